Context: an optimization exercise on an open-source flow, tuned for small area. The choices shown serve that exercise and are no tape-out recipe.
Where RTL was checked, it was by simulation tests only, not by an equivalence proof against the original.
The runs stand in the order in which they began. Some may have run side by side, so a run need not build on the results above it, and the first need not be the original design.
Some runs may be left out. An edit can pass the tests and still lose a function that they never use.
The RTL of runs 3 to 8 was laid out without a check of its function.
Power figures rest on the tool's default switching activity, not on a simulated workload.

==> flow/config.mk <==
export PLATFORM = sky130hd
export DESIGN_NAME = multi_tone_generator
export DESIGN_NICKNAME = multi_tone_generator
export VERILOG_FILES = /design/flow/design.v
export SDC_FILE = /design/flow/constraint.sdc
export NUM_CORES = 4
export LEC_CHECK = 0
export CAP_MARGIN = 20
export CORE_MARGIN = 2
export CORE_UTILIZATION = 40
export SLEW_MARGIN = 20
==> flow/run.sh <==
#!/bin/bash
# synth_recipe.tcl (not shown) runs the flow's synth.tcl, then flattens the netlist and writes it again
# the make line also repeats each setting of config.mk as NAME=value (left out here)
make -C /OpenROAD-flow-scripts/flow DESIGN_CONFIG=/design/flow/config.mk WORK_HOME=/design/flow/orfs CLKGATE_MAP_FILE= SYNTH_SCRIPT=/design/flow/synth_recipe.tcl finish
==> flow/constraint.sdc <==
create_clock -name core_clock -period 8.0 [get_ports {clk}]
set_input_delay 1.6000 -clock core_clock [delete_from_list [all_inputs] [get_ports {clk}]]
set_output_delay 1.6000 -clock core_clock [all_outputs]
set_load 0.01 [all_outputs]
==> flow/design.v <==
module multi_tone_generator #(
    parameter int CLK_HZ   = 125000000,
    parameter int CHANNELS = 4,
    parameter int NUM_W    = 40,
    parameter int CNT_W    = 32,
    parameter int MAX_FREQ = 999999,
    localparam int CH_W    = (CHANNELS > 1) ? $clog2(CHANNELS) : 1
) (
    input  logic                clk,
    input  logic                rst,
    input  logic                cfg_valid,
    output logic                cfg_ready,
    input  logic [CH_W-1:0]     cfg_chan,
    input  logic [31:0]         cfg_freq,
    input  logic [7:0]          cfg_duty,
    output logic                cfg_err,
    input  logic [CHANNELS-1:0] chan_en,
    output logic [CHANNELS-1:0] wave_out,
    output logic [CHANNELS-1:0] period_strb
);
    localparam int BC_W = $clog2(NUM_W + 1);
    localparam logic [63:0]      NUMER64 = 64'(CLK_HZ) * 64'd100;
    localparam logic [NUM_W-1:0] NUMER   = NUMER64[NUM_W-1:0];
    localparam logic [BC_W-1:0]  BC_INIT = (NUM_W - 1);
    localparam logic [BC_W-1:0]  BC_ONE  = 1;
    localparam logic [CNT_W-1:0] CNT_ONE = 1;
    localparam logic [1:0] S_IDLE   = 2'd0;
    localparam logic [1:0] S_DIV    = 2'd1;
    localparam logic [1:0] S_MUL    = 2'd2;
    localparam logic [1:0] S_COMMIT = 2'd3;
    function automatic logic [CNT_W-1:0] scale_duty(input logic [CNT_W-1:0] per,
                                                    input logic [7:0] duty);
        logic [CNT_W+7:0] prod;
        prod = {8'b0, per} * {{CNT_W{1'b0}}, duty};
        scale_duty = prod[CNT_W+7:8];
    endfunction
    logic [1:0]       state;
    logic [CH_W-1:0]  chan_r;
    logic [31:0]      freq_r;
    logic [7:0]       duty_r;
    logic [NUM_W-1:0] num_r;
    logic [31:0]      rem_r;
    logic [BC_W-1:0]  bit_cnt;
    logic [CNT_W-1:0] period_r;
    logic [CNT_W-1:0] high_r;
    logic             bad_req;
    logic             commit;
    logic [32:0]      shifted;
    logic             ge;
    logic [31:0]      diff;
    assign cfg_ready = (state == S_IDLE);
    assign commit    = (state == S_COMMIT);
    assign bad_req   = (cfg_freq > 32'(MAX_FREQ)) || (32'(cfg_chan) >= 32'(CHANNELS));
    assign shifted = {rem_r, num_r[NUM_W-1]};
    assign ge      = (shifted >= {1'b0, freq_r});
    assign diff    = 32'(shifted - {1'b0, freq_r});
    always_ff @(posedge clk) begin
        if (rst) begin
            state   <= S_IDLE;
            cfg_err <= 1'b0;
        end else begin
            cfg_err <= 1'b0;
            case (state)
                S_IDLE: if (cfg_valid) begin
                    if (bad_req)              cfg_err <= 1'b1;
                    else if (cfg_freq == '0)  state   <= S_COMMIT;
                    else                      state   <= S_DIV;
                end
                S_DIV:   if (bit_cnt == '0) state <= S_MUL;
                S_MUL:   state <= S_COMMIT;
                default: state <= S_IDLE;
            endcase
        end
    end
    always_ff @(posedge clk) begin
        case (state)
            S_IDLE: if (cfg_valid) begin
                chan_r   <= cfg_chan;
                freq_r   <= cfg_freq;
                duty_r   <= cfg_duty;
                num_r    <= NUMER;
                rem_r    <= '0;
                bit_cnt  <= BC_INIT;
                period_r <= '0;
                high_r   <= '0;
            end
            S_DIV: begin
                rem_r   <= ge ? diff : shifted[31:0];
                num_r   <= {num_r[NUM_W-2:0], ge};
                bit_cnt <= bit_cnt - BC_ONE;
            end
            S_MUL: begin
                period_r <= num_r[CNT_W-1:0];
                high_r   <= scale_duty(num_r[CNT_W-1:0], duty_r);
            end
            default: ;
        endcase
    end
    for (genvar i = 0; i < CHANNELS; i++) begin : g_chan
        logic [CNT_W-1:0] act_per, act_high, pend_per, pend_high, cnt;
        logic             pend_vld;
        logic             run, wrap, load, commit_here;
        assign run         = chan_en[i] && (act_per != '0);
        assign wrap        = run && (cnt == act_per - CNT_ONE);
        assign load        = pend_vld && (wrap || !run);
        assign commit_here = commit && (32'(chan_r) == i);
        always_ff @(posedge clk) begin
            if (rst) begin
                act_per   <= '0;
                act_high  <= '0;
                pend_per  <= '0;
                pend_high <= '0;
                pend_vld  <= 1'b0;
                cnt       <= '0;
            end else begin
                if (load) begin
                    act_per  <= pend_per;
                    act_high <= pend_high;
                end
                if (commit_here) begin
                    pend_per  <= period_r;
                    pend_high <= high_r;
                    pend_vld  <= 1'b1;
                end else if (load) begin
                    pend_vld <= 1'b0;
                end
                if (!run || wrap) cnt <= '0;
                else              cnt <= cnt + CNT_ONE;
            end
        end
        assign wave_out[i]    = run && (cnt < act_high);
        assign period_strb[i] = run && (cnt == '0);
    end
endmodule
==> results of run 1 <==
-- worst paths after layout --
path / from / end / slack [ns] / depth (start not counted)
max: duty_r[5]$_DFFE_PP_ / high_r[31]$_SDFFCE_PN0P_ / 1.72 / 17
min: g_chan[3].pend_per[10]$_SDFFE_PP0P_ / g_chan[3].act_per[10]$_SDFFE_PP0P_ / 0.45 / 2
max reg2reg: duty_r[5]$_DFFE_PP_ / high_r[31]$_SDFFCE_PN0P_ / 1.72 / 17
min reg2reg: g_chan[3].pend_per[10]$_SDFFE_PP0P_ / g_chan[3].act_per[10]$_SDFFE_PP0P_ / 0.45 / 2
-- cell usage after synthesis (166+ instances only) --
library cell / instances / area [sq um]
nand2_1: 955 / 3585
dfxtp_1: 647 / 12950
a21oi_1: 466 / 2332
nor2_1: 426 / 1599
inv_1: 388 / 1456
clkbuf_1: 315 / 1182
and2_1: 263 / 1645
ha_1: 236 / 2953
mux2i_1: 195 / 1952
nand3_1: 194 / 970.9
nor3_1: 191 / 955.9
edfxtp_1: 184 / 5525
fa_1: 180 / 3603
xnor2_1: 175 / 1533
nand2b_1: 166 / 1039
-- through the flow --
step | util | setup WS [ns] | area, sq um | cells | power, mW
after floorplan | - | 1.131 | 51880 | 6113 | 6.313
after detailed placement | 0.4136 | 1.743 | 53420 | 7570 | 6.865
final | 0.4409 | 1.721 | 56940 | 7754 | 11.51
after global routing | 0.4409 | 1.389 | 56940 | 7753 | 12.07
after CTS | 0.4402 | 1.728 | 56850 | 7749 | 11.60
after global placement | 0.4134 | 1.843 | 53390 | 7569 | 6.850
-- logic make-up (layout without fill, tap and decap cells) --
kind of cell | Yosys count | after routing | share of synthesized area
AO/OA/AOI/OAI | 859 | 859 | 0.1006
XOR/XNOR | 334 | 334 | 0.05639
adder cells (fa/ha/maj) | 416 | 416 | 0.1264
buffers and inverters | 769 | 667 | 0.06008
flip-flops | 831 | 831 | 0.3562
multiplexers | 195 | 195 | 0.03762
other | 0 | 1 | 0
AND/OR/NAND/NOR | 2709 | 2709 | 0.2628
-- state kept, by name (all words and copies together) (netlist names), 2 cells and up --
| name | count |
|---|---|
| freq_r | 32 |
| state | 2 |
| duty_r | 8 |
| period_r | 32 |
| g_chan.pend_high | 128 |
| high_r | 32 |
| g_chan.act_per | 128 |
| g_chan.pend_per | 128 |
| g_chan.pend_vld | 4 |
| bit_cnt | 6 |
| rem_r | 32 |
| g_chan.act_high | 128 |
| chan_r | 2 |
| num_r | 40 |
| g_chan.cnt | 128 |
-- cell type report --
| type | instances | area, sq um | share of cell area |
|---|---|---|---|
| multi-input combinational | 4513 | 30400 | 0.5339 |
| inverter | 388 | 1456 | 0.02558 |
| antenna | 1 | 2.502 | 0.00004395 |
| tap | 1742 | 2180 | 0.03828 |
| clock buffer | 125 | 2729 | 0.04792 |
| sequential | 831 | 18490 | 0.3246 |
| timing repair buffer | 100 | 983.4 | 0.01727 |
| clock inverter | 54 | 703.2 | 0.01235 |
-- metal layers --
layer | wire (um) | vias up | part of all wire | global-route usage
met5 | 37 | - | 0.00026 | 0
met4 | 5569 | 6 | 0.039 | 0.07973
met3 | 7810 | 244 | 0.054 | 0.03501
met2 | 64100 | 901 | 0.45 | 0.3366
met1 | 66120 | 20030 | 0.46 | 0.2948
li1 | - | 20440 | - | -
-- critical path, stage by stage (launching register included) --
cell	delay, ns
edfxtp_1	1.06
and2_1	0.26
fa_1	0.44
fa_1	0.53
fa_1	0.55
inv_1	0.06
fa_1	0.54
inv_1	0.04
ha_1	0.38
a21o_1	0.19
a21o_1	0.18
a221oi_1	0.52
o21a_1	0.24
a21oi_1	0.08
nand2b_1	0.21
a21o_1	0.24
a2111o_1	0.41
a31oi_1	0.18
-- cells in the final DEF, fill, tap and decap left out, types with 18 or more instances in the layout --
cell / n
nand2_1: 955
dfxtp_1: 645
a21oi_1: 466
nor2_1: 424
inv_1: 387
and2_1: 263
ha_1: 236
mux2i_1: 195
nand3_1: 193
nor3_1: 191
edfxtp_1: 184
fa_1: 180
xnor2_1: 175
nand2b_1: 166
xor2_1: 159
clkbuf_16: 99
a21o_1: 93
nor4_1: 84
nand4_1: 74
o21ai_0: 73
nor3b_1: 63
or4b_2: 61
clkdlybuf4s50_1: 57
or4_1: 49
and3_1: 39
buf_4: 34
or3_1: 30
a31oi_1: 29
o311ai_1: 26
clkinv_2: 22
nor2b_1: 19
a211oi_1: 18
-- report_power, final --
part	internal, mW	switching [mW]	leakage [nW]
Combinational	1.01	1.39	13.2
Clock	2.77	1.94	1.68
Sequential	4.32	0.0937	7.02
==> impl_metrics.tcl, run 1 <==
set metrics [dict create \
    power.density_nw_per_um2 202.2 \
    grt_max_degree 216 \
    ys_seq_area_frac 0.3562 \
    port_buffers 58 \
    worstPathRequired_ns 8.51 \
    whs_ns 0.4451 \
    insertion_delay_ns 0.71 \
    hold_viol 0 \
    netlist_area_sq_um 51880 \
    grt_pass1_vias 39460 \
    final_nets 6394 \
    synth-seq-cells 831 \
    power.leakage_nw 21.95 \
    syn2layout_area_growth_pct 9.756 \
    cp_max_fo 32 \
    holdBufCountCts 0 \
    cts_root_buf "clkbuf_16" \
    cts_sinks 831 \
    die_y_um 364.1 \
    arrival_ns 6.79 \
    finalSetupTns_ns 0 \
    outcome "finished clean" \
    grt_usage 0.2140 \
    gr-total-overflow 0 \
    clk_pin_slew_ns 0.07 \
    die_w_um 364.1 \
    fin_crit_sh 0.7848 \
    setup_viol 0 \
    rsz0062_at_grt "no" \
    layout-drive-gt1-share 0.05523 \
    synth.avg_cell_area_sq_um 8.487 \
    yosys_warnings 1 \
    clock_skew_ns 0.05631 \
    clock_path_buffers 3 \
    crit_path_start_kind "flop" \
    drt-pass1-iter-count 5 \
    wl_per_cell_um 18.52 \
    fmax_mhz 159.3 \
    async_flop_share 0 \
    start_util 0.4017 \
    ctsResizeCount 0 \
    peakVddDrop_mv 0.2224 \
    synth_nets 6578 \
    routed_via_density 5.368 \
    worstMarginPinSlew_ns 1.106 \
    slew_violations 0 \
    hp-class "flop to flop" \
    wirelength_um 143600 \
    gp_congestion 0.9001 \
    post-cts-setup-buffers 0 \
    critical_path_class "flop to flop" \
    postRouteAntennaNets 0 \
    h-tree-depth 3 \
    antenna_found_initial 6 \
    end_kind "flop" \
    yosysUniqueCellTypes 88 \
    hpwl_um 97710 \
    coreArea_sq_um 129200 \
    fillers 12850 \
    dieArea_sq_um 132600 \
    grt_pass1_wl_um 225800 \
    vias 41630 \
    drc 0 \
    io_pins 59 \
    std_cell_rows 132 \
    cap_violations 0 \
    syn_inst 6113 \
    period_needed_ns 6.279 \
    ys.flop_type "dfxtp_1" \
    relSlewSlack 0.2627 \
    cts_tree "done" \
    synth_edf_count 184 \
    cts_made_buffers 95 \
    drt_iter0_markers 3207 \
]
==> run 2: changes to the inputs <==
==> flow/design.v (replaced) <==
module multi_tone_generator #(
    parameter int CLK_HZ   = 125000000,
    parameter int CHANNELS = 4,
    parameter int NUM_W    = 40,
    parameter int CNT_W    = 32,
    parameter int MAX_FREQ = 999999,
    localparam int CH_W    = (CHANNELS > 1) ? $clog2(CHANNELS) : 1
) (
    input  logic                clk,
    input  logic                rst,
    input  logic                cfg_valid,
    output logic                cfg_ready,
    input  logic [CH_W-1:0]     cfg_chan,
    input  logic [31:0]         cfg_freq,
    input  logic [7:0]          cfg_duty,
    output logic                cfg_err,
    input  logic [CHANNELS-1:0] chan_en,
    output logic [CHANNELS-1:0] wave_out,
    output logic [CHANNELS-1:0] period_strb
);
    localparam logic [63:0] NUMER64 = 64'(CLK_HZ) * 64'd100;
    localparam logic [33:0] NUMER   = NUMER64[33:0];
    logic [5:0]  step;
    logic [1:0]  chan_r;
    logic [7:0]  duty_r;
    logic [19:0] f_r;
    logic [19:0] rem_r;
    logic [31:0] q_r;
    logic        zf_r;
    logic        accept, commit, div_ph, div_last, mul_ph;
    logic        nbit, ge;
    logic [20:0] sh, df;
    logic [31:0] acc;
    logic [32:0] msum;
    logic [31:0] mul_out;
    assign cfg_ready = (step == 6'd0);
    assign accept    = cfg_ready && cfg_valid;
    assign commit    = (step == 6'd1);
    assign div_ph    = (step >= 6'd9);
    assign div_last  = (step == 6'd9);
    assign mul_ph    = !cfg_ready && !div_ph;
    assign nbit = NUMER[step - 6'd9];
    assign sh   = {rem_r, nbit};
    assign df   = sh - {1'b0, f_r};
    assign ge   = !df[20];
    assign acc     = {f_r[11:0], rem_r};
    assign msum    = {1'b0, acc} + (duty_r[0] ? {1'b0, q_r} : 33'd0);
    assign mul_out = msum[32:1];
    always_ff @(posedge clk) begin
        if (rst) begin
            step    <= 6'd0;
            cfg_err <= 1'b0;
        end else begin
            cfg_err <= accept && (cfg_freq > 32'(MAX_FREQ));
            if (accept) begin
                if (cfg_freq > 32'(MAX_FREQ)) step <= 6'd0;
                else if (cfg_freq == 32'd0)   step <= 6'd1;
                else                          step <= 6'd42;
            end else if (!cfg_ready) begin
                step <= step - 6'd1;
            end
        end
    end
    always_ff @(posedge clk) begin
        if (accept) begin
            chan_r <= cfg_chan;
            duty_r <= cfg_duty;
            f_r    <= cfg_freq[19:0];
            rem_r  <= 20'd0;
            zf_r   <= (cfg_freq == 32'd0);
        end else if (div_ph) begin
            q_r <= {q_r[30:0], ge};
            if (div_last) begin
                rem_r <= 20'd0;
                f_r   <= 20'd0;
            end else begin
                rem_r <= ge ? df[19:0] : sh[19:0];
            end
        end else if (mul_ph) begin
            duty_r          <= {1'b0, duty_r[7:1]};
            {f_r[11:0], rem_r} <= mul_out;
        end
    end
    for (genvar i = 0; i < CHANNELS; i++) begin : g_chan
        logic [31:0] act_per, act_high, pend_per, pend_high, cnt;
        logic [31:0] inc;
        logic        act_nz, pend_nz, pend_vld, first;
        logic        run, wrap, load, clr, commit_here;
        assign run         = chan_en[i] && act_nz;
        assign inc         = cnt + 32'd1;
        assign wrap        = run && (inc == act_per);
        assign load        = pend_vld && (wrap || !run);
        assign clr         = rst || !run || wrap;
        assign commit_here = commit && (chan_r == i);
        always_ff @(posedge clk) begin
            cnt   <= clr ? 32'd0 : inc;
            first <= clr;
            if (load) begin
                act_per  <= pend_per;
                act_high <= pend_high;
            end
            if (commit_here) begin
                pend_per  <= q_r;
                pend_high <= mul_out;
                pend_nz   <= !zf_r;
            end
            if (rst) begin
                act_nz   <= 1'b0;
                pend_vld <= 1'b0;
            end else begin
                if (load) act_nz <= pend_nz;
                if (commit_here)   pend_vld <= 1'b1;
                else if (load)     pend_vld <= 1'b0;
            end
        end
        assign wave_out[i]    = run && (cnt < act_high);
        assign period_strb[i] = run && first;
    end
endmodule
==> impl_metrics.tcl, run 2 <==
set metrics [dict create \
    clk_pin_slew_ns 0.06 \
    crit_path_max_incr_delay_ns 0.63 \
    finalSetupTns_ns 0 \
    cts_sinks 746 \
    insertion_delay_ns 0.63 \
    worstPathRequired_ns 6.40 \
    setup_viol 0 \
    synth_nets 3016 \
    drt-pass1-iter-count 6 \
    grt_usage 0.2154 \
    synth_top_area_frac 0.5056 \
    synth-seq-cells 746 \
    drt_iter0_markers 2233 \
    critical_path_class "flop to primary output" \
    slew_violations 0 \
    vias 22480 \
    holdBufCountCts 0 \
    async_flop_share 0 \
    grt_pass1_vias 22030 \
    ys_top_cells_by_area "edfxtp_1, dfxtp_1, ha_1" \
    drc 0 \
    clock_skew_ns 0.02805 \
    yosysMostFrequentCell "edfxtp_1" \
    cp_common_cell "a21oi_1" \
    coreArea_sq_um 85150 \
    grt_max_degree 67 \
    post-cts-setup-buffers 0 \
    cp_cell_sequence "ha_1, nor2b_1, o21ai_0, a21oi_1, or4_1, a311o_1, a21oi_1, o211ai_1, o311ai_0, clkdlybuf4s50_1" \
    power.leakage_nw 14.44 \
    seqCellArea_sq_um 20730 \
    cp_max_fo 8 \
    fin_crit_sh 0.6765 \
    port_buffers 58 \
    yosysUniqueCellTypes 83 \
    syn_inst 2781 \
    final_cell_mix "edfxtp_1, nor2_1, inv_1, ha_1, dfxtp_1" \
    cts_made_buffers 79 \
    grt_pass1_wl_um 141900 \
    cts_tree "done" \
    synth_edf_count 579 \
    gr-total-overflow 0 \
    crit_buf_inv 1 \
    clock_path_buffers 3 \
    ys_top_cells_by_count "edfxtp_1, nor2_1, inv_1, ha_1, dfxtp_1" \
    wl_per_cell_um 23.49 \
    ctsResizeCount 0 \
    dieArea_sq_um 88330 \
    hp-class "flop to flop" \
    syn2layout_area_growth_pct 13.56 \
    ys_seq_area_frac 0.6028 \
    multi_input_area_sq_um 12790 \
    final_nets 3121 \
    rsz0062_at_grt "no" \
    hold_viol 0 \
    hpwl_um 67760 \
    whs_ns 0.4030 \
    h-tree-depth 3 \
    fmax_mhz 184.8 \
    crit_path_start_kind "flop" \
    cp_top_family "compound AO/OA/AOI/OAI gates" \
    cap_violations 0 \
    arrival_ns 3.81 \
    std_cell_rows 107 \
    antenna_found_initial 14 \
    netlist_area_sq_um 34390 \
    outcome "finished clean" \
    wirelength_um 96300 \
    start_util 0.4039 \
    ys.flop_type "edfxtp_1" \
    postLayoutCoreUtil 0.4586 \
    cts_root_buf "clkbuf_16" \
    synth.avg_cell_area_sq_um 12.37 \
    io_pins 59 \
    fillers 7764 \
    power.density_nw_per_um2 366.0 \
    end_kind "primary output" \
    yosys_warnings 1 \
    routed_via_density 5.485 \
    worstMarginPinSlew_ns 1.162 \
    layout-drive-gt1-share 0.07215 \
    relSlewSlack 0.2246 \
    gp_congestion 0.9151 \
    yosysTopAreaCell "edfxtp_1" \
    die_y_um 297.2 \
    cp_slowest_cell "clkdlybuf4s50_1" \
    period_needed_ns 5.412 \
    peakVddDrop_mv 0.2976 \
    postRouteAntennaNets 0 \
    final_common_cell "edfxtp_1" \
    die_w_um 297.2 \
]
-- run 2: changes by cell type after synthesis, moves of 131 or more --
cell	delta
a21oi_1	-353
and2_1	-209
clkbuf_1	-272
dfxtp_1	-480
edfxtp_1	+395
fa_1	-178
inv_1	-190
mux2i_1	-176
nand2_1	-819
nand2b_1	-138
nor2_1	-203
nor3_1	-131
-- run 2: metrics by stage --
stage / power [mW] / area (sq um) / worst slack [ns] / std cells
5_1_grt: 14.81 / 39040 / 2.311 / 4096
3_5_place_dp: 10.68 / 36520 / 2.622 / 3949
3_3_place_gp: 10.63 / 36510 / 2.774 / 3949
2_1_floorplan: 8.066 / 34390 / 1.755 / 2781
4_1_cts: 14.28 / 39040 / 2.543 / 4096
6_report: 14.29 / 39050 / 2.588 / 4099
-- run 2: power breakdown --
| part | internal (mW) | switching [mW] | leakage (nW) | total, mW |
|---|---|---|---|---|
| clock | 2.03 | 1.55 | 1.22 | 3.57 |
| combinational | 1.45 | 3.55 | 6.59 | 5.01 |
| sequential | 5.22 | 0.492 | 6.62 | 5.71 |
-- run 2: cell type report --
class | count | share of cell area
diodes | 3 | 0.0001922
clock buffers | 102 | 0.05440
clock inverters | 45 | 0.01012
inverters | 200 | 0.01922
multi-input cells | 1769 | 0.3275
flip-flops and latches | 746 | 0.5308
well taps | 1144 | 0.03665
repair buffers | 90 | 0.02102
-- run 2: final timing paths --
check,slack (ns),startpoint,to,cells after the start
min reg2reg,0.40,g_chan[0].pend_per[15]$_DFFE_PP_,g_chan[0].act_per[15]$_DFFE_PP_,0
max,2.59,g_chan[3].cnt[2]$_SDFF_PP0_,wave_out[3],10
min,0.40,g_chan[0].pend_per[15]$_DFFE_PP_,g_chan[0].act_per[15]$_DFFE_PP_,0
max reg2reg,2.84,step[0]$_SDFFE_PP0P_,rem_r[8]$_SDFFE_PP0P_,23
-- run 2: layer usage --
| metal | track usage | vias to the layer above | wire length, um |
|---|---|---|---|
| li1 | - | 10420 | - |
| met1 | 0.2890 | 11110 | 41540 |
| met3 | 0.03221 | 185 | 6132 |
| met4 | 0.09187 | 2 | 3979 |
| met2 | 0.3487 | 762 | 44630 |
| met5 | 0 | - | 18 |
-- run 2: cells by family (layout without fill, tap and decap cells) --
group           after synthesis  count (layout)  share of synthesized area
flops                       746             746                     0.6028
other cells                   0               3                          0
buf+inv                     266             437                    0.03103
compound gates              433             433                    0.08368
simple gates                845             845                     0.1278
fa+ha+maj                   186             186                    0.06811
mux                          24              24                   0.007167
xor+xnor                    281             281                    0.07939
==> run 3: changes to the inputs <==
--- a/flow/design.v
+++ b/flow/design.v
@@ -24,14 +24,12 @@
     logic [1:0]  chan_r;
     logic [7:0]  duty_r;
-    logic [19:0] f_r;
+    logic [19:0] nf_r;      
     logic [19:0] rem_r;
     logic [31:0] q_r;
     logic        zf_r;
-    logic        accept, commit, div_ph, div_last, mul_ph;
+    logic        accept, commit, div_ph, div_last, mul_ph, bad, fzero;
     logic        nbit, ge;
     logic [20:0] sh, df;
-    logic [31:0] acc;
-    logic [32:0] msum;
-    logic [31:0] mul_out;
+    logic [31:0] acc, mul_out;
     assign cfg_ready = (step == 6'd0);
     assign accept    = cfg_ready && cfg_valid;
@@ -40,11 +38,32 @@
     assign div_last  = (step == 6'd9);
     assign mul_ph    = !cfg_ready && !div_ph;
+    assign bad       = (|cfg_freq[31:20]) || (cfg_freq[19:0] > 20'(MAX_FREQ));
+    assign fzero     = ~|cfg_freq;
     assign nbit = NUMER[step - 6'd9];
     assign sh   = {rem_r, nbit};
-    assign df   = sh - {1'b0, f_r};
-    assign ge   = !df[20];
-    assign acc     = {f_r[11:0], rem_r};
-    assign msum    = {1'b0, acc} + (duty_r[0] ? {1'b0, q_r} : 33'd0);
-    assign mul_out = msum[32:1];
+    always_comb begin
+        logic c;
+        c = 1'b1;
+        for (int i = 0; i < 21; i++) begin
+            logic b;
+            b     = (i < 20) ? nf_r[i] : 1'b1;
+            df[i] = sh[i] ^ b ^ c;
+            c     = (sh[i] & b) | (sh[i] & c) | (b & c);
+        end
+        ge = c;
+    end
+    assign acc = {nf_r[11:0], rem_r};
+    always_comb begin
+        logic c;
+        logic [31:0] s;
+        c = 1'b0;
+        for (int i = 0; i < 32; i++) begin
+            logic b;
+            b    = q_r[i] & duty_r[0];
+            s[i] = acc[i] ^ b ^ c;
+            c    = (acc[i] & b) | (acc[i] & c) | (b & c);
+        end
+        mul_out = {c, s[31:1]};
+    end
     always_ff @(posedge clk) begin
         if (rst) begin
@@ -52,9 +71,9 @@
             cfg_err <= 1'b0;
         end else begin
-            cfg_err <= accept && (cfg_freq > 32'(MAX_FREQ));
+            cfg_err <= accept && bad;
             if (accept) begin
-                if (cfg_freq > 32'(MAX_FREQ)) step <= 6'd0;
-                else if (cfg_freq == 32'd0)   step <= 6'd1;
-                else                          step <= 6'd42;
+                if (bad)        step <= 6'd0;
+                else if (fzero) step <= 6'd1;
+                else            step <= 6'd42;
             end else if (!cfg_ready) begin
                 step <= step - 6'd1;
@@ -66,18 +85,18 @@
             chan_r <= cfg_chan;
             duty_r <= cfg_duty;
-            f_r    <= cfg_freq[19:0];
+            nf_r   <= ~cfg_freq[19:0];
             rem_r  <= 20'd0;
-            zf_r   <= (cfg_freq == 32'd0);
+            zf_r   <= fzero;
         end else if (div_ph) begin
             q_r <= {q_r[30:0], ge};
             if (div_last) begin
                 rem_r <= 20'd0;
-                f_r   <= 20'd0;
+                nf_r  <= 20'd0;
             end else begin
                 rem_r <= ge ? df[19:0] : sh[19:0];
             end
         end else if (mul_ph) begin
-            duty_r          <= {1'b0, duty_r[7:1]};
-            {f_r[11:0], rem_r} <= mul_out;
+            duty_r              <= {1'b0, duty_r[7:1]};
+            {nf_r[11:0], rem_r} <= mul_out;
         end
     end
@@ -86,8 +105,19 @@
         logic [31:0] inc;
         logic        act_nz, pend_nz, pend_vld, first;
-        logic        run, wrap, load, clr, commit_here;
+        logic        run, wrap, load, clr, commit_here, hit, below;
+        always_comb begin
+            logic c;
+            c = 1'b1;
+            for (int k = 0; k < 32; k++) begin
+                inc[k] = cnt[k] ^ c;
+                c      = cnt[k] & c;
+            end
+            hit   = ~|(inc ^ act_per);
+            below = 1'b0;
+            for (int k = 0; k < 32; k++)
+                below = (~cnt[k] & act_high[k]) | (~(cnt[k] ^ act_high[k]) & below);
+        end
         assign run         = chan_en[i] && act_nz;
-        assign inc         = cnt + 32'd1;
-        assign wrap        = run && (inc == act_per);
+        assign wrap        = run && hit;
         assign load        = pend_vld && (wrap || !run);
         assign clr         = rst || !run || wrap;
@@ -109,10 +139,10 @@
                 pend_vld <= 1'b0;
             end else begin
-                if (load) act_nz <= pend_nz;
-                if (commit_here)   pend_vld <= 1'b1;
-                else if (load)     pend_vld <= 1'b0;
+                if (load)        act_nz   <= pend_nz;
+                if (commit_here) pend_vld <= 1'b1;
+                else if (load)   pend_vld <= 1'b0;
             end
         end
-        assign wave_out[i]    = run && (cnt < act_high);
+        assign wave_out[i]    = run && below;
         assign period_strb[i] = run && first;
     end
--- a/flow/config.mk
+++ b/flow/config.mk
@@ -9,3 +9,5 @@
 export CORE_MARGIN = 2
 export CORE_UTILIZATION = 40
+export CTS_BUF_LIST = sky130_fd_sc_hd__clkbuf_8
+export CTS_CLUSTER_SIZE = 20
 export SLEW_MARGIN = 20
==> impl_metrics.tcl, run 3 <==
set metrics [dict create \
    relSlewSlack 0.3074 \
    power.density_nw_per_um2 376.8 \
    hp-class "flop to flop" \
    port_buffers 58 \
    ys_top_cells_by_count "edfxtp_1, ha_1, inv_1, dfxtp_1, and2_1" \
    cts_root_buf "clkbuf_8" \
    die_y_um 281.5 \
    layout-drive-gt1-share 0.1967 \
    reg2reg_depth 36 \
    cts_made_buffers 119 \
    arrival_ns 10.92 \
    dpl.cell_count 3145 \
    vias 17240 \
    synth_edf_count 579 \
    io_pins 59 \
    coreArea_sq_um 76080 \
    violations "negative setup slack" \
    ys_top_cells_by_area "edfxtp_1, dfxtp_1, ha_1" \
    finalNonFillerCells 3415 \
    async_flop_share 0 \
    critical_path_class "flop to flop" \
    netlist_area_sq_um 30790 \
    synth_top_area_frac 0.5646 \
    drc 0 \
    dieArea_sq_um 79210 \
    clock_path_buffers 3 \
    cts_sinks 746 \
    synth-seq-cells 746 \
    worstPathRequired_ns 8.54 \
    startpoint "duty_r[0]$_DFFE_PP_" \
    gr-total-overflow 0 \
    fin_crit_sh 1.297 \
    synth.avg_cell_area_sq_um 15.35 \
    outcome "failed layout checks" \
    cp_slowest_cell "fa_2" \
    ys_seq_area_frac 0.6732 \
    hold_viol 0 \
    worstMarginPinSlew_ns 1.026 \
    ys.flop_type "edfxtp_1" \
    rsz0062_at_grt "yes" \
    grt_usage 0.1986 \
    crit_path_max_incr_delay_ns 0.46 \
    start_util 0.4048 \
    peakVddDrop_mv 0.4372 \
    wirelength_um 79030 \
    clock_skew_ns 0.03797 \
    design_area_sq_um 36770 \
    cap_violations 0 \
    std_cell_rows 101 \
    drt-pass1-iter-count 5 \
    final_nets 2616 \
    synth_nets 2354 \
    cts_tree "done" \
    clk_pin_slew_ns 0.06 \
    crit_path_end "nf_r[10]$_DFFE_PP_" \
    worst-r2r-setup-slack_ns -2.38 \
    syn_inst 2006 \
    fmax_mhz 96.34 \
    yosys_warnings 1 \
    cp_common_cell "fa_2" \
    final_common_cell "edfxtp_1" \
    final_cell_mix "edfxtp_1, ha_1, inv_1, dfxtp_1, clkbuf_8" \
    h-tree-depth 3 \
    yosysTopAreaCell "edfxtp_1" \
    timing.rr.end "nf_r[10]$_DFFE_PP_" \
    postRouteAntennaNets 0 \
    syn2layout_area_growth_pct 19.42 \
    total_power_mw 13.85 \
    antenna_found_initial 27 \
    grt_max_degree 67 \
    fin_ws_ns -2.379 \
    cp_max_fo 3 \
    preCtsSetupSlack_ns -2.268 \
    postLayoutCoreUtil 0.4834 \
    yosysUniqueCellTypes 61 \
    setup_viol 85 \
    post_dp_cell_area_sq_um 33560 \
    hpwl_um 52850 \
    drt_iter0_markers 1554 \
    crit_path_start_kind "flop" \
    grt_pass1_vias 17410 \
    wl_per_cell_um 23.14 \
    power.leakage_nw 13.49 \
    yosysMostFrequentCell "edfxtp_1" \
    gp_congestion 0.8604 \
    period_needed_ns 10.38 \
    end_kind "flop" \
    routed_via_density 5.047 \
    die_w_um 281.5 \
    insertion_delay_ns 0.73 \
    grt_pass1_wl_um 112900 \
    r2r_start "duty_r[0]$_DFFE_PP_" \
    slew_violations 0 \
]
## run 3: cell types whose count changed in the layout (fill, tap and decap cells not counted), sizes merged, moves of 50 or more
cell	previous run	this run
and2	54	146
nand2	136	29
nand3	77	18
nor2	223	55
nor3	60	10
o21ai	81	21
xor2	106	26
ha	184	249
buf	32	113
a21oi	113	31
## run 3: logic make-up after synthesis
logic type,share of synthesized area
flops,0.6732
simple gates,0.06766
fa+ha+maj,0.1337
buf+inv,0.03060
compound gates,0.05128
xor+xnor,0.03868
mux,0.004876
## run 3: worst min path at each step
stage                                                 from                         endpoint  slack [ns]  cells past startpoint
after global routing       g_chan[1].pend_per[3]$_DFFE_PP_   g_chan[1].act_per[3]$_DFFE_PP_        0.40                      0
after CTS                  g_chan[1].pend_per[3]$_DFFE_PP_   g_chan[1].act_per[3]$_DFFE_PP_        0.40                      0
final                      g_chan[1].pend_per[3]$_DFFE_PP_   g_chan[1].act_per[3]$_DFFE_PP_        0.39                      0
after global placement    g_chan[1].pend_high[7]$_DFFE_PP_  g_chan[1].act_high[7]$_DFFE_PP_        0.40                      0
after floorplan           g_chan[0].pend_high[0]$_DFFE_PP_  g_chan[0].act_high[0]$_DFFE_PP_        0.40                      0
after detailed placement  g_chan[0].pend_high[0]$_DFFE_PP_  g_chan[0].act_high[0]$_DFFE_PP_        0.40                      0
## run 3: stage by stage
stage / TNS (ns) / hold WS (ns)
floorplan: -82.84 / 0.4003
global placement: -102.91 / 0.4007
detailed placement: -109.24 / 0.4045
CTS: -109.45 / 0.4003
global route: -131.12 / 0.4041
finish: -114.35 / 0.3906
## run 3: area by class of cell
type                       count  area [sq um]
antenna                       11         27.53
clock buffer                 134          1844
clock inverter                93         425.4
fill                        6576         39300
inverter                     195         749.5
multi-input combinational   1025          9672
sequential                   746         20730
tap                         1030          1289
timing repair buffer         181          2031
## run 3: metal layers
layer	routed length [um]	track usage	vias up
met5	0	0	-
met2	37490	0.3198	664
li1	-	-	7886
met4	1644	0.06642	0
met1	33850	0.2713	8567
met3	6049	0.03712	120
## run 3: timing repair
item	CTS	global route
pin swaps	11	26
gates cloned	2	16
hold buffers	0	0
resized for setup	21	72
setup buffers	3	12
setup endpoints to repair	200	426
## run 3: report_power, final
group	internal, mW	switching (mW)
registers	5.31	0.437
clock network	1.57	1.50
logic	1.76	3.29
total	8.63	5.22
## run 3: worst max-delay path, delay by kind of cell (launching register included)
family,cells,cell delay (ns)
adder cells (fa/ha/maj),31,9.30
flip-flops,1,0.42
AND/OR/NAND/NOR,1,0.20
buffers and inverters,3,0.17
AO/OA/AOI/OAI,1,0.12
==> run 4: changes to the inputs <==
--- a/flow/config.mk
+++ b/flow/config.mk
@@ -9,5 +9,5 @@
 export CORE_MARGIN = 2
 export CORE_UTILIZATION = 40
-export CTS_BUF_LIST = sky130_fd_sc_hd__clkbuf_8
-export CTS_CLUSTER_SIZE = 20
+export CTS_BUF_LIST = sky130_fd_sc_hd__clkbuf_4
+export CTS_CLUSTER_SIZE = 15
 export SLEW_MARGIN = 20
==> impl_metrics.tcl, run 4 <==
set metrics [dict create \
    synth_edf_count 579 \
    coreArea_sq_um 76080 \
    drt_iter0_markers 1447 \
    outcome "failed layout checks" \
    drt-pass1-iter-count 5 \
    yosys_warnings 1 \
    die_y_um 281.5 \
    cts_sinks 746 \
    finalNonFillerCells 3546 \
    syn2layout_area_growth_pct 20.21 \
    yosysMostFrequentCell "edfxtp_1" \
    dieArea_sq_um 79210 \
    cap_violations 0 \
    gr-total-overflow 0 \
    cp_slowest_cell "fa_2" \
    holdBufCountCts 0 \
    port_buffers 58 \
    final_cell_mix "edfxtp_1, clkbuf_4, ha_1, inv_1, dfxtp_1" \
    hold_viol 0 \
    dpl.cell_count 3145 \
    post_dp_cell_area_sq_um 33560 \
    peakVddDrop_mv 0.4333 \
    rsz0062_at_grt "yes" \
    netlist_area_sq_um 30790 \
    std_cell_rows 101 \
    vias 17610 \
    synth-seq-cells 746 \
    drc 0 \
    routed_via_density 4.967 \
    postLayoutCoreUtil 0.4865 \
    power.leakage_nw 13.64 \
    ys_seq_area_frac 0.6732 \
    clk_pin_slew_ns 0.07 \
    cts_tree "done" \
    power.density_nw_per_um2 380.6 \
    insertion_delay_ns 0.99 \
    cts_root_buf "clkbuf_4" \
    period_needed_ns 10.39 \
    worstPathRequired_ns 8.81 \
    grt_pass1_wl_um 113400 \
    h-tree-depth 4 \
    slew_violations 0 \
    synth.avg_cell_area_sq_um 15.35 \
    worst-r2r-setup-slack_ns -2.39 \
    syn_inst 2006 \
    ys_top_cells_by_count "edfxtp_1, ha_1, inv_1, dfxtp_1, and2_1" \
    clock_skew_ns 0.04107 \
    synth_nets 2354 \
    end_kind "flop" \
    wirelength_um 79350 \
    ys.flop_type "edfxtp_1" \
    fin_crit_sh 1.298 \
    cp_max_fo 3 \
    layout-drive-gt1-share 0.2469 \
    total_power_mw 14.09 \
    gp_congestion 0.8604 \
    hpwl_um 52850 \
    final_nets 2683 \
    final_common_cell "edfxtp_1" \
    critical_path_class "flop to flop" \
    yosysTopAreaCell "edfxtp_1" \
    synth_top_area_frac 0.5646 \
    yosysUniqueCellTypes 61 \
    worstMarginPinSlew_ns 0.9665 \
    relSlewSlack 0.3472 \
    arrival_ns 11.19 \
    grt_usage 0.2012 \
    crit_path_start_kind "flop" \
    cp_common_cell "fa_2" \
    ys_top_cells_by_area "edfxtp_1, dfxtp_1, ha_1" \
    fmax_mhz 96.28 \
    antenna_found_initial 31 \
    grt_pass1_vias 17950 \
    crit_path_max_incr_delay_ns 0.45 \
    start_util 0.4048 \
    hp-class "flop to flop" \
    design_area_sq_um 37010 \
    clock_path_buffers 3 \
    fin_ws_ns -2.386 \
    violations "negative setup slack" \
    io_pins 59 \
    cts_made_buffers 188 \
    postRouteAntennaNets 0 \
    die_w_um 281.5 \
    finalSetupTns_ns -114.04 \
    async_flop_share 0 \
    wl_per_cell_um 22.38 \
    grt_max_degree 67 \
    setup_viol 85 \
]
==> run 4: cell counts after synthesis <==
No cell type changed its count.
==> run 4: final timing paths <==
path                                         start                         endpoint  depth (start not counted)
hold / removal    g_chan[0].pend_per[20]$_DFFE_PP_  g_chan[0].act_per[20]$_DFFE_PP_                          0
hold reg to reg   g_chan[0].pend_per[20]$_DFFE_PP_  g_chan[0].act_per[20]$_DFFE_PP_                          0
setup reg to reg               duty_r[0]$_DFFE_PP_               nf_r[10]$_DFFE_PP_                         36
setup / recovery               duty_r[0]$_DFFE_PP_               nf_r[10]$_DFFE_PP_                         36
==> run 4: kinds of logic (layout without fill, tap and decap cells) <==
| family | Yosys count | count (layout) | synth area share |
|---|---|---|---|
| buf+inv | 236 | 729 | 0.03060 |
| other cells | 0 | 17 | 0 |
| compound gates | 222 | 222 | 0.05128 |
| mux | 14 | 14 | 0.004876 |
| fa+ha+maj | 299 | 299 | 0.1337 |
| simple gates | 353 | 353 | 0.06766 |
| xor+xnor | 136 | 136 | 0.03868 |
| flops | 746 | 746 | 0.6732 |
==> run 4: cell type report <==
class,count,area [sq um]
fillers,6661,39060
diodes,17,42.54
clock inverters,63,426.7
inverters,195,749.5
multi-input cells,1024,9643
well taps,1030,1289
flip-flops and latches,746,20730
clock buffers,291,2185
repair buffers,180,1946
==> run 4: critical path: cells and delay by family (launching register included) <==
family | cells | cell delay [ns]
AOI/OAI and AO/OA | 1 | 0.12
adders and majority gates | 31 | 9.29
buffers and inverters | 3 | 0.17
DFF | 1 | 0.43
and+or+nand+nor | 1 | 0.20
==> run 4: per-layer routing <==
| metal | share of wire | vias up | wire [um] | track usage |
|---|---|---|---|---|
| met4 | 0.022 | 0 | 1780 | 0.07597 |
| met2 | 0.47 | 710 | 37560 | 0.3186 |
| met5 | 0 | - | 0 | 0 |
| met3 | 0.087 | 121 | 6888 | 0.05196 |
| li1 | - | 8135 | - | - |
| met1 | 0.42 | 8648 | 33120 | 0.2666 |
==> run 4: power by group <==
part	switching, mW	leakage, nW	total [mW]	internal, mW
combinational	3.25	5.48	4.95	1.70
clock	1.54	1.54	3.40	1.86
sequential	0.434	6.62	5.74	5.31
==> run 4: per-stage QoR <==
step | worst slack [ns] | hold slack (ns)
detailed placement | -2.268 | 0.4045
global route | -2.576 | 0.3878
CTS | -2.316 | 0.3893
floorplan | -1.978 | 0.4003
global placement | -2.231 | 0.4007
finish | -2.386 | 0.3955
==> run 4: repair_timing <==
| item | CTS | global route |
|---|---|---|
| setup endpoints to repair | 196 | 432 |
| pin swaps | 13 | 25 |
| setup buffers | 5 | 16 |
| cloned | 2 | 9 |
| gates resized for setup | 23 | 58 |
==> run 5: changes to the inputs <==
--- a/flow/design.v
+++ b/flow/design.v
@@ -26,8 +26,8 @@
     logic [19:0] nf_r;      
     logic [19:0] rem_r;
-    logic [31:0] q_r;
-    logic        zf_r;
+    logic [31:0] nq_r;      
+    logic        zf_r, zd_r, seen_r;
     logic        accept, commit, div_ph, div_last, mul_ph, bad, fzero;
-    logic        nbit, ge;
+    logic        nbit, ge, ebit;
     logic [20:0] sh, df;
     logic [31:0] acc, mul_out;
@@ -53,4 +53,5 @@
         ge = c;
     end
+    assign ebit = duty_r[0] ^ seen_r;
     assign acc = {nf_r[11:0], rem_r};
     always_comb begin
@@ -60,9 +61,9 @@
         for (int i = 0; i < 32; i++) begin
             logic b;
-            b    = q_r[i] & duty_r[0];
+            b    = ebit & ~nq_r[i];
             s[i] = acc[i] ^ b ^ c;
             c    = (acc[i] & b) | (acc[i] & c) | (b & c);
         end
-        mul_out = {c, s[31:1]};
+        mul_out = {c | zd_r, s[31:1]};
     end
     always_ff @(posedge clk) begin
@@ -85,12 +86,14 @@
             chan_r <= cfg_chan;
             duty_r <= cfg_duty;
+            zd_r   <= ~|cfg_duty;
             nf_r   <= ~cfg_freq[19:0];
             rem_r  <= 20'd0;
             zf_r   <= fzero;
         end else if (div_ph) begin
-            q_r <= {q_r[30:0], ge};
+            nq_r <= {nq_r[30:0], ~ge};
             if (div_last) begin
-                rem_r <= 20'd0;
-                nf_r  <= 20'd0;
+                rem_r  <= {{12{zd_r}}, 8'hff};
+                nf_r   <= {20{zd_r}};
+                seen_r <= 1'b0;
             end else begin
                 rem_r <= ge ? df[19:0] : sh[19:0];
@@ -98,23 +101,26 @@
         end else if (mul_ph) begin
             duty_r              <= {1'b0, duty_r[7:1]};
+            seen_r              <= seen_r | duty_r[0];
             {nf_r[11:0], rem_r} <= mul_out;
         end
     end
     for (genvar i = 0; i < CHANNELS; i++) begin : g_chan
-        logic [31:0] act_per, act_high, pend_per, pend_high, cnt;
-        logic [31:0] inc;
+        logic [31:0] act_np, act_lo, pend_np, pend_lo, cnt;
+        logic [31:0] cur, inc;
         logic        act_nz, pend_nz, pend_vld, first;
-        logic        run, wrap, load, clr, commit_here, hit, below;
+        logic        run, wrap, load, clr, commit_here, hit, high;
         always_comb begin
             logic c;
-            c = 1'b1;
+            cur = first ? act_np : cnt;
+            c   = 1'b1;
             for (int k = 0; k < 32; k++) begin
-                inc[k] = cnt[k] ^ c;
-                c      = cnt[k] & c;
+                inc[k] = cur[k] ^ c;
+                c      = cur[k] & c;
             end
-            hit   = ~|(inc ^ act_per);
-            below = 1'b0;
+            hit = (&cur[31:1]) & ~cur[0];
+            c   = 1'b1;
             for (int k = 0; k < 32; k++)
-                below = (~cnt[k] & act_high[k]) | (~(cnt[k] ^ act_high[k]) & below);
+                c = (cur[k] & act_lo[k]) | (cur[k] & c) | (act_lo[k] & c);
+            high = ~c;
         end
         assign run         = chan_en[i] && act_nz;
@@ -124,14 +130,14 @@
         assign commit_here = commit && (chan_r == i);
         always_ff @(posedge clk) begin
-            cnt   <= clr ? 32'd0 : inc;
+            cnt   <= inc;
             first <= clr;
             if (load) begin
-                act_per  <= pend_per;
-                act_high <= pend_high;
+                act_np <= pend_np;
+                act_lo <= pend_lo;
             end
             if (commit_here) begin
-                pend_per  <= q_r;
-                pend_high <= mul_out;
-                pend_nz   <= !zf_r;
+                pend_np <= nq_r;
+                pend_lo <= mul_out;
+                pend_nz <= !zf_r;
             end
             if (rst) begin
@@ -144,5 +150,5 @@
             end
         end
-        assign wave_out[i]    = run && below;
+        assign wave_out[i]    = run && high;
         assign period_strb[i] = run && first;
     end
--- a/flow/config.mk
+++ b/flow/config.mk
@@ -9,5 +9,3 @@
 export CORE_MARGIN = 2
 export CORE_UTILIZATION = 40
-export CTS_BUF_LIST = sky130_fd_sc_hd__clkbuf_4
-export CTS_CLUSTER_SIZE = 15
 export SLEW_MARGIN = 20
==> impl_metrics.tcl, run 5 <==
set metrics [dict create \
    grt_usage 0.2004 \
    dieArea_sq_um 75640 \
    cp_slowest_cell "fa_2" \
    peakVddDrop_mv 0.5052 \
    hold_viol 0 \
    ys.flop_type "edfxtp_1" \
    syn_inst 1859 \
    drc 0 \
    yosysTopAreaCell "edfxtp_1" \
    cts_tree "done" \
    swShare 0.3627 \
    cap_violations 0 \
    period_needed_ns 12.18 \
    synth.avg_cell_area_sq_um 15.81 \
    async_flop_share 0 \
    worstPathRequired_ns 8.46 \
    std_cell_rows 99 \
    wl_per_cell_um 24.36 \
    end_kind "flop" \
    io_pins 59 \
    power.density_nw_per_um2 443.0 \
    coreArea_sq_um 72830 \
    die_w_um 275.0 \
    fmax_mhz 82.07 \
    crit_path_start_kind "flop" \
    syn2layout_area_growth_pct 19.35 \
    ys_top_cells_by_area "edfxtp_1, dfxtp_1, ha_1" \
    fillers 6148 \
    clock_skew_ns 0.02624 \
    die_y_um 275.0 \
    yosysUniqueCellTypes 81 \
    cts_root_buf "clkbuf_16" \
    cp_common_cell "fa_2" \
    power.leakage_nw 12.51 \
    port_buffers 58 \
    yosys_warnings 1 \
    final_cell_mix "edfxtp_1, dfxtp_1, ha_1, mux2_2, buf_4" \
    crit_buf_inv 4 \
    gp_congestion 0.8789 \
    clock_path_buffers 3 \
    synth-seq-cells 748 \
    rsz0062_at_grt "yes" \
    switching_power_mw 5.634 \
    cp_max_fo 3 \
    routed_via_density 5.543 \
    clk_pin_slew_ns 0.06 \
    critical_path_class "flop to flop" \
    cts_sinks 748 \
    combPwrFrac 0.377 \
    finalNonFillerCells 3088 \
    p_clk_frac 0.239 \
    finalSetupTns_ns -180.38 \
    hp-class "flop to flop" \
    grt_pass1_wl_um 109700 \
    relSlewSlack 0.2680 \
    vias 17120 \
    cp_top_family "adder cells" \
    p_seq_frac 0.384 \
    crit_path_max_incr_delay_ns 0.43 \
    ys_top_cells_by_count "edfxtp_1, dfxtp_1, ha_1, mux2_2, nand2_1" \
    synth_top_area_frac 0.5938 \
    drt_iter0_markers 1687 \
    worstMarginPinSlew_ns 1.094 \
    wirelength_um 75220 \
    setup_viol 85 \
    arrival_ns 12.65 \
    hpwl_um 51560 \
    final_nets 2287 \
    slew_violations 0 \
    h-tree-depth 3 \
    layout-drive-gt1-share 0.2286 \
    gr-total-overflow 0 \
    final_common_cell "edfxtp_1" \
    netlist_area_sq_um 29380 \
    start_util 0.4034 \
    synth_edf_count 581 \
    antenna_found_initial 16 \
    insertion_delay_ns 0.62 \
    grt_max_degree 67 \
    outcome "failed layout checks" \
    fin_ws_ns -4.185 \
    drt-pass1-iter-count 5 \
    holdBufCountCts 0 \
    violations "negative setup slack" \
    fin_crit_sh 1.523 \
    dpl.cell_count 2930 \
    synth_nets 2084 \
    postRouteAntennaNets 0 \
    power.internal_mw 9.901 \
    yosysMostFrequentCell "edfxtp_1" \
    ys_seq_area_frac 0.7075 \
    cts_made_buffers 76 \
    grt_pass1_vias 16970 \
]
==> run 5: changes by cell type in the layout (fill, tap and decap cells not counted), moves of 24 or more <==
cell / previous run / this run
clkbuf_4: 291 / 0
inv_1: 176 / 35
ha_1: 241 / 123
mux2_2: 7 / 113
and2_1: 111 / 10
xnor2_1: 105 / 6
clkbuf_16: 8 / 80
a21oi_1: 31 / 89
nand2_1: 28 / 74
nor2_1: 45 / 84
clkinv_1: 43 / 5
and2_4: 33 / 0
xor2_1: 24 / 0
==> run 5: final cells by class <==
cell class,count,area [sq um],share of cell area
clock buffers,105,2186,0.06233
well taps,959,1200,0.03422
repair inverters,1,8.758,0.0002498
repair buffers,171,1574,0.04488
diodes,3,7.507,0.0002141
inverters,46,187.7,0.005352
clock inverters,37,465.4,0.01327
multi-input cells,1018,8640,0.2464
flip-flops and latches,748,20800,0.5931
==> run 5: cells by family (layout without fill, tap and decap cells) <==
group,Yosys count,count (layout),synth area share
xor+xnor,7,7,0.002087
buf+inv,93,360,0.01392
flops,748,748,0.7075
compound gates,302,302,0.06737
mux,130,130,0.04999
other cells,0,3,0
fa+ha+maj,184,184,0.09044
simple gates,395,395,0.06864
==> run 5: stage by stage <==
| stage | hold WS (ns) | util | worst slack (ns) | area [sq um] | power, mW |
|---|---|---|---|---|---|
| 2_1_floorplan | 0.4003 | - | -3.842 | 29660 | 8.272 |
| 3_3_place_gp | 0.4004 | 0.4387 | -4.024 | 31950 | 11.07 |
| 3_5_place_dp | 0.4045 | 0.4387 | -4.110 | 31950 | 11.23 |
| 4_1_cts | 0.4023 | 0.4788 | -4.143 | 34880 | 15.33 |
| 5_1_grt | 0.4123 | 0.4814 | -4.442 | 35060 | 16.12 |
| 6_report | 0.3981 | 0.4815 | -4.185 | 35070 | 15.54 |
==> run 5: metal layers <==
layer	vias to the layer above	share of wire	track usage
met5	-	0	0
met1	8649	0.43	0.2786
met2	721	0.44	0.3071
li1	7597	-	-
met3	150	0.075	0.03142
met4	0	0.052	0.09943
==> run 5: what timing repair did <==
action / in CTS / in global routing
cloned: 1 / 0
setup endpoints to repair: 88 / 89
setup buffers: 11 / 11
pin swaps: 22 / 28
resized for setup: 55 / 39
==> run 5: worst paths after layout <==
path	from	to	slack, ns	cells past startpoint
worst max-delay path	duty_r[0]$_DFFE_PP_	nf_r[10]$_DFFE_PP_	-4.18	40
worst min-delay path	g_chan[2].pend_lo[23]$_DFFE_PP_	g_chan[2].act_lo[23]$_DFFE_PP_	0.40	0
worst max register to register	duty_r[0]$_DFFE_PP_	nf_r[10]$_DFFE_PP_	-4.18	40
worst min register to register	g_chan[2].pend_lo[23]$_DFFE_PP_	g_chan[2].act_lo[23]$_DFFE_PP_	0.40	0
==> run 5: power by group through the flow <==
stage                     sequential, mW  combinational (mW)  clock [mW]
after floorplan                     5.84                2.43           0
final                               5.97                5.85        3.71
after global placement              6.02                5.05           0
after global routing                6.00                6.17        3.94
after detailed placement            6.04                5.19           0
after CTS                           5.96                5.59        3.78
==> run 6: changes to the inputs <==
--- a/flow/config.mk
+++ b/flow/config.mk
@@ -9,3 +9,5 @@
 export CORE_MARGIN = 2
 export CORE_UTILIZATION = 40
+export CTS_BUF_LIST = sky130_fd_sc_hd__clkbuf_8
+export CTS_CLUSTER_SIZE = 20
 export SLEW_MARGIN = 20
==> impl_metrics.tcl, run 6 <==
set metrics [dict create \
    port_buffers 58 \
    switching_power_mw 5.659 \
    worstMarginPinSlew_ns 1.025 \
    path_depth 40 \
    postRouteAntennaNets 0 \
    crit_path_max_incr_delay_ns 0.44 \
    routed_via_density 5.474 \
    p_clk_frac 0.210 \
    fmax_mhz 82.15 \
    syn2layout_area_growth_pct 18.16 \
    power.leakage_nw 12.57 \
    std_cell_rows 99 \
    start_util 0.4034 \
    peakVddDrop_mv 0.5028 \
    rsz0062_at_grt "yes" \
    ys_seq_area_frac 0.7075 \
    hold_end "g_chan[2].act_np[13]$_DFFE_PP_" \
    yosys_warnings 1 \
    synth_top_area_frac 0.5938 \
    grt_max_degree 67 \
    clock_path_buffers 3 \
    crit_buf_inv 7 \
    final_cell_mix "edfxtp_1, dfxtp_1, clkbuf_8, ha_1, mux2_2" \
    h-tree-depth 3 \
    hp-class "flop to flop" \
    worstPathRequired_ns 8.60 \
    netlist_area_sq_um 29380 \
    cp_max_fo 4 \
    setup_viol 85 \
    crit_path_start_kind "flop" \
    wirelength_um 75640 \
    synth-seq-cells 748 \
    outcome "failed layout checks" \
    reg2reg_depth 40 \
    swShare 0.3768 \
    worstHoldStart "g_chan[2].pend_np[13]$_DFFE_PP_" \
    clock_skew_ns 0.04273 \
    drt_iter0_markers 1721 \
    yosysTopAreaCell "edfxtp_1" \
    die_y_um 275.0 \
    yosysMostFrequentCell "edfxtp_1" \
    drc 0 \
    hold_viol 0 \
    synth_nets 2084 \
    grt_pass1_vias 17300 \
    gp_congestion 0.8789 \
    gr-total-overflow 0 \
    synth_edf_count 581 \
    antenna_found_initial 15 \
    period_needed_ns 12.17 \
    violations "negative setup slack" \
    power.internal_mw 9.358 \
    grt_usage 0.2012 \
    ys.flop_type "edfxtp_1" \
    timing.rr.end "g_chan[3].pend_lo[30]$_DFFE_PP_" \
    coreArea_sq_um 72830 \
    relSlewSlack 0.3138 \
    insertion_delay_ns 0.74 \
    combPwrFrac 0.392 \
    cts_made_buffers 116 \
    worstHoldPathCells 0 \
    dieArea_sq_um 75640 \
    cts_root_buf "clkbuf_8" \
    holdBufCountCts 0 \
    cts_tree "done" \
    fin_ws_ns -4.172 \
    grt_pass1_wl_um 110100 \
    drt-pass1-iter-count 6 \
    layout-drive-gt1-share 0.2376 \
    worst-r2r-setup-slack_ns -4.17 \
    io_pins 59 \
    syn_inst 1859 \
    cp_top_family "adder cells" \
    critical_path_class "flop to flop" \
    synth.avg_cell_area_sq_um 15.81 \
    die_w_um 275.0 \
    yosysUniqueCellTypes 81 \
    wl_per_cell_um 23.88 \
    r2r_start "duty_r[0]$_DFFE_PP_" \
    power.density_nw_per_um2 432.5 \
    hpwl_um 51560 \
    cts_sinks 748 \
    vias 17340 \
    fin_crit_sh 1.522 \
    fillers 6266 \
    postLayoutCoreUtil 0.4767 \
    async_flop_share 0 \
    p_seq_frac 0.398 \
    ys_top_cells_by_area "edfxtp_1, dfxtp_1, ha_1" \
    cp_slowest_cell "fa_2" \
    ys_top_cells_by_count "edfxtp_1, dfxtp_1, ha_1, mux2_2, nand2_1" \
    clk_pin_slew_ns 0.06 \
    final_common_cell "edfxtp_1" \
    end_kind "flop" \
    slew_violations 0 \
    arrival_ns 12.78 \
    cp_common_cell "fa_2" \
    final_nets 2324 \
    finalSetupTns_ns -178.43 \
    cap_violations 0 \
]
run 6: cell counts after synthesis:
Identical to the previous run, type by type.
run 6: worst max path at each step:
stage | from | endpoint | slack [ns]
CTS | seen_r$_SDFFCE_PN0P_ | nf_r[10]$_DFFE_PP_ | -4.14
finish | duty_r[0]$_DFFE_PP_ | g_chan[3].pend_lo[30]$_DFFE_PP_ | -4.17
global route | seen_r$_SDFFCE_PN0P_ | nf_r[10]$_DFFE_PP_ | -4.43
global placement | seen_r$_SDFFCE_PN0P_ | nf_r[10]$_DFFE_PP_ | -4.02
detailed placement | duty_r[0]$_DFFE_PP_ | nf_r[10]$_DFFE_PP_ | -4.11
floorplan | seen_r$_SDFFCE_PN0P_ | nf_r[10]$_DFFE_PP_ | -3.84
run 6: cell type report:
cell class,instances,area (sq um),share of cell area
diodes,7,17.52,0.0005045
repair buffers,168,1539,0.04433
flip-flops and latches,748,20800,0.5991
multi-input cells,1018,8641,0.2489
clock buffers,130,1789,0.05153
repair inverters,1,11.26,0.0003243
inverters,46,187.7,0.005406
well taps,959,1200,0.03456
clock inverters,90,534.3,0.01539
run 6: cells by family after synthesis:
logic type / count (synthesis) / synth area share
DFF: 748 / 0.7075
and+or+nand+nor: 395 / 0.06864
AOI/OAI and AO/OA: 302 / 0.06737
adders and majority gates: 184 / 0.09044
muxes: 130 / 0.04999
buffers and inverters: 93 / 0.01392
xor gates and xnor gates: 7 / 0.002087
run 6: layer usage:
metal  up-vias  wire (um)  global-route usage  part of all wire
met4         2       4022              0.1151             0.053
met3       173       5212             0.03264             0.069
met5         -         12                   0           0.00016
li1       7702          -                   -                 -
met2       739      33460              0.3017              0.44
met1      8719      32930              0.2785              0.44
run 6: per-stage QoR:
step	setup slack [ns]	area, sq um	total power, mW	cells	hold WS (ns)
global route	-4.431	34700	15.58	3161	0.4089
floorplan	-3.842	29660	8.272	1859	0.4003
global placement	-4.024	31950	11.07	2930	0.4004
finish	-4.172	34720	15.02	3167	0.3966
detailed placement	-4.110	31950	11.23	2930	0.4045
CTS	-4.144	34590	14.83	3160	0.4053
run 6: power by group through the flow:
stage          combinational, mW  sequential (mW)  clock (mW)
6_report                    5.89             5.98        3.15
3_3_place_gp                5.05             6.02           0
3_5_place_dp                5.19             6.04           0
2_1_floorplan               2.43             5.84           0
4_1_cts                     5.65             5.96        3.22
5_1_grt                     6.18             6.01        3.40
run 6: what timing repair did:
action | CTS | global route
gates resized for setup | 56 | 42
pin swaps | 20 | 29
setup endpoints to repair | 87 | 89
hold endpoints to repair | 0 | 0
setup buffers | 10 | 7
cloned | 2 | 0
run 6: worst register-to-register path, delay by kind of cell, from the launching register on:
kind | cells | cell delay [ns]
flops | 1 | 0.39
buf+inv | 7 | 0.56
simple gates | 1 | 0.18
fa+ha+maj | 32 | 10.91
==> run 7: changes to the inputs <==
--- a/flow/design.v
+++ b/flow/design.v
@@ -43,27 +43,56 @@
     assign sh   = {rem_r, nbit};
     always_comb begin
-        logic c;
+        logic c, c0, c1;
+        logic [20:0] b;
+        logic [20:11] s0, s1;
+        b = {1'b1, nf_r};
         c = 1'b1;
-        for (int i = 0; i < 21; i++) begin
-            logic b;
-            b     = (i < 20) ? nf_r[i] : 1'b1;
-            df[i] = sh[i] ^ b ^ c;
-            c     = (sh[i] & b) | (sh[i] & c) | (b & c);
+        for (int i = 0; i < 11; i++) begin
+            df[i] = sh[i] ^ b[i] ^ c;
+            c     = (sh[i] & b[i]) | (sh[i] & c) | (b[i] & c);
         end
-        ge = c;
+        c0 = 1'b0;
+        c1 = 1'b1;
+        for (int i = 11; i < 21; i++) begin
+            s0[i] = sh[i] ^ b[i] ^ c0;
+            c0    = (sh[i] & b[i]) | (sh[i] & c0) | (b[i] & c0);
+            s1[i] = sh[i] ^ b[i] ^ c1;
+            c1    = (sh[i] & b[i]) | (sh[i] & c1) | (b[i] & c1);
+        end
+        df[20:11] = c ? s1 : s0;
+        ge        = c ? c1 : c0;
     end
     assign ebit = duty_r[0] ^ seen_r;
     assign acc = {nf_r[11:0], rem_r};
     always_comb begin
-        logic c;
-        logic [31:0] s;
+        logic c, c0, c1;
+        logic [31:0] b, s, s0, s1;
+        for (int i = 0; i < 32; i++) b[i] = ebit & ~nq_r[i];
         c = 1'b0;
-        for (int i = 0; i < 32; i++) begin
-            logic b;
-            b    = ebit & ~nq_r[i];
-            s[i] = acc[i] ^ b ^ c;
-            c    = (acc[i] & b) | (acc[i] & c) | (b & c);
+        for (int i = 0; i < 11; i++) begin
+            s[i] = acc[i] ^ b[i] ^ c;
+            c    = (acc[i] & b[i]) | (acc[i] & c) | (b[i] & c);
         end
-        mul_out = {c | zd_r, s[31:1]};
+        c0 = 1'b0;
+        c1 = 1'b1;
+        for (int i = 11; i < 22; i++) begin
+            s0[i] = acc[i] ^ b[i] ^ c0;
+            c0    = (acc[i] & b[i]) | (acc[i] & c0) | (b[i] & c0);
+            s1[i] = acc[i] ^ b[i] ^ c1;
+            c1    = (acc[i] & b[i]) | (acc[i] & c1) | (b[i] & c1);
+        end
+        s[21:11] = c ? s1[21:11] : s0[21:11];
+        c        = c ? c1 : c0;
+        c0 = 1'b0;
+        c1 = 1'b1;
+        for (int i = 22; i < 32; i++) begin
+            s0[i] = acc[i] ^ b[i] ^ c0;
+            c0    = (acc[i] & b[i]) | (acc[i] & c0) | (b[i] & c0);
+            s1[i] = acc[i] ^ b[i] ^ c1;
+            c1    = (acc[i] & b[i]) | (acc[i] & c1) | (b[i] & c1);
+        end
+        s[31:22] = c ? s1[31:22] : s0[31:22];
+        c        = c ? c1 : c0;
+        mul_out  = {c | zd_r, s[31:1]};
     end
     always_ff @(posedge clk) begin
--- a/flow/config.mk
+++ b/flow/config.mk
@@ -9,5 +9,3 @@
 export CORE_MARGIN = 2
 export CORE_UTILIZATION = 40
-export CTS_BUF_LIST = sky130_fd_sc_hd__clkbuf_8
-export CTS_CLUSTER_SIZE = 20
 export SLEW_MARGIN = 20
==> impl_metrics.tcl, run 7 <==
set metrics [dict create \
    synth_nets 2178 \
    yosysTopAreaCell "edfxtp_1" \
    arrival_ns 8.67 \
    gr-total-overflow 0 \
    preCtsSetupSlack_ns -0.4668 \
    hpwl_um 53060 \
    ys_seq_area_frac 0.6950 \
    coreArea_sq_um 74200 \
    cts_root_buf "clkbuf_16" \
    hp-class "flop to flop" \
    maxUsedRoutingLayer "met4" \
    relSlewSlack 0.3620 \
    fillers 6284 \
    crit_path_max_incr_delay_ns 0.51 \
    yosysUniqueCellTypes 76 \
    power.density_nw_per_um2 449.1 \
    grt_pass1_vias 17220 \
    grt_pass1_wl_um 113000 \
    wl_met2_um 36390 \
    final_common_cell "edfxtp_1" \
    worstPathRequired_ns 8.49 \
    worstMarginPinSlew_ns 0.9570 \
    wl_met3_um 6081 \
    peakVddDrop_mv 0.3309 \
    hold_end "g_chan[2].act_lo[13]$_DFFE_PP_" \
    syn_inst 1950 \
    switching_power_mw 6.016 \
    multi_input_area_sq_um 9047 \
    port_buffers 58 \
    dieArea_sq_um 76980 \
    rsz0062_at_grt "yes" \
    fin_crit_sh 1.022 \
    synth.avg_cell_area_sq_um 15.34 \
    crit_path_start_kind "flop" \
    start_util 0.4032 \
    reg2reg_depth 30 \
    worstHoldStart "g_chan[2].pend_lo[13]$_DFFE_PP_" \
    power.internal_mw 9.700 \
    hold_viol 0 \
    drt-pass1-iter-count 5 \
    synth-seq-cells 748 \
    critical_path_class "flop to flop" \
    grt_usage 0.2010 \
    cap_violations 0 \
    p_clk_frac 0.225 \
    p_seq_frac 0.396 \
    clk_pin_slew_ns 0.06 \
    finalSetupTns_ns -1.678 \
    syn2layout_area_growth_pct 17.00 \
    insertion_delay_ns 0.62 \
    io_pins 59 \
    h-tree-depth 3 \
    timing.rr.end "rem_r[17]$_SDFFE_PP0P_" \
    cp_common_cell "fa_2" \
    fin_ws_ns -0.1769 \
    worstHoldPathCells 0 \
    antenna_found_initial 19 \
    cts_made_buffers 78 \
    grt_max_degree 67 \
    slew_violations 0 \
    die_w_um 277.5 \
    netlist_area_sq_um 29910 \
    clock_skew_ns 0.01987 \
    gp_congestion 0.8599 \
    cp_slowest_cell "mux4_2" \
    outcome "failed layout checks" \
    setup_viol 14 \
    yosys_warnings 1 \
    layout-drive-gt1-share 0.1819 \
    wirelength_um 77580 \
    r2r_start "step[1]$_SDFFE_PP0P_" \
    m1WireLength_um 33060 \
    vias 17520 \
    ys_top_cells_by_area "edfxtp_1, dfxtp_1, ha_1" \
    worst-r2r-setup-slack_ns -0.18 \
    final_cell_mix "edfxtp_1, dfxtp_1, ha_1, mux2_2, nor2_1" \
    swShare 0.3828 \
    drc 0 \
    cts_tree "done" \
    total_power_mw 15.72 \
    postRouteAntennaNets 0 \
    fmax_mhz 122.3 \
    power.leakage_nw 12.68 \
    combPwrFrac 0.379 \
    violations "negative setup slack" \
    routed_via_density 5.523 \
    die_y_um 277.5 \
    std_cell_rows 100 \
    yosysMostFrequentCell "edfxtp_1" \
    wl_per_cell_um 24.46 \
    drt_iter0_markers 1790 \
    final_nets 2363 \
    seqCellArea_sq_um 20790 \
    end_kind "flop" \
    ys_top_cells_by_count "edfxtp_1, dfxtp_1, ha_1, mux2_2, nor2_1" \
    clock_path_buffers 3 \
    synth_top_area_frac 0.5833 \
    cp_max_fo 14 \
    period_needed_ns 8.177 \
    cts_sinks 748 \
    async_flop_share 0 \
    synth_edf_count 581 \
    ys.flop_type "edfxtp_1" \
]
==> run 7: cell count changes after synthesis, moves of 9 or more <==
cell / change
nor2_1: +37
ha_1: +33
o21ai_0: +32
fa_1: -30
xor2_1: +24
nand2_1: -23
mux2_2: +14
nand3_1: -11
a21o_1: +10
or2_2: +10
maj3_1: +9
==> run 7: cells by family after synthesis <==
family	share of synthesized area
flops	0.6950
simple gates	0.06546
compound gates	0.07538
fa+ha+maj	0.08558
mux	0.05643
buf+inv	0.01100
xor+xnor	0.01113
==> run 7: per-layer routing <==
layer	track usage	vias to the layer above
met1	0.2782	8811
met3	0.03091	110
met5	0	-
met2	0.3253	685
li1	-	7909
met4	0.06466	0
==> run 7: power groups by stage <==
stage | Combinational, mW | Clock (mW) | Sequential (mW)
6_report | 5.96 | 3.54 | 6.22
5_1_grt | 6.28 | 3.78 | 6.26
4_1_cts | 5.84 | 3.61 | 6.22
3_5_place_dp | 5.74 | 0 | 6.30
3_3_place_gp | 5.64 | 0 | 6.29
2_1_floorplan | 2.80 | 0 | 5.87
==> run 7: stage by stage <==
step                      instances  hold WS, ns  cell area, sq um  utilization
final                          3171       0.4069             35000       0.4717
after detailed placement       3021       0.4045             32310       0.4355
after CTS                      3168       0.4050             34920       0.4706
after global placement         3021       0.4007             32310       0.4355
after global routing           3168       0.4075             34990       0.4716
after floorplan                1950       0.4003             30020            -
==> run 7: worst max-delay path by stage <==
stage,from,to,depth (start not counted)
after floorplan,step[0]$_SDFFE_PP0P_,rem_r[10]$_SDFFE_PP0P_,30
after global placement,step[0]$_SDFFE_PP0P_,rem_r[17]$_SDFFE_PP0P_,30
after detailed placement,step[0]$_SDFFE_PP0P_,rem_r[17]$_SDFFE_PP0P_,30
after CTS,step[1]$_SDFFE_PP0P_,rem_r[9]$_SDFFE_PP0P_,29
after global routing,step[1]$_SDFFE_PP0P_,rem_r[10]$_SDFFE_PP0P_,29
final,step[1]$_SDFFE_PP0P_,rem_r[17]$_SDFFE_PP0P_,30
==> run 7: worst max-delay path: cells and delay by family, from the launching register on <==
kind                       cells  cell delay, ns
adders and majority gates     11            3.65
muxes                          4            1.22
xor gates and xnor gates       1            0.16
DFF                            1            0.34
and+or+nand+nor                1            0.40
AOI/OAI and AO/OA             10            1.89
buffers and inverters          3            0.39
==> run 7: timing repair <==
item	4_1_cts	5_1_grt
gates resized for setup	11	13
hold buffers	0	0
setup buffers	3	0
endpoints found under the setup margin	20	52
pin swaps	8	2
cloned	0	0
==> run 7: cell type report <==
class                      instances  area share
sequential                       748      0.5942
multi-input combinational       1122      0.2585
clock buffer                     115     0.06500
timing repair buffer             149     0.03622
tap                              969     0.03464
clock inverter                    29    0.007365
inverter                          36    0.003861
antenna                            3   0.0002145
==> run 8: changes to the inputs <==
--- a/flow/config.mk
+++ b/flow/config.mk
@@ -9,3 +9,5 @@
 export CORE_MARGIN = 2
 export CORE_UTILIZATION = 40
+export CTS_BUF_LIST = sky130_fd_sc_hd__clkbuf_8
+export CTS_CLUSTER_SIZE = 20
 export SLEW_MARGIN = 20
==> impl_metrics.tcl, run 8 <==
set metrics [dict create \
    post_dp_cell_area_sq_um 32310 \
    period_needed_ns 8.252 \
    fmax_mhz 121.2 \
    hp-class "flop to flop" \
    synth.avg_cell_area_sq_um 15.34 \
    critical_path_class "flop to flop" \
    design_area_sq_um 34830 \
    start_util 0.4032 \
    cap_violations 0 \
    die_y_um 277.5 \
    power.density_nw_per_um2 441.8 \
    drt_iter0_markers 1767 \
    rsz0062_at_grt "yes" \
    finalNonFillerCells 3261 \
    drc 0 \
    grt_pass1_wl_um 114300 \
    arrival_ns 8.83 \
    dieArea_sq_um 76980 \
    hpwl_um 53060 \
    grt_pass1_vias 17740 \
    clk_pin_slew_ns 0.06 \
    layout-drive-gt1-share 0.1968 \
    vias 17790 \
    cts_tree "done" \
    multi_input_area_sq_um 9092 \
    fin_ws_ns -0.2519 \
    gp_congestion 0.8599 \
    clock_skew_ns 0.05164 \
    crit_path_max_incr_delay_ns 0.51 \
    final_cell_mix "edfxtp_1, dfxtp_1, ha_1, mux2_2, clkbuf_8" \
    ys_top_cells_by_count "edfxtp_1, dfxtp_1, ha_1, mux2_2, nor2_1" \
    clock_path_buffers 3 \
    yosysTopAreaCell "edfxtp_1" \
    cts_sinks 748 \
    worstPathRequired_ns 8.58 \
    final_common_cell "edfxtp_1" \
    wl_per_cell_um 23.99 \
    h-tree-depth 3 \
    ys.flop_type "edfxtp_1" \
    coreArea_sq_um 74200 \
    cts_made_buffers 116 \
    fillers 6351 \
    routed_via_density 5.457 \
    worstHoldPathCells 0 \
    final_nets 2406 \
    std_cell_rows 100 \
    dpl.cell_count 3021 \
    cp_max_fo 6 \
    insertion_delay_ns 0.73 \
    yosys_warnings 1 \
    cp_common_cell "fa_2" \
    worst-r2r-setup-slack_ns -0.25 \
    synth_edf_count 581 \
    cts_root_buf "clkbuf_8" \
    slew_violations 0 \
    drt-pass1-iter-count 5 \
    reg2reg_depth 29 \
    netlist_area_sq_um 29910 \
    ys_seq_area_frac 0.6950 \
    seqCellArea_sq_um 20800 \
    relSlewSlack 0.3478 \
    syn_inst 1950 \
    peakVddDrop_mv 0.3277 \
    synth-seq-cells 748 \
    syn2layout_area_growth_pct 16.46 \
    grt_max_degree 67 \
    worstMarginPinSlew_ns 0.9762 \
    die_w_um 277.5 \
    fin_crit_sh 1.031 \
    setup_viol 19 \
    wirelength_um 78240 \
    violations "negative setup slack" \
    power.leakage_nw 12.81 \
    ys_top_cells_by_area "edfxtp_1, dfxtp_1, ha_1" \
    io_pins 59 \
    outcome "failed layout checks" \
    antenna_found_initial 18 \
    end_kind "flop" \
    cp_slowest_cell "mux4_2" \
    whs_ns 0.3716 \
    hold_viol 0 \
    yosysMostFrequentCell "edfxtp_1" \
    crit_path_start_kind "flop" \
    yosysUniqueCellTypes 76 \
    grt_usage 0.2027 \
    port_buffers 58 \
    postRouteAntennaNets 0 \
    async_flop_share 0 \
    gr-total-overflow 0 \
    synth_nets 2178 \
    synth_top_area_frac 0.5833 \
]
==> run 8: metrics by stage <==
step | setup slack (ns) | power, mW | setup TNS (ns) | util
3_3_place_gp | -0.3373 | 11.93 | -4.194 | 0.4355
2_1_floorplan | -0.1676 | 8.673 | -0.8836 | -
4_1_cts | -0.2251 | 15.31 | -3.054 | 0.4680
5_1_grt | -0.4847 | 15.99 | -8.052 | 0.4692
3_5_place_dp | -0.4668 | 12.05 | -6.645 | 0.4355
6_report | -0.2519 | 15.39 | -3.472 | 0.4695
==> run 8: critical path: cells and delay by family, from the launching register on <==
| family | cells | cell delay [ns] |
|---|---|---|
| adders and majority gates | 11 | 3.64 |
| AOI/OAI and AO/OA | 10 | 2.02 |
| muxes | 4 | 1.30 |
| and+or+nand+nor | 1 | 0.40 |
| DFF | 1 | 0.35 |
| buffers and inverters | 2 | 0.21 |
| xor gates and xnor gates | 1 | 0.18 |
==> run 8: report_power, final <==
part | internal (mW) | switching (mW)
Sequential | 5.53 | 0.701
Clock | 1.56 | 1.48
Combinational | 2.19 | 3.92
Total | 9.28 | 6.11
==> run 8: layer usage <==
layer  vias up  part of all wire  global-route usage
li1       8036                 -                   -
met1      8870              0.42              0.2762
met2       758              0.47              0.3282
met3       130             0.083             0.03217
met4         0             0.027             0.07414
met5         -                 0                   0
==> run 8: final timing paths <==
path                                        from                            end
hold / removal    g_chan[1].pend_lo[3]$_DFFE_PP_  g_chan[1].act_lo[3]$_DFFE_PP_
setup reg to reg            step[1]$_SDFFE_PP0P_         rem_r[10]$_SDFFE_PP0P_
setup / recovery            step[1]$_SDFFE_PP0P_         rem_r[10]$_SDFFE_PP0P_
hold reg to reg   g_chan[1].pend_lo[3]$_DFFE_PP_  g_chan[1].act_lo[3]$_DFFE_PP_
==> run 8: cells by family after synthesis <==
kind of cell    after synthesis  synth area share
buf+inv                      80           0.01100
mux                         150           0.05643
fa+ha+maj                   196           0.08558
simple gates                395           0.06546
xor+xnor                     38           0.01113
flops                       748            0.6950
compound gates              343           0.07538
==> run 8: area by class of cell <==
| type | instances | share of cell area |
|---|---|---|
| multi-input combinational | 1122 | 0.2610 |
| inverter | 36 | 0.003879 |
| antenna | 10 | 0.0007184 |
| sequential | 748 | 0.5970 |
| clock buffer | 123 | 0.04860 |
| clock inverter | 99 | 0.01555 |
| tap | 969 | 0.03480 |
| timing repair buffer | 154 | 0.03840 |
==> run 8: what timing repair did <==
action,in CTS,in global routing
endpoints found under the setup margin,20,52
gates resized for setup,26,15
pin swaps,13,4
hold buffers,0,0
setup buffers,6,1
gates cloned,1,0
==> run 9: changes to the inputs <==
--- a/flow/design.v
+++ b/flow/design.v
@@ -21,4 +21,5 @@
     localparam logic [63:0] NUMER64 = 64'(CLK_HZ) * 64'd100;
     localparam logic [33:0] NUMER   = NUMER64[33:0];
+    localparam logic [63:0] NBIT_AT = {21'd0, NUMER, 9'd0};
     logic [5:0]  step;
     logic [1:0]  chan_r;
@@ -40,5 +41,5 @@
     assign bad       = (|cfg_freq[31:20]) || (cfg_freq[19:0] > 20'(MAX_FREQ));
     assign fzero     = ~|cfg_freq;
-    assign nbit = NUMER[step - 6'd9];
+    assign nbit = NBIT_AT[step];
     assign sh   = {rem_r, nbit};
     always_comb begin
@@ -135,20 +136,19 @@
     end
     for (genvar i = 0; i < CHANNELS; i++) begin : g_chan
-        logic [31:0] act_np, act_lo, pend_np, pend_lo, cnt;
-        logic [31:0] cur, inc;
+        logic [31:0] pend_np, pend_lo, act_lo, cnt;
+        logic [31:0] inc;
         logic        act_nz, pend_nz, pend_vld, first;
         logic        run, wrap, load, clr, commit_here, hit, high;
         always_comb begin
             logic c;
-            cur = first ? act_np : cnt;
-            c   = 1'b1;
+            c = 1'b1;
             for (int k = 0; k < 32; k++) begin
-                inc[k] = cur[k] ^ c;
-                c      = cur[k] & c;
+                inc[k] = cnt[k] ^ c;
+                c      = cnt[k] & c;
             end
-            hit = (&cur[31:1]) & ~cur[0];
+            hit = (&cnt[31:1]) & ~cnt[0];
             c   = 1'b1;
             for (int k = 0; k < 32; k++)
-                c = (cur[k] & act_lo[k]) | (cur[k] & c) | (act_lo[k] & c);
+                c = (cnt[k] & act_lo[k]) | (cnt[k] & c) | (act_lo[k] & c);
             high = ~c;
         end
@@ -159,10 +159,7 @@
         assign commit_here = commit && (chan_r == i);
         always_ff @(posedge clk) begin
-            cnt   <= inc;
+            cnt   <= clr ? pend_np : inc;
             first <= clr;
-            if (load) begin
-                act_np <= pend_np;
-                act_lo <= pend_lo;
-            end
+            if (load) act_lo <= pend_lo;
             if (commit_here) begin
                 pend_np <= nq_r;
--- a/flow/config.mk
+++ b/flow/config.mk
@@ -8,6 +8,6 @@
 export CAP_MARGIN = 20
 export CORE_MARGIN = 2
-export CORE_UTILIZATION = 40
-export CTS_BUF_LIST = sky130_fd_sc_hd__clkbuf_8
-export CTS_CLUSTER_SIZE = 20
+export CORE_UTILIZATION = 70
+export CTS_CLUSTER_DIAMETER = 150
+export CTS_CLUSTER_SIZE = 25
 export SLEW_MARGIN = 20
==> impl_metrics.tcl, run 9 <==
set metrics [dict create \
    outcome "finished clean" \
    synth_comb_area_leader "adder cells" \
    dpl.cell_count 2294 \
    setup_viol 0 \
    worstPathRequired_ns 8.49 \
    synth-seq-cells 620 \
    crit_buf_inv 3 \
    io_pins 59 \
    synth_fa_ha_area_frac 0.09548 \
    crit_path_start_kind "flop" \
    crit_path_max_incr_delay_ns 0.43 \
    yosysMostFrequentCell "edfxtp_1" \
    diodes 0 \
    grt_max_degree 66 \
    cap_violations 0 \
    hp-class "flop to flop" \
    design_area_sq_um 27970 \
    finalSetupTns_ns 0 \
    clock_path_buffers 3 \
    ys_seq_area_frac 0.6544 \
    grt_pass1_vias 15470 \
    peakVddDrop_mv 0.6402 \
    whs_ns 0.4201 \
    post-cts-setup-buffers 0 \
    yosysUniqueCellTypes 81 \
    power.leakage_nw 10.08 \
    synth_top_area_frac 0.5253 \
    slew_violations 0 \
    synth_edf_count 453 \
    routed_via_density 6.635 \
    arrival_ns 8.06 \
    cts_tree "done" \
    std_cell_rows 70 \
    h-tree-depth 1 \
    preCtsSetupSlack_ns 0.2161 \
    drt-pass1-iter-count 5 \
    cts_root_buf "clkbuf_16" \
    syn_inst 1788 \
    clock_skew_ns 0.02709 \
    async_flop_share 0 \
    synth.avg_cell_area_sq_um 14.48 \
    power.density_nw_per_um2 391.1 \
    drt_iter0_markers 1474 \
    final_cell_mix "edfxtp_1, dfxtp_1, ha_1, mux2_2, nor2_1" \
    fillers 2168 \
    postRouteAntennaNets 0 \
    synth_nets 2017 \
    grt_pass1_wl_um 90550 \
    post_dp_cell_area_sq_um 27120 \
    hpwl_um 44390 \
    rsz0062_at_grt "no" \
    layout-drive-gt1-share 0.1134 \
    yosysTopAreaCell "edfxtp_1" \
    netlist_area_sq_um 25890 \
    critical_path_class "flop to flop" \
    cts_sinks 620 \
    cp_slowest_cell "fa_1" \
    end_kind "flop" \
    port_buffers 58 \
    wirelength_um 59860 \
    holdBufCountCts 0 \
    final_nets 2086 \
    yosys_warnings 1 \
    synth_simple_gate_area_frac 0.07944 \
    period_needed_ns 7.575 \
    postLayoutCoreUtil 0.7659 \
    grt_usage 0.3166 \
    ys.flop_type "edfxtp_1" \
    die_w_um 196.3 \
    drc 0 \
    gp_congestion 0.9082 \
    coreArea_sq_um 36520 \
    die_y_um 196.3 \
    ys_top_cells_by_area "edfxtp_1, dfxtp_1, ha_1" \
    vias 15570 \
    finalNonFillerCells 2347 \
    fin_ws_ns 0.4251 \
    cp_common_cell "fa_1" \
    cp_max_fo 12 \
    cp_top_family "adder cells" \
    syn2layout_area_growth_pct 8.021 \
    antenna_found_initial 3 \
    total_power_mw 10.94 \
    cts_made_buffers 28 \
    start_util 0.7090 \
    clk_pin_slew_ns 0.11 \
    insertion_delay_ns 0.60 \
    gr-total-overflow 0 \
    wl_per_cell_um 25.51 \
    fin_crit_sh 0.9469 \
    yosys.area_share.xor_xnor 0.01150 \
    relSlewSlack 0.2615 \
    ctsResizeCount 0 \
    fmax_mhz 132.0 \
    final_common_cell "edfxtp_1" \
    ys_top_cells_by_count "edfxtp_1, dfxtp_1, ha_1, mux2_2, nor2_1" \
    worstMarginPinSlew_ns 1.105 \
    dieArea_sq_um 38550 \
    hold_viol 0 \
    synth_compound_area_frac 0.08818 \
    synthMuxAreaShare 0.05958 \
]
[run 9: path summary, 6_finish.rpt]
check	depth (start not counted)	from	endpoint	slack (ns)
worst max-delay path	28	step[0]$_SDFFE_PP0P_	rem_r[16]$_SDFFE_PP0P_	0.43
worst min-delay path	0	g_chan[0].pend_lo[10]$_DFFE_PP_	g_chan[0].act_lo[10]$_DFFE_PP_	0.42
worst max register to register	28	step[0]$_SDFFE_PP0P_	rem_r[16]$_SDFFE_PP0P_	0.43
worst min register to register	0	g_chan[0].pend_lo[10]$_DFFE_PP_	g_chan[0].act_lo[10]$_DFFE_PP_	0.42
[run 9: power breakdown]
part / internal (mW) / switching [mW] / total, mW
clock network: 0.690 / 0.938 / 1.63
registers: 4.68 / 0.566 / 5.25
logic: 1.47 / 2.60 / 4.07
total: 6.84 / 4.10 / 10.9
[run 9: metal layers]
metal  part of all wire  global-route usage  wire (um)
met1               0.41              0.4503      24670
met2               0.48              0.5307      28940
met3              0.080             0.03645       4798
met4              0.024             0.07912       1439
met5            0.00022                   0         13
[run 9: final cells by class]
| type | instances | area [sq um] | area share |
|---|---|---|---|
| sequential | 620 | 16950 | 0.6059 |
| multi-input combinational | 1094 | 8755 | 0.3130 |
| clock inverter | 1 | 6.256 | 0.0002237 |
| clock buffer | 51 | 808.3 | 0.02890 |
| timing repair buffer | 77 | 734.5 | 0.02626 |
| inverter | 36 | 135.1 | 0.004831 |
| tap | 468 | 585.6 | 0.02093 |
[run 9: cells by family after synthesis]
family                   Yosys count
flip-flops                       620
AND/OR/NAND/NOR                  399
AO/OA/AOI/OAI                    335
adder cells (fa/ha/maj)          187
multiplexers                     139
buffers and inverters             74
XOR/XNOR                          34
[run 9: worst reg2reg max path, delay by kind of cell, from the launching register on]
kind	cells	cell delay, ns
adder cells (fa/ha/maj)	12	4.41
AO/OA/AOI/OAI	9	1.77
flip-flops	1	0.41
buffers and inverters	3	0.36
AND/OR/NAND/NOR	3	0.33
multiplexers	1	0.18
==> run 10: changes to the inputs <==
--- a/flow/design.v
+++ b/flow/design.v
@@ -113,4 +113,8 @@
     end
     always_ff @(posedge clk) begin
+        if (mul_ph)        rem_r <= mul_out[19:0];
+        else if (div_last) rem_r <= {{12{zd_r}}, 8'hff};   
+        else if (div_ph)   rem_r <= ge ? df[19:0] : sh[19:0];
+        else               rem_r <= 20'd0;
         if (accept) begin
             chan_r <= cfg_chan;
@@ -118,19 +122,15 @@
             zd_r   <= ~|cfg_duty;
             nf_r   <= ~cfg_freq[19:0];
-            rem_r  <= 20'd0;
             zf_r   <= fzero;
         end else if (div_ph) begin
             nq_r <= {nq_r[30:0], ~ge};
             if (div_last) begin
-                rem_r  <= {{12{zd_r}}, 8'hff};
                 nf_r   <= {20{zd_r}};
                 seen_r <= 1'b0;
-            end else begin
-                rem_r <= ge ? df[19:0] : sh[19:0];
             end
         end else if (mul_ph) begin
-            duty_r              <= {1'b0, duty_r[7:1]};
-            seen_r              <= seen_r | duty_r[0];
-            {nf_r[11:0], rem_r} <= mul_out;
+            duty_r     <= {1'b0, duty_r[7:1]};
+            seen_r     <= seen_r | duty_r[0];
+            nf_r[11:0] <= mul_out[31:20];
         end
     end
--- a/flow/config.mk
+++ b/flow/config.mk
@@ -8,6 +8,7 @@
 export CAP_MARGIN = 20
 export CORE_MARGIN = 2
-export CORE_UTILIZATION = 70
-export CTS_CLUSTER_DIAMETER = 150
-export CTS_CLUSTER_SIZE = 25
+export CORE_UTILIZATION = 80
+export CTS_BUF_LIST = sky130_fd_sc_hd__clkbuf_8
+export CTS_CLUSTER_DIAMETER = 100
+export CTS_CLUSTER_SIZE = 18
 export SLEW_MARGIN = 20
==> impl_metrics.tcl, run 10 <==
set metrics [dict create \
    crit_buf_inv 3 \
    holdBufCountCts 0 \
    ys_seq_area_frac 0.6642 \
    crit_path_max_incr_delay_ns 0.45 \
    layout-drive-gt1-share 0.1273 \
    port_buffers 58 \
    cts_made_buffers 40 \
    wirelength_um 59130 \
    dpl.cell_count 2205 \
    hp-class "flop to flop" \
    final_nets 2077 \
    power.leakage_nw 10.05 \
    grt_usage 0.3582 \
    postRouteAntennaNets 0 \
    routed_via_density 6.840 \
    die_w_um 182.6 \
    grt_max_degree 66 \
    coreArea_sq_um 31470 \
    async_flop_share 0 \
    cts_sinks 620 \
    arrival_ns 8.01 \
    final_common_cell "edfxtp_1" \
    hpwl_um 41500 \
    rsz0062_at_grt "no" \
    yosys_warnings 1 \
    cp_top_family "adder cells" \
    synth-seq-cells 620 \
    std_cell_rows 65 \
    netlist_area_sq_um 25510 \
    insertion_delay_ns 0.59 \
    die_y_um 182.6 \
    worstMarginPinSlew_ns 1.099 \
    antenna_found_initial 2 \
    cp_max_fo 10 \
    gr-total-overflow 0 \
    slew_violations 0 \
    vias 15610 \
    synth_edf_count 453 \
    outcome "finished clean" \
    h-tree-depth 2 \
    ys.flop_type "edfxtp_1" \
    ys_top_cells_by_area "edfxtp_1, dfxtp_1, ha_1" \
    power.density_nw_per_um2 369.9 \
    cap_violations 0 \
    clock_skew_ns 0.02268 \
    gp_congestion 0.9034 \
    clk_pin_slew_ns 0.12 \
    hold_viol 0 \
    drt-pass1-iter-count 6 \
    yosysUniqueCellTypes 61 \
    worstPathRequired_ns 8.30 \
    peakVddDrop_mv 0.4259 \
    cp_common_cell "fa_1" \
    period_needed_ns 7.716 \
    relSlewSlack 0.2656 \
    synth_nets 1991 \
    io_pins 59 \
    fin_crit_sh 0.9646 \
    final_cell_mix "edfxtp_1, dfxtp_1, ha_1, nor2_1, mux2_2" \
    dieArea_sq_um 33330 \
    drc 0 \
    grt_pass1_wl_um 88380 \
    fmax_mhz 129.6 \
    fin_ws_ns 0.2835 \
    syn2layout_area_growth_pct 7.666 \
    grt_pass1_vias 15600 \
    critical_path_class "flop to flop" \
    yosysMostFrequentCell "edfxtp_1" \
    start_util 0.8106 \
    cp_slowest_cell "fa_1" \
    yosysTopAreaCell "edfxtp_1" \
    clock_path_buffers 3 \
    syn_inst 1762 \
    synth.avg_cell_area_sq_um 14.48 \
    drt_iter0_markers 1813 \
    end_kind "flop" \
    wl_per_cell_um 25.91 \
    setup_viol 0 \
    finalNonFillerCells 2282 \
    ys_top_cells_by_count "edfxtp_1, dfxtp_1, ha_1, nor2_1, mux2_2" \
    crit_path_start_kind "flop" \
    finalSetupTns_ns 0 \
    preCtsSetupSlack_ns 0.08201 \
    cts_root_buf "clkbuf_8" \
    cts_tree "done" \
    synth_top_area_frac 0.5332 \
]
-- run 10: stage by stage --
| stage | hold WS [ns] | power [mW] | cell area, sq um | util |
|---|---|---|---|---|
| after global routing | 0.4237 | 10.59 | 27460 | 0.8726 |
| after global placement | 0.4006 | 8.278 | 26680 | 0.8477 |
| final | 0.4218 | 10.16 | 27470 | 0.8727 |
| after CTS | 0.4171 | 9.906 | 27370 | 0.8696 |
| after floorplan | 0.4003 | 7.080 | 25510 | - |
| after detailed placement | 0.4045 | 8.506 | 26680 | 0.8477 |
-- run 10: final cells by class --
cell class                      count  area, sq um
Sequential cell                   620        16950
Clock buffer                       41        564.3
Antenna cell                        2        5.005
Inverter                           50        188.9
Clock inverter                     31        123.9
Fill cell                        1378         4006
Multi-Input combinational cell   1058         8401
Tap cell                          402        503.0
Timing Repair Buffer               78        734.5
-- run 10: kinds of logic after synthesis --
| family | share of synthesized area |
|---|---|
| buffers and inverters | 0.01251 |
| multiplexers | 0.05571 |
| XOR/XNOR | 0.01167 |
| AO/OA/AOI/OAI | 0.07352 |
| adder cells (fa/ha/maj) | 0.1047 |
| flip-flops | 0.6642 |
| AND/OR/NAND/NOR | 0.07763 |
-- run 10: what timing repair did --
| action | 4_1_cts | 5_1_grt |
|---|---|---|
| resized for setup | 0 | 15 |
| setup buffers | 0 | 3 |
| endpoints found under the setup margin | 0 | 60 |
| endpoints found under the hold margin | 0 | 0 |
-- run 10: final timing paths --
path         slack (ns)                       endpoint  depth (start not counted)                            from
max                0.28              nf_r[9]$_DFFE_PP_                         26            seen_r$_SDFFCE_PN0P_
max reg2reg        0.28              nf_r[9]$_DFFE_PP_                         26            seen_r$_SDFFCE_PN0P_
min reg2reg        0.42  g_chan[0].act_lo[3]$_DFFE_PP_                          0  g_chan[0].pend_lo[3]$_DFFE_PP_
min                0.42  g_chan[0].act_lo[3]$_DFFE_PP_                          0  g_chan[0].pend_lo[3]$_DFFE_PP_
-- run 10: routing by layer --
metal | wire, um | part of all wire | track usage
met5 | 0 | 0 | 0
met4 | 3014 | 0.051 | 0.1658
met3 | 6235 | 0.11 | 0.05907
met2 | 28290 | 0.48 | 0.5900
met1 | 21590 | 0.37 | 0.4759
-- run 10: report_power, final --
part	leakage, nW	internal [mW]	switching (mW)	total (mW)
clock network	0.461	0.487	0.946	1.43
logic	4.06	1.30	2.37	3.67
registers	5.53	4.57	0.486	5.05
==> run 11: changes to the inputs <==
==> flow/flow/run.sh (new file) <==
#!/bin/bash
set -euo pipefail
export BUFFER_PORTS_ARGS="-buffer_cell sky130_fd_sc_hd__buf_1"
bash standard.sh > standard_flow.log 2>&1
==> flow/standard.sh (new file) <==
#!/bin/bash
# synth_recipe.tcl (not shown) runs the flow's synth.tcl, then flattens the netlist and writes it again
# the make line also repeats each setting of config.mk as NAME=value (left out here)
make -C /OpenROAD-flow-scripts/flow DESIGN_CONFIG=/design/flow/config.mk WORK_HOME=/design/flow/orfs CLKGATE_MAP_FILE= SYNTH_SCRIPT=/design/flow/synth_recipe.tcl "${@:-finish}"
removed: flow/run.sh
==> impl_metrics.tcl, run 11 <==
set metrics [dict create \
    dpl.cell_count 2206 \
    preCtsSetupSlack_ns -0.008464 \
    postRouteAntennaNets 0 \
    ys_top_cells_by_count "edfxtp_1, dfxtp_1, ha_1, nor2_1, mux2_2" \
    cp_top_family "adder cells" \
    synth-seq-cells 620 \
    clock_skew_ns 0.05954 \
    diodes 0 \
    worstMarginPinSlew_ns 1.101 \
    yosysTopAreaCell "edfxtp_1" \
    syn_inst 1762 \
    final_cell_mix "edfxtp_1, dfxtp_1, ha_1, nor2_1, mux2_2" \
    cp_common_cell "fa_1" \
    outcome "finished clean" \
    swShare 0.3710 \
    end_kind "flop" \
    power.internal_mw 6.382 \
    synth_comb_area_leader "adder cells" \
    yosys_warnings 1 \
    synth_compound_area_frac 0.07352 \
    vias 15420 \
    power.density_nw_per_um2 373.3 \
    period_needed_ns 7.698 \
    cap_violations 0 \
    layout-drive-gt1-share 0.1312 \
    relSlewSlack 0.2647 \
    antenna_found_initial 2 \
    final_common_cell "edfxtp_1" \
    fin_ws_ns 0.3018 \
    hpwl_um 40440 \
    cts_root_buf "clkbuf_8" \
    grt_pass1_vias 15270 \
    peakVddDrop_mv 0.3620 \
    wl_per_cell_um 25.01 \
    p_clk_frac 0.141 \
    yosysMostFrequentCell "edfxtp_1" \
    drt_iter0_markers 1857 \
    start_util 0.8106 \
    postLayoutCoreUtil 0.8636 \
    h-tree-depth 2 \
    power.leakage_nw 9.909 \
    ys.flop_type "edfxtp_1" \
    crit_path_start_kind "flop" \
    final_nets 2081 \
    crit_buf_inv 3 \
    slew_violations 0 \
    fillers 1435 \
    yosys.area_share.xor_xnor 0.01167 \
    ys_seq_area_frac 0.6642 \
    synth_simple_gate_area_frac 0.07764 \
    arrival_ns 8.05 \
    synth.avg_cell_area_sq_um 14.48 \
    synthMuxAreaShare 0.05571 \
    routed_via_density 6.750 \
    worstPathRequired_ns 8.35 \
    setup_viol 0 \
    syn2layout_area_growth_pct 6.537 \
    finalNonFillerCells 2284 \
    insertion_delay_ns 0.62 \
    grt_usage 0.3480 \
    yosysUniqueCellTypes 61 \
    fin_crit_sh 0.9623 \
    crit_path_max_incr_delay_ns 0.44 \
    grt_max_degree 66 \
    synth_top_area_frac 0.5332 \
    gr-total-overflow 0 \
    netlist_area_sq_um 25510 \
    holdBufCountCts 0 \
    die_y_um 182.6 \
    hp-class "flop to flop" \
    ys_top_cells_by_area "edfxtp_1, dfxtp_1, ha_1" \
    cts_tree "done" \
    io_pins 59 \
    p_seq_frac 0.497 \
    std_cell_rows 65 \
    cts_sinks 620 \
    gp_congestion 0.9142 \
    async_flop_share 0 \
    drt-pass1-iter-count 8 \
    synth_fa_ha_area_frac 0.1047 \
    grt_pass1_wl_um 85880 \
    die_w_um 182.6 \
    dieArea_sq_um 33330 \
    drc 0 \
    cp_max_fo 10 \
    clock_path_buffers 3 \
    fmax_mhz 129.9 \
    cts_made_buffers 40 \
    port_buffers 58 \
    critical_path_class "flop to flop" \
    coreArea_sq_um 31470 \
    seqCellArea_sq_um 16950 \
    cp_slowest_cell "fa_1" \
    wirelength_um 57120 \
    switching_power_mw 3.764 \
    multi_input_area_sq_um 8438 \
    rsz0062_at_grt "no" \
    clk_pin_slew_ns 0.11 \
    synth_edf_count 453 \
    hold_viol 0 \
    synth_nets 1991 \
    combPwrFrac 0.362 \
]
## run 11: layout make-up
cell class,count,share of cell area
clock inverter,31,0.004557
multi-input combinational,1058,0.3105
inverter,50,0.006951
tap,402,0.01851
sequential,620,0.6235
clock buffer,41,0.02076
timing repair buffer,82,0.01524
## run 11: cells by family after synthesis
group,after synthesis
xor+xnor,34
buf+inv,84
compound gates,282
flops,620
fa+ha+maj,205
mux,127
simple gates,410
## run 11: path summary, 6_finish.rpt
kind	startpoint	to	slack [ns]	depth (start not counted)
worst min-delay path	g_chan[1].pend_lo[15]$_DFFE_PP_	g_chan[1].act_lo[15]$_DFFE_PP_	0.41	0
worst max register to register	seen_r$_SDFFCE_PN0P_	nf_r[8]$_DFFE_PP_	0.30	26
worst max-delay path	seen_r$_SDFFCE_PN0P_	nf_r[8]$_DFFE_PP_	0.30	26
worst min register to register	g_chan[1].pend_lo[15]$_DFFE_PP_	g_chan[1].act_lo[15]$_DFFE_PP_	0.41	0
## run 11: stage by stage
stage,setup TNS [ns],cell area [sq um],hold slack (ns),total power [mW]
6_report,0,27180,0.4146,10.15
5_1_grt,0,27180,0.4311,10.62
4_1_cts,0,27040,0.4246,9.893
3_5_place_dp,-0.008464,26340,0.4045,8.501
3_3_place_gp,0,26340,0.4006,8.282
2_1_floorplan,0,25510,0.4003,7.080
## run 11: power groups by stage
stage / Clock (mW) / Combinational, mW / Sequential [mW]
2_1_floorplan: 0 / 2.22 / 4.86
4_1_cts: 1.43 / 3.44 / 5.02
5_1_grt: 1.54 / 4.00 / 5.08
6_report: 1.43 / 3.67 / 5.04
3_3_place_gp: 0 / 3.23 / 5.05
3_5_place_dp: 0 / 3.41 / 5.09
## run 11: repair_timing
item / 4_1_cts / 5_1_grt
setup buffers: 0 / 6
setup endpoints to repair: 1 / 69
pin swaps: 0 / 6
hold endpoints to repair: 0 / 0
resized for setup: 1 / 20
## run 11: layer usage
layer,vias to the layer above,global-route usage,share of wire
met5,-,0,0
met4,0,0.1532,0.051
met3,187,0.06286,0.10
met2,881,0.5647,0.47
met1,7478,0.4697,0.37
li1,6871,-,-
==> run 12: changes to the inputs <==
--- a/flow/design.v
+++ b/flow/design.v
@@ -21,5 +21,5 @@
     localparam logic [63:0] NUMER64 = 64'(CLK_HZ) * 64'd100;
     localparam logic [33:0] NUMER   = NUMER64[33:0];
-    localparam logic [63:0] NBIT_AT = {21'd0, NUMER, 9'd0};
+    localparam logic [63:0] NBIT_AT = {28'd0, NUMER, 2'd0};
     logic [5:0]  step;
     logic [1:0]  chan_r;
@@ -28,15 +28,16 @@
     logic [19:0] rem_r;
     logic [31:0] nq_r;      
-    logic        zf_r, zd_r, seen_r;
-    logic        accept, commit, div_ph, div_last, mul_ph, bad, fzero;
-    logic        nbit, ge, ebit;
+    logic [38:0] acc_r;
+    logic        zf_r;
+    logic        accept, commit, div_ph, acc_ph, bad, fzero;
+    logic        nbit, ge, q;
     logic [20:0] sh, df;
-    logic [31:0] acc, mul_out;
+    logic [8:0]  addend, lsum;
+    logic [39:0] acc_nx;
     assign cfg_ready = (step == 6'd0);
     assign accept    = cfg_ready && cfg_valid;
     assign commit    = (step == 6'd1);
-    assign div_ph    = (step >= 6'd9);
-    assign div_last  = (step == 6'd9);
-    assign mul_ph    = !cfg_ready && !div_ph;
+    assign div_ph    = (step <= 6'd35) && (step >= 6'd2);
+    assign acc_ph    = (step <= 6'd32) && (step != 6'd0);
     assign bad       = (|cfg_freq[31:20]) || (cfg_freq[19:0] > 20'(MAX_FREQ));
     assign fzero     = ~|cfg_freq;
@@ -64,36 +65,27 @@
         ge        = c ? c1 : c0;
     end
-    assign ebit = duty_r[0] ^ seen_r;
-    assign acc = {nf_r[11:0], rem_r};
+    assign q = ~nq_r[0] & acc_ph;
     always_comb begin
-        logic c, c0, c1;
-        logic [31:0] b, s, s0, s1;
-        for (int i = 0; i < 32; i++) b[i] = ebit & ~nq_r[i];
+        logic [7:0] negd;
+        logic       c, seen;
+        seen = 1'b0;
+        for (int i = 0; i < 8; i++) begin
+            negd[i] = duty_r[i] ^ seen;
+            seen    = seen | duty_r[i];
+        end
+        if (commit) addend = q ? {1'b1, ~duty_r} : 9'h0ff;
+        else        addend = q ? {~seen, negd} : 9'h000;
         c = 1'b0;
-        for (int i = 0; i < 11; i++) begin
-            s[i] = acc[i] ^ b[i] ^ c;
-            c    = (acc[i] & b[i]) | (acc[i] & c) | (b[i] & c);
+        for (int i = 0; i < 9; i++) begin
+            logic a;
+            a       = (i == 0) ? 1'b0 : acc_r[i-1];
+            lsum[i] = a ^ addend[i] ^ c;
+            c       = (a & addend[i]) | (a & c) | (addend[i] & c);
         end
-        c0 = 1'b0;
-        c1 = 1'b1;
-        for (int i = 11; i < 22; i++) begin
-            s0[i] = acc[i] ^ b[i] ^ c0;
-            c0    = (acc[i] & b[i]) | (acc[i] & c0) | (b[i] & c0);
-            s1[i] = acc[i] ^ b[i] ^ c1;
-            c1    = (acc[i] & b[i]) | (acc[i] & c1) | (b[i] & c1);
+        for (int i = 9; i < 40; i++) begin
+            acc_nx[i] = acc_r[i-1] ^ c;
+            c         = acc_r[i-1] & c;
         end
-        s[21:11] = c ? s1[21:11] : s0[21:11];
-        c        = c ? c1 : c0;
-        c0 = 1'b0;
-        c1 = 1'b1;
-        for (int i = 22; i < 32; i++) begin
-            s0[i] = acc[i] ^ b[i] ^ c0;
-            c0    = (acc[i] & b[i]) | (acc[i] & c0) | (b[i] & c0);
-            s1[i] = acc[i] ^ b[i] ^ c1;
-            c1    = (acc[i] & b[i]) | (acc[i] & c1) | (b[i] & c1);
-        end
-        s[31:22] = c ? s1[31:22] : s0[31:22];
-        c        = c ? c1 : c0;
-        mul_out  = {c | zd_r, s[31:1]};
+        acc_nx[8:0] = lsum;
     end
     always_ff @(posedge clk) begin
@@ -113,24 +105,12 @@
     end
     always_ff @(posedge clk) begin
-        if (mul_ph)        rem_r <= mul_out[19:0];
-        else if (div_last) rem_r <= {{12{zd_r}}, 8'hff};   
-        else if (div_ph)   rem_r <= ge ? df[19:0] : sh[19:0];
-        else               rem_r <= 20'd0;
+        nq_r  <= {nq_r[30:0], ~ge};
+        rem_r <= div_ph ? (ge ? df[19:0] : sh[19:0]) : 20'd0;
+        acc_r <= acc_nx[38:0];
         if (accept) begin
             chan_r <= cfg_chan;
             duty_r <= cfg_duty;
-            zd_r   <= ~|cfg_duty;
             nf_r   <= ~cfg_freq[19:0];
             zf_r   <= fzero;
-        end else if (div_ph) begin
-            nq_r <= {nq_r[30:0], ~ge};
-            if (div_last) begin
-                nf_r   <= {20{zd_r}};
-                seen_r <= 1'b0;
-            end
-        end else if (mul_ph) begin
-            duty_r     <= {1'b0, duty_r[7:1]};
-            seen_r     <= seen_r | duty_r[0];
-            nf_r[11:0] <= mul_out[31:20];
         end
     end
@@ -164,5 +144,5 @@
             if (commit_here) begin
                 pend_np <= nq_r;
-                pend_lo <= mul_out;
+                pend_lo <= acc_nx[39:8];
                 pend_nz <= !zf_r;
             end
==> flow/run.sh (new file) <==
#!/bin/bash
# synth_recipe.tcl (not shown) runs the flow's synth.tcl, then flattens the netlist and writes it again
# the make line also repeats each setting of config.mk as NAME=value (left out here)
make -C /OpenROAD-flow-scripts/flow DESIGN_CONFIG=/design/flow/config.mk WORK_HOME=/design/flow/orfs CLKGATE_MAP_FILE= SYNTH_SCRIPT=/design/flow/synth_recipe.tcl finish
removed: flow/flow/run.sh
removed: flow/standard.sh
==> impl_metrics.tcl, run 12 <==
set metrics [dict create \
    clock_path_buffers 3 \
    crit_path_start_kind "flop" \
    rsz0062_at_grt "yes" \
    synth-seq-cells 657 \
    grt_pass1_wl_um 84500 \
    hp-class "flop to flop" \
    end_kind "flop" \
    drc 0 \
    swShare 0.2907 \
    holdBufCountCts 0 \
    wl_met3_um 5117 \
    ys_top_cells_by_count "edfxtp_1, dfxtp_1, ha_1, mux2_2, nor2_1" \
    h-tree-depth 2 \
    grt_pass1_vias 14790 \
    period_needed_ns 8.516 \
    cts_tree "done" \
    wirelength_um 55730 \
    synth_compound_area_frac 0.06339 \
    wl_per_cell_um 26.09 \
    final_cell_mix "edfxtp_1, dfxtp_1, ha_1, mux2_2, nor2_1" \
    outcome "failed layout checks" \
    die_y_um 180.3 \
    combPwrFrac 0.200 \
    power.internal_mw 5.608 \
    antenna_found_initial 0 \
    io_pins 59 \
    diodes 0 \
    start_util 0.8131 \
    cp_slowest_cell "fa_2" \
    yosysTopAreaCell "edfxtp_1" \
    yosysMostFrequentCell "edfxtp_1" \
    syn_inst 1597 \
    relSlewSlack 0.2407 \
    violations "negative setup slack" \
    cts_root_buf "clkbuf_8" \
    power.density_nw_per_um2 287.8 \
    seqCellArea_sq_um 17350 \
    crit_path_max_incr_delay_ns 0.38 \
    setup_viol 18 \
    drt-pass1-iter-count 6 \
    yosysUniqueCellTypes 57 \
    wl_met2_um 27670 \
    cp_common_cell "ha_4" \
    routed_via_density 6.766 \
    yosys_warnings 1 \
    grt_max_degree 67 \
    power.leakage_nw 10.08 \
    synthMuxAreaShare 0.06077 \
    slew_violations 0 \
    arrival_ns 8.86 \
    worstMarginPinSlew_ns 1.137 \
    port_buffers 58 \
    critical_path_class "flop to flop" \
    insertion_delay_ns 0.61 \
    cts_made_buffers 42 \
    ys_seq_area_frac 0.6975 \
    synth_nets 1835 \
    ys_top_cells_by_area "edfxtp_1, dfxtp_1, ha_1" \
    synth_fa_ha_area_frac 0.1075 \
    peakVddDrop_mv 0.2922 \
    grt_usage 0.3446 \
    hold_viol 0 \
    p_clk_frac 0.192 \
    fmax_mhz 117.4 \
    switching_power_mw 2.298 \
    fillers 1130 \
    gp_congestion 0.9111 \
    std_cell_rows 64 \
    yosys.area_share.xor_xnor 0.005634 \
    synth_simple_gate_area_frac 0.05121 \
    gr-total-overflow 0 \
    synth_comb_area_leader "adder cells" \
    cap_violations 0 \
    coreArea_sq_um 30590 \
    clk_pin_slew_ns 0.11 \
    synth_top_area_frac 0.5059 \
    hpwl_um 36690 \
    fin_ws_ns -0.5155 \
    syn2layout_area_growth_pct 10.46 \
    drt_iter0_markers 1851 \
    maxUsedRoutingLayer "met4" \
    netlist_area_sq_um 24870 \
    m1WireLength_um 20680 \
    final_common_cell "edfxtp_1" \
    p_seq_frac 0.607 \
    async_flop_share 0 \
    layout-drive-gt1-share 0.1592 \
    worstPathRequired_ns 8.35 \
    synth_edf_count 419 \
    dieArea_sq_um 32520 \
    clock_skew_ns 0.02884 \
    postRouteAntennaNets 0 \
    vias 14450 \
    final_nets 1945 \
    cts_sinks 657 \
    whs_ns 0.4119 \
    fin_crit_sh 1.064 \
    postLayoutCoreUtil 0.8982 \
    cp_max_fo 4 \
    multi_input_area_sq_um 7712 \
    ys.flop_type "edfxtp_1" \
    synth.avg_cell_area_sq_um 15.57 \
    die_w_um 180.3 \
]
run 12: cell types whose count changed in the layout (fill, tap and decap cells not counted), sizes merged, moves of 14 or more:
| cell | delta |
|---|---|
| nor2 | -44 |
| a211oi | -14 |
| edfxtp | -34 |
| dfxtp | +71 |
| o21ai | -17 |
| clkdlybuf4s50 | +58 |
| buf | -45 |
| nor2b | -34 |
| nand2 | -50 |
run 12: logic make-up (layout without fill, tap and decap cells):
kind of cell | after synthesis | in the layout
AND/OR/NAND/NOR | 257 | 257
adder cells (fa/ha/maj) | 207 | 207
buffers and inverters | 85 | 228
multiplexers | 136 | 136
flip-flops | 657 | 657
XOR/XNOR | 16 | 16
AO/OA/AOI/OAI | 239 | 239
run 12: final cells by class:
type	instances	share of cell area
Inverter	56	0.007651
Tap cell	396	0.01803
Multi-Input combinational cell	855	0.2807
Clock inverter	32	0.004645
Sequential cell	657	0.6315
Clock buffer	45	0.02254
Timing Repair Buffer	95	0.03488
run 12: per-stage QoR:
| stage | setup WS (ns) | instance area (sq um) | cells | TNS [ns] | power (mW) |
|---|---|---|---|---|---|
| floorplan | -0.3892 | 25330 | 1597 | -3.686 | 5.704 |
| global placement | -0.3225 | 26550 | 2052 | -3.266 | 6.220 |
| detailed placement | -0.5555 | 26550 | 2052 | -7.378 | 6.363 |
| CTS | -0.4451 | 27340 | 2131 | -4.168 | 7.879 |
| global route | -0.6818 | 27470 | 2136 | -8.782 | 8.216 |
| finish | -0.5155 | 27470 | 2136 | -5.532 | 7.906 |
run 12: power groups by stage:
stage	registers, mW	logic (mW)	clock network, mW
3_5_place_dp	4.85	1.52	0
2_1_floorplan	4.68	1.02	0
5_1_grt	4.83	1.75	1.63
3_3_place_gp	4.81	1.41	0
6_report	4.80	1.59	1.52
4_1_cts	4.79	1.57	1.52
run 12: worst paths after layout:
| path | startpoint | to | slack (ns) | cells after the start |
|---|---|---|---|---|
| setup / recovery | step[4]$_SDFFE_PP0P_ | g_chan[0].pend_lo[31]$_DFFE_PP_ | -0.52 | 48 |
| hold / removal | nq_r[16]$_DFF_P_ | nq_r[17]$_DFF_P_ | 0.41 | 0 |
| setup reg to reg | step[4]$_SDFFE_PP0P_ | g_chan[0].pend_lo[31]$_DFFE_PP_ | -0.52 | 48 |
| hold reg to reg | nq_r[16]$_DFF_P_ | nq_r[17]$_DFF_P_ | 0.41 | 0 |
run 12: repair_timing:
item / CTS / global route
setup endpoints to repair: 28 / 23
resized for setup: 5 / 0
pin swaps: 30 / 0
setup buffers: 2 / 0
cloned: 0 / 0
run 12: metal layers:
metal / global-route usage / vias up
met5: 0 / -
met3: 0.04911 / 174
met1: 0.4604 / 7049
li1: - / 6314
met2: 0.5867 / 915
met4: 0.1261 / 0
run 12: worst max-delay path, delay by kind of cell, from the launching register on:
family / cells / cell delay (ns)
XOR/XNOR: 1 / 0.16
buffers and inverters: 4 / 0.35
flip-flops: 1 / 0.35
AND/OR/NAND/NOR: 2 / 0.45
adder cells (fa/ha/maj): 38 / 6.75
AO/OA/AOI/OAI: 3 / 0.21
==> run 13: changes to the inputs <==
--- a/flow/design.v
+++ b/flow/design.v
@@ -83,7 +83,17 @@
             c       = (a & addend[i]) | (a & c) | (addend[i] & c);
         end
-        for (int i = 9; i < 40; i++) begin
-            acc_nx[i] = acc_r[i-1] ^ c;
-            c         = acc_r[i-1] & c;
+        begin
+            logic cb, pb;
+            cb = c;
+            for (int blk = 0; blk < 4; blk++) begin
+                c  = cb;
+                pb = 1'b1;
+                for (int i = 9 + 8 * blk; i < 17 + 8 * blk && i < 40; i++) begin
+                    acc_nx[i] = acc_r[i-1] ^ c;
+                    c         = acc_r[i-1] & c;
+                    pb        = pb & acc_r[i-1];
+                end
+                cb = cb & pb;
+            end
         end
         acc_nx[8:0] = lsum;
==> impl_metrics.tcl, run 13 <==
set metrics [dict create \
    reg2reg_depth 26 \
    ys.flop_type "edfxtp_1" \
    slew_violations 0 \
    rsz0062_at_grt "no" \
    design_area_sq_um 26830 \
    yosys_warnings 1 \
    clock_skew_ns 0.01999 \
    worstMarginPinSlew_ns 1.164 \
    netlist_area_sq_um 24920 \
    drt-pass1-iter-count 6 \
    synth_compound_area_frac 0.06270 \
    async_flop_share 0 \
    final_cell_mix "edfxtp_1, dfxtp_1, ha_1, mux2_2" \
    period_needed_ns 7.569 \
    grt_util_met2 0.5391 \
    cts_made_buffers 42 \
    synth_top_area_frac 0.5048 \
    use_met3 0.04568 \
    h-tree-depth 2 \
    hp-class "flop to flop" \
    crit_path_start_kind "flop" \
    swShare 0.2913 \
    cts_sinks 657 \
    layout-drive-gt1-share 0.1165 \
    clock_path_buffers 3 \
    postRouteAntennaNets 0 \
    routed_via_density 6.722 \
    grt_use_met1 0.4432 \
    end_kind "flop" \
    grt_max_degree 67 \
    wirelength_um 52880 \
    cap_violations 0 \
    std_cell_rows 64 \
    ctsResizeCount 0 \
    final_common_cell "edfxtp_1" \
    switching_power_mw 2.222 \
    insertion_delay_ns 0.60 \
    setup_viol 0 \
    yosysMostFrequentCell "edfxtp_1" \
    vias 14260 \
    worstPathRequired_ns 8.46 \
    synth_fa_ha_area_frac 0.1057 \
    grt_pass1_wl_um 80260 \
    power.internal_mw 5.406 \
    syn2layout_area_growth_pct 7.661 \
    syn_inst 1611 \
    p_clk_frac 0.198 \
    start_util 0.8127 \
    synth_nets 1846 \
    post_dp_cell_area_sq_um 25980 \
    antenna_found_initial 0 \
    synth.avg_cell_area_sq_um 15.47 \
    relSlewSlack 0.2223 \
    combPwrFrac 0.175 \
    drt_iter0_markers 1729 \
    ys_seq_area_frac 0.6960 \
    arrival_ns 8.03 \
    power.leakage_nw 9.958 \
    drc 0 \
    holdBufCountCts 0 \
    fmax_mhz 132.1 \
    hold_viol 0 \
    power.density_nw_per_um2 284.3 \
    ys_top_cells_by_area "edfxtp_1, dfxtp_1, ha_1" \
    cp_max_fo 24 \
    diodes 0 \
    post-cts-setup-buffers 0 \
    gp_congestion 0.8747 \
    grt_pass1_vias 14440 \
    fin_crit_sh 0.9461 \
    die_y_um 180.5 \
    outcome "finished clean" \
    gr-total-overflow 0 \
    cts_tree "done" \
    ys_top_cells_by_count "edfxtp_1, dfxtp_1, ha_1, mux2_2, nor2_1" \
    synth_edf_count 419 \
    hpwl_um 36300 \
    grt_busiest_layer "met2" \
    yosysUniqueCellTypes 57 \
    clk_pin_slew_ns 0.11 \
    finalSetupTns_ns 0 \
    yosys.area_share.xor_xnor 0.006677 \
    coreArea_sq_um 30670 \
    yosysTopAreaCell "edfxtp_1" \
    synth-seq-cells 657 \
    port_buffers 58 \
    worstHoldPathCells 0 \
    wl_per_cell_um 24.93 \
    dieArea_sq_um 32580 \
    synthMuxAreaShare 0.06064 \
    critical_path_class "flop to flop" \
    peakVddDrop_mv 0.3296 \
    p_seq_frac 0.626 \
    die_w_um 180.5 \
    synth_simple_gate_area_frac 0.05407 \
    final_nets 1928 \
    io_pins 59 \
    synth_comb_area_leader "adder cells" \
    cts_root_buf "clkbuf_8" \
    grt_usage 0.3253 \
]
-- run 13: worst paths after layout --
check / from / end / slack [ns]
worst max register to register: step[0]$_SDFFE_PP0P_ / rem_r[7]$_SDFF_PN0_ / 0.43
worst min register to register: nq_r[12]$_DFF_P_ / nq_r[13]$_DFF_P_ / 0.40
worst max-delay path: step[0]$_SDFFE_PP0P_ / rem_r[7]$_SDFF_PN0_ / 0.43
worst min-delay path: nq_r[12]$_DFF_P_ / nq_r[13]$_DFF_P_ / 0.40
-- run 13: logic make-up after synthesis --
family	Yosys count
DFF	657
muxes	136
and+or+nand+nor	271
xor gates and xnor gates	19
buffers and inverters	86
adders and majority gates	204
AOI/OAI and AO/OA	238
-- run 13: critical path, cell delays in order (launching register included) --
cell and delay [ns]:
dfxtp_1 0.46, inv_1 0.12, ha_1 0.25, nand2_1 0.09, o221ai_1 0.14, a21oi_1 0.20, nor2_1 0.06, a21oi_1 0.20
ha_1 0.19, inv_1 0.05, fa_1 0.39, fa_1 0.40, fa_1 0.40, fa_1 0.40, fa_1 0.40, fa_1 0.39
fa_1 0.39, fa_1 0.41, fa_1 0.40, fa_1 0.44, nand2b_1 0.12, a211o_1 0.16, a21oi_2 0.08, a2111oi_2 0.45
o311a_4 0.50, mux2i_1 0.28, nor2_1 0.06
-- run 13: area by class of cell --
| class | instances | area (sq um) |
|---|---|---|
| multi-input combinational | 868 | 7313 |
| sequential | 657 | 17350 |
| tap | 396 | 495.5 |
| timing repair buffer | 67 | 720.7 |
| inverter | 57 | 214.0 |
| clock buffer | 45 | 619.3 |
| clock inverter | 31 | 123.9 |
| fill | 1322 | 3836 |
-- run 13: routing by layer --
metal,part of all wire,up-vias
met5,0,-
met4,0.040,0
met3,0.087,133
met2,0.49,815
met1,0.39,7015
li1,-,6295
-- run 13: per-stage QoR --
| stage | std cells | power (mW) | hold slack [ns] | utilization | worst slack (ns) |
|---|---|---|---|---|---|
| floorplan | 1611 | 5.588 | 0.3651 | - | 1.112 |
| global placement | 2041 | 6.006 | 0.3967 | 0.8470 | 0.3008 |
| detailed placement | 2041 | 6.140 | 0.3867 | 0.8470 | 0.3341 |
| CTS | 2117 | 7.614 | 0.4027 | 0.8712 | 0.2637 |
| global route | 2121 | 7.920 | 0.4164 | 0.8749 | 0.04778 |
| finish | 2121 | 7.629 | 0.4036 | 0.8749 | 0.4314 |
-- run 13: power by group through the flow --
| stage | Sequential (mW) | Clock, mW | Combinational (mW) |
|---|---|---|---|
| after floorplan | 4.66 | 0 | 0.932 |
| after global placement | 4.80 | 0 | 1.21 |
| after detailed placement | 4.83 | 0 | 1.31 |
| after CTS | 4.76 | 1.52 | 1.33 |
| after global routing | 4.82 | 1.62 | 1.48 |
| final | 4.78 | 1.51 | 1.34 |
==> run 14: changes to the inputs <==
==> flow/flow/run.sh (new file) <==
#!/bin/bash
set -euo pipefail
export BUFFER_PORTS_ARGS="-buffer_cell sky130_fd_sc_hd__buf_1"
bash standard.sh > standard_flow.log 2>&1
==> flow/standard.sh (new file) <==
#!/bin/bash
# synth_recipe.tcl (not shown) runs the flow's synth.tcl, then flattens the netlist and writes it again
# the make line also repeats each setting of config.mk as NAME=value (left out here)
make -C /OpenROAD-flow-scripts/flow DESIGN_CONFIG=/design/flow/config.mk WORK_HOME=/design/flow/orfs CLKGATE_MAP_FILE= SYNTH_SCRIPT=/design/flow/synth_recipe.tcl "${@:-finish}"
removed: flow/run.sh
==> impl_metrics.tcl, run 14 <==
set metrics [dict create \
    wirelength_um 51220 \
    cp_top_family "adder cells" \
    peakVddDrop_mv 0.2628 \
    yosysTopAreaCell "edfxtp_1" \
    hold_viol 0 \
    synth_top_area_frac 0.5048 \
    start_util 0.8127 \
    worstMarginPinSlew_ns 1.112 \
    finalSetupTns_ns 0 \
    ys_seq_area_frac 0.6960 \
    cap_violations 0 \
    io_pins 59 \
    postRouteAntennaNets 0 \
    fillers 1376 \
    end_kind "flop" \
    crit_path_start_kind "flop" \
    crit_path_max_incr_delay_ns 0.53 \
    hp-class "flop to flop" \
    layout-drive-gt1-share 0.1175 \
    ys.flop_type "edfxtp_1" \
    ys_top_cells_by_area "edfxtp_1, dfxtp_1, ha_1" \
    antenna_found_initial 0 \
    cp_slowest_cell "o311a_4" \
    fmax_mhz 135.0 \
    cp_max_fo 24 \
    final_common_cell "edfxtp_1" \
    synth_edf_count 419 \
    worstPathRequired_ns 8.44 \
    crit_buf_inv 2 \
    hpwl_um 35300 \
    fin_crit_sh 0.9261 \
    vias 14070 \
    h-tree-depth 2 \
    coreArea_sq_um 30670 \
    rsz0062_at_grt "no" \
    path_depth 26 \
    cts_sinks 657 \
    dpl.cell_count 2042 \
    timing.rr.end "rem_r[12]$_SDFF_PN0_" \
    netlist_area_sq_um 24920 \
    die_y_um 180.5 \
    std_cell_rows 64 \
    outcome "finished clean" \
    postLayoutCoreUtil 0.8648 \
    wl_per_cell_um 24.12 \
    die_w_um 180.5 \
    clock_skew_ns 0.03262 \
    yosysMostFrequentCell "edfxtp_1" \
    critical_path_class "flop to flop" \
    final_cell_mix "edfxtp_1, dfxtp_1, ha_1, mux2_2" \
    final_nets 1931 \
    post-cts-setup-buffers 0 \
    dieArea_sq_um 32580 \
    grt_max_degree 67 \
    worst-r2r-setup-slack_ns 0.59 \
    grt_pass1_wl_um 77030 \
    grt_usage 0.3120 \
    drt_iter0_markers 1565 \
    arrival_ns 7.85 \
    cp_common_cell "fa_1" \
    synth_nets 1846 \
    drc 0 \
    slew_violations 0 \
    grt_pass1_vias 13910 \
    cts_root_buf "clkbuf_8" \
    clock_path_buffers 3 \
    r2r_start "step[0]$_SDFFE_PP0P_" \
    syn2layout_area_growth_pct 6.421 \
    routed_via_density 6.627 \
    port_buffers 58 \
    relSlewSlack 0.2571 \
    whs_ns 0.4169 \
    synth-seq-cells 657 \
    clk_pin_slew_ns 0.11 \
    power.density_nw_per_um2 284.1 \
    syn_inst 1611 \
    cts_made_buffers 42 \
    drt-pass1-iter-count 6 \
    ys_top_cells_by_count "edfxtp_1, dfxtp_1, ha_1, mux2_2, nor2_1" \
    yosys_warnings 1 \
    power.leakage_nw 9.820 \
    yosysUniqueCellTypes 57 \
    period_needed_ns 7.409 \
    synth.avg_cell_area_sq_um 15.47 \
    async_flop_share 0 \
    gp_congestion 0.8755 \
    insertion_delay_ns 0.61 \
    crit_path_end "rem_r[12]$_SDFF_PN0_" \
    holdBufCountCts 0 \
    cts_tree "done" \
    reg2reg_depth 26 \
    diodes 0 \
    setup_viol 0 \
    finalNonFillerCells 2123 \
    gr-total-overflow 0 \
    startpoint "step[0]$_SDFFE_PP0P_" \
]
==> run 14: changes by cell type in the layout (fill, tap and decap cells not counted), sizes merged <==
cell           delta
buf              +61
clkdlybuf4s50    -58
clkbuf            -2
clkinvlp          +1
==> run 14: cell families after synthesis <==
kind of cell             Yosys count  synth area share
AND/OR/NAND/NOR                  271           0.05407
adder cells (fa/ha/maj)          204            0.1057
flip-flops                       657            0.6960
XOR/XNOR                          19          0.006677
AO/OA/AOI/OAI                    238           0.06270
buffers and inverters             86           0.01421
multiplexers                     136           0.06064
==> run 14: metrics by stage <==
stage	instance area, sq um	power, mW	setup WS, ns
floorplan	24920	5.588	1.112
global placement	25620	5.987	0.2925
detailed placement	25630	6.099	0.4620
CTS	26350	7.532	0.4299
global route	26520	7.867	0.1483
finish	26520	7.536	0.5912
==> run 14: layout make-up <==
cell class                 count  area, sq um  area share
tap                          396        495.5     0.01868
clock buffer                  43        591.8     0.02231
clock inverter                32        131.4    0.004953
timing repair buffer          70        427.9     0.01613
multi-input combinational    868         7317      0.2759
sequential                   657        17350      0.6540
inverter                      57        214.0    0.008066
==> run 14: how the worst min path moves through the flow <==
| stage | startpoint | end | slack (ns) | depth (start not counted) |
|---|---|---|---|---|
| after CTS | g_chan[1].pend_lo[15]$_DFFE_PP_ | g_chan[1].act_lo[15]$_DFFE_PP_ | 0.42 | 0 |
| final | g_chan[1].pend_lo[7]$_DFFE_PP_ | g_chan[1].act_lo[7]$_DFFE_PP_ | 0.42 | 0 |
| after global placement | g_chan[3].pend_lo[14]$_DFFE_PP_ | g_chan[3].act_lo[14]$_DFFE_PP_ | 0.40 | 0 |
| after detailed placement | g_chan[1].pend_lo[15]$_DFFE_PP_ | g_chan[1].act_lo[15]$_DFFE_PP_ | 0.40 | 0 |
| after global routing | g_chan[2].pend_lo[15]$_DFFE_PP_ | g_chan[2].act_lo[15]$_DFFE_PP_ | 0.43 | 0 |
| after floorplan | nq_r[9]$_DFF_P_ | nq_r[10]$_DFF_P_ | 0.37 | 0 |
==> run 14: power breakdown <==
group          switching, mW  total, mW  internal (mW)
Combinational          0.782       1.28          0.495
Clock                  0.980       1.49          0.510
Sequential             0.413       4.77           4.35
==> run 14: what timing repair did <==
action	in CTS	in global routing
endpoints found under the hold margin	0	0
setup endpoints to repair	0	3
resized for setup	0	1
==> run 14: per-layer routing <==
metal	vias to the layer above	routed length, um	GRT usage
met5	-	0	0
met4	0	1943	0.1048
met3	121	4466	0.04406
met2	798	24690	0.5090
met1	6839	20110	0.4424
li1	6312	-	-
==> run 14: worst register-to-register path, cell delays in order (launching register included) <==
cell and delay (ns):
dfxtp_1 0.44, inv_1 0.11, ha_1 0.24, nand2_1 0.08
o221ai_1 0.12, a21oi_1 0.17, nor2_1 0.06, a21oi_1 0.21
ha_1 0.19, inv_1 0.05, fa_1 0.37, fa_1 0.39
fa_1 0.39, fa_1 0.39, fa_1 0.39, fa_1 0.39
fa_1 0.40, fa_1 0.39, fa_1 0.40, fa_1 0.43
nand2b_1 0.19, a211o_1 0.33, a21oi_2 0.20, a2111oi_2 0.11
o311a_4 0.53, mux2i_1 0.22, nor2_1 0.06
==> run 15: changes to the inputs <==
==> flow/flow/run.sh (replaced) <==
#!/bin/bash
# The standard layout (standard.sh: standard synthesis, floorplan, place,
# CTS, route), with two changes:
#  * every input and output port gets the smallest buffer, buf_1, instead of
#    the default port buffer cell;
#  * clock tree synthesis uses clkbuf_8 buffers in clusters of at most 18
#    sinks and inserts no dummy loads.
# The make output goes to standard_flow.log; each ORFS step keeps its own log
# under orfs/logs/.
set -euo pipefail
export BUFFER_PORTS_ARGS="-buffer_cell sky130_fd_sc_hd__buf_1"
export CTS_ARGS="-sink_clustering_enable -repair_clock_nets -dont_use_dummy_load -buf_list sky130_fd_sc_hd__clkbuf_8 -sink_clustering_size 18 -sink_clustering_max_diameter 100"
bash standard.sh > standard_flow.log 2>&1
--- a/flow/config.mk
+++ b/flow/config.mk
@@ -9,6 +9,3 @@
 export CORE_MARGIN = 2
 export CORE_UTILIZATION = 80
-export CTS_BUF_LIST = sky130_fd_sc_hd__clkbuf_8
-export CTS_CLUSTER_DIAMETER = 100
-export CTS_CLUSTER_SIZE = 18
 export SLEW_MARGIN = 20
==> impl_metrics.tcl, run 15 <==
set metrics [dict create \
    worstHoldStart "nq_r[29]$_DFF_P_" \
    final_common_cell "edfxtp_1" \
    ys_top_cells_by_count "edfxtp_1, dfxtp_1, ha_1, mux2_2, nor2_1" \
    critical_path_class "flop to flop" \
    fmax_mhz 134.3 \
    worstPathRequired_ns 8.41 \
    final_cell_mix "edfxtp_1, dfxtp_1, ha_1, mux2_2, nor2_1" \
    cts_sinks 657 \
    drt_iter0_markers 1559 \
    finalSetupTns_ns 0 \
    start_util 0.8127 \
    period_needed_ns 7.447 \
    syn_inst 1611 \
    grt_max_degree 67 \
    synth-seq-cells 657 \
    clock_skew_ns 0.03833 \
    maxUsedRoutingLayer "met4" \
    yosysTopAreaCell "edfxtp_1" \
    clk_pin_slew_ns 0.10 \
    m1WireLength_um 20030 \
    port_buffers 58 \
    power.leakage_nw 9.646 \
    relSlewSlack 0.2488 \
    antenna_found_initial 0 \
    synth_nets 1846 \
    syn2layout_area_growth_pct 5.838 \
    worst-r2r-setup-slack_ns 0.55 \
    ys_seq_area_frac 0.6960 \
    drt-pass1-iter-count 6 \
    layout-drive-gt1-share 0.1181 \
    peakVddDrop_mv 0.2647 \
    yosysMostFrequentCell "edfxtp_1" \
    rsz0062_at_grt "no" \
    timing.rr.end "rem_r[12]$_SDFF_PN0_" \
    yosys_warnings 1 \
    slew_violations 0 \
    total_power_mw 7.452 \
    wl_per_cell_um 24.59 \
    worstMarginPinSlew_ns 1.124 \
    cap_violations 0 \
    grt_usage 0.3142 \
    synth_edf_count 419 \
    post-cts-setup-buffers 0 \
    die_w_um 180.5 \
    async_flop_share 0 \
    hpwl_um 35300 \
    wl_met3_um 4544 \
    hold_viol 0 \
    preCtsSetupSlack_ns 0.4620 \
    diodes 0 \
    cp_max_fo 24 \
    synth_top_area_frac 0.5048 \
    cts_tree "done" \
    dieArea_sq_um 32580 \
    insertion_delay_ns 0.59 \
    grt_pass1_wl_um 77540 \
    arrival_ns 7.85 \
    fin_ws_ns 0.5532 \
    coreArea_sq_um 30670 \
    std_cell_rows 64 \
    outcome "finished clean" \
    final_nets 1931 \
    power.density_nw_per_um2 282.5 \
    netlist_area_sq_um 24920 \
    h-tree-depth 2 \
    ys_top_cells_by_area "edfxtp_1, dfxtp_1, ha_1" \
    cts_root_buf "clkbuf_8" \
    postRouteAntennaNets 0 \
    cts_made_buffers 42 \
    wirelength_um 51400 \
    ys.flop_type "edfxtp_1" \
    startpoint "step[0]$_SDFFE_PP0P_" \
    postLayoutCoreUtil 0.8601 \
    gp_congestion 0.8755 \
    io_pins 59 \
    fillers 1413 \
    hp-class "flop to flop" \
    setup_viol 0 \
    gr-total-overflow 0 \
    routed_via_density 6.722 \
    hold_end "nq_r[30]$_DFF_P_" \
    reg2reg_depth 26 \
    worstHoldPathCells 0 \
    die_y_um 180.5 \
    r2r_start "step[0]$_SDFFE_PP0P_" \
    yosysUniqueCellTypes 57 \
    grt_pass1_vias 13980 \
    drc 0 \
    synth.avg_cell_area_sq_um 15.47 \
    wl_met2_um 24680 \
    vias 14050 \
    end_kind "flop" \
    crit_path_start_kind "flop" \
    fin_crit_sh 0.9308 \
    clock_path_buffers 3 \
]
-- run 15: cell count changes in the layout (fill, tap and decap cells not counted) --
cell / previous run / this run
clkbuf_8: 43 / 42
clkinvlp_4: 1 / 0
inv_1: 86 / 56
inv_8: 1 / 0
-- run 15: kinds of logic after synthesis --
kind of cell               count (synthesis)  share of synthesized area
DFF                                      657                     0.6960
xor gates and xnor gates                  19                   0.006677
muxes                                    136                    0.06064
AOI/OAI and AO/OA                        238                    0.06270
buffers and inverters                     86                    0.01421
and+or+nand+nor                          271                    0.05407
adders and majority gates                204                     0.1057
-- run 15: worst max-delay path, stage by stage (launching register included) --
cell	delay, ns
dfxtp_1	0.44
inv_1	0.11
ha_1	0.24
nand2_1	0.08
o221ai_1	0.12
a21oi_1	0.17
nor2_1	0.06
a21oi_1	0.21
ha_1	0.20
inv_1	0.05
fa_1	0.37
fa_1	0.39
fa_1	0.39
fa_1	0.39
fa_1	0.39
fa_1	0.39
fa_1	0.40
fa_1	0.39
fa_1	0.40
fa_1	0.43
nand2b_1	0.19
a211o_1	0.33
a21oi_2	0.20
a2111oi_2	0.11
o311a_4	0.53
mux2i_1	0.22
nor2_1	0.06
-- run 15: stage by stage --
step	instances	hold WS [ns]	cell area [sq um]
after floorplan	1611	0.3651	24920
after global placement	2042	0.4004	25620
after detailed placement	2042	0.4045	25630
after CTS	2084	0.4117	26200
after global routing	2090	0.4109	26380
final	2090	0.4132	26380
-- run 15: routing by layer --
layer  GRT usage  vias up
li1            -     6280
met1      0.4373     6884
met2      0.5098      760
met3     0.04648      125
met4      0.1268        0
met5           0        -
-- run 15: timing repair --
item / in CTS / in global routing
endpoints found under the hold margin: 0 / 0
endpoints found under the setup margin: 0 / 6
resized for setup: 0 / 1
hold buffers: 0 / 0
-- run 15: where the power goes --
group          switching [mW]  leakage (nW)  internal, mW  total [mW]
registers               0.414          5.77          4.35        4.77
logic                   0.782          3.57         0.495        1.28
clock network           0.931         0.302         0.476        1.41
-- run 15: worst max-delay path by stage --
stage                                       to  slack, ns  cells after the start
after CTS                 rem_r[12]$_SDFF_PN0_       0.39                     26
final                     rem_r[12]$_SDFF_PN0_       0.55                     26
after global placement     rem_r[3]$_SDFF_PN0_       0.29                     26
after global routing      rem_r[15]$_SDFF_PN0_       0.11                     26
after floorplan           rem_r[18]$_SDFF_PN0_       1.11                     27
after detailed placement   rem_r[2]$_SDFF_PN0_       0.46                     26
-- run 15: final cells by class --
| class | instances | area (sq um) | share of cell area |
|---|---|---|---|
| multi-input combinational | 868 | 7317 | 0.2774 |
| timing repair buffer | 70 | 427.9 | 0.01622 |
| clock buffer | 42 | 578.1 | 0.02191 |
| sequential | 657 | 17350 | 0.6576 |
| inverter | 57 | 214.0 | 0.008111 |
| tap | 396 | 495.5 | 0.01878 |
==> run 16: changes to the inputs <==
--- a/flow/config.mk
+++ b/flow/config.mk
@@ -8,4 +8,5 @@
 export CAP_MARGIN = 20
 export CORE_MARGIN = 2
-export CORE_UTILIZATION = 80
+export CORE_UTILIZATION = 85
+export GPL_TIMING_DRIVEN = 0
 export SLEW_MARGIN = 20
==> impl_metrics.tcl, run 16 <==
set metrics [dict create \
    crit_path_max_incr_delay_ns 0.49 \
    final_common_cell "edfxtp_1" \
    synth_edf_count 419 \
    vias 14860 \
    gp_congestion 0.8718 \
    combPwrFrac 0.187 \
    yosysTopAreaCell "edfxtp_1" \
    fmax_mhz 122.6 \
    h-tree-depth 2 \
    crit_path_start_kind "flop" \
    setup_viol 4 \
    wl_per_cell_um 27.56 \
    holdBufCountCts 0 \
    yosys_warnings 1 \
    postLayoutCoreUtil 0.9231 \
    cp_slowest_cell "xor2_2" \
    p_clk_frac 0.187 \
    grt_pass1_wl_um 87620 \
    synth_nets 1846 \
    grt_max_degree 37 \
    final_cell_mix "edfxtp_1, dfxtp_1, ha_1, mux2_2, nor2_1" \
    hp-class "flop to flop" \
    start_util 0.8660 \
    post_dp_cell_area_sq_um 25960 \
    gr-total-overflow 0 \
    postRouteAntennaNets 0 \
    ys.flop_type "edfxtp_1" \
    coreArea_sq_um 28780 \
    ys_top_cells_by_area "edfxtp_1, dfxtp_1, ha_1" \
    yosysUniqueCellTypes 57 \
    synth.avg_cell_area_sq_um 15.47 \
    grt_pass1_vias 15150 \
    crit_buf_inv 6 \
    final_nets 1969 \
    netlist_area_sq_um 24920 \
    violations "negative setup slack" \
    worstPathRequired_ns 8.32 \
    finalSetupTns_ns -0.6043 \
    reg2reg_depth 30 \
    cts_sinks 657 \
    path_depth 30 \
    diodes 0 \
    slew_violations 0 \
    layout-drive-gt1-share 0.1264 \
    preCtsSetupSlack_ns 0.08666 \
    ys_top_cells_by_count "edfxtp_1, dfxtp_1, ha_1, mux2_2, nor2_1" \
    ys_seq_area_frac 0.6960 \
    worstHoldPathCells 0 \
    die_w_um 175.2 \
    fin_ws_ns -0.1541 \
    cts_made_buffers 42 \
    p_seq_frac 0.626 \
    clock_skew_ns 0.03603 \
    die_y_um 175.2 \
    drt-pass1-iter-count 7 \
    cp_max_fo 10 \
    switching_power_mw 2.284 \
    wirelength_um 58320 \
    cap_violations 0 \
    arrival_ns 8.48 \
    dieArea_sq_um 30710 \
    hold_viol 0 \
    peakVddDrop_mv 0.2942 \
    clk_pin_slew_ns 0.11 \
    outcome "failed layout checks" \
    end_kind "flop" \
    fillers 891 \
    power.leakage_nw 9.778 \
    period_needed_ns 8.154 \
    power.internal_mw 5.378 \
    routed_via_density 7.022 \
    antenna_found_initial 0 \
    cts_root_buf "clkbuf_8" \
    fin_crit_sh 1.019 \
    synth-seq-cells 657 \
    std_cell_rows 62 \
    critical_path_class "flop to flop" \
    hpwl_um 40100 \
    swShare 0.2981 \
    clock_path_buffers 3 \
    worstMarginPinSlew_ns 1.002 \
    syn2layout_area_growth_pct 6.596 \
    design_area_sq_um 26570 \
    synth_top_area_frac 0.5048 \
    cp_top_family "adder cells" \
    relSlewSlack 0.3261 \
    io_pins 59 \
    drc 0 \
    grt_usage 0.3874 \
    port_buffers 57 \
    syn_inst 1611 \
    yosysMostFrequentCell "edfxtp_1" \
    drt_iter0_markers 2139 \
    insertion_delay_ns 0.59 \
    total_power_mw 7.661 \
    power.density_nw_per_um2 288.4 \
    async_flop_share 0 \
    cts_tree "done" \
]
-- run 16: cell counts after synthesis --
Identical to the previous run, type by type.
-- run 16: stage by stage --
stage | hold WS (ns) | cells
floorplan | 0.3651 | 1611
global placement | 0.3867 | 2052
detailed placement | 0.3985 | 2074
CTS | 0.4049 | 2116
global route | 0.4237 | 2116
finish | 0.4133 | 2116
-- run 16: kinds of logic after synthesis --
| kind of cell | synth area share |
|---|---|
| xor gates and xnor gates | 0.006677 |
| and+or+nand+nor | 0.05407 |
| AOI/OAI and AO/OA | 0.06270 |
| adders and majority gates | 0.1057 |
| muxes | 0.06064 |
| DFF | 0.6960 |
| buffers and inverters | 0.01421 |
-- run 16: worst paths after layout --
path                         from                              end  slack, ns
max          step[5]$_SDFFE_PP0P_  g_chan[0].pend_lo[31]$_DFFE_PP_      -0.15
min              nq_r[16]$_DFF_P_                 nq_r[17]$_DFF_P_       0.41
max reg2reg  step[5]$_SDFFE_PP0P_  g_chan[0].pend_lo[31]$_DFFE_PP_      -0.15
min reg2reg      nq_r[16]$_DFF_P_                 nq_r[17]$_DFF_P_       0.41
-- run 16: metal layers --
layer	global-route usage	wire length, um	vias up
li1	-	-	6353
met1	0.5070	20430	7246
met2	0.6572	28800	1059
met3	0.05287	5837	200
met4	0.1747	3245	0
met5	0	0	-
-- run 16: power groups by stage --
stage                     registers (mW)  clock network (mW)  logic [mW]
after CTS                           4.77                1.42        1.41
final                               4.80                1.43        1.43
after global placement              4.80                   0        1.22
after global routing                4.83                1.54        1.57
after detailed placement            4.83                   0        1.36
after floorplan                     4.66                   0       0.932
-- run 16: cell type report --
| type | count | area [sq um] | share of cell area |
|---|---|---|---|
| well taps | 384 | 480.5 | 0.01808 |
| repair buffers | 79 | 504.2 | 0.01898 |
| inverters | 57 | 214.0 | 0.008053 |
| plain buffers | 29 | 140.1 | 0.005275 |
| multi-input cells | 868 | 7305 | 0.2749 |
| flip-flops and latches | 657 | 17350 | 0.6529 |
| clock buffers | 42 | 578.1 | 0.02176 |
-- run 16: repair_timing --
| action | CTS | global route |
|---|---|---|
| gates resized for setup | 1 | 4 |
| setup endpoints to repair | 8 | 16 |
| setup buffers | 0 | 0 |
==> run 17: changes to the inputs <==
--- a/flow/config.mk
+++ b/flow/config.mk
@@ -6,7 +6,7 @@
 export NUM_CORES = 4
 export LEC_CHECK = 0
+export ABC_AREA = 1
 export CAP_MARGIN = 20
 export CORE_MARGIN = 2
-export CORE_UTILIZATION = 85
-export GPL_TIMING_DRIVEN = 0
+export CORE_UTILIZATION = 80
 export SLEW_MARGIN = 20
==> impl_metrics.tcl, run 17 <==
set metrics [dict create \
    outcome "finished clean" \
    grt_use_met1 0.4440 \
    grt_max_degree 67 \
    drc 0 \
    h-tree-depth 2 \
    yosys_warnings 1 \
    grt_busiest_layer "met2" \
    power.leakage_nw 12.17 \
    routed_via_density 5.852 \
    design_area_sq_um 27150 \
    synth_top_area_frac 0.4887 \
    setup_viol 0 \
    insertion_delay_ns 0.60 \
    cp_top_family "adder cells" \
    cp_slowest_cell "fa_1" \
    postRouteAntennaNets 0 \
    relSlewSlack 0.2688 \
    fmax_mhz 132.3 \
    fin_crit_sh 0.9446 \
    cp_common_cell "fa_1" \
    ys_seq_area_frac 0.6738 \
    power.density_nw_per_um2 293.3 \
    postLayoutCoreUtil 0.8582 \
    synthMuxAreaShare 0 \
    clk_pin_slew_ns 0.11 \
    grt_util_met2 0.5626 \
    antenna_found_initial 0 \
    grt_usage 0.3296 \
    ys.flop_type "edfxtp_1" \
    yosysTopAreaCell "edfxtp_1" \
    worstPathRequired_ns 8.48 \
    critical_path_class "flop to flop" \
    grt_pass1_wl_um 83730 \
    synth_edf_count 419 \
    synth_compound_area_frac 0.05098 \
    drt-pass1-iter-count 7 \
    final_common_cell "nand2_1" \
    start_util 0.8138 \
    rsz0062_at_grt "no" \
    hpwl_um 37050 \
    holdBufCountCts 0 \
    die_w_um 183.4 \
    final_nets 2530 \
    use_met3 0.04468 \
    drt_iter0_markers 1602 \
    slew_violations 0 \
    period_needed_ns 7.556 \
    vias 15770 \
    gp_congestion 0.8654 \
    diodes 0 \
    die_y_um 183.4 \
    gr-total-overflow 0 \
    clock_path_buffers 3 \
    crit_path_max_incr_delay_ns 0.40 \
    cts_sinks 657 \
    yosysMostFrequentCell "nand2_1" \
    ys_top_cells_by_area "edfxtp_1, dfxtp_1, ha_1" \
    async_flop_share 0 \
    arrival_ns 8.04 \
    layout-drive-gt1-share 0.04056 \
    syn2layout_area_growth_pct 5.453 \
    end_kind "flop" \
    netlist_area_sq_um 25750 \
    hold_viol 0 \
    coreArea_sq_um 31640 \
    yosys.area_share.xor_xnor 0.006464 \
    hp-class "flop to flop" \
    peakVddDrop_mv 0.2731 \
    synth-seq-cells 657 \
    std_cell_rows 65 \
    port_buffers 58 \
    crit_buf_inv 2 \
    final_cell_mix "nand2_1, edfxtp_1, inv_1, dfxtp_1, ha_1" \
    synth_fa_ha_area_frac 0.09535 \
    preCtsSetupSlack_ns 0.1829 \
    synth_simple_gate_area_frac 0.1104 \
    post_dp_cell_area_sq_um 26500 \
    cts_root_buf "clkbuf_8" \
    finalSetupTns_ns 0 \
    ys_top_cells_by_count "nand2_1, edfxtp_1, inv_1, dfxtp_1, ha_1" \
    yosysUniqueCellTypes 38 \
    wl_per_cell_um 19.83 \
    clock_skew_ns 0.05243 \
    cap_violations 0 \
    cts_made_buffers 42 \
    io_pins 59 \
    worstMarginPinSlew_ns 1.087 \
    synth_nets 2438 \
    dieArea_sq_um 33630 \
    fin_ws_ns 0.4436 \
    synth_comb_area_leader "simple AND/OR/NAND/NOR gates" \
    wirelength_um 53440 \
    crit_path_start_kind "flop" \
    syn_inst 2203 \
    synth.avg_cell_area_sq_um 11.69 \
    grt_pass1_vias 16200 \
    cts_tree "done" \
    cp_max_fo 7 \
]
-- run 17: area by class of cell --
class,instances,area (sq um)
Fill cell,1597,4487
Tap cell,402,503.0
Inverter,393,1488
Multi-Input combinational cell,1122,6859
Clock buffer,42,578.1
Timing Repair Buffer,79,375.4
Sequential cell,657,17350
-- run 17: kinds of logic after synthesis --
| logic type | count (synthesis) |
|---|---|
| DFF | 657 |
| buffers and inverters | 426 |
| AOI/OAI and AO/OA | 209 |
| and+or+nand+nor | 706 |
| xor gates and xnor gates | 19 |
| adders and majority gates | 186 |
-- run 17: routing by layer --
layer	vias to the layer above	part of all wire	routed length (um)
met5	-	0	0
met4	0	0.029	1548
met3	113	0.082	4372
met2	681	0.49	26230
met1	7537	0.40	21290
li1	7439	-	-
-- run 17: power by group --
part | switching, mW | internal, mW
logic | 1.10 | 0.570
registers | 0.414 | 4.47
clock network | 0.928 | 0.476
-- run 17: through the flow --
stage | cells | total power, mW | hold WS (ns)
floorplan | 2203 | 5.942 | 0.3651
global placement | 2649 | 6.388 | 0.3962
global route | 2695 | 8.360 | 0.4028
finish | 2695 | 7.962 | 0.4027
detailed placement | 2649 | 6.546 | 0.3945
CTS | 2691 | 7.901 | 0.4050
-- run 17: final timing paths --
check                           cells past startpoint                        endpoint  slack [ns]                             from
worst max-delay path                               33             rem_r[8]$_SDFF_PN0_        0.44             step[0]$_SDFFE_PP0P_
worst min-delay path                                0  g_chan[3].act_lo[11]$_DFFE_PP_        0.40  g_chan[3].pend_lo[11]$_DFFE_PP_
worst max register to register                     33             rem_r[8]$_SDFF_PN0_        0.44             step[0]$_SDFFE_PP0P_
worst min register to register                      0  g_chan[3].act_lo[11]$_DFFE_PP_        0.40  g_chan[3].pend_lo[11]$_DFFE_PP_
-- run 17: repair_timing --
action / in CTS / in global routing
endpoints found under the setup margin: 0 / 21
setup buffers: 0 / 2
gates resized for setup: 0 / 13
==> run 18: changes to the inputs <==
==> flow/flow/run.sh (replaced) <==
#!/bin/bash
# The standard layout (standard.sh: standard synthesis, floorplan, place,
# CTS, route), with two changes:
#  * every input and output port gets the smallest buffer, buf_1, instead of
#    the default port buffer cell;
#  * clock tree synthesis uses clkbuf_8 buffers in clusters of at most 16
#    sinks and inserts no dummy loads.
# The make output goes to standard_flow.log; each ORFS step keeps its own log
# under orfs/logs/.
set -euo pipefail
export BUFFER_PORTS_ARGS="-buffer_cell sky130_fd_sc_hd__buf_1"
export CTS_ARGS="-sink_clustering_enable -repair_clock_nets -dont_use_dummy_load -buf_list sky130_fd_sc_hd__clkbuf_8 -sink_clustering_size 16 -sink_clustering_max_diameter 90"
bash standard.sh > standard_flow.log 2>&1
--- a/flow/config.mk
+++ b/flow/config.mk
@@ -6,5 +6,4 @@
 export NUM_CORES = 4
 export LEC_CHECK = 0
-export ABC_AREA = 1
 export CAP_MARGIN = 20
 export CORE_MARGIN = 2
==> impl_metrics.tcl, run 18 <==
set metrics [dict create \
    syn2layout_area_growth_pct 6.115 \
    synth_compound_area_frac 0.06270 \
    combPwrFrac 0.170 \
    layout-drive-gt1-share 0.1207 \
    relSlewSlack 0.2644 \
    finalSetupTns_ns 0 \
    fmax_mhz 134.7 \
    worstPathRequired_ns 8.45 \
    ys_top_cells_by_area "edfxtp_1, dfxtp_1, ha_1" \
    synth_edf_count 419 \
    cp_top_family "adder cells" \
    yosysMostFrequentCell "edfxtp_1" \
    final_cell_mix "edfxtp_1, dfxtp_1, ha_1, mux2_2, nor2_1" \
    worst-r2r-setup-slack_ns 0.57 \
    synth_nets 1846 \
    dieArea_sq_um 32580 \
    grt_pass1_wl_um 78310 \
    period_needed_ns 7.426 \
    die_y_um 180.5 \
    post-cts-setup-buffers 0 \
    io_pins 59 \
    async_flop_share 0 \
    synth-seq-cells 657 \
    hp-class "flop to flop" \
    swShare 0.2853 \
    peakVddDrop_mv 0.2837 \
    yosysUniqueCellTypes 57 \
    worstHoldPathCells 0 \
    gr-total-overflow 0 \
    ys_seq_area_frac 0.6960 \
    reg2reg_depth 26 \
    power.internal_mw 5.378 \
    std_cell_rows 64 \
    power.density_nw_per_um2 284.5 \
    clk_pin_slew_ns 0.09 \
    gp_congestion 0.8755 \
    wl_per_cell_um 24.65 \
    h-tree-depth 2 \
    final_nets 1936 \
    diodes 0 \
    synthMuxAreaShare 0.06064 \
    total_power_mw 7.524 \
    antenna_found_initial 0 \
    synth_comb_area_leader "adder cells" \
    crit_path_max_incr_delay_ns 0.53 \
    yosys_warnings 1 \
    crit_buf_inv 2 \
    worstHoldStart "nq_r[14]$_DFF_P_" \
    routed_via_density 6.713 \
    vias 14060 \
    cts_made_buffers 47 \
    p_clk_frac 0.196 \
    outcome "finished clean" \
    start_util 0.8127 \
    hpwl_um 35300 \
    cp_slowest_cell "o311a_4" \
    synth_fa_ha_area_frac 0.1057 \
    grt_max_degree 67 \
    drt_iter0_markers 1655 \
    end_kind "flop" \
    drc 0 \
    worstMarginPinSlew_ns 1.101 \
    synth_simple_gate_area_frac 0.05407 \
    fin_crit_sh 0.9282 \
    p_seq_frac 0.634 \
    grt_usage 0.3184 \
    insertion_delay_ns 0.60 \
    postRouteAntennaNets 0 \
    yosysTopAreaCell "edfxtp_1" \
    cts_root_buf "clkbuf_8" \
    final_common_cell "edfxtp_1" \
    cts_sinks 657 \
    cp_max_fo 24 \
    syn_inst 1611 \
    yosys.area_share.xor_xnor 0.006677 \
    hold_viol 0 \
    cap_violations 0 \
    hold_end "nq_r[15]$_DFF_P_" \
    rsz0062_at_grt "no" \
    crit_path_start_kind "flop" \
    cts_tree "done" \
    die_w_um 180.5 \
    switching_power_mw 2.146 \
    arrival_ns 7.88 \
    drt-pass1-iter-count 6 \
    ys_top_cells_by_count "edfxtp_1, dfxtp_1, ha_1, mux2_2, nor2_1" \
    netlist_area_sq_um 24920 \
    synth.avg_cell_area_sq_um 15.47 \
    power.leakage_nw 9.682 \
    ys.flop_type "edfxtp_1" \
    critical_path_class "flop to flop" \
    setup_viol 0 \
    port_buffers 58 \
    timing.rr.end "rem_r[12]$_SDFF_PN0_" \
    wirelength_um 51650 \
    synth_top_area_frac 0.5048 \
    grt_pass1_vias 14030 \
    slew_violations 0 \
    r2r_start "step[0]$_SDFFE_PP0P_" \
    coreArea_sq_um 30670 \
    cp_common_cell "fa_1" \
    clock_skew_ns 0.06231 \
    clock_path_buffers 3 \
]
run 18: cell types whose count changed after synthesis, moves of 8 or more:
| cell | change |
|---|---|
| inv_1 | -331 |
| maj3_1 | +18 |
| o21ai_0 | -20 |
| nand2_1 | -504 |
| a21oi_1 | +18 |
| mux2_2 | +120 |
| a22oi_1 | -29 |
| o22ai_1 | -15 |
| nor2_1 | +8 |
| mux2i_1 | +16 |
| a31oi_1 | +19 |
| clkbuf_1 | -10 |
| nor2b_1 | +10 |
| and2_1 | +14 |
run 18: logic make-up after synthesis:
family / count (synthesis)
AO/OA/AOI/OAI: 238
XOR/XNOR: 19
adder cells (fa/ha/maj): 204
buffers and inverters: 86
flip-flops: 657
multiplexers: 136
AND/OR/NAND/NOR: 271
run 18: power groups by stage:
stage / Clock, mW / Sequential [mW] / Combinational (mW)
after global placement: 0 / 4.80 / 1.19
after CTS: 1.50 / 4.76 / 1.28
after floorplan: 0 / 4.66 / 0.932
after global routing: 1.60 / 4.81 / 1.44
final: 1.48 / 4.77 / 1.28
after detailed placement: 0 / 4.83 / 1.27
run 18: timing repair:
action | 4_1_cts | 5_1_grt
gates resized for setup | 0 | 1
setup endpoints to repair | 0 | 7
hold buffers | 0 | 0
run 18: per-stage QoR:
| stage | instances | cell area [sq um] | utilization | hold slack, ns | worst slack [ns] |
|---|---|---|---|---|---|
| 2_1_floorplan | 1611 | 24920 | - | 0.3651 | 1.112 |
| 3_5_place_dp | 2042 | 25630 | 0.8356 | 0.4045 | 0.4620 |
| 4_1_cts | 2089 | 26270 | 0.8566 | 0.3996 | 0.4139 |
| 3_3_place_gp | 2042 | 25620 | 0.8355 | 0.4004 | 0.2925 |
| 5_1_grt | 2095 | 26450 | 0.8624 | 0.4175 | 0.1471 |
| 6_report | 2095 | 26450 | 0.8624 | 0.4159 | 0.5740 |
run 18: worst max-delay path by stage:
stage | startpoint | endpoint | slack, ns | cells after the start
floorplan | step[0]$_SDFFE_PP0P_ | rem_r[18]$_SDFF_PN0_ | 1.11 | 27
global placement | step[0]$_SDFFE_PP0P_ | rem_r[3]$_SDFF_PN0_ | 0.29 | 26
detailed placement | step[0]$_SDFFE_PP0P_ | rem_r[2]$_SDFF_PN0_ | 0.46 | 26
CTS | step[0]$_SDFFE_PP0P_ | rem_r[9]$_SDFF_PN0_ | 0.41 | 26
global route | step[0]$_SDFFE_PP0P_ | rem_r[2]$_SDFF_PN0_ | 0.15 | 26
finish | step[0]$_SDFFE_PP0P_ | rem_r[12]$_SDFF_PN0_ | 0.57 | 26
run 18: worst register-to-register path: stages, from the launching register on:
cell and delay, ns:
dfxtp_1 0.44, inv_1 0.11, ha_1 0.24, nand2_1 0.08
o221ai_1 0.12, a21oi_1 0.17, nor2_1 0.06, a21oi_1 0.21
ha_1 0.19, inv_1 0.05, fa_1 0.37, fa_1 0.39
fa_1 0.39, fa_1 0.39, fa_1 0.39, fa_1 0.39
fa_1 0.40, fa_1 0.39, fa_1 0.40, fa_1 0.43
nand2b_1 0.19, a211o_1 0.33, a21oi_2 0.20, a2111oi_2 0.11
o311a_4 0.53, mux2i_1 0.23, nor2_1 0.06
run 18: layout make-up:
cell class | instances | area (sq um)
Sequential cell | 657 | 17350
Multi-Input combinational cell | 868 | 7317
Fill cell | 1396 | 4222
Clock buffer | 47 | 646.9
Tap cell | 396 | 495.5
Timing Repair Buffer | 70 | 427.9
Inverter | 57 | 214.0
run 18: metal layers:
metal  GRT usage  share of wire
met2      0.5235           0.48
met5           0              0
met4      0.1181          0.041
met1      0.4412           0.40
met3     0.04669          0.080
==> run 19: changes to the inputs <==
==> flow/flow/run.sh (replaced) <==
#!/bin/bash
# The standard layout (standard.sh: standard synthesis, floorplan, place,
# CTS, route), with two changes:
#  * every input and output port gets the smallest buffer, buf_1, instead of
#    the default port buffer cell;
#  * clock tree synthesis uses clkbuf_8 buffers in clusters of at most 18
#    sinks and inserts no dummy loads.
# The make output goes to standard_flow.log; each ORFS step keeps its own log
# under orfs/logs/.
set -euo pipefail
export BUFFER_PORTS_ARGS="-buffer_cell sky130_fd_sc_hd__buf_1"
export CTS_ARGS="-sink_clustering_enable -repair_clock_nets -dont_use_dummy_load -buf_list sky130_fd_sc_hd__clkbuf_8 -sink_clustering_size 18 -sink_clustering_max_diameter 100"
bash standard.sh > standard_flow.log 2>&1
--- a/flow/config.mk
+++ b/flow/config.mk
@@ -6,6 +6,6 @@
 export NUM_CORES = 4
 export LEC_CHECK = 0
-export CAP_MARGIN = 20
+export CAP_MARGIN = 0
 export CORE_MARGIN = 2
 export CORE_UTILIZATION = 80
-export SLEW_MARGIN = 20
+export SLEW_MARGIN = 0
==> impl_metrics.tcl, run 19 <==
set metrics [dict create \
    outcome "finished clean" \
    relSlewSlack 0.1736 \
    insertion_delay_ns 0.60 \
    grt_pass1_wl_um 76810 \
    async_flop_share 0 \
    die_w_um 180.5 \
    cts_root_buf "clkbuf_8" \
    dieArea_sq_um 32580 \
    worstPathRequired_ns 8.41 \
    crit_path_end "rem_r[10]$_SDFF_PN0_" \
    wl_per_cell_um 24.13 \
    clk_pin_slew_ns 0.11 \
    io_pins 59 \
    synth-seq-cells 657 \
    routed_via_density 6.720 \
    r2r_start "step[0]$_SDFFE_PP0P_" \
    diodes 0 \
    grt_usage 0.3125 \
    ys_top_cells_by_area "edfxtp_1, dfxtp_1, ha_1" \
    antenna_found_initial 0 \
    synth.avg_cell_area_sq_um 15.47 \
    cts_sinks 657 \
    multi_input_area_sq_um 7307 \
    rsz0062_at_grt "no" \
    std_cell_rows 64 \
    drc 0 \
    worstMarginPinSlew_ns 1.237 \
    timing.rr.end "rem_r[10]$_SDFF_PN0_" \
    holdBufCountCts 0 \
    arrival_ns 7.96 \
    port_buffers 58 \
    hpwl_um 35260 \
    cts_made_buffers 42 \
    final_nets 1925 \
    coreArea_sq_um 30670 \
    fmax_mhz 132.5 \
    netlist_area_sq_um 24920 \
    cts_tree "done" \
    grt_pass1_vias 13740 \
    clock_path_buffers 3 \
    fin_crit_sh 0.9433 \
    finalSetupTns_ns 0 \
    crit_path_max_incr_delay_ns 0.68 \
    power.leakage_nw 9.577 \
    ys_seq_area_frac 0.6960 \
    crit_path_start_kind "flop" \
    period_needed_ns 7.547 \
    gr-total-overflow 0 \
    syn2layout_area_growth_pct 5.136 \
    ys.flop_type "edfxtp_1" \
    synth_edf_count 419 \
    wirelength_um 50280 \
    critical_path_class "flop to flop" \
    die_y_um 180.5 \
    drt-pass1-iter-count 6 \
    peakVddDrop_mv 0.3387 \
    post_dp_cell_area_sq_um 25620 \
    end_kind "flop" \
    synth_top_area_frac 0.5048 \
    slew_violations 0 \
    final_common_cell "edfxtp_1" \
    setup_viol 0 \
    cp_common_cell "fa_1" \
    design_area_sq_um 26200 \
    ys_top_cells_by_count "edfxtp_1, dfxtp_1, ha_1, mux2_2, nor2_1" \
    grt_max_degree 67 \
    worst-r2r-setup-slack_ns 0.45 \
    start_util 0.8127 \
    gp_congestion 0.8755 \
    hp-class "flop to flop" \
    startpoint "step[0]$_SDFFE_PP0P_" \
    yosysMostFrequentCell "edfxtp_1" \
    synth_nets 1846 \
    postRouteAntennaNets 0 \
    h-tree-depth 2 \
    hold_viol 0 \
    layout-drive-gt1-share 0.1143 \
    cap_violations 0 \
    final_cell_mix "edfxtp_1, dfxtp_1, ha_1, mux2_2, nor2_1" \
    yosys_warnings 1 \
    yosysTopAreaCell "edfxtp_1" \
    cp_max_fo 24 \
    cp_slowest_cell "o311a_2" \
    reg2reg_depth 26 \
    vias 14010 \
    power.density_nw_per_um2 283.7 \
    clock_skew_ns 0.04210 \
    fillers 1425 \
    seqCellArea_sq_um 17350 \
    drt_iter0_markers 1672 \
    yosysUniqueCellTypes 57 \
    syn_inst 1611 \
]
[run 19: worst min-delay path by stage]
stage,start,endpoint,cells after the start
after CTS,nq_r[16]$_DFF_P_,nq_r[17]$_DFF_P_,0
after global placement,g_chan[3].pend_lo[14]$_DFFE_PP_,g_chan[3].act_lo[14]$_DFFE_PP_,0
after global routing,g_chan[2].pend_lo[8]$_DFFE_PP_,g_chan[2].act_lo[8]$_DFFE_PP_,0
final,g_chan[2].pend_lo[8]$_DFFE_PP_,g_chan[2].act_lo[8]$_DFFE_PP_,0
after floorplan,nq_r[9]$_DFF_P_,nq_r[10]$_DFF_P_,0
after detailed placement,g_chan[1].pend_lo[15]$_DFFE_PP_,g_chan[1].act_lo[15]$_DFFE_PP_,0
[run 19: area by class of cell]
class                   instances  share of cell area
repair buffers                 64             0.01003
clock buffers                  42             0.02206
well taps                     396             0.01891
multi-input cells             868              0.2789
flip-flops and latches        657              0.6620
inverters                      57            0.008165
[run 19: metrics by stage]
| step | hold slack, ns | std cells | setup slack [ns] | utilization | power, mW |
|---|---|---|---|---|---|
| final | 0.4171 | 2084 | 0.4534 | 0.8544 | 7.434 |
| after CTS | 0.4184 | 2084 | 0.05676 | 0.8544 | 7.445 |
| after floorplan | 0.3651 | 1611 | 1.112 | - | 5.588 |
| after global routing | 0.4277 | 2084 | 0.02871 | 0.8544 | 7.760 |
| after global placement | 0.4004 | 2042 | 0.2925 | 0.8355 | 5.987 |
| after detailed placement | 0.4045 | 2042 | 0.08235 | 0.8355 | 6.099 |
[run 19: kinds of logic after synthesis]
group / share of synthesized area
xor+xnor: 0.006677
fa+ha+maj: 0.1057
mux: 0.06064
flops: 0.6960
compound gates: 0.06270
buf+inv: 0.01421
simple gates: 0.05407
[run 19: repair_timing]
action	CTS	global route
setup endpoints to repair	0	20
gates resized for setup	0	1
setup buffers	0	0
[run 19: where the power goes]
group / total [mW] / leakage [nW] / internal [mW] / switching (mW)
Sequential: 4.77 / 5.77 / 4.36 / 0.412
Clock: 1.41 / 0.302 / 0.476 / 0.931
Combinational: 1.26 / 3.50 / 0.486 / 0.773
Total: 7.43 / 9.58 / 5.32 / 2.12
[run 19: routing by layer]
layer  GRT usage  part of all wire  vias up
met5           0                 0        -
met4      0.1061             0.034        0
met3     0.03698             0.085      114
met2      0.5166              0.49      736
met1      0.4412              0.40     6897
li1            -                 -     6258
[run 19: worst max-delay path: cells and delay by family, from the launching register on]
kind / cells / cell delay (ns)
AO/OA/AOI/OAI: 7 / 1.82
adder cells (fa/ha/maj): 12 / 4.37
buffers and inverters: 2 / 0.16
flip-flops: 1 / 0.45
multiplexers: 1 / 0.26
AND/OR/NAND/NOR: 4 / 0.31
==> run 20: changes to the inputs <==
--- a/flow/design.v
+++ b/flow/design.v
@@ -67,14 +67,9 @@
     assign q = ~nq_r[0] & acc_ph;
     always_comb begin
-        logic [7:0] negd;
-        logic       c, seen;
-        seen = 1'b0;
-        for (int i = 0; i < 8; i++) begin
-            negd[i] = duty_r[i] ^ seen;
-            seen    = seen | duty_r[i];
-        end
-        if (commit) addend = q ? {1'b1, ~duty_r} : 9'h0ff;
-        else        addend = q ? {~seen, negd} : 9'h000;
-        c = 1'b0;
+        logic c;
+        for (int i = 0; i < 8; i++)
+            addend[i] = q ? ~duty_r[i] : commit;
+        addend[8] = q & commit;
+        c = q & ~commit;
         for (int i = 0; i < 9; i++) begin
             logic a;
==> impl_metrics.tcl, run 20 <==
set metrics [dict create \
    diodes 0 \
    ctsResizeCount 0 \
    outcome "finished clean" \
    drt-pass1-iter-count 5 \
    coreArea_sq_um 30590 \
    power.internal_mw 5.341 \
    synth_compound_area_frac 0.06505 \
    final_cell_mix "edfxtp_1, dfxtp_1, ha_1, mux2_2, nor2_1" \
    grt_pass1_wl_um 77800 \
    io_pins 59 \
    crit_path_max_incr_delay_ns 0.44 \
    clock_skew_ns 0.03604 \
    worstPathRequired_ns 8.39 \
    yosysTopAreaCell "edfxtp_1" \
    cts_tree "done" \
    syn2layout_area_growth_pct 5.286 \
    p_clk_frac 0.189 \
    synth.avg_cell_area_sq_um 15.53 \
    ys_top_cells_by_area "edfxtp_1, dfxtp_1, ha_1" \
    synth_fa_ha_area_frac 0.09896 \
    arrival_ns 7.74 \
    design_area_sq_um 26140 \
    yosysUniqueCellTypes 69 \
    period_needed_ns 7.350 \
    crit_buf_inv 5 \
    fin_crit_sh 0.9188 \
    end_kind "flop" \
    clk_pin_slew_ns 0.11 \
    grt_max_degree 67 \
    h-tree-depth 2 \
    cts_made_buffers 42 \
    drt_iter0_markers 1621 \
    power.density_nw_per_um2 286.4 \
    post-cts-setup-buffers 0 \
    grt_pass1_vias 14130 \
    cp_max_fo 11 \
    synth_simple_gate_area_frac 0.05674 \
    p_seq_frac 0.640 \
    synthMuxAreaShare 0.06127 \
    relSlewSlack 0.1318 \
    setup_viol 0 \
    finalSetupTns_ns 0 \
    cts_root_buf "clkbuf_8" \
    cap_violations 0 \
    yosys.area_share.xor_xnor 0.006349 \
    combPwrFrac 0.172 \
    postRouteAntennaNets 0 \
    yosysMostFrequentCell "edfxtp_1" \
    dieArea_sq_um 32460 \
    ys_seq_area_frac 0.6986 \
    synth_comb_area_leader "adder cells" \
    netlist_area_sq_um 24830 \
    ys.flop_type "edfxtp_1" \
    post_dp_cell_area_sq_um 25550 \
    syn_inst 1599 \
    ys_top_cells_by_count "edfxtp_1, dfxtp_1, ha_1, mux2_2, nor2_1" \
    grt_usage 0.3178 \
    die_y_um 180.2 \
    rsz0062_at_grt "no" \
    port_buffers 58 \
    cp_slowest_cell "dfxtp_1" \
    power.leakage_nw 9.543 \
    gp_congestion 0.8757 \
    routed_via_density 6.689 \
    postLayoutCoreUtil 0.8547 \
    multi_input_area_sq_um 7254 \
    whs_ns 0.4185 \
    critical_path_class "flop to flop" \
    std_cell_rows 64 \
    peakVddDrop_mv 0.2883 \
    switching_power_mw 2.146 \
    synth-seq-cells 657 \
    crit_path_start_kind "flop" \
    fmax_mhz 136.0 \
    clock_path_buffers 3 \
    insertion_delay_ns 0.59 \
    hp-class "flop to flop" \
    yosys_warnings 1 \
    layout-drive-gt1-share 0.1173 \
    cp_top_family "adder cells" \
    slew_violations 0 \
    synth_nets 1828 \
    seqCellArea_sq_um 17350 \
    final_nets 1911 \
    fillers 1450 \
    synth_top_area_frac 0.5067 \
    final_common_cell "edfxtp_1" \
    die_w_um 180.2 \
    drc 0 \
    start_util 0.8118 \
    async_flop_share 0 \
    synth_edf_count 419 \
    hpwl_um 35660 \
    vias 13890 \
    swShare 0.2867 \
    cts_sinks 657 \
    wirelength_um 50820 \
    worstMarginPinSlew_ns 1.299 \
    gr-total-overflow 0 \
    holdBufCountCts 0 \
    antenna_found_initial 1 \
    hold_viol 0 \
    wl_per_cell_um 24.48 \
]
[run 20: cell count changes after synthesis, moves of 8 or more]
cell	before	now
clkbuf_1	19	8
maj3_1	18	7
buf_2	7	16
nand2_1	45	59
and2_1	14	6
[run 20: cells by family (layout without fill, tap and decap cells)]
logic type / count (synthesis) / in the layout
AO/OA/AOI/OAI: 241 / 241
adder cells (fa/ha/maj): 187 / 187
AND/OR/NAND/NOR: 280 / 280
buffers and inverters: 79 / 160
flip-flops: 657 / 657
XOR/XNOR: 18 / 18
multiplexers: 137 / 137
[run 20: layout make-up]
cell class | instances | area share
Tap cell | 396 | 0.01895
Multi-Input combinational cell | 863 | 0.2775
Clock buffer | 42 | 0.02211
Inverter | 53 | 0.007609
Sequential cell | 657 | 0.6635
Timing Repair Buffer | 65 | 0.01034
[run 20: worst paths after layout]
check                           cells after the start                               to                      startpoint  slack, ns
worst max register to register                     29  g_chan[3].pend_lo[31]$_DFFE_PP_            step[0]$_SDFFE_PP0P_       0.65
worst min register to register                      0    g_chan[0].act_lo[8]$_DFFE_PP_  g_chan[0].pend_lo[8]$_DFFE_PP_       0.42
worst min-delay path                                0    g_chan[0].act_lo[8]$_DFFE_PP_  g_chan[0].pend_lo[8]$_DFFE_PP_       0.42
worst max-delay path                               29  g_chan[3].pend_lo[31]$_DFFE_PP_            step[0]$_SDFFE_PP0P_       0.65
[run 20: per-layer routing]
layer	track usage	routed length, um	vias up
met5	0	12	-
met4	0.1423	2348	2
met3	0.05639	4096	132
met2	0.5308	24960	685
met1	0.4149	19400	6823
li1	-	-	6244
[run 20: power groups by stage]
stage	Combinational, mW	Sequential, mW	Clock (mW)
2_1_floorplan	0.918	4.66	0
3_3_place_gp	1.17	4.82	0
3_5_place_dp	1.28	4.85	0
4_1_cts	1.30	4.78	1.42
5_1_grt	1.44	4.84	1.53
6_report	1.28	4.79	1.41
[run 20: stage by stage]
step	total power, mW	std cells	setup WS (ns)
detailed placement	6.133	2034	0.2988
global placement	5.990	2034	0.7942
floorplan	5.581	1599	1.351
CTS	7.496	2076	0.2730
finish	7.487	2076	0.6495
global route	7.804	2076	0.1076
==> run 21: changes to the inputs <==
--- a/flow/design.v
+++ b/flow/design.v
@@ -81,13 +81,14 @@
             logic cb, pb;
             cb = c;
-            for (int blk = 0; blk < 4; blk++) begin
-                c  = cb;
-                pb = 1'b1;
-                for (int i = 9 + 8 * blk; i < 17 + 8 * blk && i < 40; i++) begin
-                    acc_nx[i] = acc_r[i-1] ^ c;
-                    c         = acc_r[i-1] & c;
-                    pb        = pb & acc_r[i-1];
+            pb = 1'b1;
+            for (int i = 9; i < 40; i++) begin
+                if (i == 17 || i == 25 || i == 33) begin
+                    cb = cb & pb;
+                    c  = cb;
+                    pb = 1'b1;
                 end
-                cb = cb & pb;
+                acc_nx[i] = acc_r[i-1] ^ c;
+                c         = acc_r[i-1] & c;
+                pb        = pb & acc_r[i-1];
             end
         end
@@ -122,4 +123,5 @@
     for (genvar i = 0; i < CHANNELS; i++) begin : g_chan
         logic [31:0] pend_np, pend_lo, act_lo, cnt;
+        logic [32:0] cy;
         logic [31:0] inc;
         logic        act_nz, pend_nz, pend_vld, first;
@@ -127,15 +129,14 @@
         always_comb begin
             logic c;
+            cy[0] = 1'b1;
+            for (int k = 0; k < 32; k++)
+                cy[k+1] = cnt[k] & cy[k];
             c = 1'b1;
-            for (int k = 0; k < 32; k++) begin
-                inc[k] = cnt[k] ^ c;
-                c      = cnt[k] & c;
-            end
-            hit = (&cnt[31:1]) & ~cnt[0];
-            c   = 1'b1;
             for (int k = 0; k < 32; k++)
                 c = (cnt[k] & act_lo[k]) | (cnt[k] & c) | (act_lo[k] & c);
             high = ~c;
         end
+        assign inc = cnt ^ cy[31:0];
+        assign hit = (&cnt[31:1]) & ~cnt[0];
         assign run         = chan_en[i] && act_nz;
         assign wrap        = run && hit;
==> impl_metrics.tcl, run 21 <==
set metrics [dict create \
    grt_pass1_vias 14130 \
    yosysUniqueCellTypes 69 \
    grt_usage 0.3178 \
    post_dp_cell_area_sq_um 25550 \
    cts_root_buf "clkbuf_8" \
    insertion_delay_ns 0.59 \
    outcome "finished clean" \
    final_common_cell "edfxtp_1" \
    antenna_found_initial 1 \
    wl_per_cell_um 24.48 \
    end_kind "flop" \
    dieArea_sq_um 32460 \
    grt_max_degree 67 \
    fmax_mhz 136.0 \
    cts_tree "done" \
    fin_ws_ns 0.6495 \
    hold_viol 0 \
    ys_seq_area_frac 0.6986 \
    cts_sinks 657 \
    fillers 1450 \
    power.leakage_nw 9.543 \
    synth_edf_count 419 \
    crit_path_start_kind "flop" \
    power.density_nw_per_um2 286.4 \
    synth-seq-cells 657 \
    worstMarginPinSlew_ns 1.299 \
    drc 0 \
    wirelength_um 50820 \
    crit_buf_inv 5 \
    grt_pass1_wl_um 77800 \
    syn_inst 1599 \
    ys.flop_type "edfxtp_1" \
    worstPathRequired_ns 8.39 \
    clock_path_buffers 3 \
    crit_path_max_incr_delay_ns 0.44 \
    ys_top_cells_by_count "edfxtp_1, dfxtp_1, ha_1, mux2_2, nor2_1" \
    seqCellArea_sq_um 17350 \
    routed_via_density 6.689 \
    diodes 0 \
    setup_viol 0 \
    syn2layout_area_growth_pct 5.286 \
    vias 13890 \
    ys_top_cells_by_area "edfxtp_1, dfxtp_1, ha_1" \
    cap_violations 0 \
    yosys_warnings 1 \
    postRouteAntennaNets 0 \
    h-tree-depth 2 \
    preCtsSetupSlack_ns 0.2988 \
    clk_pin_slew_ns 0.11 \
    cp_slowest_cell "dfxtp_1" \
    slew_violations 0 \
    cts_made_buffers 42 \
    start_util 0.8118 \
    hp-class "flop to flop" \
    final_nets 1911 \
    yosysTopAreaCell "edfxtp_1" \
    critical_path_class "flop to flop" \
    std_cell_rows 64 \
    clock_skew_ns 0.03604 \
    netlist_area_sq_um 24830 \
    whs_ns 0.4185 \
    finalSetupTns_ns 0 \
    yosysMostFrequentCell "edfxtp_1" \
    async_flop_share 0 \
    drt-pass1-iter-count 5 \
    period_needed_ns 7.350 \
    synth.avg_cell_area_sq_um 15.53 \
    arrival_ns 7.74 \
    rsz0062_at_grt "no" \
    gp_congestion 0.8757 \
    peakVddDrop_mv 0.2883 \
    fin_crit_sh 0.9188 \
    synth_nets 1828 \
    io_pins 59 \
    die_w_um 180.2 \
    cp_max_fo 11 \
    final_cell_mix "edfxtp_1, dfxtp_1, ha_1, mux2_2, nor2_1" \
    design_area_sq_um 26140 \
    hpwl_um 35660 \
    total_power_mw 7.487 \
    drt_iter0_markers 1621 \
    port_buffers 58 \
    coreArea_sq_um 30590 \
    gr-total-overflow 0 \
    holdBufCountCts 0 \
    synth_top_area_frac 0.5067 \
    relSlewSlack 0.1318 \
    cp_top_family "adder cells" \
    layout-drive-gt1-share 0.1173 \
    die_y_um 180.2 \
    multi_input_area_sq_um 7254 \
]
-- run 21: cell counts after synthesis --
No cell type changed its count.
-- run 21: stage by stage --
stage | instances | util
final | 2076 | 0.8547
after global routing | 2076 | 0.8547
after CTS | 2076 | 0.8543
after detailed placement | 2034 | 0.8354
after global placement | 2034 | 0.8354
after floorplan | 1599 | -
-- run 21: worst register-to-register path, delay by kind of cell, from the launching register on --
family                     cells  cell delay [ns]
adders and majority gates     16             4.23
and+or+nand+nor                5             1.18
AOI/OAI and AO/OA              2             0.60
buffers and inverters          5             0.48
DFF                            1             0.44
xor gates and xnor gates       1             0.25
-- run 21: worst paths after layout --
check | start | endpoint | slack [ns] | depth (start not counted)
worst min-delay path | g_chan[0].pend_lo[8]$_DFFE_PP_ | g_chan[0].act_lo[8]$_DFFE_PP_ | 0.42 | 0
worst max register to register | step[0]$_SDFFE_PP0P_ | g_chan[3].pend_lo[31]$_DFFE_PP_ | 0.65 | 29
worst min register to register | g_chan[0].pend_lo[8]$_DFFE_PP_ | g_chan[0].act_lo[8]$_DFFE_PP_ | 0.42 | 0
worst max-delay path | step[0]$_SDFFE_PP0P_ | g_chan[3].pend_lo[31]$_DFFE_PP_ | 0.65 | 29
-- run 21: metal layers --
layer  up-vias  routed length, um  GRT usage
met3       132               4096    0.05639
met5         -                 12          0
li1       6244                  -          -
met4         2               2348     0.1423
met2       685              24960     0.5308
met1      6823              19400     0.4149
-- run 21: cell type report --
| class | instances | area share |
|---|---|---|
| Timing Repair Buffer | 65 | 0.01034 |
| Multi-Input combinational cell | 863 | 0.2775 |
| Clock buffer | 42 | 0.02211 |
| Inverter | 53 | 0.007609 |
| Tap cell | 396 | 0.01895 |
| Sequential cell | 657 | 0.6635 |
-- run 21: logic make-up (layout without fill, tap and decap cells) --
| logic type | count (synthesis) | in the layout | share of synthesized area |
|---|---|---|---|
| DFF | 657 | 657 | 0.6986 |
| and+or+nand+nor | 280 | 280 | 0.05674 |
| AOI/OAI and AO/OA | 241 | 241 | 0.06505 |
| adders and majority gates | 187 | 187 | 0.09896 |
| muxes | 137 | 137 | 0.06127 |
| buffers and inverters | 79 | 160 | 0.01305 |
| xor gates and xnor gates | 18 | 18 | 0.006349 |
-- run 21: timing repair --
item	in CTS	in global routing
gates resized for setup	0	3
setup buffers	0	0
setup endpoints to repair	0	31
-- run 21: power breakdown --
group          switching, mW  leakage (nW)  internal (mW)
logic                  0.782          3.46          0.503
registers              0.428          5.78           4.36
clock network          0.936         0.302          0.476
total                   2.15          9.54           5.34
==> run 22: changes to the inputs <==
--- a/flow/design.v
+++ b/flow/design.v
@@ -123,27 +123,29 @@
     for (genvar i = 0; i < CHANNELS; i++) begin : g_chan
         logic [31:0] pend_np, pend_lo, act_lo, cnt;
-        logic [32:0] cy;
+        logic [32:1] cy;
         logic [31:0] inc;
         logic        act_nz, pend_nz, pend_vld, first;
-        logic        run, wrap, load, clr, commit_here, hit, high;
+        logic        run, wrap, load, clr, force_ld, commit_here, hit, high;
+        assign cy[1] = first | cnt[0];
+        for (genvar k = 1; k < 32; k++) begin : g_cy
+            assign cy[k+1] = cnt[k] & cy[k];
+        end
         always_comb begin
             logic c;
-            cy[0] = 1'b1;
-            for (int k = 0; k < 32; k++)
-                cy[k+1] = cnt[k] & cy[k];
-            c = 1'b1;
+            c = first;
             for (int k = 0; k < 32; k++)
                 c = (cnt[k] & act_lo[k]) | (cnt[k] & c) | (act_lo[k] & c);
             high = ~c;
         end
-        assign inc = cnt ^ cy[31:0];
-        assign hit = (&cnt[31:1]) & ~cnt[0];
+        assign inc = {cnt[31:1] ^ cy[31:1], cnt[0] ^ ~first};
+        assign hit = cy[32];
         assign run         = chan_en[i] && act_nz;
         assign wrap        = run && hit;
         assign load        = pend_vld && (wrap || !run);
-        assign clr         = rst || !run || wrap;
+        assign force_ld    = rst || !run;
+        assign clr         = force_ld || wrap;
         assign commit_here = commit && (chan_r == i);
         always_ff @(posedge clk) begin
-            cnt   <= clr ? pend_np : inc;
+            cnt   <= (inc & {32{!force_ld}}) | (pend_np & {32{clr}});
             first <= clr;
             if (load) act_lo <= pend_lo;
==> impl_metrics.tcl, run 22 <==
set metrics [dict create \
    worstPathRequired_ns 8.45 \
    worstMarginPinSlew_ns 1.228 \
    diodes 0 \
    finalNonFillerCells 2045 \
    cp_common_cell "fa_1" \
    reg2reg_depth 28 \
    peakVddDrop_mv 0.2808 \
    drt-pass1-iter-count 7 \
    netlist_area_sq_um 24540 \
    io_pins 59 \
    cap_violations 0 \
    async_flop_share 0 \
    dieArea_sq_um 32090 \
    end_kind "flop" \
    setup_viol 0 \
    critical_path_class "flop to flop" \
    ys_seq_area_frac 0.7068 \
    start_util 0.8065 \
    dpl.cell_count 2001 \
    final_nets 1892 \
    die_y_um 179.1 \
    grt_usage 0.3115 \
    power.density_nw_per_um2 290.9 \
    crit_path_max_incr_delay_ns 0.45 \
    synth_nets 1809 \
    cts_tree "done" \
    timing.rr.end "rem_r[16]$_SDFF_PN0_" \
    yosysMostFrequentCell "edfxtp_1" \
    hp-class "flop to flop" \
    fin_crit_sh 0.9640 \
    cts_sinks 657 \
    die_w_um 179.1 \
    crit_path_start_kind "flop" \
    path_depth 28 \
    clock_skew_ns 0.04252 \
    hpwl_um 34250 \
    clk_pin_slew_ns 0.11 \
    outcome "finished clean" \
    yosys_warnings 1 \
    drt_iter0_markers 1548 \
    insertion_delay_ns 0.57 \
    fmax_mhz 129.7 \
    vias 13570 \
    grt_max_degree 66 \
    syn_inst 1568 \
    fillers 1446 \
    relSlewSlack 0.1794 \
    synth_edf_count 419 \
    finalSetupTns_ns 0 \
    antenna_found_initial 2 \
    ys.flop_type "edfxtp_1" \
    std_cell_rows 64 \
    drc 0 \
    power.leakage_nw 10.02 \
    startpoint "step[0]$_SDFFE_PP0P_" \
    fin_ws_ns 0.2877 \
    synth-seq-cells 657 \
    preCtsSetupSlack_ns -0.1303 \
    synth_top_area_frac 0.5127 \
    coreArea_sq_um 30430 \
    whs_ns 0.4119 \
    wl_per_cell_um 24.02 \
    yosysUniqueCellTypes 70 \
    period_needed_ns 7.712 \
    grt_pass1_wl_um 73740 \
    final_common_cell "edfxtp_1" \
    arrival_ns 8.16 \
    routed_via_density 6.635 \
    crit_buf_inv 2 \
    ys_top_cells_by_count "edfxtp_1, dfxtp_1, ha_1, a22o_1, nor2_1" \
    cts_made_buffers 42 \
    synth.avg_cell_area_sq_um 15.65 \
    gp_congestion 0.8807 \
    h-tree-depth 2 \
    ys_top_cells_by_area "edfxtp_1, dfxtp_1, ha_1" \
    final_cell_mix "edfxtp_1, dfxtp_1, ha_1, a22o_1, nor2_1" \
    cts_root_buf "clkbuf_8" \
    yosysTopAreaCell "edfxtp_1" \
    port_buffers 58 \
    hold_viol 0 \
    cp_top_family "adder cells" \
    gr-total-overflow 0 \
    cp_max_fo 11 \
    wirelength_um 49120 \
    grt_pass1_vias 13630 \
    crit_path_end "rem_r[16]$_SDFF_PN0_" \
    layout-drive-gt1-share 0.06307 \
    cp_slowest_cell "dfxtp_1" \
    clock_path_buffers 3 \
    syn2layout_area_growth_pct 5.664 \
    r2r_start "step[0]$_SDFFE_PP0P_" \
    slew_violations 0 \
    total_power_mw 7.543 \
    worst-r2r-setup-slack_ns 0.29 \
    postRouteAntennaNets 0 \
]
## run 22: changes by cell type in the layout (fill, tap and decap cells not counted), sizes merged, moves of 12 or more
cell,before,now
a22o,4,128
mux2,120,0
nand4,40,8
a21oi,60,29
nand2,59,44
inv,53,67
maj3,7,20
ha,162,174
## run 22: what timing repair did
| item | CTS | global route |
|---|---|---|
| cloned | 0 | 2 |
| hold buffers | 0 | 0 |
| setup buffers | 0 | 0 |
| pin swaps | 0 | 2 |
| endpoints found under the setup margin | 8 | 51 |
| gates resized for setup | 2 | 9 |
## run 22: how the worst min path moves through the flow
stage | start | to | slack (ns) | cells after the start
after floorplan | nq_r[9]$_DFF_P_ | nq_r[10]$_DFF_P_ | 0.37 | 0
after global placement | nq_r[14]$_DFF_P_ | nq_r[15]$_DFF_P_ | 0.40 | 0
after detailed placement | g_chan[0].pend_lo[15]$_DFFE_PP_ | g_chan[0].act_lo[15]$_DFFE_PP_ | 0.40 | 0
after CTS | g_chan[1].pend_lo[21]$_DFFE_PP_ | g_chan[1].act_lo[21]$_DFFE_PP_ | 0.42 | 0
after global routing | nq_r[15]$_DFF_P_ | nq_r[16]$_DFF_P_ | 0.43 | 0
final | g_chan[1].pend_lo[21]$_DFFE_PP_ | g_chan[1].act_lo[21]$_DFFE_PP_ | 0.41 | 0
## run 22: worst register-to-register path, delay by kind of cell (launching register included)
family                     cells  cell delay [ns]
muxes                          1             0.24
and+or+nand+nor                4             0.53
DFF                            1             0.45
adders and majority gates     12             4.43
AOI/OAI and AO/OA              9             1.76
buffers and inverters          2             0.19
## run 22: power breakdown
part           leakage, nW  switching, mW  internal (mW)  total [mW]
Clock                0.302          0.918          0.476        1.39
Sequential            5.77          0.383           4.38        4.76
Combinational         3.95          0.873          0.518        1.39
## run 22: metrics by stage
step | instance area [sq um] | utilization
after floorplan | 24540 | -
after global placement | 25280 | 0.8308
after detailed placement | 25280 | 0.8308
after CTS | 25860 | 0.8500
after global routing | 25930 | 0.8522
final | 25930 | 0.8522
## run 22: final cells by class
cell class | instances | area (sq um) | area share
Multi-Input combinational cell | 809 | 6918 | 0.2668
Inverter | 67 | 251.5 | 0.009698
Clock buffer | 42 | 578.1 | 0.02229
Tap cell | 396 | 495.5 | 0.01911
Timing Repair Buffer | 74 | 341.6 | 0.01317
Sequential cell | 657 | 17350 | 0.6689
## run 22: cells by family (layout without fill, tap and decap cells)
family          Yosys count  in the layout  share of synthesized area
fa+ha+maj               212            212                     0.1118
compound gates          351            353                     0.1126
xor+xnor                 13             13                   0.004640
simple gates            213            213                    0.04028
buf+inv                 104            183                    0.01652
flops                   657            657                     0.7068
mux                      18             18                   0.007342
## run 22: metal layers
metal / routed length, um / up-vias / global-route usage
li1: - / 6199 / -
met1: 19300 / 6736 / 0.4037
met5: 13 / - / 0
met2: 24930 / 523 / 0.5362
met3: 3421 / 108 / 0.06022
met4: 1458 / 2 / 0.1015
==> run 23: changes to the inputs <==
--- a/flow/config.mk
+++ b/flow/config.mk
@@ -8,4 +8,4 @@
 export CAP_MARGIN = 0
 export CORE_MARGIN = 2
-export CORE_UTILIZATION = 80
+export CORE_UTILIZATION = 83
 export SLEW_MARGIN = 0
==> impl_metrics.tcl, run 23 <==
set metrics [dict create \
    fin_crit_sh 0.9716 \
    final_common_cell "edfxtp_1" \
    fillers 1087 \
    design_area_sq_um 25930 \
    p_clk_frac 0.184 \
    relSlewSlack 0.1678 \
    p_seq_frac 0.628 \
    crit_buf_inv 3 \
    layout-drive-gt1-share 0.06477 \
    yosys_warnings 1 \
    syn2layout_area_growth_pct 5.680 \
    whs_ns 0.4200 \
    synth_top_area_frac 0.5127 \
    clock_path_buffers 3 \
    startpoint "g_chan[3].first$_DFF_P_" \
    end_kind "flop" \
    ys_top_cells_by_count "edfxtp_1, dfxtp_1, ha_1, a22o_1, nor2_1" \
    cts_root_buf "clkbuf_8" \
    routed_via_density 6.792 \
    cp_slowest_cell "or3_1" \
    post_dp_cell_area_sq_um 25290 \
    netlist_area_sq_um 24540 \
    syn_inst 1568 \
    gp_congestion 0.8637 \
    outcome "finished clean" \
    hold_viol 0 \
    power.internal_mw 5.374 \
    fin_ws_ns 0.2271 \
    swShare 0.2923 \
    async_flop_share 0 \
    clk_pin_slew_ns 0.10 \
    insertion_delay_ns 0.61 \
    h-tree-depth 2 \
    preCtsSetupSlack_ns -0.1852 \
    gr-total-overflow 0 \
    worstHoldStart "g_chan[3].pend_lo[1]$_DFFE_PP_" \
    arrival_ns 8.24 \
    postLayoutCoreUtil 0.8963 \
    synth_edf_count 419 \
    hpwl_um 35020 \
    coreArea_sq_um 28940 \
    diodes 0 \
    final_cell_mix "edfxtp_1, dfxtp_1, ha_1, a22o_1, nor2_1" \
    cts_sinks 657 \
    peakVddDrop_mv 0.2477 \
    grt_max_degree 50 \
    yosysTopAreaCell "edfxtp_1" \
    wirelength_um 50570 \
    wl_per_cell_um 24.84 \
    vias 13830 \
    dieArea_sq_um 30960 \
    yosysMostFrequentCell "edfxtp_1" \
    yosysUniqueCellTypes 70 \
    drc 0 \
    slew_violations 0 \
    cp_top_family "adder cells" \
    hp-class "flop to flop" \
    io_pins 59 \
    rsz0062_at_grt "yes" \
    die_y_um 176.0 \
    antenna_found_initial 0 \
    final_nets 1895 \
    grt_pass1_wl_um 76790 \
    critical_path_class "flop to flop" \
    synth_nets 1809 \
    start_util 0.8481 \
    power.density_nw_per_um2 292.8 \
    cp_common_cell "ha_1" \
    cts_tree "done" \
    port_buffers 58 \
    cp_max_fo 20 \
    crit_path_max_incr_delay_ns 0.38 \
    fmax_mhz 128.7 \
    std_cell_rows 62 \
    crit_path_start_kind "flop" \
    setup_viol 0 \
    power.leakage_nw 10.03 \
    cts_made_buffers 42 \
    drt-pass1-iter-count 6 \
    combPwrFrac 0.188 \
    grt_usage 0.3322 \
    worstPathRequired_ns 8.46 \
    period_needed_ns 7.773 \
    synth.avg_cell_area_sq_um 15.65 \
    worst-r2r-setup-slack_ns 0.23 \
    drt_iter0_markers 1506 \
    ys_seq_area_frac 0.7068 \
    worstMarginPinSlew_ns 1.245 \
    postRouteAntennaNets 0 \
    die_w_um 176.0 \
    cap_violations 0 \
    synth-seq-cells 657 \
    ys_top_cells_by_area "edfxtp_1, dfxtp_1, ha_1" \
    ys.flop_type "edfxtp_1" \
    clock_skew_ns 0.07524 \
    r2r_start "g_chan[3].first$_DFF_P_" \
    grt_pass1_vias 14140 \
    switching_power_mw 2.219 \
]
[run 23: logic make-up after synthesis]
kind of cell / share of synthesized area
AOI/OAI and AO/OA: 0.1126
xor gates and xnor gates: 0.004640
adders and majority gates: 0.1118
buffers and inverters: 0.01652
DFF: 0.7068
muxes: 0.007342
and+or+nand+nor: 0.04028
[run 23: metal layers]
| metal | up-vias | share of wire | global-route usage |
|---|---|---|---|
| met2 | 654 | 0.51 | 0.5738 |
| met1 | 6862 | 0.38 | 0.4341 |
| met3 | 108 | 0.083 | 0.05663 |
| li1 | 6204 | - | - |
| met4 | 0 | 0.029 | 0.1160 |
| met5 | - | 0 | 0 |
[run 23: path summary, 6_finish.rpt]
| check | end | depth (start not counted) |
|---|---|---|
| max | g_chan[3].cnt[18]$_DFF_P_ | 37 |
| min | g_chan[3].act_lo[1]$_DFFE_PP_ | 0 |
| max reg2reg | g_chan[3].cnt[18]$_DFF_P_ | 37 |
| min reg2reg | g_chan[3].act_lo[1]$_DFFE_PP_ | 0 |
[run 23: power by group through the flow]
stage | logic [mW] | registers [mW] | clock network [mW]
6_report | 1.42 | 4.77 | 1.40
5_1_grt | 1.55 | 4.82 | 1.51
4_1_cts | 1.38 | 4.75 | 1.40
3_5_place_dp | 1.37 | 4.83 | 0
3_3_place_gp | 1.26 | 4.79 | 0
2_1_floorplan | 0.959 | 4.67 | 0
[run 23: timing repair]
item                                   in CTS  in global routing
resized for setup                           2                  7
endpoints found under the hold margin       0                  0
gates cloned                                0                  2
setup buffers                               0                  0
pin swaps                                   0                  3
setup endpoints to repair                  13                 55
hold buffers                                0                  0
[run 23: through the flow]
step	std cells	total power, mW	TNS, ns
floorplan	1568	5.630	0
global placement	1992	6.050	0
detailed placement	1992	6.197	-1.106
CTS	2034	7.536	0
global route	2036	7.885	-0.03335
finish	2036	7.593	0
[run 23: final cells by class]
type / instances / area, sq um / area share
multi-input cells: 809 / 6918 / 0.2667
clock buffers: 42 / 578.1 / 0.02229
repair buffers: 77 / 360.3 / 0.01389
well taps: 384 / 480.5 / 0.01853
flip-flops and latches: 657 / 17350 / 0.6689
inverters: 67 / 251.5 / 0.009697
==> run 24: changes to the inputs <==
==> flow/flow/run.sh (replaced) <==
#!/bin/bash
# The standard layout (standard.sh: standard synthesis, floorplan, place,
# CTS, route), with two changes:
#  * every input and output port gets the smallest buffer, buf_1, instead of
#    the default port buffer cell;
#  * clock tree synthesis uses clkbuf_8 buffers in clusters of at most 20 (80 um across), a clkbuf_8 root,
#    sinks and inserts no dummy loads.
# The make output goes to standard_flow.log; each ORFS step keeps its own log
# under orfs/logs/.
set -euo pipefail
export BUFFER_PORTS_ARGS="-buffer_cell sky130_fd_sc_hd__buf_1"
export CTS_ARGS="-sink_clustering_enable -repair_clock_nets -dont_use_dummy_load -buf_list sky130_fd_sc_hd__clkbuf_8 -root_buf sky130_fd_sc_hd__clkbuf_8 -sink_clustering_size 20 -sink_clustering_max_diameter 80"
bash standard.sh > standard_flow.log 2>&1
--- a/flow/config.mk
+++ b/flow/config.mk
@@ -8,4 +8,4 @@
 export CAP_MARGIN = 0
 export CORE_MARGIN = 2
-export CORE_UTILIZATION = 83
+export CORE_UTILIZATION = 80
 export SLEW_MARGIN = 0
==> impl_metrics.tcl, run 24 <==
set metrics [dict create \
    synth.avg_cell_area_sq_um 15.65 \
    postRouteAntennaNets 0 \
    h-tree-depth 2 \
    cp_slowest_cell "dfxtp_1" \
    cts_root_buf "clkbuf_8" \
    vias 13620 \
    setup_viol 0 \
    syn_inst 1568 \
    synth_compound_area_frac 0.1126 \
    whs_ns 0.4173 \
    yosys_warnings 1 \
    gr-total-overflow 0 \
    synthMuxAreaShare 0.007342 \
    async_flop_share 0 \
    hpwl_um 34250 \
    grt_max_degree 66 \
    power.density_nw_per_um2 290.2 \
    synth-seq-cells 657 \
    slew_violations 0 \
    p_clk_frac 0.179 \
    cts_tree "done" \
    holdBufCountCts 0 \
    period_needed_ns 7.695 \
    worstPathRequired_ns 8.34 \
    std_cell_rows 64 \
    grt_pass1_vias 13630 \
    p_seq_frac 0.634 \
    wirelength_um 49660 \
    die_y_um 179.1 \
    insertion_delay_ns 0.59 \
    swShare 0.2907 \
    wl_per_cell_um 24.33 \
    synth_top_area_frac 0.5127 \
    port_buffers 58 \
    cts_sinks 657 \
    combPwrFrac 0.186 \
    relSlewSlack 0.1914 \
    start_util 0.8065 \
    routed_via_density 6.674 \
    m1WireLength_um 19380 \
    clk_pin_slew_ns 0.12 \
    power.leakage_nw 9.992 \
    syn2layout_area_growth_pct 5.445 \
    cap_violations 0 \
    critical_path_class "flop to flop" \
    netlist_area_sq_um 24540 \
    final_common_cell "edfxtp_1" \
    diodes 0 \
    io_pins 59 \
    grt_pass1_wl_um 74760 \
    ys_top_cells_by_area "edfxtp_1, dfxtp_1, ha_1" \
    hold_viol 0 \
    cts_made_buffers 38 \
    cp_max_fo 27 \
    clock_path_buffers 3 \
    arrival_ns 8.03 \
    yosys.area_share.xor_xnor 0.004640 \
    ys.flop_type "edfxtp_1" \
    wl_met3_um 3470 \
    synth_comb_area_leader "compound AO/OA/AOI/OAI gates" \
    worstMarginPinSlew_ns 1.212 \
    hp-class "flop to flop" \
    dpl.cell_count 2001 \
    synth_simple_gate_area_frac 0.04028 \
    synth_fa_ha_area_frac 0.1118 \
    clock_skew_ns 0.02599 \
    fmax_mhz 130.0 \
    cp_common_cell "ha_1" \
    finalNonFillerCells 2041 \
    crit_path_start_kind "flop" \
    fin_crit_sh 0.9619 \
    yosysMostFrequentCell "edfxtp_1" \
    wl_met2_um 25470 \
    ys_top_cells_by_count "edfxtp_1, dfxtp_1, ha_1, a22o_1, nor2_1" \
    drt_iter0_markers 1528 \
    crit_buf_inv 3 \
    rsz0062_at_grt "no" \
    crit_path_max_incr_delay_ns 0.36 \
    ys_seq_area_frac 0.7068 \
    cp_top_family "adder cells" \
    grt_usage 0.3151 \
    end_kind "flop" \
    peakVddDrop_mv 0.2541 \
    switching_power_mw 2.183 \
    yosysUniqueCellTypes 70 \
    gp_congestion 0.8807 \
    outcome "finished clean" \
    drc 0 \
    antenna_found_initial 1 \
    final_nets 1888 \
    drt-pass1-iter-count 6 \
    maxUsedRoutingLayer "met4" \
    synth_nets 1809 \
    synth_edf_count 419 \
    power.internal_mw 5.327 \
    layout-drive-gt1-share 0.06079 \
    coreArea_sq_um 30430 \
    dieArea_sq_um 32090 \
    yosysTopAreaCell "edfxtp_1" \
    die_w_um 179.1 \
    final_cell_mix "edfxtp_1, dfxtp_1, ha_1, a22o_1, nor2_1" \
]
## run 24: cell counts after synthesis
No cell type changed its count.
## run 24: per-layer routing
metal | vias to the layer above | track usage
met5 | - | 0
met4 | 0 | 0.09778
met3 | 107 | 0.04771
met2 | 548 | 0.5452
met1 | 6780 | 0.4172
li1 | 6187 | -
## run 24: through the flow
| stage | power, mW | utilization | setup slack (ns) | area, sq um | setup TNS [ns] |
|---|---|---|---|---|---|
| 4_1_cts | 7.486 | 0.8483 | 0.1101 | 25810 | 0 |
| 2_1_floorplan | 5.630 | - | 0.8977 | 24540 | 0 |
| 3_5_place_dp | 6.185 | 0.8308 | -0.1303 | 25280 | -0.5206 |
| 6_report | 7.510 | 0.8504 | 0.3049 | 25880 | 0 |
| 5_1_grt | 7.836 | 0.8504 | 0.009808 | 25880 | 0 |
| 3_3_place_gp | 6.048 | 0.8308 | 0.1850 | 25280 | 0 |
## run 24: final timing paths
kind	slack, ns	endpoint	cells after the start	from
worst max-delay path	0.30	g_chan[0].act_lo[16]$_DFFE_PP_	37	g_chan[0].first$_DFF_P_
worst min-delay path	0.42	nq_r[21]$_DFF_P_	0	nq_r[20]$_DFF_P_
worst max register to register	0.30	g_chan[0].act_lo[16]$_DFFE_PP_	37	g_chan[0].first$_DFF_P_
worst min register to register	0.42	nq_r[21]$_DFF_P_	0	nq_r[20]$_DFF_P_
## run 24: kinds of logic (layout without fill, tap and decap cells)
group,Yosys count,count (layout)
flops,657,657
mux,18,18
buf+inv,104,179
simple gates,213,213
xor+xnor,13,13
fa+ha+maj,212,212
compound gates,351,353
## run 24: area by class of cell
| type | instances | area (sq um) |
|---|---|---|
| Timing Repair Buffer | 74 | 337.8 |
| Multi-Input combinational cell | 809 | 6923 |
| Tap cell | 396 | 495.5 |
| Sequential cell | 657 | 17350 |
| Fill cell | 1459 | 4552 |
| Clock buffer | 38 | 523.0 |
| Inverter | 67 | 251.5 |
## run 24: power groups by stage
stage	registers, mW	clock network (mW)	logic, mW
6_report	4.76	1.35	1.40
5_1_grt	4.82	1.47	1.55
4_1_cts	4.75	1.36	1.37
3_5_place_dp	4.82	0	1.36
3_3_place_gp	4.79	0	1.26
2_1_floorplan	4.67	0	0.959
## run 24: repair_timing
action	in CTS	in global routing
pin swaps	0	2
cloned	0	2
setup buffers	0	0
endpoints found under the setup margin	8	46
gates resized for setup	2	8
## run 24: worst reg2reg max path: cells and delay by family, from the launching register on
kind,cells,cell delay (ns)
AND/OR/NAND/NOR,2,0.55
flip-flops,1,0.36
buffers and inverters,3,0.39
adder cells (fa/ha/maj),32,6.17

port drivers added, routing unchanged:
The results above use ideal ports. As a check the final layouts listed here were re-extracted and re-timed, cells and wires unchanged.
Step 1 assumes that a clkbuf_16 drives the clock port and a buf_2 every other input.
Step 2, shift: input delay + t, output delay - t, t = (earliest + latest rising clock arrival at the registers) / 2. This alone moves slack from input paths to output paths.
Three values: no drivers, after step 1, after step 2; two values: the first two.
| run | shift t [ns] | setup WS [ns] | worst data-port slew with drivers (ns) |
|---|---|---|---|
| run 1 | 0.759 | 1.721 / 1.721 / 1.721 | 0.05 |
| run 2 | 0.678 | 2.588 / 2.524 / 2.507 | 0.04 |
| run 3 | 0.767 | -2.379 / -2.379 / -2.379 | 0.04 |
| run 4 | 1.025 | -2.386 / -2.386 / -2.386 | 0.04 |
| run 5 | 0.667 | -4.185 / -4.185 / -4.185 | 0.04 |
| run 6 | 0.772 | -4.172 / -4.172 / -4.172 | 0.04 |
| run 7 | 0.673 | -0.177 / -0.177 / -0.177 | 0.04 |
| run 8 | 0.770 | -0.252 / -0.252 / -0.252 | 0.04 |
| run 9 | 0.643 | 0.425 / 0.425 / 0.425 | 0.09 |
| run 10 | 0.627 | 0.284 / 0.284 / 0.284 | 0.05 |
| run 11 | 0.642 | 0.302 / 0.302 / 0.302 | 0.04 |
| run 12 | 0.643 | -0.516 / -0.516 / -0.516 | 0.05 |
| run 13 | 0.635 | 0.431 / 0.431 / 0.431 | 0.04 |
| run 14 | 0.642 | 0.591 / 0.591 / 0.591 | 0.03 |
| run 15 | 0.623 | 0.553 / 0.553 / 0.553 | 0.03 |
| run 16 | 0.627 | -0.154 / -0.154 / -0.154 | 0.04 |
| run 17 | 0.621 | 0.444 / 0.444 / 0.444 | 0.04 |
| run 18 | 0.627 | 0.574 / 0.574 / 0.574 | 0.03 |
| run 19 | 0.626 | 0.453 / 0.453 / 0.453 | 0.03 |
| run 20 | 0.625 | 0.650 / 0.650 / 0.650 | 0.04 |
| run 21 | 0.625 | 0.650 / 0.650 / 0.650 | 0.04 |
| run 22 | 0.608 | 0.288 / 0.288 / 0.288 | 0.04 |
| run 23 | 0.616 | 0.227 / 0.227 / 0.227 | 0.05 |
| run 24 | 0.623 | 0.305 / 0.305 / 0.305 | 0.04 |
For run 2, which loses most, drivers alone change the setup slack by -0.064 ns; drivers and shift together by -0.081 ns.
